Context: an optimization exercise on an open-source flow, tuned for small area and a short achievable clock period. The choices shown serve that exercise and are no tape-out recipe. At most, simulation tests tie the RTL to the original design; equivalence was not proved. Order is by start time. A run may have started before the one above it ended, and the first run may already hold edits. Some runs may be left out. An edit can pass the tests and still lose a function that they never use. No functional check of the RTL was part of runs 2 and 3. No activity file was given, so power comes from the tool's default toggle rates.

### flow/constraint.sdc
create_clock -name core_clock -period 3.5 [get_ports {clk}]
set_input_delay 0.7000 -clock core_clock [delete_from_list [all_inputs] [get_ports {clk}]]
set_output_delay 0.7000 -clock core_clock [all_outputs]
set_load 0.01 [all_outputs]
### flow/run.sh
#!/bin/bash
# synth_recipe.tcl (not shown) runs the flow's synth.tcl, then flattens the netlist and writes it again
# the make line also repeats each setting of config.mk as NAME=value (left out here)
make -C /OpenROAD-flow-scripts/flow DESIGN_CONFIG=/design/flow/config.mk WORK_HOME=/design/flow/orfs CLKGATE_MAP_FILE= SYNTH_SCRIPT=/design/flow/synth_recipe.tcl finish
### flow/design.v
module main_mem_responder #(
  parameter int ADDR_W  = 8,
  parameter int LATENCY = 4
) (
  input  logic        clk,
  input  logic        rst,
  input  logic        MemoryRequest,
  input  logic        MemoryWriteEnable,
  input  logic [15:0] MemoryAddressIn,
  input  logic [15:0] MemoryDataIn,
  output logic        MemStall,
  output logic        MemDataValid,
  output logic [15:0] MemDataOut,
  output logic [15:0] MemAddressOut
);
  localparam int DEPTH = 1 << ADDR_W;
  logic [15:0]        mem_q [DEPTH];
  logic [LATENCY-1:0] vld_q;
  logic [15:0]        addr_q [LATENCY];
  logic [15:0]        data_q [LATENCY];
  logic [ADDR_W-1:0] word_idx;
  logic              in_flight;
  logic              rd_accept;
  logic              wr_accept;
  logic              unused_addr_bits;
  assign word_idx         = MemoryAddressIn[ADDR_W:1];
  assign unused_addr_bits = ^{MemoryAddressIn[15:ADDR_W+1], MemoryAddressIn[0]};
  assign in_flight = |vld_q[LATENCY-2:0];
  assign MemStall  = rst & MemoryRequest & MemoryWriteEnable & in_flight;
  assign rd_accept = rst & MemoryRequest & ~MemoryWriteEnable;
  assign wr_accept = rst & MemoryRequest & MemoryWriteEnable & ~in_flight;
  always_ff @(posedge clk) begin
    if (wr_accept) begin
      mem_q[word_idx] <= MemoryDataIn;
    end
  end
  always_ff @(posedge clk) begin
    if (!rst) begin
      vld_q <= '0;
      for (int i = 0; i < LATENCY; i++) begin
        addr_q[i] <= '0;
        data_q[i] <= '0;
      end
    end else begin
      vld_q     <= {vld_q[LATENCY-2:0], rd_accept};
      addr_q[0] <= rd_accept ? MemoryAddressIn : 16'h0000;
      data_q[0] <= rd_accept ? mem_q[word_idx] : 16'h0000;
      for (int i = 1; i < LATENCY; i++) begin
        addr_q[i] <= addr_q[i-1];
        data_q[i] <= data_q[i-1];
      end
    end
  end
  assign MemDataValid  = vld_q[LATENCY-1];
  assign MemDataOut    = data_q[LATENCY-1];
  assign MemAddressOut = addr_q[LATENCY-1];
endmodule
### flow/config.mk
export PLATFORM = sky130hd
export DESIGN_NAME = main_mem_responder
export DESIGN_NICKNAME = main_mem_responder
export VERILOG_FILES = /design/flow/design.v
export SDC_FILE = /design/flow/constraint.sdc
export NUM_CORES = 4
export LEC_CHECK = 0
export CAP_MARGIN = 20
export CORE_MARGIN = 2
export CORE_UTILIZATION = 40
export SLEW_MARGIN = 20
==> results of run 1 <==
[cell usage in the layout, fill, tap and decap left out, types with 16 or more instances in the layout]
master and count:
o22ai_1 17, clkbuf_16 432, a221oi_1 32, buf_4 645, o2111ai_1 49, nor2_2 51
and2_1 115, o21ai_0 65, inv_6 17, dfxtp_1 132, nand4_1 31, a21oi_1 97
clkinv_2 76, edfxtp_1 4096, nor2_1 250, nand2_2 16, o211ai_1 32, a221o_1 16
mux4_2 909, bufinv_16 32, clkbuf_1 110, a31oi_1 64, a22oi_1 147, o21bai_1 16
buf_12 380, mux2i_1 372, a22o_1 78, clkinv_1 81, clkdlybuf4s50_1 45, and3_1 49
a21o_1 16, nand2_1 29, buf_8 17, nand3_1 148
[worst register-to-register path: stages (launching register included)]
cell      delay [ps]
edfxtp_1         370
mux4_2           490
mux4_2           550
a22o_1           310
a211o_1          430
a31oi_1          640
a21oi_1          110
[through the flow]
stage	hold WS (ps)	power (mW)	utilization, %	setup TNS, ps	worst slack [ps]
floorplan	411.9	59.06	-	-246060	-173.0
global placement	413.8	62.01	44.50	-8802	-872.3
detailed placement	419.1	62.10	44.51	-7733	-705.2
CTS	98.97	105.9	47.85	0	326.1
global route	152.0	108.0	47.85	0	243.7
finish	162.3	105.2	47.85	0	242.0
[worst paths after layout]
check | from | to | slack, ps | cells after the start
max | MemoryAddressIn[1] | data_q[0][5] | 240 | 11
min | MemoryDataIn[10] | mem_q[18][10] | 160 | 1
max reg2reg | mem_q[127][3] | data_q[0][3] | 490 | 6
min reg2reg | addr_q[1][15] | addr_q[2][15] | 430 | 1
[metal layers]
| layer | routed length [um] | GRT usage (%) | up-vias |
|---|---|---|---|
| li1 | - | - | 33445 |
| met1 | 178700 | 29.61 | 43430 |
| met2 | 206300 | 33.57 | 3537 |
| met3 | 34070 | 3.296 | 643 |
| met4 | 14980 | 6.682 | 2 |
| met5 | 13 | 0 | - |
[registers in the layout (all words and copies together) (netlist names)]
register and count:
addr_q 64, data_q 64, mem_q 4096, vld_q 4
[final cells by class]
type / count / area (um2)
Inverter: 4 / 20.02
Clock inverter: 225 / 2003
Clock buffer: 555 / 11400
Timing Repair Buffer: 1091 / 13210
Multi-Input combinational cell: 2730 / 33330
Tap cell: 5287 / 6615
Sequential cell: 4228 / 125600
Fill cell: 32502 / 209500
Antenna cell: 5 / 12.51
[power by group through the flow]
stage	Combinational (mW)	Sequential (mW)	Clock, mW
after floorplan	2.46	56.6	0
after global placement	5.42	56.6	0
after detailed placement	5.51	56.6	0
after CTS	5.52	55.5	44.9
after global routing	5.72	55.5	46.7
final	5.47	55.5	44.2
[kinds of logic after synthesis]
kind of cell | synth area share [%]
buffers and inverters | 1.487
AOI/OAI and AO/OA | 3.193
DFF | 77.99
and+or+nand+nor | 2.165
muxes | 15.16
==> results by group, run 1 <==
Timing
  • Worst-margin pin slew: between 1000 and 1500 ps
  • Worst Clk Skew: 67.72 ps
  • Slew headroom: 24.59%
  • Crit share post-route: 93.09%
  • RSZ-0062 raised after global routing: no
  • Fin crit period: 3258 ps
  • Hold Fails Final Rpt: 0
  • Fmax: 306.9 MHz
  • Final setup vio count: 0
  • Pins Over Slew Limit: 0

Worst setup path
  • Slowest-stage cell, CP: o311ai_1
  • CP peak stage delay: 960 ps
  • Worst Setup Start Kind: primary input
  • CP most frequent cell: buf_12
  • Crit path arrival time: 4060 ps
  • Bufs and invs on worst path: 5
  • Worst setup EP type: flip-flop
  • Crit path kind: in -> reg
  • CP cell instances: buf_16, buf_12, buf_12, buf_12, buf_12, mux2i_1, a221oi_1, o21ai_0, o211ai_1, o311ai_1, a21oi_1
  • Top cell family by delay on the critical path: compound AO/OA/AOI/OAI gates
  • Crit-path max FO: 38
  • Required @ worst endpoint: 4300 ps

Flow run
  • Max Cap Viol: 0

Power
  • LEAKAGE: 61.90 nW
  • Worst VDD drop: 0.0004214 V
  • Sw Share: 21.19%
  • Pwr Density: 547.1 mW/mm2
  • Switching pwr: 22.29 mW
  • Int Pwr: 82.89 mW
  • Clock power frac: a little over two fifths
  • Reg power frac: 52.8%
  • Gate power share: 5.2%

Cells and area
  • Syn-to-layout area delta: 19.33%
  • Layout cell share with drive strength beyond 1: 30.19%
  • Finished Layout Cells: 14.13k
  • Nets: 8515
  • Final instance area: ~0.19 mm2

Synthesis
  • Ys async rst share: 0%
  • EDFF count, synth: 4096
  • Post-Syn Nets: 7461
  • Post-synthesis sequential area ratio: between 70% and 80%
  • Synth area leader: edfxtp_1
  • Distinct cells, synth: 52
  • Cell with the most instances after synthesis: edfxtp_1
  • Top cells by area, synth: edfxtp_1 76%, mux4_2 13%, mux2i_1 2.3%
  • Mean cell area of the mapped netlist: 21.70 um2
  • Yosys reg bits: ~4.2k
  • Share of the synthesized area in the top cell type: around 76%
  • Post-synthesis cell area: ~0.16 mm2
  • Commonest cells post-synth: 4096 x edfxtp_1, 909 x mux4_2, 372 x mux2i_1
  • Synth Flop Type: edfxtp_1
  • Post-Syn Instances: 7425
  • Yosys warns: 3

Placement
  • Routability cong.: 0.8786
  • Placed inst area: 0.1788 mm2
  • Placed cells: 13.34k
  • Post-detail-place hpwl: between 200000 and 300000 um
  • Port bufs: 69

Detailed routing
  • DRT iter0 DRCs: 9552
  • Post-DRT Antenna Nets: 0
  • Remaining DRCs: 0
  • DR vias: just over 80k
  • DR pass1 iterations: 6
  • Drt wl/cell: 30.73 um
  • Final WL: roughly 430000 um
  • Via density: approximately 5.7

Clock tree
  • Setup Fix Bufs, Post-CTS: 0
  • Clock latency (worst-skew pair): 990 ps
  • H-tree depth: 5
  • Cts repair resizes: 0
  • CTS sink cnt: 4228
  • CTS Buf Count: 424
  • Clk slew on worst S/H paths: 60 ps
  • CTS max path bufs: 4
  • Root Driver: clkbuf_16
  • TritonCTS clock tree: done
  • # hold bufs at CTS: 0

GRT
  • Total congestion overflow: 0
  • Initial antenna violation count: 20
  • Largest net degree at the start of global routing: 105
  • Vias in the first global route: a little over 80k
  • First-pass GRT wire length: 614600 um
  • All-Layer GR Usage: approximately a fifth

Floorplanning
  • Die width: ~640 um
  • Initial Utilization: between 40 and 50%
  • Die span in y: 638.6 um
  • FP Rows: 233
  • I/O pins: 70
  • CORE AREA: approximately 0.4 mm2
  • Die area: 0.4078 mm2

Worst hold path
  • Hold/Removal Path Class: in -> reg

Status
  • Run status: timing/DRC/antenna clean
==> run 2, diff against run 1 <==
==> flow/design.v (replaced) <==
module main_mem_responder (
  input  logic        clk,
  input  logic        rst,
  input  logic        MemoryRequest,
  input  logic        MemoryWriteEnable,
  input  logic [15:0] MemoryAddressIn,
  input  logic [15:0] MemoryDataIn,
  output logic        MemStall,
  output logic        MemDataValid,
  output logic [15:0] MemDataOut,
  output logic [15:0] MemAddressOut
);
  logic [15:0] mem_q [256];
  logic        ph_q;                  
  logic        busy_q;                
  logic        rv0_q, rv1_q, rv2_q, rv3_q;
  logic [15:0] ra0_q, ra1_q, ra2_q, ra3_q;
  logic        wv_q;                  
  logic [15:0] wc_q;                  
  logic        wvn_q;                 
  logic [7:0]  wan_q;                 
  logic [7:0]  pda_q, pdb_q;          
  logic [15:0] grp_q [4];             
  logic        ph2_q;                 
  logic [15:0] do_q;
  logic rd_accept, wr_accept;
  assign rd_accept = rst & MemoryRequest & ~MemoryWriteEnable;
  assign wr_accept = rst & MemoryRequest & MemoryWriteEnable & ~busy_q;
  assign MemStall  = rst & MemoryRequest & MemoryWriteEnable & busy_q;
  always_ff @(posedge clk) begin
    ph_q   <= ~ph_q;
    busy_q <= rst & (rd_accept | rv0_q | rv1_q);
    rv0_q  <= rd_accept;
    rv1_q  <= rst & rv0_q;
    rv2_q  <= rst & rv1_q;
    rv3_q  <= rst & rv2_q;
    wv_q   <= wr_accept;
    wc_q   <= MemoryDataIn ^ {16{~ph_q}};
    wvn_q  <= ~wr_accept;
    wan_q  <= ~MemoryAddressIn[8:1];
    ra0_q  <= MemoryAddressIn;
    ra1_q  <= ra0_q;
    ra2_q  <= ra1_q;
    ra3_q  <= (rst & rv2_q) ? ra2_q : 16'h0000;
    for (int i = 0; i < 8; i++) begin
      pda_q[i] <= (ra0_q[3:1] == i[2:0]);
      pdb_q[i] <= (ra0_q[6:4] == i[2:0]);
    end
  end
  logic [255:0] wr1, wr2;
  always_comb begin
    for (int w = 0; w < 256; w++) begin
      wr1[w] = wv_q & (ra0_q[8:1] == w[7:0]);
      wr2[w] = ~(~wvn_q & (~wan_q == w[7:0]));
    end
  end
  always_ff @(posedge clk) begin
    for (int w = 0; w < 256; w++)
      for (int b = 0; b < 16; b++)
        mem_q[w][b] <= ~((mem_q[w][b] | wr1[w]) & (wc_q[b] | wr2[w]));
  end
  logic [63:0] rsel;
  logic [15:0] grp [4];
  always_comb begin
    for (int i = 0; i < 64; i++) rsel[i] = pda_q[i % 8] & pdb_q[i / 8];
    for (int g = 0; g < 4; g++) begin
      grp[g] = '0;
      for (int i = 0; i < 64; i++) grp[g] = grp[g] | ({16{rsel[i]}} & mem_q[g * 64 + i]);
    end
  end
  always_ff @(posedge clk) begin
    for (int g = 0; g < 4; g++) grp_q[g] <= grp[g];
    ph2_q <= ph_q;
    do_q  <= (rst & rv2_q) ? (grp_q[ra2_q[8:7]] ^ {16{ph2_q}}) : 16'h0000;
  end
  assign MemDataValid  = rv3_q;
  assign MemDataOut    = do_q;
  assign MemAddressOut = ra3_q;
endmodule
==> run 2 against run 1 <==
Now fails the layout checks on setup timing. Highest routed layer unchanged. Non-clock buffer count is 161 higher. Global-route usage is 23 points higher. Sequential cell count is 61 higher. Critical path depth is 4 lower. Clock skew is 9.1 ps lower. Largest cell class unchanged.
==> results by group, run 2 <==
Clock tree
  • CTS sink cnt: 4289 (was 4228)
  • Setup Fix Bufs, Post-CTS: 0 (unchanged)
  • CTS max path bufs: 4 (unchanged)
  • Root Driver: clkbuf_16 (unchanged)
  • Clock latency (worst-skew pair): 1050 ps (was 990 ps)
  • Cts repair resizes: 1 (was 0)
  • TritonCTS clock tree: done (unchanged)
  • # hold bufs at CTS: 0 (unchanged)
  • H-tree depth: 5 (unchanged)
  • Clk slew on worst S/H paths: 60 ps (about the same)
  • CTS Buf Count: 435 (was 424)

Worst setup path
  • Worst setup EP type: flip-flop (unchanged)
  • Crit path arrival time: 4670 ps (was 4060 ps)
  • Crit-path max FO: 36 (was 38)
  • Required @ worst endpoint: 4370 ps (was 4300 ps)
  • Crit path kind: reg -> reg (was in -> reg)
  • R2R Setup Slk: -300 ps (was 490 ps)
  • Worst Setup Start Kind: flip-flop (was primary input)

Cells and area
  • Commonest cells after routing, fill and taps aside: 4350 x o22ai_1, 4256 x dfxtp_1, 1233 x a22oi_1 (was 4096 x edfxtp_1, 909 x mux4_2, 645 x buf_4)
  • Nets: 14.03k (was 8515)
  • Layout cell share with drive strength beyond 1: 14.19% (was 30.19%)
  • Most common cell after layout, fill and taps aside: o22ai_1 (was edfxtp_1)
  • Largest reg by FF count: mem_q (unchanged)
  • Syn-to-layout area delta: 18.22% (was 19.33%)
  • Biggest regs: mem_q: 4096 flops, grp_q: 64 flops (was mem_q: 4096 flops, addr_q: 64 flops, data_q: 64 flops)
  • Fin util: 47.50% (was 47.85%)
  • Largest register FFs: 4096 (unchanged)

Synthesis
  • Post-synthesis cell area: 0.1442 mm2 (was 0.1611 mm2)
  • Yosys warns: 4 (was 3)
  • Mean cell area of the mapped netlist: 10.35 um2 (was 21.70 um2)
  • Ys async rst share: 0% (unchanged)
  • Synth area leader: dfxtp_1 (was edfxtp_1)
  • Yosys reg bits: 4289 (was 4228)
  • Commonest cells post-synth: 4350 x o22ai_1, 4289 x dfxtp_1, 1233 x a22oi_1 (was 4096 x edfxtp_1, 909 x mux4_2, 372 x mux2i_1)
  • Distinct cells, synth: 56 (was 52)
  • Post-Syn Instances: 13.93k (was 7425)
  • Post-synthesis sequential area ratio: 59.54% (was 77.99%)
  • Synth Flop Type: dfxtp_1 (was edfxtp_1)
  • EDFF count, synth: 0 (was 4096)
  • Cell with the most instances after synthesis: o22ai_1 (was edfxtp_1)
  • Share of the synthesized area in the top cell type: 59.54% (was 76.35%)
  • Top cells by area, synth: dfxtp_1 60%, o22ai_1 19%, a22oi_1 6.4% (was edfxtp_1 76%, mux4_2 13%, mux2i_1 2.3%)
  • Post-Syn Nets: 13.96k (was 7461)

GRT
  • Total congestion overflow: 0 (unchanged)
  • All-Layer GR Usage: 43.99% (was 20.98%)
  • Vias in the first global route: 133.5k (was 81.47k)
  • First-pass GRT wire length: 1128000 um (was 614600 um)
  • Initial antenna violation count: 96 (was 20)
  • Largest net degree at the start of global routing: 104 (was 105)

Timing
  • Crit share post-route: 108.7% (was 93.09%)
  • Fmax: 262.9 MHz (was 306.9 MHz)
  • RSZ-0062 raised after global routing: no (unchanged)
  • Pins Over Slew Limit: 0 (unchanged)
  • Setup TNS: -460.8 ps (was 0 ps)
  • Worst-margin pin slew: 1292 ps (was 1114 ps)
  • Final WS setup: -303.3 ps (was 242.0 ps)
  • Hold Fails Final Rpt: 0 (unchanged)
  • Slew headroom: 13.66% (was 24.59%)
  • Worst Clk Skew: 58.58 ps (was 67.72 ps)
  • Fin crit period: 3803 ps (was 3258 ps)
  • Final setup vio count: 3 (was 0)

Placement
  • Port bufs: 69 (unchanged)
  • Post-detail-place hpwl: 538700 um (was 271400 um)
  • Routability cong.: 1.068 (was 0.8786)

Power
  • Switching pwr: 26.34 mW (was 22.29 mW)
  • Worst VDD drop: 0.0004387 V (was 0.0004214 V)
  • Pwr Density: 623.8 mW/mm2 (was 547.1 mW/mm2)
  • Int Pwr: 80.01 mW (was 82.89 mW)
  • Reg power frac: 47.8% (was 52.8%)
  • Sw Share: 24.77% (was 21.19%)
  • LEAKAGE: 65.70 nW (was 61.90 nW)
  • Clock power frac: 45.9% (was 42.0%)
  • Gate power share: 6.3% (was 5.2%)

Worst hold path
  • Hold/Removal Path Class: in -> reg (unchanged)

Detailed routing
  • DRT iter0 DRCs: 31.15k (was 9552)
  • Drt wl/cell: 44.00 um (was 30.73 um)
  • Post-DRT Antenna Nets: 0 (unchanged)
  • DR pass1 iterations: 15 (was 6)
  • Final WL: 845200 um (was 434100 um)
  • Remaining DRCs: 0 (unchanged)
  • Via density: 7.738 (was 5.739)
  • DR vias: 148.6k (was 81.06k)

Floorplanning
  • Die width: 604.5 um (was 638.6 um)
  • Die area: 0.3654 mm2 (was 0.4078 mm2)
  • FP Rows: 220 (was 233)
  • Die span in y: 604.5 um (was 638.6 um)
  • Initial Utilization: 40.18% (was 40.10%)
  • CORE AREA: 0.3589 mm2 (was 0.4017 mm2)
  • I/O pins: 70 (unchanged)

Status
  • Run status: finished with violations (was timing/DRC/antenna clean)
  • Violated checks: setup timing

Flow run
  • Max Cap Viol: 0 (unchanged)
[run 2: changes by cell type after synthesis, sizes merged, moves of 271 or more]
| cell | delta |
|---|---|
| o22ai | +4333 |
| nand2 | +298 |
| a222oi | +316 |
| mux4 | -893 |
| clkbuf | +887 |
| dfxtp | +4157 |
| a22oi | +1086 |
| mux2i | -372 |
| edfxtp | -4096 |
| buf | +271 |
[run 2: power by group through the flow]
stage	logic (mW)	registers, mW	clock network [mW]
floorplan	3.32	51.3	0
global placement	6.08	51.8	0
detailed placement	6.12	51.8	0
CTS	6.14	50.7	48.4
global route	6.54	50.8	50.4
finish	6.68	50.8	48.9
[run 2: stage by stage]
stage | cells | worst slack, ps | total power, mW | hold slack, ps | area (um2)
finish | 19210 | -303.3 | 106.4 | 94.41 | 170500
global route | 19134 | 18.13 | 107.8 | 123.2 | 170300
CTS | 19121 | 131.4 | 105.2 | 103.3 | 170200
detailed placement | 18330 | -6.075 | 57.91 | 313.2 | 155500
global placement | 18330 | -5.414 | 57.86 | 310.8 | 155500
floorplan | 13928 | 1494 | 54.60 | 309.6 | 144200
[run 2: critical path, stage by stage (launching register included)]
cell and delay, ps:
dfxtp_4 530, buf_12 290, buf_4 270, a22o_1 220
a222oi_1 850, nand4b_1 520, nor4_2 690, nand3_1 180
[run 2: per-layer routing]
metal	track usage (%)	vias to the layer above	wire, um
met3	21.98	4525	148200
met4	35.76	62	87620
met1	53.01	72306	291200
li1	-	55950	-
met5	0.8231	-	784
met2	58.13	15803	317400
[run 2: area by class of cell]
| class | count | area, um2 |
|---|---|---|
| multi-input cells | 7990 | 51990 |
| diodes | 87 | 217.7 |
| well taps | 4773 | 5972 |
| flip-flops and latches | 4289 | 85980 |
| clock buffers | 641 | 12950 |
| clock inverters | 150 | 1792 |
| fillers | 33416 | 188400 |
| inverters | 28 | 137.6 |
| repair buffers | 1252 | 11450 |
[run 2: cell families after synthesis]
kind of cell    share of synthesized area [%]
flops                                   59.54
mux                                    0.2499
xor+xnor                               0.1943
simple gates                            4.313
buf+inv                                 4.598
compound gates                          31.11
[run 2: final timing paths]
kind,start,to,depth (start not counted)
max reg2reg,pdb_q[2],grp_q[1][4],7
min reg2reg,ra1_q[14],ra2_q[14],0
min,MemoryAddressIn[13],ra0_q[13],1
max,pdb_q[2],grp_q[1][4],7
==> run 3, diff against run 2 <==
--- a/flow/design.v
+++ b/flow/design.v
@@ -1,2 +1,34 @@
+module mr_o22ai (input logic a1, a2, b1, b2, output logic y);
+  assign y = ~((a1 | a2) & (b1 | b2));
+endmodule
+module mr_a222oi (input logic a1, a2, b1, b2, c1, c2, output logic y);
+  assign y = ~((a1 & a2) | (b1 & b2) | (c1 & c2));
+endmodule
+module mr_nand2 (input logic a, b, output logic y);
+  assign y = ~(a & b);
+endmodule
+module mr_nand4 (input logic a, b, c, d, output logic y);
+  assign y = ~(a & b & c & d);
+endmodule
+module mr_nor3 (input logic a, b, c, output logic y);
+  assign y = ~(a | b | c);
+endmodule
+module mr_sel64 (input logic [63:0] sel, input logic [63:0] q, output logic y);
+  logic [21:0] l1;    
+  logic [5:0]  l2;    
+  logic [1:0]  l3;    
+  for (genvar k = 0; k < 21; k++) begin : g_l1
+    mr_a222oi u (.a1(sel[3*k]), .a2(q[3*k]), .b1(sel[3*k+1]), .b2(q[3*k+1]),
+                 .c1(sel[3*k+2]), .c2(q[3*k+2]), .y(l1[k]));
+  end
+  mr_nand2 u_l1_last (.a(sel[63]), .b(q[63]), .y(l1[21]));
+  for (genvar k = 0; k < 5; k++) begin : g_l2
+    mr_nand4 u (.a(l1[4*k]), .b(l1[4*k+1]), .c(l1[4*k+2]), .d(l1[4*k+3]), .y(l2[k]));
+  end
+  mr_nand2 u_l2_last (.a(l1[20]), .b(l1[21]), .y(l2[5]));
+  mr_nor3 u_l3_0 (.a(l2[0]), .b(l2[1]), .c(l2[2]), .y(l3[0]));
+  mr_nor3 u_l3_1 (.a(l2[3]), .b(l2[4]), .c(l2[5]), .y(l3[1]));
+  mr_nand2 u_l4 (.a(l3[0]), .b(l3[1]), .y(y));
+endmodule
 module main_mem_responder (
   input  logic        clk,
@@ -55,16 +87,25 @@
     end
   end
+  logic [15:0] mem_d [256];
+  for (genvar w = 0; w < 256; w++) begin : g_row
+    for (genvar b = 0; b < 16; b++) begin : g_bit
+      mr_o22ai u_nx (.a1(mem_q[w][b]), .a2(wr1[w]), .b1(wc_q[b]), .b2(wr2[w]), .y(mem_d[w][b]));
+    end
+  end
   always_ff @(posedge clk) begin
-    for (int w = 0; w < 256; w++)
-      for (int b = 0; b < 16; b++)
-        mem_q[w][b] <= ~((mem_q[w][b] | wr1[w]) & (wc_q[b] | wr2[w]));
+    for (int w = 0; w < 256; w++) mem_q[w] <= mem_d[w];
   end
   logic [63:0] rsel;
-  logic [15:0] grp [4];
   always_comb begin
     for (int i = 0; i < 64; i++) rsel[i] = pda_q[i % 8] & pdb_q[i / 8];
-    for (int g = 0; g < 4; g++) begin
-      grp[g] = '0;
-      for (int i = 0; i < 64; i++) grp[g] = grp[g] | ({16{rsel[i]}} & mem_q[g * 64 + i]);
+  end
+  logic [15:0] grp [4];
+  for (genvar g = 0; g < 4; g++) begin : g_quarter
+    for (genvar b = 0; b < 16; b++) begin : g_bit
+      logic [63:0] col;
+      for (genvar i = 0; i < 64; i++) begin : g_w
+        assign col[i] = mem_q[g * 64 + i][b];
+      end
+      mr_sel64 u_sel (.sel(rsel), .q(col), .y(grp[g][b]));
     end
   end
--- a/flow/config.mk
+++ b/flow/config.mk
@@ -10,2 +10,3 @@
 export CORE_UTILIZATION = 40
 export SLEW_MARGIN = 20
+export SYNTH_HIERARCHICAL = 1
==> run 3 against run 2 <==
The layout still fails its checks (setup timing). Clock power fell by 2%. Clock skew rose by 24 ps. Power fell by 2.7%. Via count fell by 15%. First-iteration DRC count fell by 18%. Critical path depth fell by 1. Wire length fell by 29%. Sequential power barely moved. Sequential cell count did not move. Worst setup slack improved by 90 ps. Combinational power fell by 23%. Critical endpoint is now grp_q[1][13].
==> results by group, run 3 <==
Status
  • Run status: finished with violations (unchanged)
  • Violated checks: setup timing (unchanged)

Worst setup path
  • R2R Setup Slk: -210 ps (was -300 ps)
  • Crit path arrival time: 4590 ps (was 4670 ps)
  • Required @ worst endpoint: 4380 ps (was 4370 ps)
  • Worst setup EP type: flip-flop (unchanged)
  • Worst r2r src: pda_q[5] (was pdb_q[2])
  • CP peak stage delay: 1000 ps (was 850 ps)
  • Crit-path max FO: 32 (was 36)
  • Slowest-stage cell, CP: a222oi_1 (unchanged)
  • Worst R2R End: grp_q[1][13] (was grp_q[1][4])
  • Worst Setup Start Kind: flip-flop (unchanged)
  • Crit path kind: reg -> reg (unchanged)
  • CP cell instances: and2_2, a222oi_1, nand4_1, buf_4, nor3_4, nand2_1 (was buf_12, buf_4, a22o_1, a222oi_1, nand4b_1, nor4_2, nand3_1)
  • Worst reg2reg path depth: 6 (was 7)

Synthesis
  • Yosys warns: 13 (was 4)
  • Synth Flop Type: dfxtp_1 (unchanged)
  • Commonest cells post-synth: 4289 x dfxtp_1, 4096 x o22ai_1, 1344 x a222oi_1 (was 4350 x o22ai_1, 4289 x dfxtp_1, 1233 x a22oi_1)
  • Share of the synthesized area in the top cell type: 64.45% (was 59.54%)
  • Synth area leader: dfxtp_1 (unchanged)
  • Mean cell area of the mapped netlist: 11.84 um2 (was 10.35 um2)
  • EDFF count, synth: 0 (unchanged)
  • Distinct cells, synth: 35 (was 56)
  • Post-synthesis sequential area ratio: 64.45% (was 59.54%)
  • Cell with the most instances after synthesis: dfxtp_1 (was o22ai_1)
  • Ys async rst share: 0% (unchanged)
  • Post-synthesis cell area: 0.1332 mm2 (was 0.1442 mm2)
  • Post-Syn Nets: 11.29k (was 13.96k)
  • Yosys reg bits: 4289 (unchanged)
  • Top cells by area, synth: dfxtp_1 64%, o22ai_1 19%, a222oi_1 10% (was dfxtp_1 60%, o22ai_1 19%, a22oi_1 6.4%)
  • Post-Syn Instances: 11.25k (was 13.93k)

Floorplanning
  • FP Rows: 211 (was 220)
  • Die width: 581.1 um (was 604.5 um)
  • Die area: 0.3377 mm2 (was 0.3654 mm2)
  • Die span in y: 581.1 um (was 604.5 um)
  • CORE AREA: 0.3308 mm2 (was 0.3589 mm2)
  • Initial Utilization: 40.28% (was 40.18%)
  • I/O pins: 70 (unchanged)

Clock tree
  • CTS Buf Count: 425 (was 435)
  • Clk slew on worst S/H paths: 70 ps (was 60 ps)
  • Setup Fix Bufs, Post-CTS: 0 (unchanged)
  • CTS max path bufs: 4 (unchanged)
  • CTS sink cnt: 4289 (unchanged)
  • TritonCTS clock tree: done (unchanged)
  • # hold bufs at CTS: 0 (unchanged)
  • Root Driver: clkbuf_16 (unchanged)
  • Clock latency (worst-skew pair): 1060 ps (was 1050 ps)
  • H-tree depth: 5 (unchanged)

GRT
  • Vias in the first global route: 117.4k (was 133.5k)
  • Total congestion overflow: 0 (unchanged)
  • First-pass GRT wire length: 847500 um (was 1128000 um)
  • Initial antenna violation count: 35 (was 96)
  • All-Layer GR Usage: 33.54% (was 43.99%)
  • Largest net degree at the start of global routing: 127 (was 104)

Cells and area
  • Fillers: 29.09k (was 33.42k)
  • Biggest regs: mem_q: 4096 flops, grp_q: 64 flops (unchanged)
  • Largest register FFs: 4096 (unchanged)
  • Most common cell after layout, fill and taps aside: dfxtp_1 (was o22ai_1)
  • Largest reg by FF count: mem_q (unchanged)
  • Layout cell share with drive strength beyond 1: 14.35% (was 14.19%)
  • Syn-to-layout area delta: 21.43% (was 18.22%)
  • Commonest cells after routing, fill and taps aside: 4273 x dfxtp_1, 4096 x o22ai_1, 1344 x a222oi_1 (was 4350 x o22ai_1, 4256 x dfxtp_1, 1233 x a22oi_1)
  • Nets: 12.54k (was 14.03k)

Detailed routing
  • Remaining DRCs: 0 (unchanged)
  • Final WL: 599200 um (was 845200 um)
  • Post-DRT Antenna Nets: 0 (unchanged)
  • Via density: 7.293 (was 7.738)
  • Drt wl/cell: 34.68 um (was 44.00 um)
  • DR vias: 126.0k (was 148.6k)
  • DR pass1 iterations: 13 (was 15)
  • DRT iter0 DRCs: 25.47k (was 31.15k)

Placement
  • Post-detail-place hpwl: 384000 um (was 538700 um)
  • Pre-CTS setup slack: 1.487 ps (was -6.075 ps)
  • Port bufs: 69 (unchanged)
  • Routability cong.: 0.9846 (was 1.068)

Timing
  • Fmax: 269.3 MHz (was 262.9 MHz)
  • Crit share post-route: 106.1% (was 108.7%)
  • Hold Fails Final Rpt: 0 (unchanged)
  • Fin crit period: 3714 ps (was 3803 ps)
  • RSZ-0062 raised after global routing: yes (was no)
  • Worst Clk Skew: 82.78 ps (was 58.58 ps)
  • Slew headroom: 13.11% (was 13.66%)
  • Final WS setup: -213.5 ps (was -303.3 ps)
  • Worst-margin pin slew: 1300 ps (was 1292 ps)
  • Hold_ws: 105.4 ps (was 94.41 ps)
  • Final setup vio count: 15 (was 3)
  • Pins Over Slew Limit: 0 (unchanged)

Power
  • Pwr Density: 639.9 mW/mm2 (was 623.8 mW/mm2)
  • Worst VDD drop: 0.0004451 V (was 0.0004387 V)
  • LEAKAGE: 62.57 nW (was 65.70 nW)
  • Tot Pwr: 103.5 mW (was 106.4 mW)

Worst hold path
  • Hold Path Depth: 1 (unchanged)
  • Min-delay src: MemoryAddressIn[11] (was MemoryAddressIn[13])
  • WHS Endpoint: ra0_q[11] (was ra0_q[13])
  • Hold/Removal Path Class: in -> reg (unchanged)

Flow run
  • Max Cap Viol: 0 (unchanged)
## run 3: changes by cell type after synthesis, moves of 133 or more
cell	before	now
nand2_1	343	483
o22ai_1	4350	4096
buf_1	152	2
a22oi_1	1233	0
clkbuf_1	1131	43
a222oi_1	317	1344
nor2_1	453	289
buf_2	335	33
a22o_1	191	0
nand4_1	93	322
a21oi_1	291	0
nor3_2	2	135
## run 3: area by class of cell
type / instances / area, um2 / area share, %
Timing Repair Buffer: 908 / 8167 / 5.048
Clock buffer: 609 / 12470 / 7.709
Sequential cell: 4289 / 85920 / 53.11
Clock inverter: 172 / 2238 / 1.384
Tap cell: 4366 / 5463 / 3.377
Multi-Input combinational cell: 6867 / 47330 / 29.26
Inverter: 16 / 60.06 / 0.03712
Antenna cell: 50 / 125.1 / 0.07734
## run 3: logic make-up after synthesis
kind of cell	count (synthesis)	share of synthesized area [%]
mux	16	0.2705
compound gates	5441	29.34
buf+inv	97	0.3090
simple gates	1378	5.426
xor+xnor	32	0.2104
flops	4289	64.45
## run 3: per-stage QoR
| stage | cell area [um2] | instances | util [%] | TNS (ps) |
|---|---|---|---|---|
| after floorplan | 133300 | 11253 | - | 0 |
| after global placement | 146700 | 16441 | 44.35 | -93.01 |
| after detailed placement | 146800 | 16443 | 44.37 | 0 |
| after CTS | 161500 | 17224 | 48.82 | 0 |
| after global routing | 161700 | 17252 | 48.89 | -4.599 |
| final | 161800 | 17277 | 48.91 | -1291 |
## run 3: worst max-delay path by stage
stage               cells past startpoint           end  startpoint
floorplan                               1   mem_q[0][0]     wc_q[0]
global placement                        7   grp_q[0][1]    pda_q[1]
detailed placement                      7   grp_q[0][1]    pda_q[1]
CTS                                     7   grp_q[0][4]    pda_q[1]
global route                            6   grp_q[1][2]    pda_q[3]
finish                                  6  grp_q[1][13]    pda_q[5]
## run 3: power by group
part	switching, mW	internal, mW
logic	3.41	1.71
registers	0.823	49.8
clock network	20.0	27.7
## run 3: worst max-delay path, delay by kind of cell, from the launching register on
| family | cells | cell delay (ps) |
|---|---|---|
| buffers and inverters | 1 | 310 |
| AO/OA/AOI/OAI | 1 | 1000 |
| AND/OR/NAND/NOR | 4 | 1710 |
| flip-flops | 1 | 500 |
## run 3: per-layer routing
layer  share of wire, %  up-vias  track usage (%)
met5              0.029        -                0
li1                   -    51723                -
met1                 37    62624            43.45
met3                 14     1821            11.91
met2                 41     9811            46.90
met4                7.5       30            21.85
## run 3: modules after synthesis, one instance, submodules excluded, a selection
module | times used | cells | cell area [um2]
mr_nand4 | 320 | 1 | 6.256
mr_nor3 | 128 | 1 | 10.01
mr_o22ai | 4096 | 1 | 6.256
mr_nand2 | 192 | 1 | 3.754
main_mem_responder | 1 | 5173 | 90150
mr_a222oi | 1344 | 1 | 10.01
## run 3: repair_timing
item | 4_1_cts | 5_1_grt
pin swaps | 0 | 2
setup endpoints to repair | 3 | 7
gates resized for setup | 3 | 5
==> run 4, diff against run 3 <==
==> flow/design.v (replaced) <==
module mr_o22ai (input logic a1, a2, b1, b2, output logic y);
  assign y = ~((a1 | a2) & (b1 | b2));
endmodule
module mr_a222oi (input logic a1, a2, b1, b2, c1, c2, output logic y);
  assign y = ~((a1 & a2) | (b1 & b2) | (c1 & c2));
endmodule
module mr_a22oi (input logic a1, a2, b1, b2, output logic y);
  assign y = ~((a1 & a2) | (b1 & b2));
endmodule
module mr_nand4 (input logic a, b, c, d, output logic y);
  assign y = ~(a & b & c & d);
endmodule
module mr_nand3 (input logic a, b, c, output logic y);
  assign y = ~(a & b & c);
endmodule
module mr_nor3 (input logic a, b, c, output logic y);
  assign y = ~(a | b | c);
endmodule
module mr_sel32 (input logic [31:0] sel, input logic [31:0] q, output logic y_n);
  logic [10:0] l1;    
  logic [2:0]  l2;    
  for (genvar k = 0; k < 10; k++) begin : g_l1
    mr_a222oi u (.a1(sel[3*k]), .a2(q[3*k]), .b1(sel[3*k+1]), .b2(q[3*k+1]),
                 .c1(sel[3*k+2]), .c2(q[3*k+2]), .y(l1[k]));
  end
  mr_a22oi u_l1_last (.a1(sel[30]), .a2(q[30]), .b1(sel[31]), .b2(q[31]), .y(l1[10]));
  mr_nand4 u_l2_0 (.a(l1[0]), .b(l1[1]), .c(l1[2]), .d(l1[3]), .y(l2[0]));
  mr_nand4 u_l2_1 (.a(l1[4]), .b(l1[5]), .c(l1[6]), .d(l1[7]), .y(l2[1]));
  mr_nand3 u_l2_2 (.a(l1[8]), .b(l1[9]), .c(l1[10]), .y(l2[2]));
  mr_nor3 u_l3 (.a(l2[0]), .b(l2[1]), .c(l2[2]), .y(y_n));
endmodule
module main_mem_responder (
  input  logic        clk,
  input  logic        rst,
  input  logic        MemoryRequest,
  input  logic        MemoryWriteEnable,
  input  logic [15:0] MemoryAddressIn,
  input  logic [15:0] MemoryDataIn,
  output logic        MemStall,
  output logic        MemDataValid,
  output logic [15:0] MemDataOut,
  output logic [15:0] MemAddressOut
);
  logic [15:0] mem_q [256];
  logic        ph_q;                  
  logic        busy_q;                
  logic        rv0_q, rv1_q, rv2_q, rv3_q;
  logic [15:0] ra0_q, ra1_q, ra2_q, ra3_q;
  logic [15:0] wpa_q, wpb_q;          
  logic [15:0] wc_q;                  
  logic [31:0] rsel_q;                
  logic [15:0] grpn_q [8];            
  logic        ph2_q;                 
  logic [15:0] do_q;
  logic rd_accept, wr_accept;
  assign rd_accept = rst & MemoryRequest & ~MemoryWriteEnable;
  assign wr_accept = rst & MemoryRequest & MemoryWriteEnable & ~busy_q;
  assign MemStall  = rst & MemoryRequest & MemoryWriteEnable & busy_q;
  always_ff @(posedge clk) begin
    ph_q   <= ~ph_q;
    busy_q <= rst & (rd_accept | rv0_q | rv1_q);
    rv0_q  <= rd_accept;
    rv1_q  <= rst & rv0_q;
    rv2_q  <= rst & rv1_q;
    rv3_q  <= rst & rv2_q;
    for (int i = 0; i < 16; i++) begin
      wpa_q[i] <= wr_accept & (MemoryAddressIn[4:1] == i[3:0]);
      wpb_q[i] <= (MemoryAddressIn[8:5] == i[3:0]);
    end
    wc_q   <= MemoryDataIn ^ {16{~ph_q}};
    ra0_q  <= MemoryAddressIn;
    ra1_q  <= ra0_q;
    ra2_q  <= ra1_q;
    ra3_q  <= (rst & rv2_q) ? ra2_q : 16'h0000;
    for (int i = 0; i < 32; i++) rsel_q[i] <= (ra0_q[5:1] == i[4:0]);
  end
  logic [255:0] wr1, wr2;
  always_comb begin
    for (int w = 0; w < 256; w++) begin
      wr1[w] = wpa_q[w % 16] & wpb_q[w / 16];
      wr2[w] = ~wr1[w];
    end
  end
  logic [15:0] mem_d [256];
  for (genvar w = 0; w < 256; w++) begin : g_row
    for (genvar b = 0; b < 16; b++) begin : g_bit
      mr_o22ai u_nx (.a1(mem_q[w][b]), .a2(wr1[w]), .b1(wc_q[b]), .b2(wr2[w]), .y(mem_d[w][b]));
    end
  end
  always_ff @(posedge clk) begin
    for (int w = 0; w < 256; w++) mem_q[w] <= mem_d[w];
  end
  logic [15:0] grpn [8];
  for (genvar g = 0; g < 8; g++) begin : g_eighth
    for (genvar b = 0; b < 16; b++) begin : g_bit
      logic [31:0] col;
      for (genvar i = 0; i < 32; i++) begin : g_w
        assign col[i] = mem_q[g * 32 + i][b];
      end
      mr_sel32 u_sel (.sel(rsel_q), .q(col), .y_n(grpn[g][b]));
    end
  end
  always_ff @(posedge clk) begin
    for (int g = 0; g < 8; g++) grpn_q[g] <= grpn[g];
    ph2_q <= ph_q;
    do_q  <= (rst & rv2_q) ? (grpn_q[ra2_q[8:6]] ^ {16{~ph2_q}}) : 16'h0000;
  end
  assign MemDataValid  = rv3_q;
  assign MemDataOut    = do_q;
  assign MemAddressOut = ra3_q;
endmodule
--- a/flow/config.mk
+++ b/flow/config.mk
@@ -9,4 +9,7 @@
 export CORE_MARGIN = 2
 export CORE_UTILIZATION = 40
+export CTS_CLUSTER_DIAMETER = 80
+export CTS_CLUSTER_SIZE = 24
+export SETUP_SLACK_MARGIN = 1.2
 export SLEW_MARGIN = 20
 export SYNTH_HIERARCHICAL = 1
==> run 4 against run 3 <==
The run now finishes clean. Register-to-register slack gained 1200 ps. Clock skew up 6.5 ps. Core utilization is 3.1 points lower. Combinational power fell by 3.9%. Highest routed layer unchanged.
==> results by group, run 4 <==
GRT
  • Largest net degree at the start of global routing: 98 (was 127)
  • All-Layer GR Usage: 30.94% (was 33.54%)
  • Initial antenna violation count: 28 (was 35)
  • Vias in the first global route: 113.0k (was 117.4k)
  • First-pass GRT wire length: 805500 um (was 847500 um)
  • Total congestion overflow: 0 (unchanged)

Worst setup path
  • Slowest-stage cell, CP: dfxtp_4 (was a222oi_1)
  • Worst reg2reg path depth: 4 (was 6)
  • Worst R2R End: grpn_q[5][2] (was grp_q[1][13])
  • R2R Setup Slk: 1010 ps (was -210 ps)
  • Worst r2r src: rsel_q[19] (was pda_q[5])
  • Crit path arrival time: 3360 ps (was 4590 ps)
  • Worst Setup Start Kind: flip-flop (unchanged)
  • Crit-path max FO: 27 (was 32)
  • CP peak stage delay: 610 ps (was 1000 ps)
  • Crit path kind: reg -> reg (unchanged)
  • Required @ worst endpoint: 4370 ps (was 4380 ps)
  • CP cell instances: buf_4, a222oi_1, nand4_1, nor3_2 (was and2_2, a222oi_1, nand4_1, buf_4, nor3_4, nand2_1)
  • Worst setup path start: rsel_q[19] (was pda_q[5])
  • Worst setup EP type: flip-flop (unchanged)

Power
  • LEAKAGE: 60.41 nW (was 62.57 nW)
  • Pwr Density: 543.2 mW/mm2 (was 639.9 mW/mm2)
  • Worst VDD drop: 0.0004331 V (was 0.0004451 V)

Clock tree
  • CTS max path bufs: 4 (unchanged)
  • CTS Buf Count: 207 (was 425)
  • H-tree depth: 4 (was 5)
  • CTS sink cnt: 4391 (was 4289)
  • Clock latency (worst-skew pair): 990 ps (was 1060 ps)
  • Clk slew on worst S/H paths: 90 ps (was 70 ps)
  • Root Driver: clkbuf_16 (unchanged)
  • # hold bufs at CTS: 0 (unchanged)
  • TritonCTS clock tree: done (unchanged)

Cells and area
  • Largest reg by FF count: mem_q (unchanged)
  • Commonest cells after routing, fill and taps aside: 4300 x dfxtp_1, 4101 x o22ai_1, 1280 x a222oi_1 (was 4273 x dfxtp_1, 4096 x o22ai_1, 1344 x a222oi_1)
  • Nets: 12.22k (was 12.54k)
  • Fillers: 30.71k (was 29.09k)
  • Syn-to-layout area delta: 13.71% (was 21.43%)
  • Biggest regs: mem_q: 4096 flops, grpn_q: 128 flops, rsel_q: 32 flops (was mem_q: 4096 flops, grp_q: 64 flops)
  • Largest register FFs: 4096 (unchanged)
  • Finished Layout Cells: 16.76k (was 17.28k)
  • Most common cell after layout, fill and taps aside: dfxtp_1 (unchanged)
  • Layout cell share with drive strength beyond 1: 10.94% (was 14.35%)

Timing
  • Fmax: 402.1 MHz (was 269.3 MHz)
  • Slew headroom: 21.66% (was 13.11%)
  • Crit share post-route: 71.05% (was 106.1%)
  • Pins Over Slew Limit: 0 (unchanged)
  • Final setup vio count: 0 (was 15)
  • Setup TNS: 0 ps (was -1291 ps)
  • Hold_ws: 165.6 ps (was 105.4 ps)
  • Worst Clk Skew: 89.26 ps (was 82.78 ps)
  • RSZ-0062 raised after global routing: yes (unchanged)
  • Worst-margin pin slew: 1175 ps (was 1300 ps)
  • Fin crit period: 2487 ps (was 3714 ps)
  • Hold Fails Final Rpt: 0 (unchanged)

Synthesis
  • Mean cell area of the mapped netlist: 12.01 um2 (was 11.84 um2)
  • Distinct cells, synth: 46 (was 35)
  • Cell with the most instances after synthesis: dfxtp_1 (unchanged)
  • Post-Syn Nets: 11.35k (was 11.29k)
  • Share of the synthesized area in the top cell type: 64.70% (was 64.45%)
  • Yosys warns: 13 (unchanged)
  • Commonest cells post-synth: 4391 x dfxtp_1, 4101 x o22ai_1, 1280 x a222oi_1 (was 4289 x dfxtp_1, 4096 x o22ai_1, 1344 x a222oi_1)
  • Top cells by area, synth: dfxtp_1 65%, o22ai_1 19%, a222oi_1 9.4% (was dfxtp_1 64%, o22ai_1 19%, a222oi_1 10%)
  • Post-Syn Instances: 11.32k (was 11.25k)
  • Synth area leader: dfxtp_1 (unchanged)
  • EDFF count, synth: 0 (unchanged)
  • Post-synthesis cell area: 0.1359 mm2 (was 0.1332 mm2)
  • Synth Flop Type: dfxtp_1 (unchanged)
  • Post-synthesis sequential area ratio: 64.70% (was 64.45%)
  • Ys async rst share: 0% (unchanged)
  • Yosys reg bits: 4391 (was 4289)

Detailed routing
  • DR pass1 iterations: 12 (was 13)
  • Remaining DRCs: 0 (unchanged)
  • DRT iter0 DRCs: 22.82k (was 25.47k)
  • Post-DRT Antenna Nets: 0 (unchanged)
  • DR vias: 121.1k (was 126.0k)
  • Via density: 7.227 (was 7.293)
  • Final WL: 573200 um (was 599200 um)
  • Drt wl/cell: 34.20 um (was 34.68 um)

Floorplanning
  • Die span in y: 586.8 um (was 581.1 um)
  • Initial Utilization: 40.27% (was 40.28%)
  • Die width: 586.8 um (was 581.1 um)
  • Die area: 0.3443 mm2 (was 0.3377 mm2)
  • I/O pins: 70 (unchanged)
  • FP Rows: 213 (was 211)
  • CORE AREA: 0.3374 mm2 (was 0.3308 mm2)

Placement
  • Placed cells: 16.41k (was 16.44k)
  • Port bufs: 69 (unchanged)
  • Routability cong.: 0.9436 (was 0.9846)
  • Post-detail-place hpwl: 346000 um (was 384000 um)

Flow run
  • Max Cap Viol: 0 (unchanged)

Worst hold path
  • Hold Path Depth: 1 (unchanged)
  • Hold/Removal Path Class: in -> reg (unchanged)
  • WHS Endpoint: ra0_q[0] (was ra0_q[11])
  • Min-delay src: MemoryAddressIn[0] (was MemoryAddressIn[11])

Status
  • Run status: timing/DRC/antenna clean (was finished with violations)
## run 4: changes by cell type in the layout (fill, tap and decap cells not counted), sizes merged, moves of 96 or more
cell    previous run  this run
a22oi              0       128
buf              839       703
clkbuf           609       227
clkinv           103         7
dfxtp           4289      4391
inv               30       260
nand2            484       266
nand3              7       131
nor2             297        86
## run 4: critical path: cells and delay by family (launching register included)
| family | cells | cell delay [ps] |
|---|---|---|
| AO/OA/AOI/OAI | 1 | 600 |
| flip-flops | 1 | 610 |
| buffers and inverters | 1 | 330 |
| AND/OR/NAND/NOR | 2 | 790 |
## run 4: logic make-up (layout without fill, tap and decap cells)
group / count (synthesis) / in the layout / synth area share [%]
XOR/XNOR: 16 / 16 / 0.1031
AO/OA/AOI/OAI: 5584 / 5584 / 29.95
other: 0 / 28 / 0
flip-flops: 4391 / 4391 / 64.70
buffers and inverters: 352 / 1250 / 1.061
AND/OR/NAND/NOR: 940 / 940 / 3.938
multiplexers: 33 / 33 / 0.2431
## run 4: modules after synthesis, one instance, submodules excluded, excerpt
module              flops+latches  copies in the design
main_mem_responder           4391                     1
mr_nand3                        0                   128
mr_nor3                         0                   128
mr_a222oi                       0                  1280
mr_a22oi                        0                   128
mr_nand4                        0                   256
mr_o22ai                        0                  4096
## run 4: worst max-delay path by stage
stage                                end  slack, ps
after floorplan             grpn_q[0][0]       1530
after global placement          MemStall        790
after detailed placement        MemStall        880
after CTS                 MemDataOut[13]       1070
after global routing        grpn_q[5][2]       1080
final                       grpn_q[5][2]       1010
## run 4: power breakdown
part	internal (mW)	total, mW	switching [mW]
clock	11.0	27.0	16.0
sequential	51.0	51.9	0.981
combinational	1.78	4.92	3.14
total	63.8	83.9	20.2
## run 4: stage by stage
stage	instance area (um2)	setup WS [ps]	power, mW	utilization, %
after global routing	154400	1082	85.89	45.77
after detailed placement	147600	880.8	57.68	43.75
final	154500	1013	83.91	45.79
after global placement	147600	793.8	57.54	43.74
after floorplan	136000	1528	55.31	-
after CTS	153900	1073	83.75	45.61
## run 4: final cells by class
| type | count | area [um2] | area share (%) |
|---|---|---|---|
| multi-input combinational | 6573 | 46560 | 30.14 |
| inverter | 257 | 975.9 | 0.6317 |
| tap | 4515 | 5649 | 3.657 |
| timing repair buffer | 751 | 7503 | 4.857 |
| clock inverter | 16 | 187.7 | 0.1215 |
| antenna | 28 | 70.07 | 0.04536 |
| sequential | 4391 | 88190 | 57.09 |
| clock buffer | 226 | 5346 | 3.461 |
## run 4: per-layer routing
metal  vias to the layer above  global-route usage [%]  share of wire (%)
met1                     60557                   40.91                 38
li1                      50518                       -                  -
met4                        24                   20.11                7.6
met3                      1531                   7.163                 12
met2                      8476                   45.24                 42
met5                         -                       0              0.030
## run 4: timing repair
| action | in CTS | in global routing |
|---|---|---|
| pin swaps | 40 | 35 |
| endpoints found under the hold margin | 0 | 0 |
| resized for setup | 152 | 20 |
| setup endpoints to repair | 128 | 222 |
| setup buffers | 39 | 36 |
==> run 5, diff against run 4 <==
--- a/flow/design.v
+++ b/flow/design.v
@@ -47,7 +47,7 @@
   logic        rv0_q, rv1_q, rv2_q, rv3_q;
   logic [15:0] ra0_q, ra1_q, ra2_q, ra3_q;
-  logic [15:0] wpa_q, wpb_q;          
+  logic [15:0] wpa_q [2], wpb_q [2];  
   logic [15:0] wc_q;                  
-  logic [31:0] rsel_q;                
+  logic [31:0] rsel_q [2];            
   logic [15:0] grpn_q [8];            
   logic        ph2_q;                 
@@ -64,7 +64,9 @@
     rv2_q  <= rst & rv1_q;
     rv3_q  <= rst & rv2_q;
-    for (int i = 0; i < 16; i++) begin
-      wpa_q[i] <= wr_accept & (MemoryAddressIn[4:1] == i[3:0]);
-      wpb_q[i] <= (MemoryAddressIn[8:5] == i[3:0]);
+    for (int c = 0; c < 2; c++) begin
+      for (int i = 0; i < 16; i++) begin
+        wpa_q[c][i] <= wr_accept & (MemoryAddressIn[4:1] == i[3:0]) & (MemoryAddressIn[5] == c[0]);
+        wpb_q[c][i] <= (MemoryAddressIn[8:5] == i[3:0]) & (MemoryAddressIn[1] == c[0]);
+      end
     end
     wc_q   <= MemoryDataIn ^ {16{~ph_q}};
@@ -73,10 +75,11 @@
     ra2_q  <= ra1_q;
     ra3_q  <= (rst & rv2_q) ? ra2_q : 16'h0000;
-    for (int i = 0; i < 32; i++) rsel_q[i] <= (ra0_q[5:1] == i[4:0]);
+    for (int c = 0; c < 2; c++)
+      for (int i = 0; i < 32; i++) rsel_q[c][i] <= (ra0_q[5:1] == i[4:0]) & (ra0_q[6] == c[0]);
   end
   logic [255:0] wr1, wr2;
   always_comb begin
     for (int w = 0; w < 256; w++) begin
-      wr1[w] = wpa_q[w % 16] & wpb_q[w / 16];
+      wr1[w] = wpa_q[(w / 16) % 2][w % 16] & wpb_q[w % 2][w / 16];
       wr2[w] = ~wr1[w];
     end
@@ -98,5 +101,5 @@
         assign col[i] = mem_q[g * 32 + i][b];
       end
-      mr_sel32 u_sel (.sel(rsel_q), .q(col), .y_n(grpn[g][b]));
+      mr_sel32 u_sel (.sel(rsel_q[g % 2]), .q(col), .y_n(grpn[g][b]));
     end
   end
==> run 5 against run 4 <==
Count of clock-buffer cells in the layout increased by 12. Fmax increased by 4.2%. Worst hold slack got worse by 2.8 ps. Wire length increased by 1.3%. Largest cell class unchanged. Still clean on timing, DRC and antenna. Final area increased by 2.2%. Power decreased by 0.40%. Global-route usage decreased by 0.12 points. Non-clock buffer count increased by 219. Combinational power decreased by about 20%. Synthesized cell count increased by 1.4%. Critical path type unchanged. Cell count increased by 2.5%.
==> results by group, run 5 <==
Status
  • Run status: timing/DRC/antenna clean (unchanged)

Clock tree
  • Clock latency (worst-skew pair): 990 ps (about the same)
  • H-tree depth: 4 (unchanged)
  • CTS sink cnt: 4455 (was 4391)
  • Clk slew on worst S/H paths: 100 ps (was 90 ps)
  • Root Driver: clkbuf_16 (unchanged)
  • TritonCTS clock tree: done (unchanged)
  • CTS Buf Count: 213 (was 207)
  • CTS max path bufs: 4 (unchanged)

Synthesis
  • Ys async rst share: 0% (unchanged)
  • Cell with the most instances after synthesis: dfxtp_1 (unchanged)
  • Commonest cells post-synth: 4455 x dfxtp_1, 4101 x o22ai_1, 1280 x a222oi_1 (was 4391 x dfxtp_1, 4101 x o22ai_1, 1280 x a222oi_1)
  • EDFF count, synth: 0 (unchanged)
  • Post-synthesis cell area: 0.1376 mm2 (was 0.1359 mm2)
  • Post-synthesis sequential area ratio: 64.83% (was 64.70%)
  • Distinct cells, synth: 44 (was 46)
  • Post-Syn Nets: 11.52k (was 11.35k)
  • Top cells by area, synth: dfxtp_1 65%, o22ai_1 19%, a222oi_1 9.3% (was dfxtp_1 65%, o22ai_1 19%, a222oi_1 9.4%)
  • Mean cell area of the mapped netlist: 11.98 um2 (was 12.01 um2)
  • Yosys warns: 19 (was 13)
  • Yosys reg bits: 4455 (was 4391)
  • Synth Flop Type: dfxtp_1 (unchanged)
  • Synth area leader: dfxtp_1 (unchanged)
  • Post-Syn Instances: 11.48k (was 11.32k)
  • Share of the synthesized area in the top cell type: 64.83% (was 64.70%)

Power
  • Pwr Density: 529.2 mW/mm2 (was 543.2 mW/mm2)
  • Reg power frac: 61.6% (was 61.9%)
  • Sw Share: 23.57% (was 24.02%)
  • Switching pwr: 19.70 mW (was 20.16 mW)
  • Worst VDD drop: 0.0005056 V (was 0.0004331 V)
  • Gate power share: 4.7% (was 5.9%)
  • Int Pwr: 63.88 mW (was 63.75 mW)
  • Clock power frac: 33.6% (was 32.2%)
  • LEAKAGE: 62.68 nW (was 60.41 nW)

Cells and area
  • Footprint of the multi-input gates: 0.04693 mm2 (was 0.04656 mm2)
  • Commonest cells after routing, fill and taps aside: 4345 x dfxtp_1, 4101 x o22ai_1, 1280 x a222oi_1 (was 4300 x dfxtp_1, 4101 x o22ai_1, 1280 x a222oi_1)
  • Fin util: 46.08% (was 45.79%)
  • Most common cell after layout, fill and taps aside: dfxtp_1 (unchanged)
  • Syn-to-layout area delta: 14.79% (was 13.71%)
  • Layout cell share with drive strength beyond 1: 12.64% (was 10.94%)
  • Largest register FFs: 4096 (unchanged)
  • FF/Latch Area: 0.08955 mm2 (was 0.08819 mm2)
  • Fillers: 31.00k (was 30.71k)
  • Largest reg by FF count: mem_q (unchanged)
  • Nets: 12.60k (was 12.22k)
  • Biggest regs: mem_q: 4096 flops, grpn_q: 128 flops, rsel_q: 64 flops (was mem_q: 4096 flops, grpn_q: 128 flops, rsel_q: 32 flops)

Detailed routing
  • Drt wl/cell: 33.78 um (was 34.20 um)
  • Post-DRT Antenna Nets: 0 (unchanged)
  • Remaining DRCs: 0 (unchanged)
  • Final WL: 580300 um (was 573200 um)
  • Via density: 7.142 (was 7.227)
  • DR pass1 iterations: 10 (was 12)
  • DRT iter0 DRCs: 23.49k (was 22.82k)
  • DR vias: 122.7k (was 121.1k)

Timing
  • Setup TNS: 0 ps (unchanged)
  • Pins Over Slew Limit: 0 (unchanged)
  • Slew headroom: 19.30% (was 21.66%)
  • Hold Fails Final Rpt: 0 (unchanged)
  • Worst Clk Skew: 99.95 ps (was 89.26 ps)
  • Fin crit period: 2388 ps (was 2487 ps)
  • Final WS setup: 1112 ps (was 1013 ps)
  • Fmax: 418.8 MHz (was 402.1 MHz)
  • Crit share post-route: 68.22% (was 71.05%)
  • Worst-margin pin slew: 1210 ps (was 1175 ps)
  • Final setup vio count: 0 (unchanged)
  • RSZ-0062 raised after global routing: yes (unchanged)

Floorplanning
  • Initial Utilization: 40.14% (was 40.27%)
  • Die width: 590.5 um (was 586.8 um)
  • Die area: 0.3486 mm2 (was 0.3443 mm2)
  • CORE AREA: 0.3427 mm2 (was 0.3374 mm2)
  • FP Rows: 215 (was 213)
  • I/O pins: 70 (unchanged)
  • Die span in y: 590.5 um (was 586.8 um)

GRT
  • Largest net degree at the start of global routing: 103 (was 98)
  • Total congestion overflow: 0 (unchanged)
  • Initial antenna violation count: 40 (was 28)
  • Vias in the first global route: 113.8k (was 113.0k)
  • All-Layer GR Usage: 30.83% (was 30.94%)
  • First-pass GRT wire length: 805700 um (was 805500 um)

Worst setup path
  • Worst reg2reg path depth: 4 (unchanged)
  • Crit-path max FO: 26 (was 27)
  • Worst r2r src: rsel_q[0][0] (was rsel_q[19])
  • Worst Setup Start Kind: flip-flop (unchanged)
  • Worst R2R End: grpn_q[2][5] (was grpn_q[5][2])
  • R2R Setup Slk: 1110 ps (was 1010 ps)
  • Worst setup EP type: flip-flop (unchanged)
  • Crit path arrival time: 3240 ps (was 3360 ps)
  • Required @ worst endpoint: 4350 ps (was 4370 ps)
  • Crit path kind: reg -> reg (unchanged)

Placement
  • Routability cong.: 0.9857 (was 0.9436)
  • Post-detail-place hpwl: 379600 um (was 346000 um)
  • Port bufs: 69 (unchanged)
  • Pre-CTS setup slack: 788.3 ps (was 880.8 ps)

Worst hold path
  • Hold/Removal Path Class: in -> reg (unchanged)
  • WHS Endpoint: ra0_q[15] (was ra0_q[0])
  • Hold Path Depth: 1 (unchanged)
  • Min-delay src: MemoryAddressIn[15] (was MemoryAddressIn[0])

Flow run
  • Max Cap Viol: 0 (unchanged)
[run 5: per-module statistics from Yosys, one instance, submodules excluded, excerpt]
module	cell area (um2)	copies in the design	flops+latches	cells inside
mr_nand3	5.005	128	0	1
mr_a222oi	10.01	1280	0	1
mr_a22oi	12.51	128	0	1
mr_nor3	10.01	128	0	1
mr_nand4	6.256	256	0	1
mr_o22ai	6.256	4096	0	1
main_mem_responder	94010	1	4455	5464
[run 5: layout make-up]
class / instances / area share [%]
Antenna cell: 19 / 0.03011
Clock buffer: 238 / 3.515
Clock inverter: 23 / 0.2234
Inverter: 257 / 0.6108
Multi-Input combinational cell: 6663 / 29.72
Sequential cell: 4455 / 56.70
Tap cell: 4557 / 3.610
Timing Repair Buffer: 970 / 5.593
[run 5: what timing repair did]
action,CTS,global route
resized for setup,182,50
pin swaps,26,61
cloned,0,2
hold buffers,0,0
setup buffers,2,67
endpoints found under the setup margin,145,80
[run 5: layer usage]
metal  vias up  routed length, um  GRT usage, %
met2      8454             240800         44.42
li1      51462                  -             -
met5         -                168             0
met1     61394             223300         41.45
met3      1386              75960         8.201
met4        26              40100         17.98
[run 5: worst max-delay path by stage]
stage                             start              to  slack, ps  depth (start not counted)
after floorplan           rsel_q[0][30]    grpn_q[0][0]        770                          3
after global placement              rst    wpa_q[1][10]        610                          6
after global routing      rsel_q[0][22]    grpn_q[2][3]       1130                          3
final                      rsel_q[0][0]    grpn_q[2][5]       1110                          4
after CTS                      do_q[10]  MemDataOut[10]       1020                          1
after detailed placement            rst     wpa_q[1][8]        790                          6
[run 5: power groups by stage]
stage	Combinational [mW]	Sequential, mW	Clock (mW)
final	3.95	51.5	28.1
after global routing	3.95	51.6	30.0
after CTS	3.67	51.5	28.2
after detailed placement	3.67	52.7	0
after global placement	3.61	52.7	0
after floorplan	1.43	52.9	0
[run 5: per-stage QoR]
| stage | instances | total power [mW] | hold WS [ps] | area [um2] |
|---|---|---|---|---|
| final | 17182 | 83.58 | 162.8 | 157900 |
| after global routing | 17174 | 85.47 | 171.9 | 157900 |
| after CTS | 17094 | 83.45 | 124.7 | 156800 |
| after detailed placement | 16831 | 56.40 | 312.0 | 150800 |
| after global placement | 16831 | 56.33 | 310.0 | 150800 |
| after floorplan | 11480 | 54.30 | 309.6 | 137600 |
[run 5: kinds of logic after synthesis]
| family | Yosys count | synth area share [%] |
|---|---|---|
| AO/OA/AOI/OAI | 5584 | 29.58 |
| AND/OR/NAND/NOR | 1030 | 4.151 |
| buffers and inverters | 362 | 1.100 |
| XOR/XNOR | 16 | 0.1019 |
| flip-flops | 4455 | 64.83 |
| multiplexers | 33 | 0.2401 |
[run 5: critical path, stage by stage, from the launching register on]
cell      delay [ps]
dfxtp_4          510
buf_4            290
a222oi_1         640
nand4_1          560
nor3_2           290
==> run 6, diff against run 5 <==
--- a/flow/config.mk
+++ b/flow/config.mk
@@ -11,5 +11,5 @@
 export CTS_CLUSTER_DIAMETER = 80
 export CTS_CLUSTER_SIZE = 24
-export SETUP_SLACK_MARGIN = 1.2
+export SETUP_SLACK_MARGIN = 1.5
 export SLEW_MARGIN = 20
 export SYNTH_HIERARCHICAL = 1
==> run 6 against run 5 <==
Still clean. Worst setup slack improved by 15 ps. Global-route usage increased by 1.7 points. Sequential power about the same. Critical endpoint is now grpn_q[6][6]. Largest cell class unchanged. Highest routed layer unchanged.
==> results by group, run 6 <==
Clock tree
  • Clock latency (worst-skew pair): 1000 ps (was 990 ps)
  • CTS sink cnt: 4455 (unchanged)
  • CTS max path bufs: 4 (unchanged)
  • H-tree depth: 4 (unchanged)
  • Clk slew on worst S/H paths: 100 ps (about the same)
  • CTS Buf Count: 213 (unchanged)
  • Root Driver: clkbuf_16 (unchanged)
  • TritonCTS clock tree: done (unchanged)

Cells and area
  • Most common cell after layout, fill and taps aside: dfxtp_1 (unchanged)
  • Fillers: 30.61k (was 31.00k)
  • Commonest cells after routing, fill and taps aside: 4313 x dfxtp_1, 4100 x o22ai_1, 1280 x a222oi_1 (was 4345 x dfxtp_1, 4101 x o22ai_1, 1280 x a222oi_1)
  • Largest register FFs: 4096 (unchanged)
  • Biggest regs: mem_q: 4096 flops, grpn_q: 128 flops, rsel_q: 64 flops (unchanged)
  • Largest reg by FF count: mem_q (unchanged)
  • Syn-to-layout area delta: 17.72% (was 14.79%)
  • Footprint of the multi-input gates: 0.04710 mm2 (was 0.04693 mm2)
  • Nets: 12.83k (was 12.60k)
  • FF/Latch Area: 0.08962 mm2 (was 0.08955 mm2)
  • Layout cell share with drive strength beyond 1: 14.77% (was 12.64%)

Detailed routing
  • Final WL: 609200 um (was 580300 um)
  • Remaining DRCs: 0 (unchanged)
  • DR vias: 125.2k (was 122.7k)
  • Post-DRT Antenna Nets: 0 (unchanged)
  • DRT iter0 DRCs: 24.62k (was 23.49k)
  • DR pass1 iterations: 14 (was 10)
  • Via density: 7.187 (was 7.142)
  • Drt wl/cell: 34.97 um (was 33.78 um)

Worst hold path
  • Hold/Removal Path Class: in -> reg (unchanged)

Floorplanning
  • Initial Utilization: 40.14% (unchanged)
  • Die width: 590.5 um (unchanged)
  • Die span in y: 590.5 um (unchanged)
  • Die area: 0.3486 mm2 (unchanged)
  • FP Rows: 215 (unchanged)
  • CORE AREA: 0.3427 mm2 (unchanged)
  • I/O pins: 70 (unchanged)

Synthesis
  • Post-synthesis sequential area ratio: 64.83% (unchanged)
  • Ys async rst share: 0% (unchanged)
  • Synth area leader: dfxtp_1 (unchanged)
  • Post-Syn Instances: 11.48k (unchanged)
  • EDFF count, synth: 0 (unchanged)
  • Yosys reg bits: 4455 (unchanged)
  • Post-synthesis cell area: 0.1376 mm2 (unchanged)
  • Yosys warns: 19 (unchanged)
  • Commonest cells post-synth: 4455 x dfxtp_1, 4101 x o22ai_1, 1280 x a222oi_1 (unchanged)
  • Synth Flop Type: dfxtp_1 (unchanged)
  • Post-Syn Nets: 11.52k (unchanged)
  • Top cells by area, synth: dfxtp_1 65%, o22ai_1 19%, a222oi_1 9.3% (unchanged)
  • Cell with the most instances after synthesis: dfxtp_1 (unchanged)
  • Distinct cells, synth: 44 (unchanged)
  • Share of the synthesized area in the top cell type: 64.83% (unchanged)
  • Mean cell area of the mapped netlist: 11.98 um2 (unchanged)

Worst setup path
  • Crit path kind: reg -> reg (unchanged)
  • CP cell instances: buf_12, a222oi_1, nand3_1, nor3_2 (was buf_4, a222oi_1, nand4_1, nor3_2)
  • Crit-path max FO: 8 (was 26)
  • Top cell family by delay on the critical path: simple AND/OR/NAND/NOR gates (unchanged)
  • Crit path arrival time: 3240 ps (about the same)
  • Slowest-stage cell, CP: nand3_1 (was a222oi_1)
  • Bufs and invs on worst path: 1 (unchanged)
  • Worst Setup Start Kind: flip-flop (unchanged)
  • CP peak stage delay: 680 ps (was 640 ps)
  • Worst setup EP type: flip-flop (unchanged)
  • Required @ worst endpoint: 4370 ps (was 4350 ps)

Timing
  • Hold Fails Final Rpt: 0 (unchanged)
  • Fin crit period: 2372 ps (was 2388 ps)
  • RSZ-0062 raised after global routing: yes (unchanged)
  • Slew headroom: 21.43% (was 19.30%)
  • Worst Clk Skew: 113.9 ps (was 99.95 ps)
  • Worst-margin pin slew: 1179 ps (was 1210 ps)
  • Final setup vio count: 0 (unchanged)
  • Setup TNS: 0 ps (unchanged)
  • Fmax: 421.5 MHz (was 418.8 MHz)
  • Pins Over Slew Limit: 0 (unchanged)
  • Crit share post-route: 67.78% (was 68.22%)

Power
  • Tot Pwr: 83.89 mW (was 83.58 mW)
  • LEAKAGE: 64.62 nW (was 62.68 nW)
  • Worst VDD drop: 0.0005123 V (was 0.0005056 V)
  • Pwr Density: 518.0 mW/mm2 (was 529.2 mW/mm2)

Placement
  • Routability cong.: 0.9857 (unchanged)
  • Port bufs: 69 (unchanged)
  • Post-detail-place hpwl: 379600 um (unchanged)

GRT
  • Initial antenna violation count: 48 (was 40)
  • First-pass GRT wire length: 840800 um (was 805700 um)
  • Vias in the first global route: 116.1k (was 113.8k)
  • Total congestion overflow: 0 (unchanged)
  • All-Layer GR Usage: 32.57% (was 30.83%)
  • Largest net degree at the start of global routing: 103 (unchanged)

Status
  • Run status: timing/DRC/antenna clean (unchanged)

Flow run
  • Max Cap Viol: 0 (unchanged)
[run 6: final timing paths]
kind                                          start  depth (start not counted)            to  slack (ps)
worst min register to register             ra1_q[4]                          0      ra2_q[4]         330
worst max register to register        rsel_q[0][27]                          4  grpn_q[6][6]        1130
worst max-delay path                  rsel_q[0][27]                          4  grpn_q[6][6]        1130
worst min-delay path            MemoryAddressIn[15]                          1     ra0_q[15]         150
[run 6: cell families after synthesis]
logic type	synth area share, %
AO/OA/AOI/OAI	29.58
buffers and inverters	1.100
XOR/XNOR	0.1019
flip-flops	64.83
multiplexers	0.2401
AND/OR/NAND/NOR	4.151
[run 6: per-stage QoR]
stage                     area [um2]  utilization [%]  setup WS, ps  hold WS, ps  cells
after floorplan               137600                -         769.0        309.6  11480
after global placement        150800            43.99         611.3        310.0  16831
after detailed placement      150800            43.99         788.3        312.0  16831
after CTS                     160000            46.69          1140        124.7  17282
after global routing          161900            47.24          1156        163.0  17403
final                         162000            47.26          1128        148.2  17422
[run 6: layout make-up]
| class | count | area share, % |
|---|---|---|
| flip-flops and latches | 4455 | 55.33 |
| multi-input cells | 6664 | 29.08 |
| repair buffers | 1204 | 7.775 |
| well taps | 4557 | 3.521 |
| clock buffers | 238 | 3.427 |
| inverters | 257 | 0.6049 |
| clock inverters | 23 | 0.2179 |
| diodes | 24 | 0.03708 |
[run 6: Yosys stat by module, one instance, submodules excluded, excerpt]
module              flip-flops and latches  cell area, um2  cells inside
mr_nand4                                 0           6.256             1
mr_nand3                                 0           5.005             1
mr_o22ai                                 0           6.256             1
main_mem_responder                    4455           94010          5464
mr_a22oi                                 0           12.51             1
mr_a222oi                                0           10.01             1
mr_nor3                                  0           10.01             1
[run 6: routing by layer]
layer	part of all wire, %	vias up	GRT usage (%)
met5	0.037	-	0
met4	7.4	34	20.97
met3	14	1601	10.32
met2	41	9258	46.00
met1	38	62340	42.76
li1	-	51973	-
[run 6: power by group]
part | internal, mW | switching (mW) | leakage [nW]
logic | 1.34 | 2.84 | 24.2
clock network | 11.7 | 16.5 | 2.88
registers | 51.0 | 0.526 | 37.6
total | 64.0 | 19.9 | 64.6
[run 6: what timing repair did]
action,4_1_cts,5_1_grt
setup buffers,176,94
hold buffers,0,0
setup endpoints to repair,843,373
pin swaps,325,272
gates resized for setup,394,133
cloned,14,22
==> run 7, diff against run 6 <==
--- a/flow/design.v
+++ b/flow/design.v
@@ -1,4 +1,4 @@
-module mr_o22ai (input logic a1, a2, b1, b2, output logic y);
-  assign y = ~((a1 | a2) & (b1 | b2));
+module mr_o22a (input logic a1, a2, b1, b2, output logic y);
+  assign y = (a1 | a2) & (b1 | b2);
 endmodule
 module mr_a222oi (input logic a1, a2, b1, b2, c1, c2, output logic y);
@@ -43,13 +43,11 @@
 );
   logic [15:0] mem_q [256];
-  logic        ph_q;                  
   logic        busy_q;                
   logic        rv0_q, rv1_q, rv2_q, rv3_q;
   logic [15:0] ra0_q, ra1_q, ra2_q, ra3_q;
-  logic [15:0] wpa_q [2], wpb_q [2];  
+  logic [15:0] wpa_q, wpb_q;          
   logic [15:0] wc_q;                  
-  logic [31:0] rsel_q [2];            
+  logic [31:0] rsel_q;                
   logic [15:0] grpn_q [8];            
-  logic        ph2_q;                 
   logic [15:0] do_q;
   logic rd_accept, wr_accept;
@@ -58,5 +56,4 @@
   assign MemStall  = rst & MemoryRequest & MemoryWriteEnable & busy_q;
   always_ff @(posedge clk) begin
-    ph_q   <= ~ph_q;
     busy_q <= rst & (rd_accept | rv0_q | rv1_q);
     rv0_q  <= rd_accept;
@@ -64,22 +61,19 @@
     rv2_q  <= rst & rv1_q;
     rv3_q  <= rst & rv2_q;
-    for (int c = 0; c < 2; c++) begin
-      for (int i = 0; i < 16; i++) begin
-        wpa_q[c][i] <= wr_accept & (MemoryAddressIn[4:1] == i[3:0]) & (MemoryAddressIn[5] == c[0]);
-        wpb_q[c][i] <= (MemoryAddressIn[8:5] == i[3:0]) & (MemoryAddressIn[1] == c[0]);
-      end
+    for (int i = 0; i < 16; i++) begin
+      wpa_q[i] <= wr_accept & (MemoryAddressIn[4:1] == i[3:0]);
+      wpb_q[i] <= (MemoryAddressIn[8:5] == i[3:0]);
     end
-    wc_q   <= MemoryDataIn ^ {16{~ph_q}};
+    wc_q   <= MemoryDataIn;
     ra0_q  <= MemoryAddressIn;
     ra1_q  <= ra0_q;
     ra2_q  <= ra1_q;
     ra3_q  <= (rst & rv2_q) ? ra2_q : 16'h0000;
-    for (int c = 0; c < 2; c++)
-      for (int i = 0; i < 32; i++) rsel_q[c][i] <= (ra0_q[5:1] == i[4:0]) & (ra0_q[6] == c[0]);
+    for (int i = 0; i < 32; i++) rsel_q[i] <= (ra0_q[5:1] == i[4:0]);
   end
   logic [255:0] wr1, wr2;
   always_comb begin
     for (int w = 0; w < 256; w++) begin
-      wr1[w] = wpa_q[(w / 16) % 2][w % 16] & wpb_q[w % 2][w / 16];
+      wr1[w] = wpa_q[w % 16] & wpb_q[w / 16];
       wr2[w] = ~wr1[w];
     end
@@ -88,5 +82,5 @@
   for (genvar w = 0; w < 256; w++) begin : g_row
     for (genvar b = 0; b < 16; b++) begin : g_bit
-      mr_o22ai u_nx (.a1(mem_q[w][b]), .a2(wr1[w]), .b1(wc_q[b]), .b2(wr2[w]), .y(mem_d[w][b]));
+      mr_o22a u_nx (.a1(mem_q[w][b]), .a2(wr1[w]), .b1(wc_q[b]), .b2(wr2[w]), .y(mem_d[w][b]));
     end
   end
@@ -101,11 +95,10 @@
         assign col[i] = mem_q[g * 32 + i][b];
       end
-      mr_sel32 u_sel (.sel(rsel_q[g % 2]), .q(col), .y_n(grpn[g][b]));
+      mr_sel32 u_sel (.sel(rsel_q), .q(col), .y_n(grpn[g][b]));
     end
   end
   always_ff @(posedge clk) begin
     for (int g = 0; g < 8; g++) grpn_q[g] <= grpn[g];
-    ph2_q <= ph_q;
-    do_q  <= (rst & rv2_q) ? (grpn_q[ra2_q[8:6]] ^ {16{~ph2_q}}) : 16'h0000;
+    do_q  <= (rst & rv2_q) ? ~grpn_q[ra2_q[8:6]] : 16'h0000;
   end
   assign MemDataValid  = rv3_q;
--- a/flow/config.mk
+++ b/flow/config.mk
@@ -11,5 +11,5 @@
 export CTS_CLUSTER_DIAMETER = 80
 export CTS_CLUSTER_SIZE = 24
-export SETUP_SLACK_MARGIN = 1.5
+export SETUP_SLACK_MARGIN = 1.2
 export SLEW_MARGIN = 20
 export SYNTH_HIERARCHICAL = 1
==> run 7 against run 6 <==
Area after synthesis rose by 5.8%. Via count shrank 3.7%. Non-clock buffer count decreased by 460. Final area is 1.9% higher. Count of clock-buffer cells in the layout up 1. Core utilization fell by 1.7 points. Sequential power grew 2%. Largest power group unchanged.
==> results by group, run 7 <==
Cells and area
  • Syn-to-layout area delta: 13.41% (was 17.72%)
  • Fin util: 45.58% (was 47.26%)
  • Largest reg by FF count: mem_q (unchanged)
  • Layout cell share with drive strength beyond 1: 11.13% (was 14.77%)
  • Nets: 12.14k (was 12.83k)
  • Most common cell after layout, fill and taps aside: dfxtp_1 (unchanged)
  • Final instance area: 0.1651 mm2 (was 0.1620 mm2)
  • Commonest cells after routing, fill and taps aside: 4291 x dfxtp_1, 4096 x o22a_1, 1280 x a222oi_1 (was 4313 x dfxtp_1, 4100 x o22ai_1, 1280 x a222oi_1)
  • Biggest regs: mem_q: 4096 flops, grpn_q: 128 flops, rsel_q: 32 flops (was mem_q: 4096 flops, grpn_q: 128 flops, rsel_q: 64 flops)
  • Largest register FFs: 4096 (unchanged)

Synthesis
  • Distinct cells, synth: 39 (was 44)
  • Ys async rst share: 0% (unchanged)
  • Synth Flop Type: dfxtp_1 (unchanged)
  • Cell with the most instances after synthesis: dfxtp_1 (unchanged)
  • Post-synthesis cell area: 0.1456 mm2 (was 0.1376 mm2)
  • Adder and majority gate portion of the synthesized area: 0% (unchanged)
  • Share of the synthesized area in the top cell type: 60.36% (was 64.83%)
  • Yosys reg bits: 4389 (was 4455)
  • Post-synthesis sequential area ratio: 60.36% (was 64.83%)
  • Synth area leader: dfxtp_1 (unchanged)
  • Main combinational cell family by area after synthesis: compound AO/OA/AOI/OAI gates (unchanged)
  • Post-Syn Nets: 11.27k (was 11.52k)
  • Post-Syn Instances: 11.24k (was 11.48k)
  • Yosys warns: 13 (was 19)
  • Commonest cells post-synth: 4389 x dfxtp_1, 4096 x o22a_1, 1280 x a222oi_1 (was 4455 x dfxtp_1, 4101 x o22ai_1, 1280 x a222oi_1)
  • Mean cell area of the mapped netlist: 12.96 um2 (was 11.98 um2)
  • EDFF count, synth: 0 (unchanged)
  • Top cells by area, synth: dfxtp_1 60%, o22a_1 25%, a222oi_1 8.8% (was dfxtp_1 65%, o22ai_1 19%, a222oi_1 9.3%)
  • Post-synthesis mux area share: 0.2544% (was 0.2401%)
  • Complex-gate fraction of the synthesized area: 34.93% (was 29.58%)
  • Simple-gate area share of the yosys netlist: 3.543% (was 4.151%)
  • Xor/xnor share of the synthesized area: 0% (was 0.1019%)

Placement
  • Placed inst area: 0.1578 mm2 (was 0.1508 mm2)
  • Pre-CTS setup slack: 824.1 ps (was 788.3 ps)
  • Routability cong.: 0.9305 (was 0.9857)
  • Post-detail-place hpwl: 353800 um (was 379600 um)
  • Port bufs: 69 (unchanged)

Clock tree
  • CTS max path bufs: 4 (unchanged)
  • CTS Buf Count: 212 (was 213)
  • H-tree depth: 4 (unchanged)
  • Root Driver: clkbuf_16 (unchanged)
  • Clock latency (worst-skew pair): 990 ps (was 1000 ps)
  • TritonCTS clock tree: done (unchanged)
  • Clk slew on worst S/H paths: 100 ps (about the same)
  • CTS sink cnt: 4389 (was 4455)
  • # hold bufs at CTS: 0 (unchanged)

Status
  • Run status: timing/DRC/antenna clean (unchanged)

Floorplanning
  • CORE AREA: 0.3622 mm2 (was 0.3427 mm2)
  • FP Rows: 221 (was 215)
  • Die span in y: 607.3 um (was 590.5 um)
  • Initial Utilization: 40.19% (was 40.14%)
  • Die width: 607.3 um (was 590.5 um)
  • Die area: 0.3688 mm2 (was 0.3486 mm2)
  • I/O pins: 70 (unchanged)

Worst setup path
  • R2R Setup Slk: 1120 ps (was 1130 ps)
  • Worst setup EP type: flip-flop (unchanged)
  • Crit path kind: reg -> reg (unchanged)
  • Crit path arrival time: 3270 ps (was 3240 ps)
  • Worst reg2reg path depth: 4 (unchanged)
  • Crit-path max FO: 64 (was 8)
  • Required @ worst endpoint: 4390 ps (was 4370 ps)
  • Worst Setup Start Kind: flip-flop (unchanged)

GRT
  • All-Layer GR Usage: 29.25% (was 32.57%)
  • Largest net degree at the start of global routing: 134 (was 103)
  • Initial antenna violation count: 36 (was 48)
  • Total congestion overflow: 0 (unchanged)
  • Vias in the first global route: 113.8k (was 116.1k)
  • First-pass GRT wire length: 810800 um (was 840800 um)

Detailed routing
  • DR vias: 120.5k (was 125.2k)
  • Drt wl/cell: 33.97 um (was 34.97 um)
  • Via density: 7.099 (was 7.187)
  • DRT iter0 DRCs: 19.34k (was 24.62k)
  • DR pass1 iterations: 13 (was 14)
  • Post-DRT Antenna Nets: 0 (unchanged)
  • Final WL: 576700 um (was 609200 um)
  • Remaining DRCs: 0 (unchanged)

Timing
  • Final WS setup: 1122 ps (was 1128 ps)
  • Hold Fails Final Rpt: 0 (unchanged)
  • Fmax: 420.5 MHz (was 421.5 MHz)
  • Crit share post-route: 67.95% (was 67.78%)
  • Final setup vio count: 0 (unchanged)
  • Fin crit period: 2378 ps (was 2372 ps)
  • Slew headroom: 23.94% (was 21.43%)
  • Worst-margin pin slew: 1139 ps (was 1179 ps)
  • Worst Clk Skew: 62.34 ps (was 113.9 ps)
  • Pins Over Slew Limit: 0 (unchanged)
  • Setup TNS: 0 ps (unchanged)
  • RSZ-0062 raised after global routing: yes (unchanged)
  • Hold_ws: 154.0 ps (was 148.2 ps)

Worst hold path
  • Hold/Removal Path Class: in -> reg (unchanged)
  • Hold Path Depth: 1 (unchanged)

Power
  • Clock power frac: 33.4% (was 33.6%)
  • LEAKAGE: 59.84 nW (was 64.62 nW)
  • Sw Share: 23.24% (was 23.74%)
  • Worst VDD drop: 0.0004484 V (was 0.0005123 V)
  • Int Pwr: 64.23 mW (was 63.97 mW)
  • Gate power share: 4.1% (was 5.0%)
  • Reg power frac: 62.5% (was 61.4%)
  • Pwr Density: 506.8 mW/mm2 (was 518.0 mW/mm2)
  • Switching pwr: 19.44 mW (was 19.92 mW)

Flow run
  • Max Cap Viol: 0 (unchanged)
==> run 7: cell count changes in the layout (fill, tap and decap cells not counted), sizes merged, moves of 18 or more <==
cell / previous run / this run
mux2: 0 / 31
o22ai: 4111 / 0
a221oi: 0 / 19
nor2: 164 / 61
buf: 1146 / 690
a21oi: 45 / 3
clkbuf: 259 / 241
o22a: 0 / 4096
dfxtp: 4455 / 4389
mux2i: 33 / 1
==> run 7: what timing repair did <==
action | CTS | global route
setup buffers | 43 | 27
cloned | 0 | 1
pin swaps | 25 | 19
endpoints found under the setup margin | 489 | 303
gates resized for setup | 173 | 18
==> run 7: final timing paths <==
kind                    start             to
max                rsel_q[12]  grpn_q[0][15]
min          MemoryDataIn[12]       wc_q[12]
max reg2reg        rsel_q[12]  grpn_q[0][15]
min reg2reg          ra1_q[6]       ra2_q[6]
==> run 7: modules after synthesis, one instance, submodules excluded, excerpt <==
module	times used	area [um2]
mr_nand3	128	5.005
mr_nor3	128	10.01
mr_o22a	4096	8.758
mr_a22oi	128	12.51
mr_a222oi	1280	10.01
main_mem_responder	1	91750
mr_nand4	256	6.256
==> run 7: cells by family after synthesis <==
logic type / count (synthesis)
DFF: 4389
and+or+nand+nor: 902
muxes: 32
AOI/OAI and AO/OA: 5566
buffers and inverters: 346
==> run 7: cell type report <==
class / instances / area [um2]
Antenna cell: 24 / 60.06
Clock buffer: 239 / 5509
Clock inverter: 29 / 429.2
Fill cell: 32737 / 197100
Inverter: 259 / 979.7
Multi-Input combinational cell: 6500 / 56400
Sequential cell: 4389 / 88170
Tap cell: 4794 / 5998
Timing Repair Buffer: 744 / 7543
==> run 7: critical path: stages, from the launching register on <==
cell,delay [ps]
dfxtp_4,490
buf_12,240
a222oi_1,800
nand4_1,360
nor3_2,250
==> run 7: power by group through the flow <==
stage	clock network [mW]	registers, mW	logic, mW
after floorplan	0	53.5	1.48
after global placement	0	53.4	3.06
after detailed placement	0	53.5	3.18
after CTS	28.3	52.3	3.30
after global routing	30.0	52.4	3.51
final	27.9	52.3	3.42
==> run 7: per-layer routing <==
metal | up-vias | wire [um] | track usage [%]
met4 | 26 | 34550 | 15.65
met5 | - | 181 | 0
met3 | 1193 | 56520 | 5.129
met2 | 6968 | 260700 | 46.23
met1 | 62126 | 224800 | 38.06
li1 | 50219 | - | -
==> run 7: per-stage QoR <==
step / total power [mW] / std cells
floorplan: 54.96 / 11235
global placement: 56.46 / 16615
detailed placement: 56.68 / 16615
CTS: 83.89 / 16926
global route: 85.95 / 16959
finish: 83.67 / 16978
==> run 8, diff against run 7 <==
==> flow/design.v (replaced) <==
module mr_o22ai (input logic a1, a2, b1, b2, output logic y);
  assign y = ~((a1 | a2) & (b1 | b2));
endmodule
module mr_a222oi (input logic a1, a2, b1, b2, c1, c2, output logic y);
  assign y = ~((a1 & a2) | (b1 & b2) | (c1 & c2));
endmodule
module mr_nand2 (input logic a, b, output logic y);
  assign y = ~(a & b);
endmodule
module mr_nand3 (input logic a, b, c, output logic y);
  assign y = ~(a & b & c);
endmodule
module mr_nor2 (input logic a, b, output logic y);
  assign y = ~(a | b);
endmodule
module mr_sel16 (input logic [15:0] sel, input logic [15:0] q, output logic y_n);
  logic [5:0] l1;    
  logic [1:0] l2;    
  for (genvar k = 0; k < 5; k++) begin : g_l1
    mr_a222oi u (.a1(sel[3*k]), .a2(q[3*k]), .b1(sel[3*k+1]), .b2(q[3*k+1]),
                 .c1(sel[3*k+2]), .c2(q[3*k+2]), .y(l1[k]));
  end
  mr_nand2 u_l1_last (.a(sel[15]), .b(q[15]), .y(l1[5]));
  mr_nand3 u_l2_0 (.a(l1[0]), .b(l1[1]), .c(l1[2]), .y(l2[0]));
  mr_nand3 u_l2_1 (.a(l1[3]), .b(l1[4]), .c(l1[5]), .y(l2[1]));
  mr_nor2 u_l3 (.a(l2[0]), .b(l2[1]), .y(y_n));
endmodule
module main_mem_responder (
  input  logic        clk,
  input  logic        rst,
  input  logic        MemoryRequest,
  input  logic        MemoryWriteEnable,
  input  logic [15:0] MemoryAddressIn,
  input  logic [15:0] MemoryDataIn,
  output logic        MemStall,
  output logic        MemDataValid,
  output logic [15:0] MemDataOut,
  output logic [15:0] MemAddressOut
);
  logic [15:0] mem_q [256];
  logic        ph_q;                  
  logic        busy_q;                
  logic        rv0_q, rv1_q, rv2_q, rv3_q;
  logic [15:0] ra0_q, ra1_q, ra2_q, ra3_q;
  logic [15:0] wpa_q [2], wpb_q [2];  
  logic [15:0] wc_q;                  
  logic [15:0] rsel_q [2];            
  logic [15:0] grpn_q [16];           
  logic        ph2_q;                 
  logic [15:0] do_q;
  logic rd_accept, wr_accept;
  assign rd_accept = rst & MemoryRequest & ~MemoryWriteEnable;
  assign wr_accept = rst & MemoryRequest & MemoryWriteEnable & ~busy_q;
  assign MemStall  = rst & MemoryRequest & MemoryWriteEnable & busy_q;
  always_ff @(posedge clk) begin
    ph_q   <= ~ph_q;
    busy_q <= rst & (rd_accept | rv0_q | rv1_q);
    rv0_q  <= rd_accept;
    rv1_q  <= rst & rv0_q;
    rv2_q  <= rst & rv1_q;
    rv3_q  <= rst & rv2_q;
    for (int c = 0; c < 2; c++) begin
      for (int i = 0; i < 16; i++) begin
        wpa_q[c][i] <= wr_accept & (MemoryAddressIn[4:1] == i[3:0]) & (MemoryAddressIn[5] == c[0]);
        wpb_q[c][i] <= (MemoryAddressIn[8:5] == i[3:0]) & (MemoryAddressIn[1] == c[0]);
      end
    end
    wc_q   <= MemoryDataIn ^ {16{~ph_q}};
    ra0_q  <= MemoryAddressIn;
    ra1_q  <= ra0_q;
    ra2_q  <= ra1_q;
    ra3_q  <= (rst & rv2_q) ? ra2_q : 16'h0000;
    for (int c = 0; c < 2; c++)
      for (int i = 0; i < 16; i++) rsel_q[c][i] <= (ra0_q[4:1] == i[3:0]) & (ra0_q[5] == c[0]);
  end
  logic [255:0] wr1, wr2;
  always_comb begin
    for (int w = 0; w < 256; w++) begin
      wr1[w] = wpa_q[(w / 16) % 2][w % 16] & wpb_q[w % 2][w / 16];
      wr2[w] = ~wr1[w];
    end
  end
  logic [15:0] mem_d [256];
  for (genvar w = 0; w < 256; w++) begin : g_row
    for (genvar b = 0; b < 16; b++) begin : g_bit
      mr_o22ai u_nx (.a1(mem_q[w][b]), .a2(wr1[w]), .b1(wc_q[b]), .b2(wr2[w]), .y(mem_d[w][b]));
    end
  end
  always_ff @(posedge clk) begin
    for (int w = 0; w < 256; w++) mem_q[w] <= mem_d[w];
  end
  logic [15:0] grpn [16];
  for (genvar g = 0; g < 16; g++) begin : g_part
    for (genvar b = 0; b < 16; b++) begin : g_bit
      logic [15:0] col;
      for (genvar i = 0; i < 16; i++) begin : g_w
        assign col[i] = mem_q[g * 16 + i][b];
      end
      mr_sel16 u_sel (.sel(rsel_q[g % 2]), .q(col), .y_n(grpn[g][b]));
    end
  end
  always_ff @(posedge clk) begin
    for (int g = 0; g < 16; g++) grpn_q[g] <= grpn[g];
    ph2_q <= ph_q;
    do_q  <= (rst & rv2_q) ? (grpn_q[ra2_q[8:5]] ^ {16{~ph2_q}}) : 16'h0000;
  end
  assign MemDataValid  = rv3_q;
  assign MemDataOut    = do_q;
  assign MemAddressOut = ra3_q;
endmodule
--- a/flow/config.mk
+++ b/flow/config.mk
@@ -11,5 +11,5 @@
 export CTS_CLUSTER_DIAMETER = 80
 export CTS_CLUSTER_SIZE = 24
-export SETUP_SLACK_MARGIN = 1.2
+export SETUP_SLACK_MARGIN = 1.3
 export SLEW_MARGIN = 20
 export SYNTH_HIERARCHICAL = 1
==> run 8 against run 7 <==
Worst setup slack improved by 74 ps. Global-route usage fell by 0.75 points. Wire length fell by 5.8%. Sequential cell count rose by 162. Core utilization fell by 0.20 points. Area after synthesis fell by 3.6%. Critical endpoint is now do_q[2]. Worst hold slack improved by 37 ps. Clock power barely moved. Count of clock-buffer cells in the layout fell by 5. Combinational power rose by 27%. Clock skew rose by 16 ps. Largest power group unchanged. Still clean. Register-to-register slack improved by 70 ps.
==> results by group, run 8 <==
GRT
  • Vias in the first global route: 109.6k (was 113.8k)
  • All-Layer GR Usage: 28.50% (was 29.25%)
  • First-pass GRT wire length: 771400 um (was 810800 um)
  • Initial antenna violation count: 37 (was 36)
  • Total congestion overflow: 0 (unchanged)
  • Largest net degree at the start of global routing: 111 (was 134)

Cells and area
  • Syn-to-layout area delta: 12.93% (was 13.41%)
  • Most common cell after layout, fill and taps aside: dfxtp_1 (unchanged)
  • Biggest regs: mem_q: 4096 flops, grpn_q: 256 flops (was mem_q: 4096 flops, grpn_q: 128 flops, rsel_q: 32 flops)
  • Commonest cells after routing, fill and taps aside: 4458 x dfxtp_1, 4113 x o22ai_1, 1281 x a222oi_1 (was 4291 x dfxtp_1, 4096 x o22a_1, 1280 x a222oi_1)
  • Largest register FFs: 4096 (unchanged)
  • Nets: 12.97k (was 12.14k)
  • Largest reg by FF count: mem_q (unchanged)
  • Layout cell share with drive strength beyond 1: 8.169% (was 11.13%)
  • Final instance area: 0.1584 mm2 (was 0.1651 mm2)

Synthesis
  • Ys async rst share: 0% (unchanged)
  • Post-synthesis sequential area ratio: 64.94% (was 60.36%)
  • Mean cell area of the mapped netlist: 11.52 um2 (was 12.96 um2)
  • Cell with the most instances after synthesis: dfxtp_1 (unchanged)
  • EDFF count, synth: 0 (unchanged)
  • Post-Syn Nets: 12.22k (was 11.27k)
  • Synth area leader: dfxtp_1 (unchanged)
  • Top cells by area, synth: dfxtp_1 65%, o22ai_1 18%, a222oi_1 9.1% (was dfxtp_1 60%, o22a_1 25%, a222oi_1 8.8%)
  • Post-Syn Instances: 12.18k (was 11.24k)
  • Distinct cells, synth: 53 (was 39)
  • Commonest cells post-synth: 4551 x dfxtp_1, 4119 x o22ai_1, 1281 x a222oi_1 (was 4389 x dfxtp_1, 4096 x o22a_1, 1280 x a222oi_1)
  • Yosys warns: 19 (was 13)
  • Share of the synthesized area in the top cell type: 64.94% (was 60.36%)
  • Post-synthesis cell area: 0.1403 mm2 (was 0.1456 mm2)
  • Synth Flop Type: dfxtp_1 (unchanged)
  • Yosys reg bits: 4551 (was 4389)

Worst setup path
  • Required @ worst endpoint: 4380 ps (was 4390 ps)
  • Crit path kind: reg -> reg (unchanged)
  • Worst setup EP type: flip-flop (unchanged)
  • Worst Setup Start Kind: flip-flop (unchanged)
  • Crit-path max FO: 6 (was 64)
  • Crit path arrival time: 3180 ps (was 3270 ps)

Power
  • Worst VDD drop: 0.0004064 V (was 0.0004484 V)
  • Pwr Density: 536.6 mW/mm2 (was 506.8 mW/mm2)
  • LEAKAGE: 63.17 nW (was 59.84 nW)

Detailed routing
  • DRT iter0 DRCs: 19.57k (was 19.34k)
  • Drt wl/cell: 30.91 um (was 33.97 um)
  • DR pass1 iterations: 11 (was 13)
  • Via density: 6.878 (was 7.099)
  • Final WL: 543500 um (was 576700 um)
  • Post-DRT Antenna Nets: 0 (unchanged)
  • Remaining DRCs: 0 (unchanged)
  • DR vias: 120.9k (was 120.5k)

Status
  • Run status: timing/DRC/antenna clean (unchanged)

Clock tree
  • CTS max path bufs: 4 (unchanged)
  • TritonCTS clock tree: done (unchanged)
  • Clk slew on worst S/H paths: 100 ps (about the same)
  • Clock latency (worst-skew pair): 960 ps (was 990 ps)
  • # hold bufs at CTS: 0 (unchanged)
  • H-tree depth: 4 (unchanged)
  • Root Driver: clkbuf_16 (unchanged)
  • CTS sink cnt: 4551 (was 4389)
  • CTS Buf Count: 218 (was 212)

Timing
  • Hold Fails Final Rpt: 0 (unchanged)
  • Worst-margin pin slew: 1167 ps (was 1139 ps)
  • Setup TNS: 0 ps (unchanged)
  • Slew headroom: 22.21% (was 23.94%)
  • RSZ-0062 raised after global routing: yes (unchanged)
  • Fmax: 434.0 MHz (was 420.5 MHz)
  • Fin crit period: 2304 ps (was 2378 ps)
  • Final setup vio count: 0 (unchanged)
  • Worst Clk Skew: 78.10 ps (was 62.34 ps)
  • Pins Over Slew Limit: 0 (unchanged)
  • Crit share post-route: 65.83% (was 67.95%)

Placement
  • Placed inst area: 0.1515 mm2 (was 0.1578 mm2)
  • Port bufs: 69 (unchanged)
  • Post-detail-place hpwl: 333300 um (was 353800 um)
  • Routability cong.: 0.9359 (was 0.9305)

Floorplanning
  • CORE AREA: 0.3492 mm2 (was 0.3622 mm2)
  • I/O pins: 70 (unchanged)
  • Die width: 596.2 um (was 607.3 um)
  • Die span in y: 596.2 um (was 607.3 um)
  • FP Rows: 217 (was 221)
  • Die area: 0.3555 mm2 (was 0.3688 mm2)
  • Initial Utilization: 40.18% (was 40.19%)

Flow run
  • Max Cap Viol: 0 (unchanged)

Worst hold path
  • Hold/Removal Path Class: in -> reg (unchanged)
-- run 8: cell types whose count changed after synthesis, moves of 128 or more --
cell     previous run  this run
nor2_1             61       376
nand4_1           256         6
a22oi_2           128         0
nor3_2            129         0
o22a_1           4096         0
o22ai_1             0      4119
nand2_1           265       525
nand3_1           130       571
dfxtp_1          4389      4551
-- run 8: final timing paths --
path         slack, ps  cells past startpoint           startpoint         to
max               1200                      7             ra2_q[5]    do_q[2]
min                190                      1  MemoryAddressIn[15]  ra0_q[15]
max reg2reg       1200                      7             ra2_q[5]    do_q[2]
min reg2reg        330                      0             ra1_q[8]   ra2_q[8]
-- run 8: power breakdown --
part / internal, mW / total [mW] / switching (mW)
logic: 1.49 / 4.35 / 2.85
clock network: 11.4 / 28.0 / 16.6
registers: 52.1 / 52.7 / 0.567
-- run 8: per-stage QoR --
stage | instances | hold WS, ps | power (mW) | utilization [%] | worst slack, ps
floorplan | 12179 | 309.6 | 55.75 | - | 789.4
global placement | 17270 | 310.8 | 57.91 | 43.40 | 795.3
detailed placement | 17270 | 311.8 | 57.92 | 43.40 | 827.9
CTS | 17535 | 132.0 | 85.03 | 45.19 | 1075
global route | 17570 | 151.4 | 87.13 | 45.37 | 1179
finish | 17584 | 191.0 | 85.02 | 45.38 | 1196
-- run 8: worst max-delay path: stages, from the launching register on --
cell	delay, ps
dfxtp_4	400
buf_12	150
buf_16	140
mux2i_2	220
o22ai_2	130
or4_4	560
or4b_1	530
nand3_1	90
-- run 8: routing by layer --
layer | share of wire [%] | vias up | global-route usage [%]
li1 | - | 52705 | -
met1 | 41 | 60636 | 40.12
met2 | 43 | 6597 | 42.37
met3 | 10 | 983 | 5.110
met4 | 5.3 | 20 | 13.14
met5 | 0.027 | - | 0
-- run 8: cells by family (layout without fill, tap and decap cells) --
| kind of cell | after synthesis | in the layout | share of synthesized area [%] |
|---|---|---|---|
| buffers and inverters | 405 | 1189 | 1.194 |
| other | 0 | 22 | 0 |
| DFF | 4551 | 4551 | 64.94 |
| xor gates and xnor gates | 16 | 16 | 0.09988 |
| and+or+nand+nor | 1625 | 1625 | 5.267 |
| muxes | 48 | 48 | 0.3496 |
| AOI/OAI and AO/OA | 5534 | 5534 | 28.15 |
-- run 8: per-module statistics from Yosys (local to each module, per instance), excerpt --
module	area, um2	times used	flip-flops and latches
main_mem_responder	97380	1	4551
mr_a222oi	10.01	1280	0
mr_o22ai	6.256	4096	0
mr_nand3	5.005	512	0
mr_nand2	3.754	256	0
mr_nor2	3.754	256	0
-- run 8: timing repair --
item,in CTS,in global routing
gates resized for setup,246,63
pin swaps,10,26
cloned,3,2
setup endpoints to repair,394,372
setup buffers,16,25
-- run 8: layout make-up --
cell class                      count  area [um2]
Antenna cell                       22       55.05
Clock buffer                      234        5568
Clock inverter                     12       167.7
Fill cell                       32816      190700
Inverter                          271        1044
Multi-Input combinational cell   7223       47770
Sequential cell                  4551       91410
Tap cell                         4599        5754
Timing Repair Buffer              672        6671
==> run 9, diff against run 8 <==
--- a/flow/config.mk
+++ b/flow/config.mk
@@ -6,10 +6,10 @@
 export NUM_CORES = 4
 export LEC_CHECK = 0
-export CAP_MARGIN = 20
+export CAP_MARGIN = 10
 export CORE_MARGIN = 2
 export CORE_UTILIZATION = 40
-export CTS_CLUSTER_DIAMETER = 80
-export CTS_CLUSTER_SIZE = 24
+export CTS_CLUSTER_DIAMETER = 60
+export CTS_CLUSTER_SIZE = 30
 export SETUP_SLACK_MARGIN = 1.3
-export SLEW_MARGIN = 20
+export SLEW_MARGIN = 10
 export SYNTH_HIERARCHICAL = 1
==> run 9 against run 8 <==
Cell count is 0.72% higher. Clock power increased by 15%. Worst setup slack improved by 42 ps. Fmax up 1.8%. Sequential share of layout area down 0.58 points. Still clean on timing, DRC and antenna. Synthesized cell count is the same. Sequential cell count stayed put. Global-route usage about the same. Die area unchanged. Critical path type is now reg -> out. Highest routed layer unchanged. Register-to-register slack improved by 40 ps.
==> results by group, run 9 <==
GRT
  • Initial antenna violation count: 32 (was 37)
  • Vias in the first global route: 109.5k (was 109.6k)
  • First-pass GRT wire length: 772000 um (was 771400 um)
  • All-Layer GR Usage: 28.51% (was 28.50%)
  • Largest net degree at the start of global routing: 111 (unchanged)
  • Total congestion overflow: 0 (unchanged)

Worst hold path
  • Hold/Removal Path Class: in -> reg (unchanged)

Cells and area
  • Layout cell share with drive strength beyond 1: 9.058% (was 8.169%)
  • Most common cell after layout, fill and taps aside: dfxtp_1 (unchanged)
  • Fin util: 45.83% (was 45.38%)
  • Largest reg by FF count: mem_q (unchanged)
  • Biggest regs: mem_q: 4096 flops, grpn_q: 256 flops (unchanged)
  • Footprint of the multi-input gates: 0.04772 mm2 (was 0.04777 mm2)
  • Fillers: 32.62k (was 32.82k)
  • Commonest cells after routing, fill and taps aside: 4460 x dfxtp_1, 4114 x o22ai_1, 1281 x a222oi_1 (was 4458 x dfxtp_1, 4113 x o22ai_1, 1281 x a222oi_1)
  • FF/Latch Area: 0.09140 mm2 (was 0.09141 mm2)
  • Syn-to-layout area delta: 14.06% (was 12.93%)
  • Largest register FFs: 4096 (unchanged)
  • Nets: 12.96k (was 12.97k)

Placement
  • Routability cong.: 0.9359 (unchanged)
  • Pre-CTS setup slack: 827.9 ps (unchanged)
  • Port bufs: 69 (unchanged)
  • Post-detail-place hpwl: 333300 um (unchanged)

Detailed routing
  • Post-DRT Antenna Nets: 0 (unchanged)
  • Final WL: 540500 um (was 543500 um)
  • Remaining DRCs: 0 (unchanged)
  • Drt wl/cell: 30.52 um (was 30.91 um)
  • DR vias: 121.1k (was 120.9k)
  • DR pass1 iterations: 13 (was 11)
  • Via density: 6.839 (was 6.878)
  • DRT iter0 DRCs: 19.31k (was 19.57k)

Worst setup path
  • CP cell instances: inv_2, nor2_1, buf_2 (was buf_12, buf_16, mux2i_2, o22ai_2, or4_4, or4b_1, nand3_1)
  • CP peak stage delay: 350 ps (was 560 ps)
  • Required @ worst endpoint: 2800 ps (was 4380 ps)
  • Worst Setup Start Kind: flip-flop (unchanged)
  • Worst setup EP type: output port (was flip-flop)
  • Crit-path max FO: 2 (was 6)
  • Bufs and invs on worst path: 2 (unchanged)
  • Top cell family by delay on the critical path: flip-flops (was simple AND/OR/NAND/NOR gates)
  • Crit path arrival time: 1560 ps (was 3180 ps)
  • Slowest-stage cell, CP: dfxtp_2 (was or4_4)
  • Crit path kind: reg -> out (was reg -> reg)

Clock tree
  • CTS max path bufs: 4 (unchanged)
  • Root Driver: clkbuf_16 (unchanged)
  • Clock latency (worst-skew pair): 960 ps (about the same)
  • Clk slew on worst S/H paths: 110 ps (was 100 ps)
  • TritonCTS clock tree: done (unchanged)
  • CTS Buf Count: 221 (was 218)
  • # hold bufs at CTS: 0 (unchanged)
  • CTS sink cnt: 4551 (unchanged)
  • H-tree depth: 4 (unchanged)

Timing
  • Final WS setup: 1238 ps (was 1196 ps)
  • Final setup vio count: 0 (unchanged)
  • Worst-margin pin slew: 1182 ps (was 1167 ps)
  • Fin crit period: 2262 ps (was 2304 ps)
  • RSZ-0062 raised after global routing: yes (unchanged)
  • Hold_ws: 192.4 ps (was 191.0 ps)
  • Setup TNS: 0 ps (unchanged)
  • Hold Fails Final Rpt: 0 (unchanged)
  • Pins Over Slew Limit: 0 (unchanged)
  • Fmax: 442.0 MHz (was 434.0 MHz)
  • Crit share post-route: 64.64% (was 65.83%)
  • Worst Clk Skew: 66.02 ps (was 78.10 ps)
  • Slew headroom: 21.18% (was 22.21%)

Synthesis
  • Post-Syn Nets: 12.22k (unchanged)
  • Yosys warns: 19 (unchanged)
  • Distinct cells, synth: 53 (unchanged)
  • Share of the synthesized area in the top cell type: 64.94% (unchanged)
  • Yosys reg bits: 4551 (unchanged)
  • Post-synthesis cell area: 0.1403 mm2 (unchanged)
  • Synth area leader: dfxtp_1 (unchanged)
  • Mean cell area of the mapped netlist: 11.52 um2 (unchanged)
  • EDFF count, synth: 0 (unchanged)
  • Commonest cells post-synth: 4551 x dfxtp_1, 4119 x o22ai_1, 1281 x a222oi_1 (unchanged)
  • Cell with the most instances after synthesis: dfxtp_1 (unchanged)
  • Post-synthesis sequential area ratio: 64.94% (unchanged)
  • Synth Flop Type: dfxtp_1 (unchanged)
  • Top cells by area, synth: dfxtp_1 65%, o22ai_1 18%, a222oi_1 9.1% (unchanged)
  • Post-Syn Instances: 12.18k (unchanged)
  • Ys async rst share: 0% (unchanged)

Floorplanning
  • CORE AREA: 0.3492 mm2 (unchanged)
  • Die area: 0.3555 mm2 (unchanged)
  • Initial Utilization: 40.18% (unchanged)
  • I/O pins: 70 (unchanged)
  • Die width: 596.2 um (unchanged)
  • FP Rows: 217 (unchanged)
  • Die span in y: 596.2 um (unchanged)

Power
  • Tot Pwr: 89.08 mW (was 85.02 mW)
  • Worst VDD drop: 0.0005022 V (was 0.0004064 V)
  • Pwr Density: 556.6 mW/mm2 (was 536.6 mW/mm2)
  • LEAKAGE: 63.93 nW (was 63.17 nW)

Status
  • Run status: timing/DRC/antenna clean (unchanged)

Flow run
  • Max Cap Viol: 0 (unchanged)
==> run 9: final cells by class <==
cell class	instances	share of cell area (%)
well taps	4599	3.596
multi-input cells	7223	29.82
flip-flops and latches	4551	57.12
clock buffers	245	3.635
repair buffers	657	4.024
clock inverters	146	1.126
diodes	18	0.02815
inverters	271	0.6521
==> run 9: worst paths after layout <==
kind	startpoint	endpoint	slack, ps	cells after the start
hold / removal	MemoryAddressIn[15]	ra0_q[15]	190	1
setup / recovery	busy_q	MemStall	1240	3
setup reg to reg	rsel_q[1][11]	grpn_q[13][10]	1240	4
hold reg to reg	ra0_q[7]	ra1_q[7]	320	0
==> run 9: routing by layer <==
| layer | vias up | GRT usage, % | part of all wire (%) |
|---|---|---|---|
| met5 | - | 0 | 0.024 |
| met1 | 60813 | 40.25 | 42 |
| met3 | 992 | 5.099 | 10 |
| met4 | 20 | 12.90 | 5.1 |
| met2 | 6420 | 42.37 | 43 |
| li1 | 52876 | - | - |
==> run 9: kinds of logic after synthesis <==
logic type	synth area share, %
and+or+nand+nor	5.267
xor gates and xnor gates	0.09988
buffers and inverters	1.194
DFF	64.94
AOI/OAI and AO/OA	28.15
muxes	0.3496
==> run 9: Yosys stat by module, one instance, submodules excluded, excerpt <==
module              area, um2  cells
main_mem_responder      97380   5779
mr_a222oi               10.01      1
mr_o22ai                6.256      1
mr_nand3                5.005      1
mr_nand2                3.754      1
mr_nor2                 3.754      1
==> run 9: metrics by stage <==
| stage | cells | cell area [um2] |
|---|---|---|
| 5_1_grt | 17696 | 160000 |
| 2_1_floorplan | 12179 | 140400 |
| 6_report | 17710 | 160000 |
| 4_1_cts | 17678 | 159600 |
| 3_3_place_gp | 17270 | 151500 |
| 3_5_place_dp | 17270 | 151500 |
==> run 9: what timing repair did <==
action | CTS | global route
cloned | 2 | 2
gates resized for setup | 240 | 53
setup buffers | 15 | 12
pin swaps | 3 | 18
endpoints found under the setup margin | 398 | 256
==> run 9: power by group <==
part | switching (mW) | total, mW | internal [mW]
registers | 0.570 | 52.7 | 52.1
clock network | 18.6 | 32.1 | 13.5
logic | 2.84 | 4.31 | 1.47
==> run 10, diff against run 9 <==
==> flow/config.mk (replaced) <==
export PLATFORM = sky130hd
export DESIGN_NAME = main_mem_responder
export DESIGN_NICKNAME = main_mem_responder
export VERILOG_FILES = /design/flow/design.v
export SDC_FILE = /design/flow/constraint.sdc
export NUM_CORES = 4
export LEC_CHECK = 0
export CAP_MARGIN = 20
export CORE_MARGIN = 2
export CORE_UTILIZATION = 45
export CTS_CLUSTER_DIAMETER = 80
export CTS_CLUSTER_SIZE = 24
export SETUP_SLACK_MARGIN = 1.25
export SLEW_MARGIN = 20
export SYNTH_HIERARCHICAL = 1
==> run 10 against run 9 <==
Final area hardly changed. Global-route usage is 5.0 points higher. Wire length is 4.3% higher. Worst setup slack worse by 95 ps. Fmax is 4.0% lower. Sequential power hardly changed. Synthesized cell count stayed put. Critical endpoint is now grpn_q[11][10]. Largest cell class unchanged.
==> results by group, run 10 <==
Cells and area
  • Layout cell share with drive strength beyond 1: 9.996% (was 9.058%)
  • Most common cell after layout, fill and taps aside: dfxtp_1 (unchanged)
  • Footprint of the multi-input gates: 0.04771 mm2 (was 0.04772 mm2)
  • Commonest cells after routing, fill and taps aside: 4473 x dfxtp_1, 4113 x o22ai_1, 1281 x a222oi_1 (was 4460 x dfxtp_1, 4114 x o22ai_1, 1281 x a222oi_1)
  • Largest register FFs: 4096 (unchanged)
  • Fin util: 51.42% (was 45.83%)
  • Largest reg by FF count: mem_q (unchanged)
  • FF/Latch Area: 0.09138 mm2 (was 0.09140 mm2)
  • Fillers: 27.19k (was 32.62k)
  • Biggest regs: mem_q: 4096 flops, grpn_q: 256 flops (unchanged)
  • Syn-to-layout area delta: 14.02% (was 14.06%)
  • Nets: 13.26k (was 12.96k)

Timing
  • Fin crit period: 2357 ps (was 2262 ps)
  • Crit share post-route: 67.34% (was 64.64%)
  • Fmax: 424.3 MHz (was 442.0 MHz)
  • Hold Fails Final Rpt: 0 (unchanged)
  • Final WS setup: 1143 ps (was 1238 ps)
  • Pins Over Slew Limit: 0 (unchanged)
  • Worst-margin pin slew: 1223 ps (was 1182 ps)
  • Final setup vio count: 0 (unchanged)
  • Slew headroom: 18.44% (was 21.18%)
  • Setup TNS: 0 ps (unchanged)
  • RSZ-0062 raised after global routing: yes (unchanged)
  • Worst Clk Skew: 74.44 ps (was 66.02 ps)

Synthesis
  • Synth Flop Type: dfxtp_1 (unchanged)
  • Ys async rst share: 0% (unchanged)
  • Share of the synthesized area in the top cell type: 64.94% (unchanged)
  • Cell with the most instances after synthesis: dfxtp_1 (unchanged)
  • Post-Syn Nets: 12.22k (unchanged)
  • Post-synthesis cell area: 0.1403 mm2 (unchanged)
  • Top cells by area, synth: dfxtp_1 65%, o22ai_1 18%, a222oi_1 9.1% (unchanged)
  • Mean cell area of the mapped netlist: 11.52 um2 (unchanged)
  • Yosys reg bits: 4551 (unchanged)
  • Distinct cells, synth: 53 (unchanged)
  • Yosys warns: 19 (unchanged)
  • Commonest cells post-synth: 4551 x dfxtp_1, 4119 x o22ai_1, 1281 x a222oi_1 (unchanged)
  • EDFF count, synth: 0 (unchanged)
  • Post-synthesis sequential area ratio: 64.94% (unchanged)
  • Post-Syn Instances: 12.18k (unchanged)
  • Synth area leader: dfxtp_1 (unchanged)

Power
  • Switching pwr: 19.98 mW (was 22.02 mW)
  • Gate power share: 5.0% (was 4.8%)
  • Pwr Density: 531.4 mW/mm2 (was 556.6 mW/mm2)
  • Int Pwr: 65.03 mW (was 67.05 mW)
  • LEAKAGE: 64.78 nW (was 63.93 nW)
  • Clock power frac: 33.0% (was 36.0%)
  • Worst VDD drop: 0.0004366 V (was 0.0005022 V)
  • Reg power frac: 62.0% (was 59.1%)
  • Sw Share: 23.50% (was 24.73%)

Placement
  • Pre-CTS setup slack: 741.9 ps (was 827.9 ps)
  • Routability cong.: 0.9129 (was 0.9359)
  • Port bufs: 69 (unchanged)
  • Post-detail-place hpwl: 362700 um (was 333300 um)

Worst setup path
  • Worst Setup Start Kind: flip-flop (unchanged)
  • CP cell instances: buf_4, a222oi_1, nand3_1, nor2_1 (was inv_2, nor2_1, buf_2)
  • Slowest-stage cell, CP: nor2_1 (was dfxtp_2)
  • Crit-path max FO: 51 (was 2)
  • Worst setup EP type: flip-flop (was output port)
  • Worst setup path start: rsel_q[1][10] (was busy_q)
  • Worst r2r src: rsel_q[1][10] (was rsel_q[1][11])
  • Worst R2R End: grpn_q[11][10] (was grpn_q[13][10])
  • Crit path kind: reg -> reg (was reg -> out)
  • Top cell family by delay on the critical path: simple AND/OR/NAND/NOR gates (was flip-flops)
  • Bufs and invs on worst path: 1 (was 2)
  • R2R Setup Slk: 1140 ps (was 1240 ps)
  • Required @ worst endpoint: 4280 ps (was 2800 ps)
  • Crit path arrival time: 3140 ps (was 1560 ps)
  • Worst reg2reg path depth: 4 (unchanged)
  • CP peak stage delay: 610 ps (was 350 ps)

GRT
  • Vias in the first global route: 117.4k (was 109.5k)
  • Initial antenna violation count: 47 (was 32)
  • Largest net degree at the start of global routing: 119 (was 111)
  • First-pass GRT wire length: 807000 um (was 772000 um)
  • All-Layer GR Usage: 33.54% (was 28.51%)
  • Total congestion overflow: 0 (unchanged)

Flow run
  • Max Cap Viol: 0 (unchanged)

Floorplanning
  • CORE AREA: 0.3111 mm2 (was 0.3492 mm2)
  • Die width: 562.4 um (was 596.2 um)
  • FP Rows: 205 (was 217)
  • Die area: 0.3163 mm2 (was 0.3555 mm2)
  • Initial Utilization: 45.09% (was 40.18%)
  • Die span in y: 562.4 um (was 596.2 um)
  • I/O pins: 70 (unchanged)

Detailed routing
  • Post-DRT Antenna Nets: 0 (unchanged)
  • DRT iter0 DRCs: 21.50k (was 19.31k)
  • DR vias: 125.4k (was 121.1k)
  • Final WL: 563600 um (was 540500 um)
  • DR pass1 iterations: 12 (was 13)
  • Drt wl/cell: 32.33 um (was 30.52 um)
  • Via density: 7.193 (was 6.839)
  • Remaining DRCs: 0 (unchanged)

Clock tree
  • TritonCTS clock tree: done (unchanged)
  • CTS Buf Count: 216 (was 221)
  • Clk slew on worst S/H paths: 100 ps (was 110 ps)
  • CTS max path bufs: 4 (unchanged)
  • CTS sink cnt: 4551 (unchanged)
  • Clock latency (worst-skew pair): 970 ps (was 960 ps)
  • H-tree depth: 4 (unchanged)
  • Root Driver: clkbuf_16 (unchanged)

Worst hold path
  • WHS Endpoint: ra3_q[0] (was ra0_q[15])
  • Hold/Removal Path Class: in -> reg (unchanged)
  • Min-delay src: rst (was MemoryAddressIn[15])
  • Hold Path Depth: 2 (was 1)

Status
  • Run status: timing/DRC/antenna clean (unchanged)
[run 10: changes by cell type in the layout (fill, tap and decap cells not counted), sizes merged]
cell           change
bufinv             -8
clkbuf             -5
inv               -56
clkinv            -46
clkinvlp          -18
buf              +297
dlymetal6s2s       +1
diode              +9
clkdlybuf4s15      +8
clkdlybuf4s50      -1
[run 10: timing repair]
item / 4_1_cts / 5_1_grt
resized for setup: 227 / 42
gates cloned: 1 / 4
hold endpoints to repair: 0 / 0
setup buffers: 16 / 19
endpoints found under the setup margin: 61 / 36
pin swaps: 4 / 18
hold buffers: 0 / 0
[run 10: how the worst max path moves through the flow]
stage / to / slack (ps) / depth (start not counted)
after floorplan: grpn_q[0][0] / 790 / 3
after global placement: do_q[1] / 730 / 5
after detailed placement: do_q[1] / 740 / 5
after CTS: do_q[0] / 1180 / 7
after global routing: MemStall / 1200 / 3
final: grpn_q[11][10] / 1140 / 4
[run 10: cell type report]
| cell class | count | share of cell area (%) |
|---|---|---|
| flip-flops and latches | 4551 | 57.12 |
| multi-input cells | 7223 | 29.82 |
| repair buffers | 964 | 5.502 |
| clock buffers | 238 | 3.490 |
| well taps | 4140 | 3.238 |
| inverters | 271 | 0.6359 |
| clock inverters | 18 | 0.1447 |
| diodes | 27 | 0.04224 |
[run 10: power groups by stage]
stage | Sequential (mW) | Clock (mW) | Combinational [mW]
finish | 52.7 | 28.1 | 4.22
CTS | 52.7 | 28.2 | 3.98
global placement | 53.9 | 0 | 3.85
detailed placement | 53.9 | 0 | 3.90
global route | 52.7 | 30.1 | 4.33
floorplan | 54.1 | 0 | 1.68
[run 10: stage by stage]
stage / instance area [um2] / cells / total power [mW] / hold WS [ps]
6_report: 160000 / 17432 / 85.01 / 78.33
5_1_grt: 159900 / 17411 / 87.12 / 97.22
4_1_cts: 159300 / 17381 / 84.92 / 129.4
3_5_place_dp: 153100 / 17108 / 57.83 / 312.1
3_3_place_gp: 153100 / 17108 / 57.76 / 310.1
2_1_floorplan: 140400 / 12179 / 55.75 / 309.6
[run 10: cells by family (layout without fill, tap and decap cells)]
| kind of cell | count (synthesis) | after routing | synth area share [%] |
|---|---|---|---|
| AO/OA/AOI/OAI | 5534 | 5534 | 28.15 |
| XOR/XNOR | 16 | 16 | 0.09988 |
| buffers and inverters | 405 | 1491 | 1.194 |
| flip-flops | 4551 | 4551 | 64.94 |
| multiplexers | 48 | 48 | 0.3496 |
| other | 0 | 27 | 0 |
| AND/OR/NAND/NOR | 1625 | 1625 | 5.267 |
[run 10: per-module statistics from Yosys, one instance, submodules excluded, a selection]
module,area [um2],flops+latches
main_mem_responder,97380,4551
mr_a222oi,10.01,0
mr_nand2,3.754,0
mr_nand3,5.005,0
mr_nor2,3.754,0
mr_o22ai,6.256,0
[run 10: metal layers]
layer | share of wire, % | vias to the layer above | GRT usage (%)
li1 | - | 53268 | -
met4 | 5.7 | 36 | 16.91
met2 | 44 | 7984 | 50.55
met5 | 0.039 | - | 0
met1 | 40 | 62788 | 45.71
met3 | 11 | 1310 | 6.713
==> run 11, diff against run 10 <==
--- a/flow/design.v
+++ b/flow/design.v
@@ -1,4 +1,4 @@
-module mr_o22ai (input logic a1, a2, b1, b2, output logic y);
-  assign y = ~((a1 | a2) & (b1 | b2));
+module mr_o22a (input logic a1, a2, b1, b2, output logic y);
+  assign y = (a1 | a2) & (b1 | b2);
 endmodule
 module mr_a222oi (input logic a1, a2, b1, b2, c1, c2, output logic y);
@@ -39,5 +39,4 @@
 );
   logic [15:0] mem_q [256];
-  logic        ph_q;                  
   logic        busy_q;                
   logic        rv0_q, rv1_q, rv2_q, rv3_q;
@@ -47,5 +46,4 @@
   logic [15:0] rsel_q [2];            
   logic [15:0] grpn_q [16];           
-  logic        ph2_q;                 
   logic [15:0] do_q;
   logic rd_accept, wr_accept;
@@ -54,5 +52,4 @@
   assign MemStall  = rst & MemoryRequest & MemoryWriteEnable & busy_q;
   always_ff @(posedge clk) begin
-    ph_q   <= ~ph_q;
     busy_q <= rst & (rd_accept | rv0_q | rv1_q);
     rv0_q  <= rd_accept;
@@ -66,5 +63,5 @@
       end
     end
-    wc_q   <= MemoryDataIn ^ {16{~ph_q}};
+    wc_q   <= MemoryDataIn;
     ra0_q  <= MemoryAddressIn;
     ra1_q  <= ra0_q;
@@ -84,5 +81,5 @@
   for (genvar w = 0; w < 256; w++) begin : g_row
     for (genvar b = 0; b < 16; b++) begin : g_bit
-      mr_o22ai u_nx (.a1(mem_q[w][b]), .a2(wr1[w]), .b1(wc_q[b]), .b2(wr2[w]), .y(mem_d[w][b]));
+      mr_o22a u_nx (.a1(mem_q[w][b]), .a2(wr1[w]), .b1(wc_q[b]), .b2(wr2[w]), .y(mem_d[w][b]));
     end
   end
@@ -102,6 +99,5 @@
   always_ff @(posedge clk) begin
     for (int g = 0; g < 16; g++) grpn_q[g] <= grpn[g];
-    ph2_q <= ph_q;
-    do_q  <= (rst & rv2_q) ? (grpn_q[ra2_q[8:5]] ^ {16{~ph2_q}}) : 16'h0000;
+    do_q  <= (rst & rv2_q) ? ~grpn_q[ra2_q[8:5]] : 16'h0000;
   end
   assign MemDataValid  = rv3_q;
--- a/flow/config.mk
+++ b/flow/config.mk
@@ -8,8 +8,8 @@
 export CAP_MARGIN = 20
 export CORE_MARGIN = 2
-export CORE_UTILIZATION = 45
+export CORE_UTILIZATION = 40
 export CTS_CLUSTER_DIAMETER = 80
 export CTS_CLUSTER_SIZE = 24
-export SETUP_SLACK_MARGIN = 1.25
+export SETUP_SLACK_MARGIN = 1.3
 export SLEW_MARGIN = 20
 export SYNTH_HIERARCHICAL = 1
==> run 11 against run 10 <==
Sequential cell count shrank 2. Global-route usage shrank 5.0 points. Clock skew shrank 15 ps. Critical endpoint is now MemStall.
==> results by group, run 11 <==
Synthesis
  • Yosys warns: 19 (unchanged)
  • Top cells by area, synth: dfxtp_1 61%, o22a_1 24%, a222oi_1 8.6% (was dfxtp_1 65%, o22ai_1 18%, a222oi_1 9.1%)
  • Yosys reg bits: 4549 (was 4551)
  • Share of the synthesized area in the top cell type: 60.77% (was 64.94%)
  • Synth Flop Type: dfxtp_1 (unchanged)
  • Ys async rst share: 0% (unchanged)
  • Synth area leader: dfxtp_1 (unchanged)
  • Post-Syn Instances: 12.03k (was 12.18k)
  • Post-synthesis sequential area ratio: 60.77% (was 64.94%)
  • Post-Syn Nets: 12.07k (was 12.22k)
  • Cell with the most instances after synthesis: dfxtp_1 (unchanged)
  • Mean cell area of the mapped netlist: 12.45 um2 (was 11.52 um2)
  • Distinct cells, synth: 59 (was 53)
  • Post-synthesis cell area: 0.1499 mm2 (was 0.1403 mm2)
  • Commonest cells post-synth: 4549 x dfxtp_1, 4096 x o22a_1, 1282 x a222oi_1 (was 4551 x dfxtp_1, 4119 x o22ai_1, 1281 x a222oi_1)
  • EDFF count, synth: 0 (unchanged)

Detailed routing
  • DR vias: 124.2k (was 125.4k)
  • Post-DRT Antenna Nets: 0 (unchanged)
  • DRT iter0 DRCs: 18.53k (was 21.50k)
  • Drt wl/cell: 31.94 um (was 32.33 um)
  • Via density: 6.868 (was 7.193)
  • Final WL: 577500 um (was 563600 um)
  • DR pass1 iterations: 14 (was 12)
  • Remaining DRCs: 0 (unchanged)

Cells and area
  • Layout cell share with drive strength beyond 1: 9.817% (was 9.996%)
  • Fillers: 33.52k (was 27.19k)
  • Syn-to-layout area delta: 13.54% (was 14.02%)
  • Most common cell after layout, fill and taps aside: dfxtp_1 (unchanged)
  • Biggest regs: mem_q: 4096 flops, grpn_q: 256 flops (unchanged)
  • Footprint of the multi-input gates: 0.05726 mm2 (was 0.04771 mm2)
  • Commonest cells after routing, fill and taps aside: 4447 x dfxtp_1, 4096 x o22a_1, 1282 x a222oi_1 (was 4473 x dfxtp_1, 4113 x o22ai_1, 1281 x a222oi_1)
  • Nets: 13.05k (was 13.26k)
  • Largest reg by FF count: mem_q (unchanged)
  • FF/Latch Area: 0.09139 mm2 (was 0.09138 mm2)
  • Largest register FFs: 4096 (unchanged)

Status
  • Run status: timing/DRC/antenna clean (unchanged)

Worst setup path
  • Required @ worst endpoint: 2800 ps (was 4280 ps)
  • CP cell instances: and4_1, buf_2 (was buf_4, a222oi_1, nand3_1, nor2_1)
  • Worst setup EP type: output port (was flip-flop)
  • Slowest-stage cell, CP: dfxtp_2 (was nor2_1)
  • CP peak stage delay: 330 ps (was 610 ps)
  • Worst r2r src: rsel_q[0][12] (was rsel_q[1][10])
  • Worst Setup Start Kind: flip-flop (unchanged)
  • Worst reg2reg path depth: 4 (unchanged)
  • R2R Setup Slk: 1190 ps (was 1140 ps)
  • Crit path arrival time: 1660 ps (was 3140 ps)
  • Crit-path max FO: 2 (was 51)
  • Worst R2R End: grpn_q[0][10] (was grpn_q[11][10])
  • Crit path kind: reg -> out (was reg -> reg)

Clock tree
  • CTS sink cnt: 4549 (was 4551)
  • Root Driver: clkbuf_16 (unchanged)
  • Clock latency (worst-skew pair): 1050 ps (was 970 ps)
  • H-tree depth: 4 (unchanged)
  • CTS max path bufs: 4 (unchanged)
  • CTS Buf Count: 221 (was 216)
  • TritonCTS clock tree: done (unchanged)
  • Clk slew on worst S/H paths: 90 ps (was 100 ps)

Floorplanning
  • FP Rows: 224 (was 205)
  • Die width: 616.1 um (was 562.4 um)
  • Die area: 0.3796 mm2 (was 0.3163 mm2)
  • I/O pins: 70 (unchanged)
  • CORE AREA: 0.3725 mm2 (was 0.3111 mm2)
  • Initial Utilization: 40.23% (was 45.09%)
  • Die span in y: 616.1 um (was 562.4 um)

Power
  • Reg power frac: 62.5% (was 62.0%)
  • Pwr Density: 495.8 mW/mm2 (was 531.4 mW/mm2)
  • LEAKAGE: 63.35 nW (was 64.78 nW)
  • Int Pwr: 65.06 mW (was 65.03 mW)
  • Worst VDD drop: 0.0003912 V (was 0.0004366 V)
  • Clock power frac: 34.6% (was 33.0%)
  • Sw Share: 22.88% (was 23.50%)
  • Switching pwr: 19.30 mW (was 19.98 mW)
  • Gate power share: 2.9% (was 5.0%)

Placement
  • Pre-CTS setup slack: 271.8 ps (was 741.9 ps)
  • Routability cong.: 0.9198 (was 0.9129)
  • Post-detail-place hpwl: 366200 um (was 362700 um)
  • Port bufs: 69 (unchanged)

Timing
  • Final WS setup: 1138 ps (was 1143 ps)
  • Pins Over Slew Limit: 0 (unchanged)
  • Fmax: 423.4 MHz (was 424.3 MHz)
  • Hold Fails Final Rpt: 0 (unchanged)
  • Setup TNS: 0 ps (unchanged)
  • Crit share post-route: 67.48% (was 67.34%)
  • Hold_ws: 114.7 ps (was 78.33 ps)
  • Final setup vio count: 0 (unchanged)
  • RSZ-0062 raised after global routing: yes (unchanged)
  • Slew headroom: 27.32% (was 18.44%)
  • Worst-margin pin slew: 1090 ps (was 1223 ps)
  • Worst Clk Skew: 59.79 ps (was 74.44 ps)
  • Fin crit period: 2362 ps (was 2357 ps)

Worst hold path
  • WHS Endpoint: ra0_q[11] (was ra3_q[0])
  • Min-delay src: MemoryAddressIn[11] (was rst)
  • Hold/Removal Path Class: in -> reg (unchanged)
  • Hold Path Depth: 1 (was 2)

GRT
  • Total congestion overflow: 0 (unchanged)
  • Initial antenna violation count: 40 (was 47)
  • Vias in the first global route: 118.5k (was 117.4k)
  • Largest net degree at the start of global routing: 97 (was 119)
  • First-pass GRT wire length: 816700 um (was 807000 um)
  • All-Layer GR Usage: 28.55% (was 33.54%)

Flow run
  • Max Cap Viol: 0 (unchanged)
run 11: what timing repair did:
action / CTS / global route
gates resized for setup: 230 / 30
pin swaps: 4 / 16
gates cloned: 0 / 1
endpoints found under the setup margin: 250 / 149
hold endpoints to repair: 0 / 0
setup buffers: 13 / 15
hold buffers: 0 / 0
run 11: power by group through the flow:
stage | Sequential (mW) | Combinational (mW) | Clock (mW)
3_3_place_gp | 53.9 | 2.20 | 0
4_1_cts | 52.7 | 2.31 | 29.6
3_5_place_dp | 54.0 | 2.26 | 0
5_1_grt | 52.8 | 2.49 | 31.4
2_1_floorplan | 54.1 | 0.781 | 0
6_report | 52.7 | 2.43 | 29.2
run 11: critical path: cells and delay by family (launching register included):
family | cells | cell delay (ps)
buf+inv | 1 | 140
simple gates | 1 | 180
flops | 1 | 330
run 11: worst max-delay path by stage:
stage / startpoint / end / slack [ps] / cells after the start
after global routing: busy_q / MemStall / 1070 / 2
after CTS: busy_q / MemStall / 1090 / 2
after floorplan: rsel_q[0][15] / grpn_q[0][0] / 790 / 3
after global placement: rst / do_q[11] / 260 / 5
after detailed placement: rst / do_q[3] / 270 / 5
final: busy_q / MemStall / 1140 / 2
run 11: cell families after synthesis:
kind of cell	count (synthesis)	synth area share, %
DFF	4549	60.77
muxes	48	0.3507
and+or+nand+nor	1528	4.490
buffers and inverters	389	1.070
AOI/OAI and AO/OA	5519	33.32
run 11: metrics by stage:
| stage | area, um2 | power [mW] | cells | util [%] |
|---|---|---|---|---|
| finish | 170200 | 84.36 | 18082 | 45.68 |
| global route | 170100 | 86.67 | 18060 | 45.67 |
| CTS | 169700 | 84.69 | 18035 | 45.56 |
| detailed placement | 163100 | 56.24 | 17737 | 43.78 |
| global placement | 163100 | 56.14 | 17737 | 43.78 |
| floorplan | 150000 | 54.89 | 12033 | - |
run 11: per-layer routing:
| layer | up-vias | global-route usage (%) | routed length [um] |
|---|---|---|---|
| met3 | 1151 | 5.601 | 56000 |
| met4 | 14 | 16.65 | 36100 |
| li1 | 52508 | - | - |
| met1 | 63547 | 37.20 | 229200 |
| met2 | 6963 | 44.02 | 256100 |
| met5 | - | 0 | 92 |
run 11: modules after synthesis (local to each module, per instance), excerpt:
module | cell area [um2] | copies in the design | cells inside | flops+latches
mr_o22a | 8.758 | 4096 | 1 | 0
mr_nand2 | 3.754 | 256 | 1 | 0
main_mem_responder | 96690 | 1 | 5633 | 4549
mr_nor2 | 3.754 | 256 | 1 | 0
mr_nand3 | 5.005 | 512 | 1 | 0
mr_a222oi | 10.01 | 1280 | 1 | 0
run 11: area by class of cell:
class	count	area share, %
antenna	30	0.04412
clock buffer	248	3.389
tap	4972	3.656
clock inverter	37	0.2897
timing repair buffer	882	4.662
multi-input combinational	7095	33.65
sequential	4549	53.71
inverter	269	0.5956
==> run 12, diff against run 11 <==
--- a/flow/design.v
+++ b/flow/design.v
@@ -1,4 +1,4 @@
-module mr_o22a (input logic a1, a2, b1, b2, output logic y);
-  assign y = (a1 | a2) & (b1 | b2);
+module mr_o22ai (input logic a1, a2, b1, b2, output logic y);
+  assign y = ~((a1 | a2) & (b1 | b2));
 endmodule
 module mr_a222oi (input logic a1, a2, b1, b2, c1, c2, output logic y);
@@ -39,4 +39,5 @@
 );
   logic [15:0] mem_q [256];
+  logic        ph_q;                  
   logic        busy_q;                
   logic        rv0_q, rv1_q, rv2_q, rv3_q;
@@ -46,4 +47,5 @@
   logic [15:0] rsel_q [2];            
   logic [15:0] grpn_q [16];           
+  logic        ph2_q;                 
   logic [15:0] do_q;
   logic rd_accept, wr_accept;
@@ -52,4 +54,5 @@
   assign MemStall  = rst & MemoryRequest & MemoryWriteEnable & busy_q;
   always_ff @(posedge clk) begin
+    ph_q   <= ~ph_q;
     busy_q <= rst & (rd_accept | rv0_q | rv1_q);
     rv0_q  <= rd_accept;
@@ -63,5 +66,5 @@
       end
     end
-    wc_q   <= MemoryDataIn;
+    wc_q   <= MemoryDataIn ^ {16{~ph_q}};
     ra0_q  <= MemoryAddressIn;
     ra1_q  <= ra0_q;
@@ -81,5 +84,5 @@
   for (genvar w = 0; w < 256; w++) begin : g_row
     for (genvar b = 0; b < 16; b++) begin : g_bit
-      mr_o22a u_nx (.a1(mem_q[w][b]), .a2(wr1[w]), .b1(wc_q[b]), .b2(wr2[w]), .y(mem_d[w][b]));
+      mr_o22ai u_nx (.a1(mem_q[w][b]), .a2(wr1[w]), .b1(wc_q[b]), .b2(wr2[w]), .y(mem_d[w][b]));
     end
   end
@@ -99,5 +102,6 @@
   always_ff @(posedge clk) begin
     for (int g = 0; g < 16; g++) grpn_q[g] <= grpn[g];
-    do_q  <= (rst & rv2_q) ? ~grpn_q[ra2_q[8:5]] : 16'h0000;
+    ph2_q <= ph_q;
+    do_q  <= (rst & rv2_q) ? (grpn_q[ra2_q[8:5]] ^ {16{~ph2_q}}) : 16'h0000;
   end
   assign MemDataValid  = rv3_q;
--- a/flow/config.mk
+++ b/flow/config.mk
@@ -8,5 +8,5 @@
 export CAP_MARGIN = 20
 export CORE_MARGIN = 2
-export CORE_UTILIZATION = 40
+export CORE_UTILIZATION = 35
 export CTS_CLUSTER_DIAMETER = 80
 export CTS_CLUSTER_SIZE = 24
==> run 12 against run 11 <==
Core utilization down 5.8 points. Worst hold slack better by 53 ps. Via count down 1.9%. Largest power group unchanged. Highest routed layer unchanged.
==> results by group, run 12 <==
Clock tree
  • CTS sink cnt: 4551 (was 4549)
  • # hold bufs at CTS: 0 (unchanged)
  • CTS max path bufs: 4 (unchanged)
  • TritonCTS clock tree: done (unchanged)
  • Clk slew on worst S/H paths: 100 ps (was 90 ps)
  • CTS Buf Count: 219 (was 221)
  • Clock latency (worst-skew pair): 970 ps (was 1050 ps)
  • Root Driver: clkbuf_16 (unchanged)
  • H-tree depth: 4 (unchanged)

GRT
  • First-pass GRT wire length: 782900 um (was 816700 um)
  • Total congestion overflow: 0 (unchanged)
  • Largest net degree at the start of global routing: 107 (was 97)
  • Vias in the first global route: 111.2k (was 118.5k)
  • All-Layer GR Usage: 25.34% (was 28.55%)
  • Initial antenna violation count: 65 (was 40)

Worst setup path
  • Crit path arrival time: 3120 ps (was 1660 ps)
  • Worst setup EP type: flip-flop (was output port)
  • CP cell instances: buf_12, a222oi_1, nand3_1, nor2_2 (was and4_1, buf_2)
  • Worst reg2reg path depth: 4 (unchanged)
  • Crit path kind: reg -> reg (was reg -> out)
  • Crit-path max FO: 48 (was 2)
  • Top cell family by delay on the critical path: simple AND/OR/NAND/NOR gates (was flip-flops)
  • Required @ worst endpoint: 4310 ps (was 2800 ps)
  • Bufs and invs on worst path: 1 (unchanged)
  • Worst r2r src: rsel_q[1][5] (was rsel_q[0][12])
  • R2R Setup Slk: 1190 ps (about the same)
  • Worst R2R End: grpn_q[1][13] (was grpn_q[0][10])
  • Slowest-stage cell, CP: dfxtp_4 (was dfxtp_2)
  • Worst Setup Start Kind: flip-flop (unchanged)
  • CP peak stage delay: 570 ps (was 330 ps)

Placement
  • Post-detail-place hpwl: 338900 um (was 366200 um)
  • Pre-CTS setup slack: 760.9 ps (was 271.8 ps)
  • Routability cong.: 0.9242 (was 0.9198)
  • Port bufs: 69 (unchanged)

Synthesis
  • Post-Syn Instances: 12.18k (was 12.03k)
  • Synth Flop Type: dfxtp_1 (unchanged)
  • Mean cell area of the mapped netlist: 11.52 um2 (was 12.45 um2)
  • Top cells by area, synth: dfxtp_1 65%, o22ai_1 18%, a222oi_1 9.1% (was dfxtp_1 61%, o22a_1 24%, a222oi_1 8.6%)
  • Cell with the most instances after synthesis: dfxtp_1 (unchanged)
  • Commonest cells post-synth: 4551 x dfxtp_1, 4119 x o22ai_1, 1281 x a222oi_1 (was 4549 x dfxtp_1, 4096 x o22a_1, 1282 x a222oi_1)
  • Ys async rst share: 0% (unchanged)
  • Distinct cells, synth: 53 (was 59)
  • Synth area leader: dfxtp_1 (unchanged)
  • Yosys reg bits: 4551 (was 4549)
  • Share of the synthesized area in the top cell type: 64.94% (was 60.77%)
  • Yosys warns: 19 (unchanged)
  • Post-synthesis cell area: 0.1403 mm2 (was 0.1499 mm2)
  • Post-synthesis sequential area ratio: 64.94% (was 60.77%)
  • EDFF count, synth: 0 (unchanged)
  • Post-Syn Nets: 12.22k (was 12.07k)

Timing
  • Pins Over Slew Limit: 0 (unchanged)
  • Slew headroom: 26.92% (was 27.32%)
  • Final setup vio count: 0 (unchanged)
  • Fin crit period: 2307 ps (was 2362 ps)
  • Fmax: 433.5 MHz (was 423.4 MHz)
  • Hold_ws: 168.1 ps (was 114.7 ps)
  • Worst-margin pin slew: 1096 ps (was 1090 ps)
  • Crit share post-route: 65.90% (was 67.48%)
  • RSZ-0062 raised after global routing: yes (unchanged)
  • Final WS setup: 1193 ps (was 1138 ps)
  • Setup TNS: 0 ps (unchanged)
  • Hold Fails Final Rpt: 0 (unchanged)
  • Worst Clk Skew: 104.5 ps (was 59.79 ps)

Detailed routing
  • DR vias: 121.8k (was 124.2k)
  • Remaining DRCs: 0 (unchanged)
  • Post-DRT Antenna Nets: 0 (unchanged)
  • Final WL: 554600 um (was 577500 um)
  • DRT iter0 DRCs: 19.24k (was 18.53k)
  • Drt wl/cell: 30.48 um (was 31.94 um)
  • DR pass1 iterations: 10 (was 14)
  • Via density: 6.695 (was 6.868)

Flow run
  • Max Cap Viol: 0 (unchanged)

Worst hold path
  • Min-delay src: MemoryAddressIn[0] (was MemoryAddressIn[11])
  • Hold/Removal Path Class: in -> reg (unchanged)
  • WHS Endpoint: ra0_q[0] (was ra0_q[11])
  • Hold Path Depth: 1 (unchanged)

Cells and area
  • Fillers: 38.62k (was 33.52k)
  • Syn-to-layout area delta: 13.50% (was 13.54%)
  • Largest reg by FF count: mem_q (unchanged)
  • Biggest regs: mem_q: 4096 flops, grpn_q: 256 flops (unchanged)
  • Layout cell share with drive strength beyond 1: 7.821% (was 9.817%)
  • Nets: 12.91k (was 13.05k)
  • Commonest cells after routing, fill and taps aside: 4458 x dfxtp_1, 4109 x o22ai_1, 1281 x a222oi_1 (was 4447 x dfxtp_1, 4096 x o22a_1, 1282 x a222oi_1)
  • Most common cell after layout, fill and taps aside: dfxtp_1 (unchanged)
  • Largest register FFs: 4096 (unchanged)

Floorplanning
  • I/O pins: 70 (unchanged)
  • Initial Utilization: 35.15% (was 40.23%)
  • Die span in y: 637.1 um (was 616.1 um)
  • CORE AREA: 0.3991 mm2 (was 0.3725 mm2)
  • FP Rows: 232 (was 224)
  • Die area: 0.4059 mm2 (was 0.3796 mm2)
  • Die width: 637.1 um (was 616.1 um)

Power
  • Worst VDD drop: 0.0003940 V (was 0.0003912 V)
  • Pwr Density: 535.0 mW/mm2 (was 495.8 mW/mm2)
  • LEAKAGE: 62.97 nW (was 63.35 nW)

Status
  • Run status: timing/DRC/antenna clean (unchanged)
[run 12: Yosys stat by module, one instance, submodules excluded, a selection]
module / flip-flops and latches / cells inside / times used
mr_nand2: 0 / 1 / 256
mr_nor2: 0 / 1 / 256
mr_a222oi: 0 / 1 / 1280
main_mem_responder: 4551 / 5779 / 1
mr_nand3: 0 / 1 / 512
mr_o22ai: 0 / 1 / 4096
[run 12: kinds of logic after synthesis]
| group | count (synthesis) | synth area share (%) |
|---|---|---|
| flops | 4551 | 64.94 |
| mux | 48 | 0.3496 |
| xor+xnor | 16 | 0.09988 |
| simple gates | 1625 | 5.267 |
| compound gates | 5534 | 28.15 |
| buf+inv | 405 | 1.194 |
[run 12: cell type report]
class	count	area (um2)	area share, %
diodes	28	70.07	0.04400
well taps	5265	6588	4.137
repair buffers	603	6491	4.076
inverters	271	1055	0.6624
flip-flops and latches	4551	91400	57.40
clock inverters	13	160.2	0.1006
multi-input cells	7224	47840	30.05
clock buffers	239	5628	3.534
[run 12: power by group]
part	total (mW)	internal, mW	switching [mW]
registers	52.7	52.1	0.559
logic	4.36	1.50	2.86
clock network	28.2	11.5	16.7
total	85.2	65.1	20.1
[run 12: how the worst max path moves through the flow]
stage                  startpoint            end  slack, ps  depth (start not counted)
finish               rsel_q[1][5]  grpn_q[1][13]       1190                          4
floorplan           rsel_q[0][15]   grpn_q[0][0]        790                          3
global placement         ra2_q[5]        do_q[1]        740                          5
detailed placement       ra2_q[5]        do_q[2]        760                          5
global route               busy_q       MemStall       1150                          3
CTS                       do_q[0]  MemDataOut[0]       1150                          1
[run 12: through the flow]
| stage | instance area (um2) | util (%) | total power, mW | cells |
|---|---|---|---|---|
| final | 159200 | 39.90 | 85.19 | 18194 |
| after global routing | 159200 | 39.88 | 87.33 | 18169 |
| after CTS | 158500 | 39.71 | 85.16 | 18142 |
| after detailed placement | 151900 | 38.07 | 57.89 | 17860 |
| after global placement | 151900 | 38.07 | 57.87 | 17860 |
| after floorplan | 140400 | - | 55.75 | 12179 |
[run 12: what timing repair did]
item                       CTS  global route
gates cloned                 7             1
setup endpoints to repair  281           379
pin swaps                   17            47
resized for setup          267            68
setup buffers               23            23
[run 12: per-layer routing]
metal,vias to the layer above,wire [um],global-route usage [%]
met4,28,31540,12.51
met3,1080,56190,4.688
li1,52536,-,-
met2,6867,241800,38.10
met1,61296,224900,34.84
met5,-,192,0
==> run 13, diff against run 12 <==
--- a/flow/config.mk
+++ b/flow/config.mk
@@ -8,8 +8,8 @@
 export CAP_MARGIN = 20
 export CORE_MARGIN = 2
-export CORE_UTILIZATION = 35
+export CORE_UTILIZATION = 40
 export CTS_CLUSTER_DIAMETER = 80
 export CTS_CLUSTER_SIZE = 24
-export SETUP_SLACK_MARGIN = 1.3
+export SETUP_SLACK_MARGIN = 1.2
 export SLEW_MARGIN = 20
 export SYNTH_HIERARCHICAL = 1
==> run 13 against run 12 <==
Combinational power down 3%. Synthesized cell count unchanged. Die area down 12%. Worst setup slack worse by 80 ps. Non-clock buffer count up 43. Critical path type unchanged.
==> results by group, run 13 <==
GRT
  • Initial antenna violation count: 34 (was 65)
  • All-Layer GR Usage: 28.39% (was 25.34%)
  • Largest net degree at the start of global routing: 111 (was 107)
  • First-pass GRT wire length: 769300 um (was 782900 um)
  • Vias in the first global route: 109.5k (was 111.2k)
  • Total congestion overflow: 0 (unchanged)

Clock tree
  • CTS Buf Count: 218 (was 219)
  • CTS sink cnt: 4551 (unchanged)
  • CTS max path bufs: 4 (unchanged)
  • Clock latency (worst-skew pair): 960 ps (was 970 ps)
  • H-tree depth: 4 (unchanged)
  • Root Driver: clkbuf_16 (unchanged)
  • Clk slew on worst S/H paths: 100 ps (about the same)
  • # hold bufs at CTS: 0 (unchanged)
  • TritonCTS clock tree: done (unchanged)

Synthesis
  • Post-Syn Instances: 12.18k (unchanged)
  • Distinct cells, synth: 53 (unchanged)
  • Share of the synthesized area in the top cell type: 64.94% (unchanged)
  • Synth Flop Type: dfxtp_1 (unchanged)
  • Synth area leader: dfxtp_1 (unchanged)
  • Ys async rst share: 0% (unchanged)
  • Mean cell area of the mapped netlist: 11.52 um2 (unchanged)
  • Post-Syn Nets: 12.22k (unchanged)
  • EDFF count, synth: 0 (unchanged)
  • Yosys reg bits: 4551 (unchanged)
  • Post-synthesis sequential area ratio: 64.94% (unchanged)
  • Post-synthesis cell area: 0.1403 mm2 (unchanged)
  • Cell with the most instances after synthesis: dfxtp_1 (unchanged)
  • Commonest cells post-synth: 4551 x dfxtp_1, 4119 x o22ai_1, 1281 x a222oi_1 (unchanged)
  • Yosys warns: 19 (unchanged)
  • Top cells by area, synth: dfxtp_1 65%, o22ai_1 18%, a222oi_1 9.1% (unchanged)

Detailed routing
  • Post-DRT Antenna Nets: 0 (unchanged)
  • DR pass1 iterations: 8 (was 10)
  • Remaining DRCs: 0 (unchanged)
  • Final WL: 536500 um (was 554600 um)
  • Via density: 6.862 (was 6.695)
  • DR vias: 120.5k (was 121.8k)
  • Drt wl/cell: 30.55 um (was 30.48 um)
  • DRT iter0 DRCs: 19.48k (was 19.24k)

Worst setup path
  • Crit path kind: reg -> reg (unchanged)
  • Crit-path max FO: 56 (was 48)
  • Worst setup EP type: flip-flop (unchanged)
  • Slowest-stage cell, CP: a222oi_1 (was dfxtp_4)
  • Bufs and invs on worst path: 0 (was 1)
  • Worst reg2reg path depth: 3 (was 4)
  • Worst setup path start: rsel_q[1][1] (was rsel_q[1][5])
  • Worst R2R End: grpn_q[15][6] (was grpn_q[1][13])
  • R2R Setup Slk: 1110 ps (was 1190 ps)
  • CP peak stage delay: 1070 ps (was 570 ps)
  • Top cell family by delay on the critical path: compound AO/OA/AOI/OAI gates (was simple AND/OR/NAND/NOR gates)
  • Levels on crit path: 3 (was 4)
  • Worst r2r src: rsel_q[1][1] (was rsel_q[1][5])
  • Worst setup endpoint: grpn_q[15][6] (was grpn_q[1][13])
  • Crit path arrival time: 3200 ps (was 3120 ps)
  • Required @ worst endpoint: 4320 ps (was 4310 ps)
  • CP cell instances: a222oi_1, nand3_1, nor2_1 (was buf_12, a222oi_1, nand3_1, nor2_2)
  • Worst Setup Start Kind: flip-flop (unchanged)

Cells and area
  • Final instance area: 0.1578 mm2 (was 0.1592 mm2)
  • Nets: 12.95k (was 12.91k)
  • Fillers: 32.87k (was 38.62k)
  • Commonest cells after routing, fill and taps aside: 4463 x dfxtp_1, 4118 x o22ai_1, 1281 x a222oi_1 (was 4458 x dfxtp_1, 4109 x o22ai_1, 1281 x a222oi_1)
  • Largest register FFs: 4096 (unchanged)
  • Layout cell share with drive strength beyond 1: 7.614% (was 7.821%)
  • Most common cell after layout, fill and taps aside: dfxtp_1 (unchanged)
  • Largest reg by FF count: mem_q (unchanged)
  • Syn-to-layout area delta: 12.46% (was 13.50%)
  • Biggest regs: mem_q: 4096 flops, grpn_q: 256 flops (unchanged)

Floorplanning
  • FP Rows: 217 (was 232)
  • Die span in y: 596.2 um (was 637.1 um)
  • CORE AREA: 0.3492 mm2 (was 0.3991 mm2)
  • I/O pins: 70 (unchanged)
  • Die area: 0.3555 mm2 (was 0.4059 mm2)
  • Initial Utilization: 40.18% (was 35.15%)
  • Die width: 596.2 um (was 637.1 um)

Worst hold path
  • Hold Path Depth: 1 (unchanged)
  • Hold/Removal Path Class: in -> reg (unchanged)

Power
  • Worst VDD drop: 0.0004017 V (was 0.0003940 V)
  • Pwr Density: 538.3 mW/mm2 (was 535.0 mW/mm2)
  • Tot Pwr: 84.94 mW (was 85.19 mW)
  • LEAKAGE: 62.97 nW (about the same)

Timing
  • RSZ-0062 raised after global routing: yes (unchanged)
  • Final setup vio count: 0 (unchanged)
  • Crit share post-route: 68.18% (was 65.90%)
  • Final WS setup: 1114 ps (was 1193 ps)
  • Setup TNS: 0 ps (unchanged)
  • Slew headroom: 22.92% (was 26.92%)
  • Pins Over Slew Limit: 0 (unchanged)
  • Fin crit period: 2386 ps (was 2307 ps)
  • Worst Clk Skew: 77.44 ps (was 104.5 ps)
  • Hold Fails Final Rpt: 0 (unchanged)
  • Hold_ws: 186.9 ps (was 168.1 ps)
  • Fmax: 419.1 MHz (was 433.5 MHz)
  • Worst-margin pin slew: 1156 ps (was 1096 ps)

Flow run
  • Max Cap Viol: 0 (unchanged)

Status
  • Run status: timing/DRC/antenna clean (unchanged)

Placement
  • Port bufs: 69 (unchanged)
  • Placed inst area: 0.1515 mm2 (was 0.1519 mm2)
  • Routability cong.: 0.9359 (was 0.9242)
  • Pre-CTS setup slack: 827.9 ps (was 760.9 ps)
  • Post-detail-place hpwl: 333300 um (was 338900 um)
run 13: cell counts after synthesis:
No cell type changed its count.
run 13: metrics by stage:
step / util, % / cells
after floorplan: - / 12179
after CTS: 45.09 / 17527
after global routing: 45.17 / 17541
after detailed placement: 43.40 / 17270
after global placement: 43.40 / 17270
final: 45.19 / 17562
run 13: repair_timing:
action	4_1_cts	5_1_grt
setup buffers	9	9
gates resized for setup	146	43
pin swaps	1	4
hold endpoints to repair	0	0
cloned	2	0
endpoints found under the setup margin	182	151
run 13: worst register-to-register path: stages (launching register included):
cell and delay (ps):
dfxtp_4 590, a222oi_1 1190, nand3_1 140, nor2_1 330
run 13: layer usage:
metal / up-vias / wire (um) / global-route usage [%]
met5: - / 77 / 0
met4: 14 / 27080 / 12.74
met3: 999 / 52660 / 4.855
met2: 6364 / 234200 / 42.33
met1: 60483 / 222500 / 40.14
li1: 52642 / - / -
run 13: worst min-delay path by stage:
stage / start / slack (ps) / end
5_1_grt: MemoryAddressIn[15] / 150 / ra0_q[15]
4_1_cts: MemoryAddressIn[15] / 130 / ra0_q[15]
6_report: MemoryAddressIn[10] / 190 / ra0_q[10]
3_3_place_gp: ra1_q[9] / 310 / ra2_q[9]
3_5_place_dp: ra1_q[7] / 310 / ra2_q[7]
2_1_floorplan: ra0_q[0] / 310 / ra1_q[0]
run 13: cell families after synthesis:
family,share of synthesized area (%)
AOI/OAI and AO/OA,28.15
DFF,64.94
and+or+nand+nor,5.267
buffers and inverters,1.194
muxes,0.3496
xor gates and xnor gates,0.09988
run 13: final cells by class:
| type | count | area [um2] | share of cell area (%) |
|---|---|---|---|
| Tap cell | 4599 | 5754 | 3.647 |
| Clock inverter | 12 | 167.7 | 0.1063 |
| Inverter | 271 | 1032 | 0.6542 |
| Timing Repair Buffer | 646 | 6157 | 3.902 |
| Clock buffer | 234 | 5568 | 3.529 |
| Sequential cell | 4551 | 91390 | 57.93 |
| Antenna cell | 26 | 65.06 | 0.04124 |
| Multi-Input combinational cell | 7223 | 47640 | 30.19 |
run 13: where the power goes:
group | leakage, nW | total (mW) | internal (mW) | switching (mW)
Clock | 2.81 | 28.0 | 11.4 | 16.6
Sequential | 38.3 | 52.7 | 52.1 | 0.583
Combinational | 21.8 | 4.25 | 1.45 | 2.80
Total | 63.0 | 84.9 | 64.9 | 20.0
run 13: per-module statistics from Yosys (local to each module, per instance), a selection:
module,flip-flops and latches,cells
mr_o22ai,0,1
mr_nand2,0,1
mr_nand3,0,1
mr_a222oi,0,1
mr_nor2,0,1
main_mem_responder,4551,5779

## what the ideal ports hide
The results above use ideal ports. As a check the final layouts listed here were re-extracted and re-timed, cells and wires unchanged. Step 1 sets driving cells, clkbuf_16 on the clock port and buf_2 on the other inputs (assumed; they add their load-dependent delay and slew). Step 2, shift: input delay + t, output delay - t, t = (earliest + latest rising clock arrival at the registers) / 2. This alone moves slack from input paths to output paths. Three values: no drivers, after step 1, after step 2; two values: the first two.
run | t (ns) | setup WS [ns] | hold slack, ns | worst register clock-pin slew, ns
run 1 | 1.058 | 0.242 / 0.262 / -0.796 | 0.162 / 0.103 / 0.433 | 0.07 / 0.07
run 2 | 1.143 | -0.303 / -0.303 / -0.303 | 0.094 / 0.007 / 0.307 | 0.07 / 0.07
run 3 | 1.104 | -0.214 / -0.214 / -0.214 | 0.105 / 0.048 / 0.300 | 0.07 / 0.07
run 4 | 1.053 | 1.013 / 1.013 / 0.821 | 0.166 / 0.088 / 0.332 | 0.10 / 0.10
run 5 | 1.042 | 1.112 / 1.089 / 0.822 | 0.163 / 0.082 / 0.332 | 0.10 / 0.10
run 6 | 1.058 | 1.128 / 1.082 / 0.802 | 0.148 / 0.061 / 0.331 | 0.10 / 0.10
run 7 | 1.064 | 1.122 / 1.105 / 0.747 | 0.154 / 0.064 / 0.330 | 0.10 / 0.10
run 8 | 1.024 | 1.196 / 1.148 / 0.755 | 0.191 / 0.114 / 0.331 | 0.11 / 0.11
run 9 | 1.033 | 1.238 / 1.134 / 0.742 | 0.192 / 0.115 / 0.315 | 0.12 / 0.12
run 10 | 1.051 | 1.143 / 1.138 / 1.120 | 0.078 / -0.017 / 0.328 | 0.10 / 0.10
run 11 | 1.109 | 1.138 / 1.045 / 0.706 | 0.115 / 0.043 / 0.324 | 0.10 / 0.10
run 12 | 1.036 | 1.193 / 1.081 / 0.757 | 0.168 / 0.082 / 0.326 | 0.10 / 0.10
run 13 | 1.024 | 1.114 / 1.114 / 0.686 | 0.187 / 0.115 / 0.331 | 0.10 / 0.10
With both steps, setup timing fails in run 1, where it was met with ideal ports. For run 1, which loses most, drivers alone change the setup slack by +0.020 ns; drivers and shift together by -1.038 ns.
